From an optimization exercise on the open Yosys and OpenROAD flow, aimed at small area, a short achievable clock period and few clock cycles per item; shortcuts taken in it are not production practice. Where RTL was checked, it was by simulation tests only, not by an equivalence proof against the original. Order is by start time. A run may have started before the one above it ended, and the first run may already hold edits. The series may have gaps, and a smaller design here may also do less where the tests do not look. Only the layout flow was run in runs 3 and 6; the RTL was not checked for function there. No activity file was given, so power comes from the tool's default toggle rates.

File: design/flow/design.v
module lbm_macroscopic #(
  parameter int GRID_DIM        = 256,
  parameter int DATA_WIDTH      = 64,
  parameter int FRACTIONAL_BITS = 56,
  parameter int ADDRESS_WIDTH   = $clog2(GRID_DIM),
  parameter int DATA_WIDTH_F    = 9*DATA_WIDTH
) (
  input  logic                     CLOCK_50,
  input  logic                     RESET,
  input  logic                     in_valid,
  output logic                     in_ready,
  input  logic [DATA_WIDTH_F-1:0]  fin,
  input  logic [ADDRESS_WIDTH-1:0] in_addr,
  output logic                     out_valid,
  input  logic                     out_ready,
  output logic [DATA_WIDTH-1:0]    rho,
  output logic [DATA_WIDTH-1:0]    ux,
  output logic [DATA_WIDTH-1:0]    uy,
  output logic [ADDRESS_WIDTH-1:0] out_addr,
  output logic                     div_zero,
  output logic                     sat,
  output logic                     frame_done
);
  localparam logic [ADDRESS_WIDTH-1:0] LAST = ADDRESS_WIDTH'(GRID_DIM-1);
  function automatic [1:0] ctz4(input [3:0] d);
    ctz4 = d[0] ? 2'd0 : d[1] ? 2'd1 : d[2] ? 2'd2 : 2'd3;
  endfunction
  logic       rd_run;       
  logic [4:0] sc;           
  logic       hold_s;       
  logic       v2;           
  logic [4:0] i2;           
  logic [1:0] post;         
  logic       full;         
  logic       load;
  logic [3:0] fd [9];       
  logic [63:0] rr;          
  logic [63:0] vx, vy;      
  logic [7:0]  vlox, vloy;  
  logic [3:0]  cr;          
  logic [2:0]  cx, cy;      
  logic        bx, by;      
  logic        nx, ny;      
  logic        zx, zy;       
  logic        ltx, lty;    
  logic        gex, gey;    
  logic        rnz;         
  logic        tf;          
  logic [5:0]  t;           
  logic [ADDRESS_WIDTH-1:0] addr_s;
  logic        p2, first2, lo2;
  logic [3:0]  di;
  logic [7:0]  rs;
  logic [6:0]  ax, ay;
  logic [3:0]  nmx, nmy;
  logic [3:0]  gx [6], gy [6];   
  logic [4:0]  dx, dy;
  logic [3:0]  csub;
  logic [3:0]  r7;
  logic        bz, skipb, dz_s;
  assign p2     = i2[4];
  assign di     = i2[3:0];
  assign first2 = di == 4'd0;
  assign lo2    = di < 4'd2;
  assign nmx    = {4{p2 & nx}};
  assign nmy    = {4{p2 & ny}};
  assign bz     = tf & (t[5:3] != 3'b111);
  always_comb begin
    rs = 8'(fd[0]) + 8'(fd[1]) + 8'(fd[2]) + 8'(fd[3]) + 8'(fd[4]) + 8'(fd[5]) +
         8'(fd[6]) + 8'(fd[7]) + 8'(fd[8]) + (first2 ? 8'd0 : 8'(cr));
    gx[0] = fd[1] ^ nmx;  gx[1] = fd[5] ^ nmx;  gx[2] = fd[8] ^ nmx;
    gx[3] = ~fd[3] ^ nmx; gx[4] = ~fd[6] ^ nmx; gx[5] = ~fd[7] ^ nmx;
    gy[0] = fd[2] ^ nmy;  gy[1] = fd[5] ^ nmy;  gy[2] = fd[6] ^ nmy;
    gy[3] = ~fd[4] ^ nmy; gy[4] = ~fd[7] ^ nmy; gy[5] = ~fd[8] ^ nmy;
    ax = first2 ? 7'd3 : 7'(cx);
    ay = first2 ? 7'd3 : 7'(cy);
    for (int k = 0; k < 6; k++) begin
      ax = ax + 7'(gx[k]);
      ay = ay + 7'(gy[k]);
    end
    csub = lo2 ? rr[59:56] : 4'd0;
    dx = {1'b0, ax[3:0]} - {1'b0, nx ? csub : 4'd0} -
         5'(first2 ? (nx & bz) : bx);
    dy = {1'b0, ay[3:0]} - {1'b0, ny ? csub : 4'd0} -
         5'(first2 ? (ny & bz) : by);
    r7 = (di == 4'd0) ? 4'd0 : (di == 4'd1) ? {rr[60], 3'd0} : rr[60:57];
  end
  assign dz_s  = rr[63] | ~rnz;
  assign skipb = dz_s | ((ltx | zx) & (lty | zy));
  always_ff @(posedge CLOCK_50 or negedge RESET) begin
    if (!RESET) begin
      rd_run   <= 1'b0;
      sc       <= '0;
      in_ready <= 1'b0;
      v2       <= 1'b0;
      i2       <= '0;
      hold_s   <= 1'b0;
      post     <= '0;
      full     <= 1'b0;
    end else begin
      v2       <= rd_run;
      i2       <= sc;
      in_ready <= rd_run && sc == 5'd30;
      if (rd_run) begin
        sc <= sc + 5'd1;
        if (sc == 5'd31) rd_run <= 1'b0;
      end else if (in_valid && !hold_s) begin
        rd_run <= 1'b1;
      end
      if (rd_run && sc == 5'd31) hold_s <= 1'b1;
      else if (load)             hold_s <= 1'b0;
      if (v2 && i2 == 5'd31) post <= 2'd1;
      else if (post == 2'd1)  post <= skipb ? 2'd0 : 2'd2;
      else if (post == 2'd2)  post <= 2'd3;
      else if (post == 2'd3)  post <= 2'd0;
      if ((post == 2'd1 && skipb) || post == 2'd3) full <= 1'b1;
      else if (load)                               full <= 1'b0;
    end
  end
  always_ff @(posedge CLOCK_50) begin
    for (int k = 0; k < 9; k++) fd[k] <= fin[k*64 + 4*sc[3:0] +: 4];
    if (rd_run && sc == 5'd31) addr_s <= in_addr;
    if (v2) begin
      cr <= rs[7:4];
      cx <= ax[6:4];
      cy <= ay[6:4];
      if (!p2) begin
        rr <= {rs[3:0], rr[63:4]};
        if (first2) rnz <= |rs[3:0];
        else        rnz <= rnz | (|rs[3:0]);
        if (first2 || !tf) begin
          tf <= |rs[3:0];
          t  <= {di, ctz4(rs[3:0])};
        end
        if (di == 4'd15) begin
          nx <= ax[3];
          ny <= ay[3];
        end
      end else begin
        rr <= {rr[3:0], rr[63:4]};
        vx <= {dx[3:0], vx[63:4]};
        vy <= {dy[3:0], vy[63:4]};
        bx <= dx[4];
        by <= dy[4];
        if (di == 4'd15) begin
          zx <= nx & dx[4];
          zy <= ny & dy[4];
        end
        ltx <= (dx[3:0] < rr[3:0]) | ((dx[3:0] == rr[3:0]) & ~first2 & ltx);
        lty <= (dy[3:0] < rr[3:0]) | ((dy[3:0] == rr[3:0]) & ~first2 & lty);
        gex <= (ax[3:0] > r7) | ((ax[3:0] == r7) & (first2 | gex));
        gey <= (ay[3:0] > r7) | ((ay[3:0] == r7) & (first2 | gey));
        if (first2) begin
          vlox <= '0;
          vloy <= '0;
        end
      end
    end else if (post[1]) begin
      vx   <= {4'd0, vx[63:4]};
      vy   <= {4'd0, vy[63:4]};
      vlox <= {vx[3:0], vlox[7:4]};
      vloy <= {vy[3:0], vloy[7:4]};
    end
  end
  logic        busy, ov;
  logic [6:0]  cnt;
  logic [63:0] dvs;
  logic [63:0] remx, remy, ax_q, ay_q;
  logic        ngx, ngy, stx, sty, zrx, zry, lq;
  logic [5:0]  td;
  logic [63:0] sumx, sumy, opx, opy;
  logic        sbx, sby, ox, oy, fst, lst, cix, ciy;
  logic [5:0]  pn;
  logic        lbit;
  logic        sat_x, sat_y, top_x, top_y;
  assign load = full & ~busy & (~ov | out_ready);
  assign sat_x = ~dz_s & gex & (rr[62:57] == 6'd0);
  assign sat_y = ~dz_s & gey & (rr[62:57] == 6'd0);
  assign top_x = skipb & nx & ~(dz_s | zx);
  assign top_y = skipb & ny & ~(dz_s | zy);
  assign fst = cnt == 7'd64;
  assign lst = cnt == 7'd1;
  assign sbx = ax_q[63] | (ngx & lq);
  assign sby = ay_q[63] | (ngy & lq);
  assign opx = remx[63] ? dvs : ~dvs;
  assign opy = remy[63] ? dvs : ~dvs;
  assign cix  = ~remx[63];
  assign ciy  = ~remy[63];
  assign sumx = {remx[62:0], sbx} + opx + 64'(cix);
  assign sumy = {remy[62:0], sby} + opy + 64'(ciy);
  assign ox = stx ? (ngx ? (fst | lst) : ~fst) : ~zrx & (~sumx[63] ^ ngx);
  assign oy = sty ? (ngy ? (fst | lst) : ~fst) : ~zry & (~sumy[63] ^ ngy);
  assign pn   = 6'(cnt - 7'd2);
  assign lbit = (pn < 6'd56) & (dvs[pn] ^ (pn > td));
  always_ff @(posedge CLOCK_50 or negedge RESET) begin
    if (!RESET) begin
      busy       <= 1'b0;
      ov         <= 1'b0;
      cnt        <= '0;
      frame_done <= 1'b0;
    end else begin
      frame_done <= ov & out_ready & (out_addr == LAST);
      if (load) begin
        busy <= ~dz_s;
        ov   <= dz_s;
        cnt  <= skipb ? 7'd56 : 7'd64;
      end else begin
        if (ov && out_ready) ov <= 1'b0;
        if (busy) begin
          cnt <= cnt - 7'd1;
          if (lst) begin
            busy <= 1'b0;
            ov   <= 1'b1;
          end
        end
      end
    end
  end
  always_ff @(posedge CLOCK_50) begin
    if (load) begin
      dvs      <= rr;
      remx     <= vx;
      remy     <= vy;
      ax_q     <= {vlox, 48'd0, {8{top_x}}};
      ay_q     <= {vloy, 48'd0, {8{top_y}}};
      ngx      <= nx;
      ngy      <= ny;
      stx      <= sat_x;
      sty      <= sat_y;
      zrx      <= dz_s | zx;
      zry      <= dz_s | zy;
      td       <= t;
      lq       <= skipb & (rr[55] ^ (t < 6'd55));
      out_addr <= addr_s;
      div_zero <= dz_s;
      sat      <= sat_x | sat_y;
    end else if (busy) begin
      remx <= sumx;
      remy <= sumy;
      ax_q <= {ax_q[62:0], ox};
      ay_q <= {ay_q[62:0], oy};
      lq   <= lbit;
    end
  end
  assign out_valid = ov;
  assign rho = dvs;
  assign ux  = ax_q;
  assign uy  = ay_q;
endmodule
File: design/flow/run.sh
#!/bin/bash
# synth_recipe.tcl (not shown) runs the flow's synth.tcl, then flattens the netlist and writes it again
# the make line also repeats each setting of config.mk as NAME=value (left out here)
make -C /OpenROAD-flow-scripts/flow DESIGN_CONFIG=/design/flow/config.mk WORK_HOME=/design/flow/orfs CLKGATE_MAP_FILE= SYNTH_SCRIPT=/design/flow/synth_recipe.tcl finish
File: design/flow/config.mk
export PLATFORM = sky130hd
export DESIGN_NAME = lbm_macroscopic
export DESIGN_NICKNAME = lbm_macroscopic
export VERILOG_FILES = /design/flow/design.v
export SDC_FILE = /design/flow/constraint.sdc
export NUM_CORES = 4
export LEC_CHECK = 0
export CAP_MARGIN = 20
export CORE_MARGIN = 2
export CORE_UTILIZATION = 40
export SLEW_MARGIN = 20
File: design/flow/constraint.sdc
create_clock -name core_clock -period 8.0 [get_ports {CLOCK_50}]
set_input_delay 1.6000 -clock core_clock [delete_from_list [all_inputs] [get_ports {CLOCK_50}]]
set_output_delay 1.6000 -clock core_clock [all_outputs]
set_load 0.01 [all_outputs]
==> metrics.md, run 1 <==
| Metric | Value |
|---|---|
| Status | `no timing/DRC/antenna violations` |
| Worst Path Buf+Inv | `4` |
| Max frequency | `~160 MHz` |
| CP Class | `flop to flop` |
| Setup_tns | `0 ns` |
| Chip width | `between 300 and 400 um` |
| Max cap viols | `0` |
| Syn_nets | `just over 4,000` |
| Final Cycle Share | `0.773` |
| Root buffer cell | `clkbuf_16` |
| Final Hold Viols | `0` |
| DRC | `0` |
| R2r setup slk | `between 1.5 and 2 ns` |
| Post-route design area | `between 50,000 and 60,000 um2` |
| Reg2Reg Depth | `19` |
| H-tree level count | `3` |
| Slowest cell on the critical path | `nand2_1` |
| Commonest cells after routing, fill and taps aside | `791 x clkdlybuf4s50_1, 491 x edfxtp_1, 234 x a21oi_1` |
| Syn Inst Count | `approximately 3,200` |
| Detailed-route via count | `29,000` |
| Most common cell after layout, fill and taps aside | `clkdlybuf4s50_1` |
| Rel. slew slack | `0.181` |
| Max-slew violation count | `0` |
| IO Port Bufs | `about 800` |
| Drt pass-1 iters | `6` |
| Post-CTS resize count | `0` |
| Initial Util | `0.405` |
| Die ar. | `approximately 100,000 um2` |
| Grt ovf | `0` |
| Worst flop-to-flop path startpoint | `i2[4]` |
| Nets | `about 4,800` |
| Yosys warnings | `4` |
| Sequential fraction of the synthesis area | `0.468` |
| # hold bufs at CTS | `0` |
| CP Cell Sequence | `nand2_1 -> xor2_1 -> fa_1 -> fa_1 -> fa_1 -> inv_1 -> ha_1 -> ha_1 -> inv_1 -> fa_1 -> xnor2_1 -> inv_1 -> ha_1 -> inv_1 -> ha_1 -> xnor2_1 -> ha_1 -> nand2_1 -> o32ai_1` |
| CTS sink cnt | `between 600 and 700` |
| Worst setup startpoint | `i2[4]` |
| Post-CTS Setup Inserts | `0` |
| Mapped cell area | `between 30,000 and 40,000 um2` |
| Worst EP required | `8.44 ns` |
| TritonCTS clock tree | `done` |
| Number of flops mapped to enable cells by yosys | `between 400 and 500` |
| Fraction of layout cells with a size suffix above 1 | `0.0942` |
| CTS clk-pin slew, worst paths | `0.06 ns` |
| Routed WL | `129 mm` |
| Tightest Hold Check Type | `flop to flop` |
| Rows | `~110` |
| Total track usage | `0.254` |
| DRT antenna net count | `0` |
| Vias per inst | `about 5.5` |
| WL/cell | `around 25 um` |
| Placed Area | `47,700 um2` |
| DR iter-0 viols | `about 2,300` |
| Area Growth Syn to Fin | `30.4%` |
| Crit path capture | `lty` |
| TritonCTS buffer count | `74` |
| Hold Path Depth | `0` |
| Initial antenna violation count | `22` |
| First-pass GRT wire length | `approximately 190 mm` |
| Die height | `between 300 and 400 um` |
| Crit path DAT | `approximately 6.6 ns` |
| Fin util | `0.528` |
| Largest net degree at the start of global routing | `200` |
| Most used cell, CP | `ha_1` |
| FF-to-FF End | `lty` |
| Final Setup Violations | `0` |
| Clk buf depth | `3` |
| Top FF cell, synth | `edfxtp_1` |
| Async SR Flop Fraction | `0.0415` |
| Post-layout min period | `a little over 6 ns` |
| Crit end category | `flop` |
| Core area | `about 95,000 um2` |
| Critical Path Max Stage Delay | `about 0.67 ns` |
| Io pins | `793` |
| Detailed placement HPWL | `a little over 100 mm` |
| Cell family with most CP delay | `adder cells` |
| Vias in the first global route | `29,100` |
| Final GP Congestion | `between 0.9 and 1` |
| Unrepaired setup endpoints after global routing | `no` |
| Clock Latency Late Sink | `approximately 0.64 ns` |
| Actual slew at the worst max-slew pin | `approximately 1.2 ns` |
| Register bit total from synthesis | `650` |
| WP depth | `19` |
| Yosys cell types | `71` |
| Crit-path max FO | `23` |
| Worst Clk Skew | `roughly 0.032 ns` |
| Average cell area after synthesis | `between 10 and 15 um2` |
| Startpoint types | `flop` |
==> synth_stat cells, types with 39 or more instances <==
cell,n,area share
inv_1,149,0.014
dfxtp_1,132,0.068
nor2_1,211,0.021
fa_1,59,0.031
xor2_1,80,0.018
ha_1,205,0.066
mux4_2,200,0.12
nor3_1,40,0.0052
a21oi_1,235,0.030
o21ai_0,102,0.013
nand3_1,47,0.0061
nand2_1,200,0.019
clkbuf_1,146,0.014
a21o_1,89,0.017
a22o_1,116,0.026
edfxtp_1,491,0.38
nor2b_1,39,0.0063
xnor2_1,222,0.050
==> layer usage <==
metal | routed length, um | vias up | part of all wire | GRT usage
li1 | - | 13500 | - | -
met1 | 51400 | 14300 | 0.40 | 0.327
met2 | 64200 | 1016 | 0.50 | 0.434
met3 | 8410 | 186 | 0.065 | 0.0393
met4 | 4630 | 4 | 0.036 | 0.0918
met5 | 24 | - | 0.00019 | 0
==> layout make-up <==
class / count / area, um2
diodes: 9 / 22.5
clock buffers: 92 / 1980
multi-input cells: 2220 / 19300
fillers: 8390 / 45000
repair buffers: 815 / 8160
well taps: 1265 / 1580
clock inverters: 43 / 606
inverters: 150 / 573
flip-flops and latches: 650 / 18100
==> per-stage QoR <==
stage	hold slack [ns]	cells	worst slack [ns]
after global routing	0.423	5241	1.39
after detailed placement	0.405	5100	1.84
after floorplan	0.352	3202	2.20
final	0.418	5244	1.81
after CTS	0.417	5235	1.77
after global placement	0.400	5100	2.01
==> worst min-delay path by stage <==
stage,start,end
2_1_floorplan,sc[2],i2[2]
3_3_place_gp,addr_s[5],out_addr[5]
3_5_place_dp,addr_s[1],out_addr[1]
4_1_cts,addr_s[1],out_addr[1]
5_1_grt,addr_s[1],out_addr[1]
6_report,addr_s[1],out_addr[1]
==> registers in the layout (all words and copies together), names as in the netlist, 6 cells and up <==
register,flops
vlox,8
vy,64
out_addr,8
rr,64
vx,64
vloy,8
fd,36
cnt,7
t,6
td,6
ay_q,64
remx,64
dvs,64
addr_s,8
remy,64
ax_q,64
==> kinds of logic (layout without fill, tap and decap cells) <==
family	count (synthesis)	after routing	share of synthesized area
AOI/OAI and AO/OA	740	740	0.128
and+or+nand+nor	698	698	0.0848
DFF	650	650	0.468
buffers and inverters	332	1100	0.0327
xor gates and xnor gates	302	302	0.0685
adders and majority gates	265	265	0.0973
muxes	215	215	0.121
other	0	9	0
Testbench counts, summed over its fixed seeds: cycles 22,176, items 384.
Power of run 1 is not shown: default switching activity piles up to over one toggle a cycle in this logic, so the estimate is an artifact.
==> run 2: changes to the inputs <==
--- a/design/flow/design.v
+++ b/design/flow/design.v
@@ -30,4 +30,4 @@
   logic       hold_s;       
-  logic       v2;           
-  logic [4:0] i2;           
+  logic       vb, vc, vd;   
+  logic [4:0] ib, ic, id;   
   logic [1:0] post;         
@@ -36,2 +36,5 @@
   logic [3:0] fd [9];       
+  logic [5:0]  r3a, r3b, r3c;   
+  logic [6:0]  ex, ey;          
+  logic [3:0]  mdx, mdy;        
   logic [63:0] rr;          
@@ -43,3 +46,3 @@
   logic        nx, ny;      
-  logic        zx, zy;       
+  logic        zx, zy;      
   logic        ltx, lty;    
@@ -50,8 +53,6 @@
   logic [ADDRESS_WIDTH-1:0] addr_s;
-  logic        p2, first2, lo2;
-  logic [3:0]  di;
+  logic        firstc, firstd, lod;
+  logic [3:0]  dic, did;
   logic [7:0]  rs;
-  logic [6:0]  ax, ay;
-  logic [3:0]  nmx, nmy;
-  logic [3:0]  gx [6], gy [6];   
+  logic [6:0]  tx, ty;
   logic [4:0]  dx, dy;
@@ -60,28 +61,16 @@
   logic        bz, skipb, dz_s;
-  assign p2     = i2[4];
-  assign di     = i2[3:0];
-  assign first2 = di == 4'd0;
-  assign lo2    = di < 4'd2;
-  assign nmx    = {4{p2 & nx}};
-  assign nmy    = {4{p2 & ny}};
+  assign dic    = ic[3:0];
+  assign did    = id[3:0];
+  assign firstc = dic == 4'd0;
+  assign firstd = did == 4'd0;
+  assign lod    = did < 4'd2;
   assign bz     = tf & (t[5:3] != 3'b111);
   always_comb begin
-    rs = 8'(fd[0]) + 8'(fd[1]) + 8'(fd[2]) + 8'(fd[3]) + 8'(fd[4]) + 8'(fd[5]) +
-         8'(fd[6]) + 8'(fd[7]) + 8'(fd[8]) + (first2 ? 8'd0 : 8'(cr));
-    gx[0] = fd[1] ^ nmx;  gx[1] = fd[5] ^ nmx;  gx[2] = fd[8] ^ nmx;
-    gx[3] = ~fd[3] ^ nmx; gx[4] = ~fd[6] ^ nmx; gx[5] = ~fd[7] ^ nmx;
-    gy[0] = fd[2] ^ nmy;  gy[1] = fd[5] ^ nmy;  gy[2] = fd[6] ^ nmy;
-    gy[3] = ~fd[4] ^ nmy; gy[4] = ~fd[7] ^ nmy; gy[5] = ~fd[8] ^ nmy;
-    ax = first2 ? 7'd3 : 7'(cx);
-    ay = first2 ? 7'd3 : 7'(cy);
-    for (int k = 0; k < 6; k++) begin
-      ax = ax + 7'(gx[k]);
-      ay = ay + 7'(gy[k]);
-    end
-    csub = lo2 ? rr[59:56] : 4'd0;
-    dx = {1'b0, ax[3:0]} - {1'b0, nx ? csub : 4'd0} -
-         5'(first2 ? (nx & bz) : bx);
-    dy = {1'b0, ay[3:0]} - {1'b0, ny ? csub : 4'd0} -
-         5'(first2 ? (ny & bz) : by);
-    r7 = (di == 4'd0) ? 4'd0 : (di == 4'd1) ? {rr[60], 3'd0} : rr[60:57];
+    rs = 8'(r3a) + 8'(r3b) + 8'(r3c) + (firstc ? 8'd0 : 8'(cr));
+    tx = ((ic[4] & nx) ? -ex : ex) + (firstc ? 7'd0 : {{4{cx[2]}}, cx});
+    ty = ((ic[4] & ny) ? -ey : ey) + (firstc ? 7'd0 : {{4{cy[2]}}, cy});
+    csub = lod ? rr[59:56] : 4'd0;
+    dx = {1'b0, mdx} - {1'b0, nx ? csub : 4'd0} - 5'(firstd ? (nx & bz) : bx);
+    dy = {1'b0, mdy} - {1'b0, ny ? csub : 4'd0} - 5'(firstd ? (ny & bz) : by);
+    r7 = (did == 4'd0) ? 4'd0 : (did == 4'd1) ? {rr[60], 3'd0} : rr[60:57];
   end
@@ -94,4 +83,8 @@
       in_ready <= 1'b0;
-      v2       <= 1'b0;
-      i2       <= '0;
+      vb       <= 1'b0;
+      vc       <= 1'b0;
+      vd       <= 1'b0;
+      ib       <= '0;
+      ic       <= '0;
+      id       <= '0;
       hold_s   <= 1'b0;
@@ -100,4 +93,8 @@
     end else begin
-      v2       <= rd_run;
-      i2       <= sc;
+      vb       <= rd_run;
+      vc       <= vb;
+      vd       <= vc;
+      ib       <= sc;
+      ic       <= ib;
+      id       <= ic;
       in_ready <= rd_run && sc == 5'd30;
@@ -111,3 +108,3 @@
       else if (load)             hold_s <= 1'b0;
-      if (v2 && i2 == 5'd31) post <= 2'd1;
+      if (vd && id == 5'd31) post <= 2'd1;
       else if (post == 2'd1)  post <= skipb ? 2'd0 : 2'd2;
@@ -122,36 +119,44 @@
     if (rd_run && sc == 5'd31) addr_s <= in_addr;
-    if (v2) begin
-      cr <= rs[7:4];
-      cx <= ax[6:4];
-      cy <= ay[6:4];
-      if (!p2) begin
+    r3a <= 6'(fd[0]) + 6'(fd[1]) + 6'(fd[2]);
+    r3b <= 6'(fd[3]) + 6'(fd[4]) + 6'(fd[5]);
+    r3c <= 6'(fd[6]) + 6'(fd[7]) + 6'(fd[8]);
+    ex  <= 7'(fd[1]) + 7'(fd[5]) + 7'(fd[8]) - 7'(fd[3]) - 7'(fd[6]) - 7'(fd[7]);
+    ey  <= 7'(fd[2]) + 7'(fd[5]) + 7'(fd[6]) - 7'(fd[4]) - 7'(fd[7]) - 7'(fd[8]);
+    if (vc) begin
+      cx  <= tx[6:4];
+      cy  <= ty[6:4];
+      mdx <= tx[3:0];
+      mdy <= ty[3:0];
+      if (!ic[4]) begin
+        cr <= rs[7:4];
         rr <= {rs[3:0], rr[63:4]};
-        if (first2) rnz <= |rs[3:0];
+        if (firstc) rnz <= |rs[3:0];
         else        rnz <= rnz | (|rs[3:0]);
-        if (first2 || !tf) begin
+        if (firstc || !tf) begin
           tf <= |rs[3:0];
-          t  <= {di, ctz4(rs[3:0])};
+          t  <= {dic, ctz4(rs[3:0])};
         end
-        if (di == 4'd15) begin
-          nx <= ax[3];
-          ny <= ay[3];
+        if (dic == 4'd15) begin
+          nx <= tx[3];
+          ny <= ty[3];
         end
-      end else begin
-        rr <= {rr[3:0], rr[63:4]};
-        vx <= {dx[3:0], vx[63:4]};
-        vy <= {dy[3:0], vy[63:4]};
-        bx <= dx[4];
-        by <= dy[4];
-        if (di == 4'd15) begin
-          zx <= nx & dx[4];
-          zy <= ny & dy[4];
-        end
-        ltx <= (dx[3:0] < rr[3:0]) | ((dx[3:0] == rr[3:0]) & ~first2 & ltx);
-        lty <= (dy[3:0] < rr[3:0]) | ((dy[3:0] == rr[3:0]) & ~first2 & lty);
-        gex <= (ax[3:0] > r7) | ((ax[3:0] == r7) & (first2 | gex));
-        gey <= (ay[3:0] > r7) | ((ay[3:0] == r7) & (first2 | gey));
-        if (first2) begin
-          vlox <= '0;
-          vloy <= '0;
-        end
+      end
+    end
+    if (vd && id[4]) begin
+      rr <= {rr[3:0], rr[63:4]};
+      vx <= {dx[3:0], vx[63:4]};
+      vy <= {dy[3:0], vy[63:4]};
+      bx <= dx[4];
+      by <= dy[4];
+      if (did == 4'd15) begin
+        zx <= nx & dx[4];
+        zy <= ny & dy[4];
+      end
+      ltx <= (dx[3:0] < rr[3:0]) | ((dx[3:0] == rr[3:0]) & ~firstd & ltx);
+      lty <= (dy[3:0] < rr[3:0]) | ((dy[3:0] == rr[3:0]) & ~firstd & lty);
+      gex <= (mdx > r7) | ((mdx == r7) & (firstd | gex));
+      gey <= (mdy > r7) | ((mdy == r7) & (firstd | gey));
+      if (firstd) begin
+        vlox <= '0;
+        vloy <= '0;
       end
@@ -221,4 +226,2 @@
       dvs      <= rr;
-      remx     <= vx;
-      remy     <= vy;
       ax_q     <= {vlox, 48'd0, {8{top_x}}};
@@ -237,4 +240,2 @@
     end else if (busy) begin
-      remx <= sumx;
-      remy <= sumy;
       ax_q <= {ax_q[62:0], ox};
@@ -243,2 +244,6 @@
     end
+  end
+  always_ff @(posedge CLOCK_50) begin
+    remx <= load ? vx : sumx;
+    remy <= load ? vy : sumy;
   end
--- a/design/flow/config.mk
+++ b/design/flow/config.mk
@@ -10,2 +10,3 @@
 export CORE_UTILIZATION = 40
+export SETUP_SLACK_MARGIN = 5
 export SLEW_MARGIN = 20
==> run 2 against run 1 <==
Effect of this change: routed wire length rose by 9.1%; via count rose by 7.9%; die area fell by 0.12%; still clean on timing, DRC and antenna.
==> metrics.md, run 2 <==
| Metric | Value |
|---|---|
| Clk buf depth | `3 (unchanged)` |
| Commonest cells after routing, fill and taps aside | `586 x clkdlybuf4s50_1, 371 x edfxtp_1, 277 x dfxtp_1` |
| Worst Clk Skew | `0.0379 ns (+0.00576 ns)` |
| Detailed-route via count | `31,300 (+7.9%)` |
| Routing usage on met3 | `0.0326 (-0.00665)` |
| Crit-path max FO | `2 (-91%)` |
| GR peak layer | `met2` |
| Crit end category | `flop` |
| Worst EP required | `8.50 ns (+0.06 ns)` |
| Most common cell after layout, fill and taps aside | `clkdlybuf4s50_1` |
| Met2 Usage GRT | `0.478 (+0.0437)` |
| Final Setup Violations | `0 (unchanged)` |
| Max-slew violation count | `0 (unchanged)` |
| Clock Latency Late Sink | `0.66 ns (+0.02 ns)` |
| Fin util | `0.595 (+0.0674)` |
| Yosys top cell area share | `0.289 (-0.0930)` |
| Post-route insts no fill | `5,743 (+9.5%)` |
| Unrepaired setup endpoints after global routing | `yes` |
| Top cells by area in the synthesized netlist | `edfxtp_1 29%, dfxtp_1 15%, mux4_2 12%` |
| H-tree level count | `3 (unchanged)` |
| Io pins | `793 (unchanged)` |
| CTS sink cnt | `702 (+8.0%)` |
| Rows | `113 (unchanged)` |
| Post-synth top cells | `371 x edfxtp_1, 292 x dfxtp_1, 277 x a21oi_1, 226 x xnor2_1, 210 x ha_1` |
| Max cap viols | `0 (unchanged)` |
| Core area | `95,300 um2 (unchanged)` |
| TritonCTS clock tree | `done` |
| Layout fillers | `7,697 (-8.3%)` |
| Syn Inst Count | `3,264 (+1.9%)` |
| Max frequency | `266 MHz (+65%)` |
| Initial Util | `0.404 (-0.000486)` |
| Crit path DAT | `4.25 ns (-2.37 ns)` |
| WL/cell | `24.5 um (-0.39%)` |
| Yosys cell types | `79 (+11%)` |
| Async SR Flop Fraction | `0.0556 (+0.0140)` |
| Average cell area after synthesis | `11.8 um2 (-2.0%)` |
| Vias per inst | `5.44 (-1.5%)` |
| Total track usage | `0.270 (+0.0158)` |
| GR Layer Usage met1 | `0.348 (+0.0212)` |
| Syn_nets | `4,127 (+1.8%)` |
| Die ar. | `98,900 um2 (-0.12%)` |
| Sequential fraction of the synthesis area | `0.466 (-0.00203)` |
| Area Growth Syn to Fin | `47.2%` |
| Nets | `5,266 (+11%)` |
| Chip width | `314 um (about the same)` |
| Post-layout min period | `3.75 ns (-2.43 ns)` |
| Fraction of layout cells with a size suffix above 1 | `0.275 (+0.181)` |
| Final Cycle Share | `0.469 (-0.304)` |
| Root buffer cell | `clkbuf_16` |
| Detailed placement HPWL | `100 mm (-0.54%)` |
| Count leader, synth | `edfxtp_1` |
| Vias in the first global route | `31,100 (+6.8%)` |
| Drt pass-1 iters | `6 (unchanged)` |
| Die height | `314 um (about the same)` |
| First-pass GRT wire length | `200 mm (+6.3%)` |
| Register area | `18,000 um2 (-0.32%)` |
| Top FF cell, synth | `edfxtp_1` |
| Largest net degree at the start of global routing | `131 (-35%)` |
| Yosys warnings | `2 (-2)` |
| Final Hold Viols | `0 (unchanged)` |
| DRC | `0 (unchanged)` |
| DRT antenna net count | `0 (unchanged)` |
| Worst hold slack | `0.321 ns (-0.0964 ns)` |
| Yosys top cell by area | `edfxtp_1` |
| IO Port Bufs | `792 (unchanged)` |
| Rel. slew slack | `0.312 (+0.132)` |
| Placed cell count | `5,172 (+1.4%)` |
| TritonCTS buffer count | `80 (+8.1%)` |
| CTS clk-pin slew, worst paths | `0.06 ns (about the same)` |
| Actual slew at the worst max-slew pin | `1.03 ns (-0.197 ns)` |
| Setup_tns | `0 ns (unchanged)` |
| Mapped cell area | `38,500 um2 (-0.12%)` |
| Final GP Congestion | `0.887 (-3.0%)` |
| Routed WL | `140 mm (+9.1%)` |
| CP Class | `flop to flop` |
| Tightest Hold Check Type | `flop to flop` |
| DR iter-0 viols | `2,518 (+11%)` |
| Number of flops mapped to enable cells by yosys | `371 (-24%)` |
| Grt ovf | `0 (unchanged)` |
| Initial antenna violation count | `33 (+50%)` |
| Footprint of the multi-input gates | `21,700 um2 (+13%)` |
| Startpoint types | `flop` |
| Status | `no timing/DRC/antenna violations` |
| Register bit total from synthesis | `702 (+8.0%)` |
## run 2: changes by cell type in the layout (fill, tap and decap cells not counted), sizes merged, moves of 16 or more
cell,delta
buf,+459
clkdlybuf4s50,-205
dfxtp,+160
edfxtp,-120
dlygate4sd2,+110
a21oi,+44
clkdlybuf4s15,+36
o21ai,+36
a211oi,-19
nor2,-19
and2,+16
clkbuf,+16
inv,+16
## run 2: area by class of cell
| class | count | area share |
|---|---|---|
| well taps | 1265 | 0.0279 |
| multi-input cells | 2224 | 0.383 |
| repair inverters | 3 | 0.000529 |
| inverters | 172 | 0.0121 |
| diodes | 8 | 0.000353 |
| flip-flops and latches | 702 | 0.318 |
| repair buffers | 1220 | 0.210 |
| clock buffers | 104 | 0.0382 |
| clock inverters | 45 | 0.0100 |
## run 2: cells by family after synthesis
kind of cell             synth area share
buffers and inverters              0.0332
XOR/XNOR                           0.0693
flip-flops                          0.466
AND/OR/NAND/NOR                    0.0806
multiplexers                        0.120
adder cells (fa/ha/maj)             0.102
AO/OA/AOI/OAI                       0.129
## run 2: per-stage QoR
step                      instance area, um2  setup WS [ns]
after floorplan                        39100           4.42
after global placement                 47900           3.47
after detailed placement               47900           3.42
after CTS                              54600           4.27
after global routing                   56700           4.16
final                                  56700           4.25
## run 2: metal layers
metal / part of all wire / vias up / wire length [um]
met5: 0.00026 / - / 37
met2: 0.51 / 1127 / 71700
met1: 0.40 / 15600 / 56500
met4: 0.032 / 6 / 4490
li1: - / 14300 / -
met3: 0.055 / 218 / 7740
## run 2: worst paths after layout
check                        endpoint  slack [ns]   start  cells past startpoint
setup reg to reg             remx[36]        4.25  dvs[1]                     20
setup / recovery             remx[36]        4.25  dvs[1]                     20
hold reg to reg                 ic[0]        0.32   ib[0]                      0
max in group asynchronous       sc[1]        6.24   RESET                      1
hold / removal                  ic[0]        0.32   ib[0]                      0
min in group asynchronous  frame_done        1.09   RESET                      1
## run 2: repair_timing
item                                    CTS  global route
hold buffers                              0             0
pin swaps                               175           184
gates resized for setup                 834           283
setup buffers                           292           113
gates cloned                              6             3
endpoints found under the setup margin  437           348
## run 2: critical path, stage by stage, from the launching register on
cell and delay, ns:
edfxtp_1 0.49, buf_6 0.17, buf_6 0.12, xnor2_4 0.16, inv_2 0.05, fa_2 0.37, nor2b_4 0.13, o2111ai_2 0.13
a21oi_2 0.23, o211ai_2 0.15, a31oi_4 0.24, a221o_1 0.27, a41o_4 0.29, buf_6 0.11, buf_6 0.08, buf_6 0.10
nand2_4 0.06, a21oi_2 0.12, nor2b_1 0.06, xor2_1 0.16, a21oi_1 0.09
Testbench counts for the RTL of run 2, summed over its fixed seeds: cycles 22,192, items 384.
Power of run 2 is not shown: the default activity estimate is doubtful for this run.
==> run 3: changes to the inputs <==
==> design/flow/design.v (replaced) <==
module lbm_macroscopic #(
  parameter int GRID_DIM        = 256,
  parameter int DATA_WIDTH      = 64,
  parameter int FRACTIONAL_BITS = 56,
  parameter int ADDRESS_WIDTH   = $clog2(GRID_DIM),
  parameter int DATA_WIDTH_F    = 9*DATA_WIDTH
) (
  input  logic                     CLOCK_50,
  input  logic                     RESET,
  input  logic                     in_valid,
  output logic                     in_ready,
  input  logic [DATA_WIDTH_F-1:0]  fin,
  input  logic [ADDRESS_WIDTH-1:0] in_addr,
  output logic                     out_valid,
  input  logic                     out_ready,
  output logic [DATA_WIDTH-1:0]    rho,
  output logic [DATA_WIDTH-1:0]    ux,
  output logic [DATA_WIDTH-1:0]    uy,
  output logic [ADDRESS_WIDTH-1:0] out_addr,
  output logic                     div_zero,
  output logic                     sat,
  output logic                     frame_done
);
  localparam logic [ADDRESS_WIDTH-1:0] LAST = ADDRESS_WIDTH'(GRID_DIM-1);
  function automatic [2:0] ctz8(input [7:0] d);
    ctz8 = d[0] ? 3'd0 : d[1] ? 3'd1 : d[2] ? 3'd2 : d[3] ? 3'd3 :
           d[4] ? 3'd4 : d[5] ? 3'd5 : d[6] ? 3'd6 : 3'd7;
  endfunction
  logic       rd_run;       
  logic [3:0] sc;           
  logic       hold_s;       
  logic       vb, vc, vd;   
  logic [3:0] ib, ic, id;   
  logic [1:0] post;         
  logic       full;         
  logic       load;
  logic [7:0] fd [9];       
  logic [9:0]  r3a, r3b, r3c;   
  logic [10:0] ex, ey;          
  logic [7:0]  mdx, mdy;        
  logic [63:0] rr;          
  logic [63:0] r3;          
  logic [63:0] vx, vy;      
  logic [7:0]  vlox, vloy;  
  logic [3:0]  cr;          
  logic [1:0]  c3;          
  logic [2:0]  cx, cy;      
  logic        bx, by;      
  logic        nx, ny;      
  logic        zx, zy;      
  logic        ltx, lty;    
  logic        gex, gey;    
  logic        rnz;         
  logic        tf;          
  logic [5:0]  t;           
  logic [ADDRESS_WIDTH-1:0] addr_s;
  logic        firstc, firstd;
  logic [2:0]  dic, did;
  logic [11:0] rs;
  logic [11:0] tx, ty;
  logic [9:0]  t3;
  logic [8:0]  dx, dy;
  logic [7:0]  csub;
  logic [7:0]  r7;
  logic        bz, skipb, dz_s;
  assign dic    = ic[2:0];
  assign did    = id[2:0];
  assign firstc = dic == 3'd0;
  assign firstd = did == 3'd0;
  assign bz     = tf & (t[5:3] != 3'b111);
  always_comb begin
    rs = 12'(r3a) + 12'(r3b) + 12'(r3c) + (firstc ? 12'd0 : 12'(cr));
    tx = ((ic[3] & nx) ? -{ex[10], ex} : {ex[10], ex}) +
         (firstc ? 12'd0 : {{9{cx[2]}}, cx});
    ty = ((ic[3] & ny) ? -{ey[10], ey} : {ey[10], ey}) +
         (firstc ? 12'd0 : {{9{cy[2]}}, cy});
    t3 = 10'(rr[63:56]) + 10'({rr[62:56], firstd ? 1'b0 : rr[55]}) +
         (firstd ? 10'd0 : 10'(c3));
    csub = firstd ? rr[63:56] : 8'd0;
    dx = {1'b0, mdx} - {1'b0, nx ? csub : 8'd0} - 9'(firstd ? (nx & bz) : bx);
    dy = {1'b0, mdy} - {1'b0, ny ? csub : 8'd0} - 9'(firstd ? (ny & bz) : by);
    r7 = {rr[0], firstd ? 7'd0 : rr[63:57]};
  end
  assign dz_s  = rr[63] | ~rnz;
  assign skipb = dz_s | ((ltx | zx) & (lty | zy));
  always_ff @(posedge CLOCK_50 or negedge RESET) begin
    if (!RESET) begin
      rd_run   <= 1'b0;
      sc       <= '0;
      in_ready <= 1'b0;
      vb       <= 1'b0;
      vc       <= 1'b0;
      vd       <= 1'b0;
      ib       <= '0;
      ic       <= '0;
      id       <= '0;
      hold_s   <= 1'b0;
      post     <= '0;
      full     <= 1'b0;
    end else begin
      vb       <= rd_run;
      vc       <= vb;
      vd       <= vc;
      ib       <= sc;
      ic       <= ib;
      id       <= ic;
      in_ready <= rd_run && sc == 4'd14;
      if (rd_run) begin
        sc <= sc + 4'd1;
        if (sc == 4'd15) rd_run <= 1'b0;
      end else if (in_valid && !hold_s) begin
        rd_run <= 1'b1;
      end
      if (rd_run && sc == 4'd15) hold_s <= 1'b1;
      else if (load)             hold_s <= 1'b0;
      if (vd && id == 4'd15) post <= 2'd1;
      else if (post == 2'd1)  post <= skipb ? 2'd0 : 2'd2;
      else if (post == 2'd2)  post <= 2'd0;
      if ((post == 2'd1 && skipb) || post == 2'd2) full <= 1'b1;
      else if (load)                               full <= 1'b0;
    end
  end
  always_ff @(posedge CLOCK_50) begin
    for (int k = 0; k < 9; k++) fd[k] <= fin[k*64 + 8*sc[2:0] +: 8];
    if (rd_run && sc == 4'd15) addr_s <= in_addr;
    r3a <= 10'(fd[0]) + 10'(fd[1]) + 10'(fd[2]);
    r3b <= 10'(fd[3]) + 10'(fd[4]) + 10'(fd[5]);
    r3c <= 10'(fd[6]) + 10'(fd[7]) + 10'(fd[8]);
    ex  <= 11'(fd[1]) + 11'(fd[5]) + 11'(fd[8]) - 11'(fd[3]) - 11'(fd[6]) - 11'(fd[7]);
    ey  <= 11'(fd[2]) + 11'(fd[5]) + 11'(fd[6]) - 11'(fd[4]) - 11'(fd[7]) - 11'(fd[8]);
    if (vc) begin
      cx  <= tx[10:8];
      cy  <= ty[10:8];
      mdx <= tx[7:0];
      mdy <= ty[7:0];
      if (!ic[3]) begin
        cr <= rs[11:8];
        rr <= {rs[7:0], rr[63:8]};
        if (firstc) rnz <= |rs[7:0];
        else        rnz <= rnz | (|rs[7:0]);
        if (firstc || !tf) begin
          tf <= |rs[7:0];
          t  <= {dic, ctz8(rs[7:0])};
        end
        if (dic == 3'd7) begin
          nx <= tx[7];
          ny <= ty[7];
        end
      end
    end
    if (vd && !id[3]) begin
      r3 <= {t3[7:0], r3[63:8]};
      c3 <= t3[9:8];
    end
    if (vd && id[3]) begin
      rr <= {rr[7:0], rr[63:8]};
      vx <= {dx[7:0], vx[63:8]};
      vy <= {dy[7:0], vy[63:8]};
      bx <= dx[8];
      by <= dy[8];
      if (did == 3'd7) begin
        zx <= nx & dx[8];
        zy <= ny & dy[8];
      end
      ltx <= (dx[7:0] < rr[7:0]) | ((dx[7:0] == rr[7:0]) & ~firstd & ltx);
      lty <= (dy[7:0] < rr[7:0]) | ((dy[7:0] == rr[7:0]) & ~firstd & lty);
      gex <= (mdx > r7) | ((mdx == r7) & (firstd | gex));
      gey <= (mdy > r7) | ((mdy == r7) & (firstd | gey));
    end else if (post[1]) begin
      vx   <= {8'd0, vx[63:8]};
      vy   <= {8'd0, vy[63:8]};
    end
    if (vd && id[3] && firstd) begin
      vlox <= '0;
      vloy <= '0;
    end else if (post[1]) begin
      vlox <= vx[7:0];
      vloy <= vy[7:0];
    end
  end
  logic        busy, ov;
  logic [5:0]  cnt;         
  logic [63:0] dvs, d3;     
  logic [63:0] remx, remy, ax_q, ay_q;
  logic        ngx, ngy, stx, sty, zrx, zry, lq1, lq2;
  logic [5:0]  td;
  logic        fst, lst;
  logic [5:0]  pn1, pn2;
  logic        lb1, lb2;
  logic        sat_x, sat_y, top_x, top_y;
  assign load = full & ~busy & (~ov | out_ready);
  assign sat_x = ~dz_s & gex & (rr[62:57] == 6'd0);
  assign sat_y = ~dz_s & gey & (rr[62:57] == 6'd0);
  assign top_x = skipb & nx & ~(dz_s | zx);
  assign top_y = skipb & ny & ~(dz_s | zy);
  assign fst = cnt == 6'd32;
  assign lst = cnt == 6'd1;
  function automatic [65:0] step2(input [63:0] r, input [63:0] d, input [63:0] d3v,
                                  input b1, input b2, input neg, input st,
                                  input zr, input f, input l);
    logic        s, ns, s1, q1, q2, o1, o2;
    logic [63:0] r1, ca, cb, base, r2;
    s    = r[63];
    ns   = ~s;
    r1   = {r[62:0], b1} + (s ? d : ~d) + 64'(ns);
    s1   = r1[63];
    base = {r[61:0], b1, b2};
    ca   = base + (s ? d : ~d3v) + 64'(ns);      
    cb   = base + (s ? d3v : ~d) + 64'(ns);      
    r2   = s1 ? cb : ca;
    q1   = ~s1;
    q2   = ~r2[63];
    if (st) begin
      o1 = neg ? f : ~f;
      o2 = neg ? l : 1'b1;
    end else begin
      o1 = ~zr & (q1 ^ neg);
      o2 = ~zr & (q2 ^ neg);
    end
    step2 = {r2, o1, o2};
  endfunction
  logic [65:0] nx2, ny2;
  assign nx2 = step2(remx, dvs, d3, ax_q[63] | (ngx & lq1), ax_q[62] | (ngx & lq2),
                     ngx, stx, zrx, fst, lst);
  assign ny2 = step2(remy, dvs, d3, ay_q[63] | (ngy & lq1), ay_q[62] | (ngy & lq2),
                     ngy, sty, zry, fst, lst);
  assign pn1 = 6'(2*cnt - 6'd3);
  assign pn2 = 6'(2*cnt - 6'd4);
  assign lb1 = (pn1 < 6'd56) & (dvs[pn1] ^ (pn1 > td));
  assign lb2 = (pn2 < 6'd56) & (dvs[pn2] ^ (pn2 > td));
  always_ff @(posedge CLOCK_50 or negedge RESET) begin
    if (!RESET) begin
      busy       <= 1'b0;
      ov         <= 1'b0;
      cnt        <= '0;
      frame_done <= 1'b0;
    end else begin
      frame_done <= ov & out_ready & (out_addr == LAST);
      if (load) begin
        busy <= ~dz_s;
        ov   <= dz_s;
        cnt  <= skipb ? 6'd28 : 6'd32;
      end else begin
        if (ov && out_ready) ov <= 1'b0;
        if (busy) begin
          cnt <= cnt - 6'd1;
          if (lst) begin
            busy <= 1'b0;
            ov   <= 1'b1;
          end
        end
      end
    end
  end
  always_ff @(posedge CLOCK_50) begin
    if (load) begin
      dvs      <= rr;
      d3       <= r3;
      ax_q     <= {vlox, 48'd0, {8{top_x}}};
      ay_q     <= {vloy, 48'd0, {8{top_y}}};
      ngx      <= nx;
      ngy      <= ny;
      stx      <= sat_x;
      sty      <= sat_y;
      zrx      <= dz_s | zx;
      zry      <= dz_s | zy;
      td       <= t;
      lq1      <= skipb & (rr[55] ^ (t < 6'd55));
      lq2      <= skipb & (rr[54] ^ (t < 6'd54));
      out_addr <= addr_s;
      div_zero <= dz_s;
      sat      <= sat_x | sat_y;
    end else if (busy) begin
      ax_q <= {ax_q[61:0], nx2[1:0]};
      ay_q <= {ay_q[61:0], ny2[1:0]};
      lq1  <= lb1;
      lq2  <= lb2;
    end
  end
  always_ff @(posedge CLOCK_50) begin
    remx <= load ? vx : nx2[65:2];
    remy <= load ? vy : ny2[65:2];
  end
  assign out_valid = ov;
  assign rho = dvs;
  assign ux  = ax_q;
  assign uy  = ay_q;
endmodule
==> design/flow/flow/run.sh (new file) <==
#!/bin/bash
set -euo pipefail
bash standard.sh 'BUFFER_PORTS_ARGS=-buffer_cell sky130_fd_sc_hd__buf_1' finish > make_finish.log 2>&1
==> design/flow/standard.sh (new file) <==
#!/bin/bash
# synth_recipe.tcl (not shown) runs the flow's synth.tcl, then flattens the netlist and writes it again
# the make line also repeats each setting of config.mk as NAME=value (left out here)
make -C /OpenROAD-flow-scripts/flow DESIGN_CONFIG=/design/flow/config.mk WORK_HOME=/design/flow/orfs CLKGATE_MAP_FILE= SYNTH_SCRIPT=/design/flow/synth_recipe.tcl "${@:-finish}"
removed: design/flow/run.sh
==> run 3 against run 2 <==
Effect of this change: area after synthesis rose by 59%; via count rose by 76%; sequential share of layout area down 3.5 points; largest cell class unchanged; hold slack better by 0.030 ns; non-clock buffer count grew 244; cell count grew 66%; maximum frequency fell by 15%; flip-flop and latch count up 190.
==> metrics.md, run 3 <==
| Metric | Value |
|---|---|
| Status | `no timing/DRC/antenna violations` |
| Initial Util | `0.403 (-0.00103)` |
| Post-layout min period | `4.40 ns (+0.647 ns)` |
| Placed Area | `67,100 um2 (+40%)` |
| Pre-CTS setup slack | `2.45 ns (-0.976 ns)` |
| TritonCTS clock tree | `done` |
| Number of flops mapped to enable cells by yosys | `494 (+33%)` |
| Die ar. | `157,000 um2 (+59%)` |
| DRT antenna net count | `0 (unchanged)` |
| CTS clk-pin slew, worst paths | `0.06 ns (about the same)` |
| Register bit total from synthesis | `892 (+27%)` |
| CP Class | `flop to flop` |
| Largest net degree at the start of global routing | `121 (-7.6%)` |
| Grt ovf | `0 (unchanged)` |
| Setup_tns | `0 ns (unchanged)` |
| Routed WL | `255 mm (+82%)` |
| Max IR drop VDD | `approximately 0.30 mV` |
| Worst Clk Skew | `0.0772 ns (+0.0393 ns)` |
| Final Cycle Share | `0.550 (+0.0809)` |
| PwrDens | `roughly 160 nW/um2` |
| Most common cell after layout, fill and taps aside | `buf_1` |
| Unrepaired setup endpoints after global routing | `yes` |
| Mapped cell area | `61,400 um2 (+59%)` |
| Post-route setup slack | `3.60 ns (-0.647 ns)` |
| Post-synth top cells | `558 x a21oi_1, 543 x ha_1, 519 x nand2_1, 494 x edfxtp_1, 391 x o21ai_0` |
| Initial antenna violation count | `14 (-58%)` |
| Max frequency | `227 MHz (-15%)` |
| Crit path DAT | `4.96 ns (+0.71 ns)` |
| TritonCTS buffer count | `100 (+25%)` |
| Max cap viols | `0 (unchanged)` |
| DRC | `0 (unchanged)` |
| Crit end category | `flop` |
| Final GP Congestion | `1.00 (+13%)` |
| Root buffer cell | `clkbuf_16` |
| Average cell area after synthesis | `10.1 um2 (-14%)` |
| Yosys top cell area share | `0.241 (-0.0476)` |
| Detailed-route via count | `55,000 (+76%)` |
| Yosys cell types | `93 (+18%)` |
| CP Cell Sequence | `buf_6 -> buf_12 -> buf_16 -> a21oi_2 -> fa_2 -> nand3b_1 -> a211oi_4 -> o31ai_4 -> a2111oi_4 -> o2111ai_2 -> a21oi_2 -> a211oi_4 -> o41ai_2 -> xnor2_1 -> mux2i_2 -> buf_4 -> mux2_4 -> o311ai_2` |
| IO Port Bufs | `792 (unchanged)` |
| Max-slew violation count | `0 (unchanged)` |
| WL/cell | `26.8 um (+9.8%)` |
| Fin util | `0.535 (-0.0604)` |
| Die height | `396 um (+26%)` |
| Fraction of layout cells with a size suffix above 1 | `0.251 (-0.0240)` |
| Actual slew at the worst max-slew pin | `1.05 ns (+0.0222 ns)` |
| Worst EP required | `8.56 ns (+0.06 ns)` |
| Yosys top cell by area | `edfxtp_1` |
| Area Growth Syn to Fin | `32.6%` |
| Vias in the first global route | `53,700 (+73%)` |
| Final Setup Violations | `0 (unchanged)` |
| Syn Inst Count | `6,054 (+85%)` |
| Vias per inst | `5.79 (+6.4%)` |
| Syn_nets | `7,307 (+77%)` |
| Top FF cell, synth | `edfxtp_1` |
| Max FFs per register | `roughly 70` |
| Async SR Flop Fraction | `0.0381 (-0.0174)` |
| Io pins | `793 (unchanged)` |
| DR iter-0 viols | `4,307 (+71%)` |
| H-tree level count | `3 (unchanged)` |
| Drt pass-1 iters | `6 (unchanged)` |
| Core area | `152,000 um2 (+60%)` |
| Clock Latency Late Sink | `0.76 ns (+0.10 ns)` |
| Count leader, synth | `a21oi_1` |
| # hold bufs at CTS | `0 (unchanged)` |
| Rel. slew slack | `0.297 (-0.0148)` |
| Biggest register | `fd` |
| Tightest Hold Check Type | `flop to flop` |
| Total track usage | `0.310 (+0.0405)` |
| P_leak | `~0.032 uW` |
| Crit-path max FO | `7 (+5)` |
| Clk buf depth | `3 (unchanged)` |
| Yosys warnings | `2 (unchanged)` |
| Chip width | `396 um (+26%)` |
| Critical Path Max Stage Delay | `0.45 ns (-0.04 ns)` |
| Slowest cell on the critical path | `dfxtp_4` |
| Startpoint types | `flop` |
| Commonest cells after routing, fill and taps aside | `749 x buf_1, 494 x edfxtp_1, 484 x nand2_1` |
| First-pass GRT wire length | `358 mm (+79%)` |
| Detailed placement HPWL | `187 mm (+87%)` |
| Total power | `between 10,000 and 15,000 uW` |
| CTS sink cnt | `892 (+27%)` |
| Sequential fraction of the synthesis area | `0.374 (-0.0921)` |
| Final Hold Viols | `0 (unchanged)` |
| Rows | `143 (+27%)` |
| Nets | `8,615 (+64%)` |
| Top cells by area in the synthesized netlist | `edfxtp_1 24%, dfxtp_1 12%, ha_1 11%` |
| Post-route design area | `81,400 um2 (+44%)` |
## run 3: per-stage QoR
stage / hold WS (ns) / std cells
3_3_place_gp: 0.334 / 8649
6_report: 0.352 / 9506
5_1_grt: 0.358 / 9498
3_5_place_dp: 0.335 / 8649
2_1_floorplan: 0.331 / 6054
4_1_cts: 0.352 / 9309
## run 3: power by group
group | switching [uW] | total (uW) | internal (uW)
Combinational | 1600 | 3190 | 1590
Sequential | 126 | 5150 | 5030
Clock | 2120 | 4900 | 2780
Total | 3850 | 13200 | 9400
## run 3: routing by layer
layer  wire length, um  vias up  track usage
met5                 0        -            0
met4             22000        0        0.228
met3             16000      764       0.0448
met2            123000     2494        0.524
met1             94500    26900        0.359
li1                  -    24900            -
## run 3: final timing paths
path | from | endpoint | slack (ns) | depth (start not counted)
max in group asynchronous | RESET | busy | 6.56 | 2
min in group asynchronous | RESET | vd | 0.95 | 2
hold / removal | vb | vc | 0.35 | 0
setup reg to reg | remy[63] | ay_q[0] | 3.60 | 18
setup / recovery | remy[63] | ay_q[0] | 3.60 | 18
hold reg to reg | vb | vc | 0.35 | 0
## run 3: cell families after synthesis
| logic type | after synthesis | synth area share |
|---|---|---|
| AOI/OAI and AO/OA | 1679 | 0.172 |
| and+or+nand+nor | 1306 | 0.0974 |
| DFF | 892 | 0.374 |
| adders and majority gates | 665 | 0.150 |
| buffers and inverters | 647 | 0.0396 |
| xor gates and xnor gates | 473 | 0.0674 |
| muxes | 392 | 0.0989 |
## run 3: final cells by class
type,instances,area (um2)
Clock inverter,60,709
Timing Repair inverter,3,27.5
Timing Repair Buffer,1464,10500
Multi-Input combinational cell,4518,40300
Clock buffer,129,2780
Antenna cell,27,67.6
Tap cell,2030,2540
Fill cell,13500,70800
Sequential cell,892,23000
Inverter,383,1490
## run 3: what timing repair did
item,CTS,global route
resized for setup,752,418
setup buffers,438,159
setup endpoints to repair,444,397
pin swaps,319,317
cloned,33,11
## run 3: critical path, delay by kind of cell (launching register included)
family                     cells  cell delay, ns
adders and majority gates      1            0.35
xor gates and xnor gates       1            0.13
muxes                          2            0.45
and+or+nand+nor                1            0.23
DFF                            1            0.45
AOI/OAI and AO/OA              9            2.06
buffers and inverters          4            0.55
==> run 4: changes to the inputs <==
==> design/flow/design.v: back to that of run 2 <==
==> run 4 against run 3 <==
Effect of this change: clock skew down 0.047 ns; sequential share of layout area grew 7.0 points; via count fell by 44%; still clean; area after synthesis shrank 37%; first-iteration DRC count is 42% lower; largest cell class unchanged; utilization grew 0.18 points; flip-flop and latch count down 190; routed wire length shrank 47%; die area fell by 37%; non-clock buffer count down 325; highest routed layer is now met5.
==> metrics.md, run 4 <==
| Metric | Value |
|---|---|
| Average cell area after synthesis | `11.8 um2 (+16%)` |
| Io pins | `793 (unchanged)` |
| Crit path DAT | `4.30 ns (-0.66 ns)` |
| Detailed placement HPWL | `98.7 mm (-47%)` |
| Post-route setup slack | `4.25 ns (+0.646 ns)` |
| Die height | `314 um (-21%)` |
| Rows | `113 (-21%)` |
| Nets | `5,181 (-40%)` |
| Worst Clk Skew | `0.0300 ns (-0.0472 ns)` |
| Initial antenna violation count | `31 (+17)` |
| Max-slew violation count | `0 (unchanged)` |
| Top FF cell, synth | `edfxtp_1` |
| Syn_nets | `4,127 (-44%)` |
| Root buffer cell | `clkbuf_16` |
| Largest net degree at the start of global routing | `105 (-13%)` |
| Top cells by area in the synthesized netlist | `edfxtp_1 29%, dfxtp_1 15%, mux4_2 12%` |
| Crit-path max FO | `4 (-3)` |
| Startpoint types | `flop` |
| Yosys top cell area share | `0.289 (+0.0476)` |
| Syn Inst Count | `3,264 (-46%)` |
| Grt ovf | `0 (unchanged)` |
| Drt pass-1 iters | `6 (unchanged)` |
| Mapped cell area | `38,500 um2 (-37%)` |
| Unrepaired setup endpoints after global routing | `yes` |
| Tightest Hold Check Type | `flop to flop` |
| Die ar. | `98,900 um2 (-37%)` |
| Reg2Reg Depth | `15 (-3)` |
| Worst flop-to-flop path startpoint | `dvs[2]` |
| FF-to-FF End | `remx[61]` |
| Final GP Congestion | `0.938 (-6.4%)` |
| Final Setup Violations | `0 (unchanged)` |
| Routed WL | `136 mm (-47%)` |
| Yosys top cell by area | `edfxtp_1` |
| WL/cell | `24.0 um (-11%)` |
| CTS clk-pin slew, worst paths | `0.07 ns (about the same)` |
| Setup_tns | `0 ns (unchanged)` |
| Commonest cells after routing, fill and taps aside | `756 x buf_1, 371 x edfxtp_1, 275 x dfxtp_1` |
| Post-synth top cells | `371 x edfxtp_1, 292 x dfxtp_1, 277 x a21oi_1, 226 x xnor2_1, 210 x ha_1` |
| Pre-CTS setup slack | `3.60 ns (+1.15 ns)` |
| DRC | `0 (unchanged)` |
| Max cap viols | `0 (unchanged)` |
| R2r setup slk | `4.25 ns (+0.65 ns)` |
| Post-layout min period | `3.75 ns (-0.646 ns)` |
| Max frequency | `266 MHz (+17%)` |
| DR iter-0 viols | `2,502 (-42%)` |
| Hold Path Depth | `0 (unchanged)` |
| Vias per inst | `5.49 (-5.2%)` |
| Yosys warnings | `2 (unchanged)` |
| Vias in the first global route | `30,500 (-43%)` |
| Worst EP required | `8.55 ns (about the same)` |
| IO Port Bufs | `792 (unchanged)` |
| DRT antenna net count | `0 (unchanged)` |
| Initial Util | `0.404 (+0.00103)` |
| Register bit total from synthesis | `702 (-21%)` |
| Sequential fraction of the synthesis area | `0.466 (+0.0921)` |
| H-tree level count | `3 (unchanged)` |
| TritonCTS buffer count | `79 (-21%)` |
| Chip width | `314 um (-21%)` |
| Hold_sp | `ib[2]` |
| CP Class | `flop to flop` |
| Status | `no timing/DRC/antenna violations` |
| Rel. slew slack | `0.281 (-0.0166)` |
| Actual slew at the worst max-slew pin | `1.08 ns (+0.0249 ns)` |
| Number of flops mapped to enable cells by yosys | `371 (-25%)` |
| WHS Endpoint | `ic[2]` |
| Fraction of layout cells with a size suffix above 1 | `0.249 (-0.00169)` |
| Crit end category | `flop` |
| Final Cycle Share | `0.469 (-0.0808)` |
| Count leader, synth | `edfxtp_1` |
| TritonCTS clock tree | `done` |
| Async SR Flop Fraction | `0.0556 (+0.0174)` |
| Clock Latency Late Sink | `0.64 ns (-0.12 ns)` |
| Clk buf depth | `3 (unchanged)` |
| # hold bufs at CTS | `0 (unchanged)` |
| CTS sink cnt | `702 (-21%)` |
| First-pass GRT wire length | `194 mm (-46%)` |
| Final Hold Viols | `0 (unchanged)` |
| Area Growth Syn to Fin | `32.7% (about the same)` |
| Yosys cell types | `79 (-15%)` |
| Total track usage | `0.262 (-0.0480)` |
| Most common cell after layout, fill and taps aside | `buf_1` |
| Detailed-route via count | `31,100 (-44%)` |
| Core area | `95,300 um2 (-37%)` |
==> run 4: cell count changes in the layout (fill, tap and decap cells not counted), sizes merged, moves of 72 or more <==
cell / delta
o21ai: -264
mux2: -73
a21oi: -280
mux2i: -145
a21o: -97
inv: -215
dfxtp: -72
buf: -304
nor2: -147
ha: -333
edfxtp: -123
nand2: -315
xnor2: -114
==> run 4: what timing repair did <==
action                                 CTS  global route
setup endpoints to repair              242           162
pin swaps                              198           143
resized for setup                      411           212
cloned                                   5             0
endpoints found under the hold margin    0             0
setup buffers                          232            90
==> run 4: layout make-up <==
class,instances,area (um2)
Clock inverter,47,508
Clock buffer,101,2160
Tap cell,1265,1580
Multi-Input combinational cell,2224,21700
Fill cell,8244,44200
Antenna cell,9,22.5
Inverter,172,661
Sequential cell,702,18000
Timing Repair Buffer,1139,6440
==> run 4: cells by family after synthesis <==
| kind of cell | Yosys count | share of synthesized area |
|---|---|---|
| buf+inv | 338 | 0.0332 |
| fa+ha+maj | 275 | 0.102 |
| xor+xnor | 305 | 0.0693 |
| flops | 702 | 0.466 |
| mux | 210 | 0.120 |
| simple gates | 660 | 0.0806 |
| compound gates | 774 | 0.129 |
==> run 4: worst max-delay path: stages, from the launching register on <==
cell	delay [ns]
edfxtp_1	0.56
xnor2_4	0.23
ha_4	0.29
buf_6	0.10
nor2_4	0.03
o21a_1	0.18
a311oi_4	0.40
o2111ai_4	0.20
a21oi_2	0.24
o22ai_2	0.13
o31a_1	0.34
or2_4	0.26
nor2_4	0.11
nor2_2	0.06
mux2_4	0.32
a31oi_1	0.20
==> run 4: stage by stage <==
step           std cells  utilization  area (um2)  hold slack (ns)
2_1_floorplan       3264            -       39100            0.331
3_3_place_gp        5174        0.451       43000            0.334
3_5_place_dp        5175        0.451       43000            0.335
4_1_cts             5560        0.519       49500            0.348
5_1_grt             5656        0.537       51100            0.363
6_report            5659        0.537       51100            0.347
==> run 4: routing by layer <==
layer / vias up / wire length [um] / GRT usage
li1: 14200 / - / -
met1: 15400 / 54600 / 0.335
met2: 1192 / 66700 / 0.447
met3: 286 / 7920 / 0.0352
met4: 10 / 6350 / 0.113
met5: - / 56 / 0
==> run 4: how the worst max path moves through the flow <==
| stage | from | to | slack [ns] | depth (start not counted) |
|---|---|---|---|---|
| 2_1_floorplan | ic[2] | rnz | 4.42 | 11 |
| 3_3_place_gp | remx[63] | ax_q[0] | 3.65 | 14 |
| 3_5_place_dp | remx[63] | ax_q[0] | 3.60 | 14 |
| 4_1_cts | remx[63] | remx[61] | 4.36 | 15 |
| 5_1_grt | remx[63] | remx[48] | 4.21 | 15 |
| 6_report | dvs[2] | remx[61] | 4.25 | 15 |
Testbench counts for the RTL of run 4, summed over its fixed seeds: cycles 22,192, items 384.
Power of run 4 is not shown: default switching activity piles up to over one toggle a cycle in this logic, so the estimate is an artifact.
==> run 5: changes to the inputs <==
==> design/flow/design.v (replaced) <==
module lbm_macroscopic #(
  parameter int GRID_DIM        = 256,
  parameter int DATA_WIDTH      = 64,
  parameter int FRACTIONAL_BITS = 56,
  parameter int ADDRESS_WIDTH   = $clog2(GRID_DIM),
  parameter int DATA_WIDTH_F    = 9*DATA_WIDTH
) (
  input  logic                     CLOCK_50,
  input  logic                     RESET,
  input  logic                     in_valid,
  output logic                     in_ready,
  input  logic [DATA_WIDTH_F-1:0]  fin,
  input  logic [ADDRESS_WIDTH-1:0] in_addr,
  output logic                     out_valid,
  input  logic                     out_ready,
  output logic [DATA_WIDTH-1:0]    rho,
  output logic [DATA_WIDTH-1:0]    ux,
  output logic [DATA_WIDTH-1:0]    uy,
  output logic [ADDRESS_WIDTH-1:0] out_addr,
  output logic                     div_zero,
  output logic                     sat,
  output logic                     frame_done
);
  localparam logic [ADDRESS_WIDTH-1:0] LAST = ADDRESS_WIDTH'(GRID_DIM-1);
  function automatic [2:0] ctz8(input [7:0] d);
    ctz8 = d[0] ? 3'd0 : d[1] ? 3'd1 : d[2] ? 3'd2 : d[3] ? 3'd3 :
           d[4] ? 3'd4 : d[5] ? 3'd5 : d[6] ? 3'd6 : 3'd7;
  endfunction
  logic       rd_run;       
  logic [3:0] sc;           
  logic       hold_s;       
  logic       vb, vc, vd;   
  logic [3:0] ib, ic, id;   
  logic [1:0] post;         
  logic       full;         
  logic       load;
  logic [7:0] fd [9];       
  logic [9:0]  r3a, r3b, r3c;   
  logic [10:0] ex, ey;          
  logic [7:0]  mdx, mdy;        
  logic [63:0] rr;          
  logic [63:0] r3;          
  logic [63:0] vx, vy;      
  logic [7:0]  vlox, vloy;  
  logic [3:0]  cr;          
  logic [1:0]  c3;          
  logic [2:0]  cx, cy;      
  logic        bx, by;      
  logic        nx, ny;      
  logic        zx, zy;      
  logic        ltx, lty;    
  logic        gex, gey;    
  logic        rnz;         
  logic        tf;          
  logic [5:0]  t;           
  logic [ADDRESS_WIDTH-1:0] addr_s;
  logic        firstc, firstd;
  logic [2:0]  dic, did;
  logic [11:0] rs;
  logic [11:0] tx, ty;
  logic [9:0]  t3;
  logic [8:0]  dx, dy;
  logic [7:0]  csub;
  logic [7:0]  r7;
  logic        bz, skipb, dz_s;
  assign dic    = ic[2:0];
  assign did    = id[2:0];
  assign firstc = dic == 3'd0;
  assign firstd = did == 3'd0;
  assign bz     = tf & (t[5:3] != 3'b111);
  always_comb begin
    rs = 12'(r3a) + 12'(r3b) + 12'(r3c) + (firstc ? 12'd0 : 12'(cr));
    tx = ((ic[3] & nx) ? -{ex[10], ex} : {ex[10], ex}) +
         (firstc ? 12'd0 : {{9{cx[2]}}, cx});
    ty = ((ic[3] & ny) ? -{ey[10], ey} : {ey[10], ey}) +
         (firstc ? 12'd0 : {{9{cy[2]}}, cy});
    t3 = 10'(rr[63:56]) + 10'({rr[62:56], firstd ? 1'b0 : rr[55]}) +
         (firstd ? 10'd0 : 10'(c3));
    csub = firstd ? rr[63:56] : 8'd0;
    dx = {1'b0, mdx} - {1'b0, nx ? csub : 8'd0} - 9'(firstd ? (nx & bz) : bx);
    dy = {1'b0, mdy} - {1'b0, ny ? csub : 8'd0} - 9'(firstd ? (ny & bz) : by);
    r7 = {rr[0], firstd ? 7'd0 : rr[63:57]};
  end
  assign dz_s  = rr[63] | ~rnz;
  assign skipb = dz_s | ((ltx | zx) & (lty | zy));
  always_ff @(posedge CLOCK_50 or negedge RESET) begin
    if (!RESET) begin
      rd_run   <= 1'b0;
      sc       <= '0;
      in_ready <= 1'b0;
      vb       <= 1'b0;
      vc       <= 1'b0;
      vd       <= 1'b0;
      ib       <= '0;
      ic       <= '0;
      id       <= '0;
      hold_s   <= 1'b0;
      post     <= '0;
      full     <= 1'b0;
    end else begin
      vb       <= rd_run;
      vc       <= vb;
      vd       <= vc;
      ib       <= sc;
      ic       <= ib;
      id       <= ic;
      in_ready <= rd_run && sc == 4'd14;
      if (rd_run) begin
        sc <= sc + 4'd1;
        if (sc == 4'd15) rd_run <= 1'b0;
      end else if (in_valid && !hold_s) begin
        rd_run <= 1'b1;
      end
      if (rd_run && sc == 4'd15) hold_s <= 1'b1;
      else if (load)             hold_s <= 1'b0;
      if (vd && id == 4'd15) post <= 2'd1;
      else if (post == 2'd1)  post <= skipb ? 2'd0 : 2'd2;
      else if (post == 2'd2)  post <= 2'd0;
      if ((post == 2'd1 && skipb) || post == 2'd2) full <= 1'b1;
      else if (load)                               full <= 1'b0;
    end
  end
  always_ff @(posedge CLOCK_50) begin
    for (int k = 0; k < 9; k++) fd[k] <= fin[k*64 + 8*sc[2:0] +: 8];
    if (rd_run && sc == 4'd15) addr_s <= in_addr;
    r3a <= 10'(fd[0]) + 10'(fd[1]) + 10'(fd[2]);
    r3b <= 10'(fd[3]) + 10'(fd[4]) + 10'(fd[5]);
    r3c <= 10'(fd[6]) + 10'(fd[7]) + 10'(fd[8]);
    ex  <= 11'(fd[1]) + 11'(fd[5]) + 11'(fd[8]) - 11'(fd[3]) - 11'(fd[6]) - 11'(fd[7]);
    ey  <= 11'(fd[2]) + 11'(fd[5]) + 11'(fd[6]) - 11'(fd[4]) - 11'(fd[7]) - 11'(fd[8]);
    if (vc) begin
      cx  <= tx[10:8];
      cy  <= ty[10:8];
      mdx <= tx[7:0];
      mdy <= ty[7:0];
      if (!ic[3]) begin
        cr <= rs[11:8];
        rr <= {rs[7:0], rr[63:8]};
        if (firstc) rnz <= |rs[7:0];
        else        rnz <= rnz | (|rs[7:0]);
        if (firstc || !tf) begin
          tf <= |rs[7:0];
          t  <= {dic, ctz8(rs[7:0])};
        end
        if (dic == 3'd7) begin
          nx <= tx[7];
          ny <= ty[7];
        end
      end
    end
    if (vd && !id[3]) begin
      r3 <= {t3[7:0], r3[63:8]};
      c3 <= t3[9:8];
    end
    if (vd && id[3]) begin
      rr <= {rr[7:0], rr[63:8]};
      vx <= {dx[7:0], vx[63:8]};
      vy <= {dy[7:0], vy[63:8]};
      bx <= dx[8];
      by <= dy[8];
      if (did == 3'd7) begin
        zx <= nx & dx[8];
        zy <= ny & dy[8];
      end
      ltx <= (dx[7:0] < rr[7:0]) | ((dx[7:0] == rr[7:0]) & ~firstd & ltx);
      lty <= (dy[7:0] < rr[7:0]) | ((dy[7:0] == rr[7:0]) & ~firstd & lty);
      gex <= (mdx > r7) | ((mdx == r7) & (firstd | gex));
      gey <= (mdy > r7) | ((mdy == r7) & (firstd | gey));
    end else if (post[1]) begin
      vx   <= {8'd0, vx[63:8]};
      vy   <= {8'd0, vy[63:8]};
    end
    if (vd && id[3] && firstd) begin
      vlox <= '0;
      vloy <= '0;
    end else if (post[1]) begin
      vlox <= vx[7:0];
      vloy <= vy[7:0];
    end
  end
  logic        busy, ov;
  logic [5:0]  cnt;         
  logic [63:0] dvs, d3;     
  logic [63:0] remx, remy, ax_q, ay_q;
  logic        ngx, ngy, stx, sty, zrx, zry, lq1, lq2;
  logic [5:0]  td;
  logic        fst, lst;
  logic [5:0]  pn1, pn2;
  logic        lb1, lb2;
  logic        sat_x, sat_y, top_x, top_y;
  assign load = full & ~busy & (~ov | out_ready);
  assign sat_x = ~dz_s & gex & (rr[62:57] == 6'd0);
  assign sat_y = ~dz_s & gey & (rr[62:57] == 6'd0);
  assign top_x = skipb & nx & ~(dz_s | zx);
  assign top_y = skipb & ny & ~(dz_s | zy);
  assign fst = cnt == 6'd32;
  assign lst = cnt == 6'd1;
  function automatic [63:0] add64(input [63:0] a, input [63:0] b, input ci);
    logic [63:0] g, p, x;
    g = a & b;
    p = a ^ b;
    x = p;
    g[0] = g[0] | (p[0] & ci);
    for (int l = 0; l < 6; l++)
      for (int j = 0; j < 64; j++)
        if ((j >> l) % 2 == 1) begin
          g[j] = g[j] | (p[j] & g[((j >> l) << l) - 1]);
          p[j] = p[j] & p[((j >> l) << l) - 1];
        end
    add64 = x ^ {g[62:0], ci};
  endfunction
  function automatic [65:0] step2(input [63:0] r, input [63:0] d, input [63:0] d3v,
                                  input b1, input b2, input neg, input st,
                                  input zr, input f, input l);
    logic        s, ns, s1, q1, q2, o1, o2;
    logic [63:0] r1, ca, cb, base, r2;
    s    = r[63];
    ns   = ~s;
    r1   = add64({r[62:0], b1}, s ? d : ~d, ns);
    s1   = r1[63];
    base = {r[61:0], b1, b2};
    ca   = add64(base, s ? d : ~d3v, ns);      
    cb   = add64(base, s ? d3v : ~d, ns);      
    r2   = s1 ? cb : ca;
    q1   = ~s1;
    q2   = ~r2[63];
    if (st) begin
      o1 = neg ? f : ~f;
      o2 = neg ? l : 1'b1;
    end else begin
      o1 = ~zr & (q1 ^ neg);
      o2 = ~zr & (q2 ^ neg);
    end
    step2 = {r2, o1, o2};
  endfunction
  logic [65:0] nx2, ny2;
  assign nx2 = step2(remx, dvs, d3, ax_q[63] | (ngx & lq1), ax_q[62] | (ngx & lq2),
                     ngx, stx, zrx, fst, lst);
  assign ny2 = step2(remy, dvs, d3, ay_q[63] | (ngy & lq1), ay_q[62] | (ngy & lq2),
                     ngy, sty, zry, fst, lst);
  assign pn1 = 6'(2*cnt - 6'd3);
  assign pn2 = 6'(2*cnt - 6'd4);
  assign lb1 = (pn1 < 6'd56) & (dvs[pn1] ^ (pn1 > td));
  assign lb2 = (pn2 < 6'd56) & (dvs[pn2] ^ (pn2 > td));
  always_ff @(posedge CLOCK_50 or negedge RESET) begin
    if (!RESET) begin
      busy       <= 1'b0;
      ov         <= 1'b0;
      cnt        <= '0;
      frame_done <= 1'b0;
    end else begin
      frame_done <= ov & out_ready & (out_addr == LAST);
      if (load) begin
        busy <= ~dz_s;
        ov   <= dz_s;
        cnt  <= skipb ? 6'd28 : 6'd32;
      end else begin
        if (ov && out_ready) ov <= 1'b0;
        if (busy) begin
          cnt <= cnt - 6'd1;
          if (lst) begin
            busy <= 1'b0;
            ov   <= 1'b1;
          end
        end
      end
    end
  end
  always_ff @(posedge CLOCK_50) begin
    if (load) begin
      dvs      <= rr;
      d3       <= r3;
      ax_q     <= {vlox, 48'd0, {8{top_x}}};
      ay_q     <= {vloy, 48'd0, {8{top_y}}};
      ngx      <= nx;
      ngy      <= ny;
      stx      <= sat_x;
      sty      <= sat_y;
      zrx      <= dz_s | zx;
      zry      <= dz_s | zy;
      td       <= t;
      lq1      <= skipb & (rr[55] ^ (t < 6'd55));
      lq2      <= skipb & (rr[54] ^ (t < 6'd54));
      out_addr <= addr_s;
      div_zero <= dz_s;
      sat      <= sat_x | sat_y;
    end else if (busy) begin
      ax_q <= {ax_q[61:0], nx2[1:0]};
      ay_q <= {ay_q[61:0], ny2[1:0]};
      lq1  <= lb1;
      lq2  <= lb2;
    end
  end
  always_ff @(posedge CLOCK_50) begin
    remx <= load ? vx : nx2[65:2];
    remy <= load ? vy : ny2[65:2];
  end
  assign out_valid = ov;
  assign rho = dvs;
  assign ux  = ax_q;
  assign uy  = ay_q;
endmodule
--- a/design/flow/config.mk
+++ b/design/flow/config.mk
@@ -10,3 +10,3 @@
 export CORE_UTILIZATION = 40
-export SETUP_SLACK_MARGIN = 5
+export SETUP_SLACK_MARGIN = 3.5
 export SLEW_MARGIN = 20
==> run 5 against run 4 <==
Effect of this change: routed wire length grew 47%; still clean; hold slack lost 0.0042 ns; clock skew rose by 0.015 ns; critical path type unchanged; critical path depth rose by 2; via count increased by 44%; critical endpoint is now remx[14]; global-route usage is essentially flat; register-to-register slack worse by 0.70 ns.
==> metrics.md, run 5 <==
| Metric | Value |
|---|---|
| Syn_nets | `6,499 (+57%)` |
| Commonest cells after routing, fill and taps aside | `791 x buf_1, 542 x ha_1, 494 x edfxtp_1` |
| Syn Inst Count | `5,230 (+60%)` |
| Top cells by area in the synthesized netlist | `edfxtp_1 26%, dfxtp_1 13%, ha_1 12%` |
| Fraction of layout cells with a size suffix above 1 | `0.108 (-0.141)` |
| DR iter-0 viols | `3,095 (+24%)` |
| WL/cell | `24.8 um (+3.5%)` |
| DRT antenna net count | `0 (unchanged)` |
| Register bit total from synthesis | `892 (+27%)` |
| Detailed placement HPWL | `155 mm (+57%)` |
| H-tree level count | `3 (unchanged)` |
| CTS sink cnt | `892 (+27%)` |
| XOR/XNOR Fraction of Synth Area | `0.0615 (-0.00779)` |
| Fin util | `0.472 (-0.0643)` |
| Die height | `383 um (+22%)` |
| Max-slew violation count | `0 (unchanged)` |
| Clock Latency Late Sink | `0.74 ns (+0.10 ns)` |
| Vias per inst | `5.56 (+1.3%)` |
| Startpoint types | `flop` |
| Largest net degree at the start of global routing | `118 (+12%)` |
| Chip width | `383 um (+22%)` |
| Main combinational cell family by area after synthesis | `adder cells` |
| Initial Util | `0.402 (-0.00261)` |
| Drt pass-1 iters | `5 (-1)` |
| Post-synthesis adder-cell area fraction | `0.166 (+0.0642)` |
| Mapped cell area | `57,500 um2 (+49%)` |
| Post-synthesis mux area share | `0.110 (-0.0101)` |
| Critical Path Max Stage Delay | `0.51 ns (-0.05 ns)` |
| Crit end category | `flop` |
| Setup_tns | `0 ns (unchanged)` |
| Actual slew at the worst max-slew pin | `1.07 ns (-0.00819 ns)` |
| Yosys warnings | `2 (unchanged)` |
| Average cell area after synthesis | `11.0 um2 (-6.9%)` |
| Rows | `139 (+23%)` |
| Max cap viols | `0 (unchanged)` |
| Unrepaired setup endpoints after global routing | `yes` |
| Vias in the first global route | `44,100 (+44%)` |
| Total track usage | `0.263 (+0.000496)` |
| Tightest Hold Check Type | `flop to flop` |
| Routed WL | `200 mm (+47%)` |
| Final Hold Viols | `0 (unchanged)` |
| Worst Clk Skew | `0.0447 ns (+0.0147 ns)` |
| Core area | `143,000 um2 (+50%)` |
| Post-route setup slack | `3.55 ns (-0.697 ns)` |
| Sequential fraction of the synthesis area | `0.399 (-0.0666)` |
| Pre-CTS setup slack | `2.27 ns (-1.33 ns)` |
| Detailed-route via count | `44,800 (+44%)` |
| Die ar. | `147,000 um2 (+49%)` |
| Most common cell after layout, fill and taps aside | `buf_1` |
| Biggest register | `fd` |
| Io pins | `793 (unchanged)` |
| Root buffer cell | `clkbuf_16` |
| Slowest cell on the critical path | `buf_4` |
| Worst EP required | `8.60 ns (+0.05 ns)` |
| Status | `no timing/DRC/antenna violations` |
| Post-layout min period | `4.45 ns (+0.697 ns)` |
| Crit-path max FO | `37 (+33)` |
| IO Port Bufs | `792 (unchanged)` |
| Top FF cell, synth | `edfxtp_1` |
| Post-synth top cells | `543 x ha_1, 494 x edfxtp_1, 372 x inv_1, 364 x dfxtp_1` |
| Final Cycle Share | `0.556 (+0.0871)` |
| Area Growth Syn to Fin | `17.5%` |
| # hold bufs at CTS | `0 (unchanged)` |
| Crit path DAT | `5.05 ns (+0.75 ns)` |
| First-pass GRT wire length | `287 mm (+48%)` |
| Number of flops mapped to enable cells by yosys | `494 (+33%)` |
| Simple-gate share of the synthesized area | `0.0817 (+0.00113)` |
| Count leader, synth | `ha_1` |
| DRC | `0 (unchanged)` |
| Yosys cell types | `99 (+25%)` |
| Async SR Flop Fraction | `0.0381 (-0.0174)` |
| TritonCTS buffer count | `103 (+30%)` |
| TritonCTS clock tree | `done` |
| Rel. slew slack | `0.286 (+0.00546)` |
| CP Cell Sequence | `buf_16 -> buf_12 -> bufbuf_16 -> xnor2_1 -> ha_1 -> a21o_1 -> a21oi_1 -> nor2b_1 -> o31a_1 -> o31ai_2 -> nand4_1 -> xnor2_4 -> inv_1 -> buf_4 -> nor3_1 -> a311o_1 -> o21a_1` |
| Max frequency | `225 MHz (-16%)` |
| Nets | `7,316 (+41%)` |
| Final Setup Violations | `0 (unchanged)` |
| Yosys top cell by area | `edfxtp_1` |
| Initial antenna violation count | `17 (-45%)` |
| CP Class | `flop to flop` |
| CTS clk-pin slew, worst paths | `0.06 ns (about the same)` |
| Max FFs per register | `between 70 and 80` |
| Final GP Congestion | `0.959 (+2.3%)` |
| Yosys top cell area share | `0.258 (-0.0311)` |
| Post-synthesis compound-gate area fraction | `0.145 (+0.0155)` |
| Grt ovf | `0 (unchanged)` |
| Clk buf depth | `3 (unchanged)` |
run 5: changes by cell type after synthesis, sizes merged, moves of 77 or more:
cell | previous run | this run
ha | 210 | 543
inv | 172 | 374
o21ai | 139 | 310
mux2i | 4 | 167
nand2 | 206 | 350
edfxtp | 371 | 494
nor2 | 192 | 277
mux2 | 6 | 83
run 5: final timing paths:
check,from,end,slack [ns],cells after the start
min in group asynchronous,RESET,frame_done,1.02,1
max reg2reg,remx[63],remx[14],3.55,17
min reg2reg,vb,vc,0.34,0
max,remx[63],remx[14],3.55,17
max in group asynchronous,RESET,busy,6.28,1
min,vb,vc,0.34,0
run 5: cells by family after synthesis:
group | Yosys count
AOI/OAI and AO/OA | 1268
xor gates and xnor gates | 404
adders and majority gates | 681
buffers and inverters | 561
DFF | 892
muxes | 414
and+or+nand+nor | 1010
run 5: routing by layer:
| metal | up-vias | track usage | wire, um |
|---|---|---|---|
| met3 | 356 | 0.0310 | 9160 |
| li1 | 20900 | - | - |
| met1 | 22100 | 0.320 | 79600 |
| met5 | - | 0 | 41 |
| met2 | 1416 | 0.471 | 102000 |
| met4 | 6 | 0.104 | 8900 |
run 5: cell type report:
class                   count  area, um2
flip-flops and latches    892      23000
clock inverters            55        631
multi-input cells        3778      33000
inverters                 374       1430
fillers                 13400      75500
diodes                      6       15.0
repair buffers            898       4240
well taps                1903       2380
clock buffers             141       2930
run 5: stage by stage:
stage	std cells	hold WS, ns	instance area, um2
3_5_place_dp	7787	0.336	62700
2_1_floorplan	5230	0.331	57500
3_3_place_gp	7787	0.333	62700
4_1_cts	8012	0.345	67000
5_1_grt	8047	0.345	67600
6_report	8047	0.343	67600
run 5: worst max-delay path, delay by kind of cell (launching register included):
kind	cells	cell delay, ns
AOI/OAI and AO/OA	6	1.39
xor gates and xnor gates	2	0.39
adders and majority gates	1	0.27
buffers and inverters	5	1.28
DFF	1	0.44
and+or+nand+nor	3	0.52
run 5: what timing repair did:
action	in CTS	in global routing
pin swaps	15	35
cloned	8	4
setup buffers	21	25
gates resized for setup	78	61
endpoints found under the setup margin	134	79
Testbench counts for the RTL of run 5, summed over its fixed seeds: cycles 11,312, items 384.
Power of run 5 is left out for the same reason.
==> run 6: changes to the inputs <==
--- a/design/flow/design.v
+++ b/design/flow/design.v
@@ -42,2 +42,3 @@
   logic [63:0] r3;          
+  logic [1:0]  r3h;         
   logic [63:0] vx, vy;      
@@ -153,2 +154,3 @@
       c3 <= t3[9:8];
+      if (did == 3'd7) r3h <= t3[9:8];
     end
@@ -182,4 +184,6 @@
   logic [5:0]  cnt;         
-  logic [63:0] dvs, d3;     
-  logic [63:0] remx, remy, ax_q, ay_q;
+  logic [63:0] dvs;         
+  logic [65:0] d3;          
+  logic [62:0] remx, remy;
+  logic [63:0] ax_q, ay_q;
   logic        ngx, ngy, stx, sty, zrx, zry, lq1, lq2;
@@ -197,10 +201,11 @@
   assign lst = cnt == 6'd1;
-  function automatic [63:0] add64(input [63:0] a, input [63:0] b, input ci);
-    logic [63:0] g, p, x;
-    g = a & b;
-    p = a ^ b;
+  function automatic [63:0] sub66(input [65:0] a, input [65:0] b);
+    logic [65:0] g, p, x, bn;
+    bn = ~b;
+    g = a & bn;
+    p = a ^ bn;
     x = p;
-    g[0] = g[0] | (p[0] & ci);
-    for (int l = 0; l < 6; l++)
-      for (int j = 0; j < 64; j++)
+    g[0] = g[0] | p[0];                   
+    for (int l = 0; l < 7; l++)
+      for (int j = 0; j < 66; j++)
         if ((j >> l) % 2 == 1) begin
@@ -209,19 +214,21 @@
         end
-    add64 = x ^ {g[62:0], ci};
+    sub66 = {g[65], x[62:0] ^ {g[61:0], 1'b1}};
   endfunction
-  function automatic [65:0] step2(input [63:0] r, input [63:0] d, input [63:0] d3v,
+  function automatic [64:0] step2(input [62:0] r, input [63:0] d, input [65:0] d3v,
                                   input b1, input b2, input neg, input st,
                                   input zr, input f, input l);
-    logic        s, ns, s1, q1, q2, o1, o2;
-    logic [63:0] r1, ca, cb, base, r2;
-    s    = r[63];
-    ns   = ~s;
-    r1   = add64({r[62:0], b1}, s ? d : ~d, ns);
-    s1   = r1[63];
-    base = {r[61:0], b1, b2};
-    ca   = add64(base, s ? d : ~d3v, ns);      
-    cb   = add64(base, s ? d3v : ~d, ns);      
-    r2   = s1 ? cb : ca;
-    q1   = ~s1;
-    q2   = ~r2[63];
+    logic        ge1, ge2, ge3, q1, q2, o1, o2;
+    logic [65:0] r4;
+    logic [63:0] t1, t2, t3;
+    logic [62:0] rn;
+    r4  = {1'b0, r, b1, b2};
+    t1  = sub66(r4, {2'b0, d});
+    t2  = sub66(r4, {1'b0, d, 1'b0});
+    t3  = sub66(r4, d3v);
+    ge1 = t1[63];
+    ge2 = t2[63];
+    ge3 = t3[63];
+    rn  = ge3 ? t3[62:0] : ge2 ? t2[62:0] : ge1 ? t1[62:0] : r4[62:0];
+    q1  = ge2;
+    q2  = ge1 ^ ge2 ^ ge3;
     if (st) begin
@@ -233,5 +240,5 @@
     end
-    step2 = {r2, o1, o2};
+    step2 = {rn, o1, o2};
   endfunction
-  logic [65:0] nx2, ny2;
+  logic [64:0] nx2, ny2;
   assign nx2 = step2(remx, dvs, d3, ax_q[63] | (ngx & lq1), ax_q[62] | (ngx & lq2),
@@ -271,3 +278,3 @@
       dvs      <= rr;
-      d3       <= r3;
+      d3       <= {r3h, r3};
       ax_q     <= {vlox, 48'd0, {8{top_x}}};
@@ -294,4 +301,4 @@
   always_ff @(posedge CLOCK_50) begin
-    remx <= load ? vx : nx2[65:2];
-    remy <= load ? vy : ny2[65:2];
+    remx <= load ? vx[62:0] : nx2[64:2];
+    remy <= load ? vy[62:0] : ny2[64:2];
   end
--- a/design/flow/config.mk
+++ b/design/flow/config.mk
@@ -10,3 +10,4 @@
 export CORE_UTILIZATION = 40
-export SETUP_SLACK_MARGIN = 3.5
+export SETUP_SLACK_MARGIN = 3.8
 export SLEW_MARGIN = 20
+export TNS_END_PERCENT = 10
==> run 6 against run 5 <==
Effect of this change: still clean; utilization is 1.0 points higher; die area is 1.5% higher; cell area is 3.7% higher; critical endpoint is now remx[55].
==> metrics.md, run 6 <==
| Metric | Value |
|---|---|
| WL/cell | `29.9 um (+21%)` |
| Async SR Flop Fraction | `0.0380 (-0.0000853)` |
| Die height | `386 um (+0.73%)` |
| Die ar. | `149,000 um2 (+1.5%)` |
| Vias in the first global route | `46,300 (+4.9%)` |
| Fraction of layout cells with a size suffix above 1 | `0.131 (+0.0230)` |
| Area Growth Syn to Fin | `20.1%` |
| Crit path DAT | `4.95 ns (-0.10 ns)` |
| Top cells by area in the synthesized netlist | `edfxtp_1 26%, dfxtp_1 12%, ha_1 12%` |
| Post-route insts no fill | `8,369 (+4.0%)` |
| Actual slew at the worst max-slew pin | `1.11 ns (+0.0443 ns)` |
| Mapped cell area | `58,400 um2 (+1.5%)` |
| Yosys cell types | `95 (-4.0%)` |
| Setup_tns | `0 ns (unchanged)` |
| Layout fillers | `13,300 (-0.63%)` |
| Max-slew violation count | `0 (unchanged)` |
| Rows | `140 (+0.72%)` |
| Clock Latency Late Sink | `0.79 ns (+0.05 ns)` |
| Max frequency | `229 MHz (+2.1%)` |
| Crit end category | `flop` |
| Largest registers | `fd: 72 flops, d3: 66 flops` |
| Rel. slew slack | `0.257 (-0.0296)` |
| Yosys top cell by area | `edfxtp_1` |
| Detailed placement HPWL | `197 mm (+27%)` |
| Startpoint types | `flop` |
| Max cap viols | `0 (unchanged)` |
| Initial Util | `0.402 (about the same)` |
| Sequential fraction of the synthesis area | `0.395 (-0.00445)` |
| Largest net degree at the start of global routing | `117 (-0.85%)` |
| Nets | `7,608 (+4.0%)` |
| IO Port Bufs | `792 (unchanged)` |
| Biggest register | `fd` |
| Average cell area after synthesis | `10.9 um2 (-1.2%)` |
| DRT antenna net count | `0 (unchanged)` |
| Post-route setup slack | `3.64 ns (+0.0918 ns)` |
| Yosys warnings | `2 (unchanged)` |
| Syn_nets | `6,658 (+2.4%)` |
| Drt pass-1 iters | `6 (+1)` |
| Chip width | `386 um (+0.73%)` |
| Core area | `145,000 um2 (+1.5%)` |
| Register area | `23,100 um2 (+0.33%)` |
| Unrepaired setup endpoints after global routing | `yes` |
| DR iter-0 viols | `5,016 (+62%)` |
| Root buffer cell | `clkbuf_16` |
| CTS clk-pin slew, worst paths | `0.06 ns (about the same)` |
| TritonCTS clock tree | `done` |
| Routed WL | `250 mm (+25%)` |
| Worst flop-to-flop path startpoint | `dvs[14]` |
| Commonest cells after routing, fill and taps aside | `791 x buf_1, 533 x ha_1, 498 x edfxtp_1` |
| H-tree level count | `3 (unchanged)` |
| Detailed-route via count | `49,100 (+9.6%)` |
| Final Setup Violations | `0 (unchanged)` |
| Final GP Congestion | `1.01 (+5.4%)` |
| Pre-CTS setup slack | `2.00 ns (-0.273 ns)` |
| Initial antenna violation count | `47 (+30)` |
| Io pins | `793 (unchanged)` |
| Syn Inst Count | `5,371 (+2.7%)` |
| Clk buf depth | `3 (unchanged)` |
| CTS sink cnt | `894 (+0.22%)` |
| Placed cell count | `7,973 (+2.4%)` |
| Tightest Hold Check Type | `flop to flop` |
| Most common cell after layout, fill and taps aside | `buf_1` |
| Max FFs per register | `72 (unchanged)` |
| Yosys top cell area share | `0.256 (-0.00170)` |
| CP Class | `flop to flop` |
| Crit-path max FO | `6 (-84%)` |
| Post-synth top cells | `551 x ha_1, 498 x edfxtp_1, 458 x inv_1, 431 x a21oi_1, 362 x dfxtp_1` |
| DRC | `0 (unchanged)` |
| Total track usage | `0.323 (+0.0598)` |
| Worst EP required | `8.59 ns (about the same)` |
| Number of flops mapped to enable cells by yosys | `498 (+0.81%)` |
| Worst Clk Skew | `0.0885 ns (+0.0437 ns)` |
| Vias per inst | `5.86 (+5.4%)` |
| Hold_sp | `vb` |
| Top FF cell, synth | `edfxtp_1` |
| First-pass GRT wire length | `340 mm (+19%)` |
| Count leader, synth | `ha_1` |
| Register bit total from synthesis | `894 (+0.22%)` |
| TritonCTS buffer count | `102 (-0.97%)` |
| Final Cycle Share | `0.545 (-0.0115)` |
| Footprint of the multi-input gates | `34,000 um2 (+2.9%)` |
| Status | `no timing/DRC/antenna violations` |
| Post-layout min period | `4.36 ns (-0.0918 ns)` |
| Final Hold Viols | `0 (unchanged)` |
| Grt ovf | `0 (unchanged)` |
| Worst setup startpoint | `dvs[14]` |
## run 6: cell types whose count changed after synthesis, sizes merged, moves of 36 or more
cell and delta:
a21oi +78, nand2 -67, mux2i -133, xor2 +36, o22ai +36, inv +84, o21ai -64
## run 6: cells by family after synthesis
logic type                 Yosys count  synth area share
AOI/OAI and AO/OA                 1467             0.167
and+or+nand+nor                    999            0.0821
buffers and inverters              625            0.0411
xor gates and xnor gates           408            0.0615
DFF                                894             0.395
muxes                              279            0.0847
adders and majority gates          699             0.169
## run 6: worst max-delay path, stage by stage (launching register included)
cell	delay, ns
edfxtp_1	0.43
inv_2	0.10
ha_4	0.31
nand4_1	0.15
o41ai_2	0.42
a211oi_2	0.09
buf_4	0.18
a2111oi_4	0.55
o2111ai_4	0.26
a21o_1	0.28
o211ai_4	0.22
buf_12	0.16
and2_4	0.19
buf_12	0.15
mux2i_1	0.21
mux2i_1	0.12
a221o_1	0.32
## run 6: path summary, 6_finish.rpt
kind                               to  slack [ns]  cells past startpoint
max reg2reg                  remx[55]        3.64                     16
max                          remx[55]        3.64                     16
min                                vc        0.35                      0
min in group asynchronous  frame_done        0.95                      1
min reg2reg                        vc        0.35                      0
max in group asynchronous       sc[1]        6.34                      1
## run 6: stage by stage
step,cell area (um2),hold WS (ns),utilization
final,70100,0.350,0.483
after global routing,70100,0.361,0.483
after CTS,68700,0.351,0.473
after detailed placement,63700,0.337,0.438
after global placement,63700,0.335,0.438
after floorplan,58400,0.331,-
## run 6: layer usage
| metal | share of wire | GRT usage | vias to the layer above |
|---|---|---|---|
| met5 | 0.0010 | 0.00390 | - |
| met4 | 0.072 | 0.208 | 24 |
| met3 | 0.086 | 0.0772 | 581 |
| met2 | 0.47 | 0.523 | 2507 |
| met1 | 0.37 | 0.382 | 24100 |
| li1 | - | - | 21900 |
## run 6: layout make-up
| cell class | count | share of cell area |
|---|---|---|
| Multi-Input combinational cell | 3853 | 0.484 |
| Sequential cell | 894 | 0.329 |
| Timing Repair Buffer | 1011 | 0.0737 |
| Clock buffer | 140 | 0.0423 |
| Tap cell | 1917 | 0.0342 |
| Inverter | 459 | 0.0254 |
| Clock inverter | 54 | 0.00962 |
| Antenna cell | 41 | 0.00146 |
## run 6: timing repair
| action | 4_1_cts | 5_1_grt |
|---|---|---|
| cloned | 7 | 6 |
| hold buffers | 0 | 0 |
| pin swaps | 32 | 67 |
| gates resized for setup | 137 | 135 |
| endpoints found under the setup margin | 138 | 139 |
| hold endpoints to repair | 0 | 0 |
| setup buffers | 71 | 77 |
Power of run 6 is left out for the same reason.
==> run 7: changes to the inputs <==
==> design/flow/design.v: back to that of run 5 <==
--- a/design/flow/config.mk
+++ b/design/flow/config.mk
@@ -10,4 +10,4 @@
 export CORE_UTILIZATION = 40
-export SETUP_SLACK_MARGIN = 3.8
+export CTS_BUF_LIST = sky130_fd_sc_hd__clkbuf_4 sky130_fd_sc_hd__clkbuf_8
+export SETUP_SLACK_MARGIN = 3.5
 export SLEW_MARGIN = 20
-export TNS_END_PERCENT = 10
==> run 7 against run 6 <==
Effect of this change: critical endpoint is now ay_q[0]; setup slack lost 0.091 ns; synthesized cell count down 2.6%; sequential share of layout area rose by 1.1 points; cell area shrank 3.4%; still clean on timing, DRC and antenna; critical path depth is 1 lower; first-iteration DRC count decreased by 40%; utilization fell by 0.98 points.
==> metrics.md, run 7 <==
| Metric | Value |
|---|---|
| Grt ovf | `0 (unchanged)` |
| Final Hold Viols | `0 (unchanged)` |
| Commonest cells after routing, fill and taps aside | `791 x buf_1, 543 x ha_1, 494 x edfxtp_1` |
| Count leader, synth | `ha_1` |
| First-pass GRT wire length | `288 mm (-15%)` |
| TritonCTS buffer count | `163 (+60%)` |
| Fraction of layout cells with a size suffix above 1 | `0.128 (-0.00352)` |
| Max cap viols | `0 (unchanged)` |
| Clk buf depth | `3 (unchanged)` |
| Slowest cell on the critical path | `o21ai_0` |
| Top FF cell, synth | `edfxtp_1` |
| Detailed-route via count | `45,100 (-8.1%)` |
| CTS clk-pin slew, worst paths | `0.06 ns (about the same)` |
| Vias per inst | `5.52 (-5.8%)` |
| H-tree level count | `4 (+1)` |
| IO Port Bufs | `792 (unchanged)` |
| CP Class | `flop to flop` |
| Area Growth Syn to Fin | `17.7%` |
| Hold Path Depth | `0 (unchanged)` |
| Average cell area after synthesis | `11.0 um2 (+1.2%)` |
| Initial antenna violation count | `17 (-64%)` |
| Worst Path Buf+Inv | `2 (-2)` |
| Post-synth top cells | `543 x ha_1, 494 x edfxtp_1, 372 x inv_1, 364 x dfxtp_1` |
| Yosys top cell area share | `0.258 (+0.00170)` |
| Sequential fraction of the synthesis area | `0.399 (+0.00445)` |
| Top cells by area in the synthesized netlist | `edfxtp_1 26%, dfxtp_1 13%, ha_1 12%` |
| CP Cell Sequence | `buf_4 -> buf_16 -> o21ai_0 -> ha_1 -> and4_1 -> and3_1 -> nand3_1 -> nor4_2 -> o211ai_1 -> a31oi_4 -> a21oi_4 -> a21oi_2 -> mux2i_2 -> mux2_2 -> nor2_1` |
| Vias in the first global route | `44,800 (-3.2%)` |
| Cell family with most CP delay | `compound AO/OA/AOI/OAI gates` |
| Clock Latency Late Sink | `0.91 ns (+0.12 ns)` |
| Tightest Hold Check Type | `flop to flop` |
| Root buffer cell | `clkbuf_8` |
| Setup_tns | `0 ns (unchanged)` |
| Drt pass-1 iters | `5 (-1)` |
| # hold bufs at CTS | `0 (unchanged)` |
| Yosys cell types | `99 (+4.2%)` |
| Syn_nets | `6,499 (-2.4%)` |
| Critical Path Max Stage Delay | `0.47 ns (-0.08 ns)` |
| Rel. slew slack | `0.294 (+0.0375)` |
| Post-layout min period | `4.45 ns (+0.0914 ns)` |
| TritonCTS clock tree | `done` |
| WL/cell | `24.5 um (-18%)` |
| Biggest register | `fd` |
| CTS sink cnt | `892 (-0.22%)` |
| DRT antenna net count | `0 (unchanged)` |
| Core area | `143,000 um2 (-1.4%)` |
| Async SR Flop Fraction | `0.0381 (+0.0000853)` |
| Register bit total from synthesis | `892 (-0.22%)` |
| Detailed placement HPWL | `155 mm (-21%)` |
| Final Setup Violations | `0 (unchanged)` |
| Crit path DAT | `5.18 ns (+0.23 ns)` |
| Status | `no timing/DRC/antenna violations` |
| Most common cell after layout, fill and taps aside | `buf_1` |
| DR iter-0 viols | `3,007 (-40%)` |
| Max FFs per register | `72 (unchanged)` |
| Actual slew at the worst max-slew pin | `1.06 ns (-0.0563 ns)` |
| Routed WL | `200 mm (-20%)` |
| Total track usage | `0.265 (-0.0580)` |
| Chip width | `383 um (-0.72%)` |
| Final GP Congestion | `0.959 (-5.2%)` |
| Die ar. | `147,000 um2 (-1.4%)` |
| Number of flops mapped to enable cells by yosys | `494 (-0.80%)` |
| Syn Inst Count | `5,230 (-2.6%)` |
| Die height | `383 um (-0.72%)` |
| Max-slew violation count | `0 (unchanged)` |
| Yosys warnings | `2 (unchanged)` |
| Largest net degree at the start of global routing | `118 (+0.85%)` |
| Worst EP required | `8.73 ns (+0.14 ns)` |
| DRC | `0 (unchanged)` |
| Crit end category | `flop` |
| Final Cycle Share | `0.556 (+0.0114)` |
| Reg2Reg Depth | `15 (-1)` |
| Mapped cell area | `57,500 um2 (-1.5%)` |
| Max frequency | `225 MHz (-2.1%)` |
| Io pins | `793 (unchanged)` |
| Startpoint types | `flop` |
| Crit-path max FO | `34 (+28)` |
| Nets | `7,381 (-3.0%)` |
| WP depth | `15 (-1)` |
| Worst Clk Skew | `0.0684 ns (-0.0201 ns)` |
| Yosys top cell by area | `edfxtp_1` |
| Unrepaired setup endpoints after global routing | `yes` |
| Fin util | `0.473 (-0.00979)` |
| Initial Util | `0.402 (about the same)` |
| Rows | `139 (-0.71%)` |
-- run 7: changes by cell type in the layout (fill, tap and decap cells not counted), moves of 35 or more --
cell       previous run  this run
a21oi_1             421       338
buf_4               169        81
clkbuf_16           111         2
clkbuf_4              1        57
clkbuf_8             18       188
inv_1               432       369
mux2i_1              34       166
nand2_1             269       345
o21ai_0             222       278
o22ai_1              43         8
xor2_1              157       122
-- run 7: layer usage --
metal / global-route usage / part of all wire / vias to the layer above
li1: - / - / 21100
met5: 0 / 0.00013 / -
met2: 0.474 / 0.51 / 1429
met1: 0.318 / 0.40 / 22200
met4: 0.111 / 0.043 / 4
met3: 0.0347 / 0.048 / 358
-- run 7: kinds of logic (layout without fill, tap and decap cells) --
kind of cell             count (synthesis)  after routing  share of synthesized area
AO/OA/AOI/OAI                         1268           1268                      0.145
AND/OR/NAND/NOR                       1010           1011                     0.0817
flip-flops                             892            892                      0.399
adder cells (fa/ha/maj)                681            681                      0.166
buffers and inverters                  561           1581                     0.0368
multiplexers                           414            414                      0.110
XOR/XNOR                               404            404                     0.0615
other                                    0             11                          0
-- run 7: area by class of cell --
| cell class | instances | area, um2 |
|---|---|---|
| fill | 13400 | 75400 |
| multi-input combinational | 3778 | 33000 |
| sequential | 892 | 23000 |
| timing repair buffer | 903 | 4260 |
| clock buffer | 244 | 3010 |
| tap | 1903 | 2380 |
| inverter | 374 | 1430 |
| clock inverter | 60 | 569 |
| antenna | 11 | 27.5 |
-- run 7: path summary, 6_finish.rpt --
kind,from,end,slack [ns]
max in group asynchronous,RESET,sc[2],6.44
max,remy[63],ay_q[0],3.55
min reg2reg,vb,vc,0.35
max reg2reg,remy[63],ay_q[0],3.55
min in group asynchronous,RESET,id[2],0.86
min,vb,vc,0.35
-- run 7: metrics by stage --
step                area [um2]  setup slack (ns)  hold WS, ns  instances
floorplan                57500              3.59        0.331       5230
global placement         62700              2.43        0.333       7787
detailed placement       62700              2.27        0.336       7787
CTS                      67100              3.45        0.348       8124
global route             67700              3.41        0.356       8162
finish                   67700              3.55        0.346       8165
-- run 7: timing repair --
action	in CTS	in global routing
setup buffers	24	28
gates resized for setup	80	70
pin swaps	16	36
cloned	9	2
setup endpoints to repair	133	118
-- run 7: worst register-to-register path, cell delays in order (launching register included) --
cell and delay [ns]:
dfxtp_4 0.40, buf_4 0.17, buf_16 0.17, o21ai_0 0.50
ha_1 0.26, and4_1 0.26, and3_1 0.28, nand3_1 0.21
nor4_2 0.20, o211ai_1 0.26, a31oi_4 0.45, a21oi_4 0.13
a21oi_2 0.23, mux2i_2 0.31, mux2_2 0.37, nor2_1 0.09
Testbench counts for the RTL of run 7, summed over its fixed seeds: cycles 11,312, items 384.
Power of run 7 is left out for the same reason.
==> run 8: changes to the inputs <==
--- a/design/flow/design.v
+++ b/design/flow/design.v
@@ -33,2 +33,3 @@
   logic [3:0] ib, ic, id;   
+  logic       fb, fc, fdg;  
   logic [1:0] post;         
@@ -42,2 +43,3 @@
   logic [63:0] r3;          
+  logic [1:0]  r3h;         
   logic [63:0] vx, vy;      
@@ -67,4 +69,4 @@
   assign did    = id[2:0];
-  assign firstc = dic == 3'd0;
-  assign firstd = did == 3'd0;
+  assign firstc = fc;
+  assign firstd = fdg;
   assign bz     = tf & (t[5:3] != 3'b111);
@@ -96,2 +98,5 @@
       id       <= '0;
+      fb       <= 1'b0;
+      fc       <= 1'b0;
+      fdg      <= 1'b0;
       hold_s   <= 1'b0;
@@ -106,2 +111,5 @@
       id       <= ic;
+      fb       <= sc[2:0] == 3'd0;
+      fc       <= fb;
+      fdg      <= fc;
       in_ready <= rd_run && sc == 4'd14;
@@ -153,2 +161,3 @@
       c3 <= t3[9:8];
+      if (did == 3'd7) r3h <= t3[9:8];
     end
@@ -182,4 +191,6 @@
   logic [5:0]  cnt;         
-  logic [63:0] dvs, d3;     
-  logic [63:0] remx, remy, ax_q, ay_q;
+  logic [63:0] dvs;         
+  logic [65:0] d3;          
+  logic [62:0] remx, remy;
+  logic [63:0] ax_q, ay_q;
   logic        ngx, ngy, stx, sty, zrx, zry, lq1, lq2;
@@ -197,10 +208,11 @@
   assign lst = cnt == 6'd1;
-  function automatic [63:0] add64(input [63:0] a, input [63:0] b, input ci);
-    logic [63:0] g, p, x;
-    g = a & b;
-    p = a ^ b;
+  function automatic [63:0] sub66(input [65:0] a, input [65:0] b);
+    logic [65:0] g, p, x, bn;
+    bn = ~b;
+    g = a & bn;
+    p = a ^ bn;
     x = p;
-    g[0] = g[0] | (p[0] & ci);
-    for (int l = 0; l < 6; l++)
-      for (int j = 0; j < 64; j++)
+    g[0] = g[0] | p[0];                   
+    for (int l = 0; l < 7; l++)
+      for (int j = 0; j < 66; j++)
         if ((j >> l) % 2 == 1) begin
@@ -209,19 +221,21 @@
         end
-    add64 = x ^ {g[62:0], ci};
+    sub66 = {g[65], x[62:0] ^ {g[61:0], 1'b1}};
   endfunction
-  function automatic [65:0] step2(input [63:0] r, input [63:0] d, input [63:0] d3v,
+  function automatic [64:0] step2(input [62:0] r, input [63:0] d, input [65:0] d3v,
                                   input b1, input b2, input neg, input st,
                                   input zr, input f, input l);
-    logic        s, ns, s1, q1, q2, o1, o2;
-    logic [63:0] r1, ca, cb, base, r2;
-    s    = r[63];
-    ns   = ~s;
-    r1   = add64({r[62:0], b1}, s ? d : ~d, ns);
-    s1   = r1[63];
-    base = {r[61:0], b1, b2};
-    ca   = add64(base, s ? d : ~d3v, ns);      
-    cb   = add64(base, s ? d3v : ~d, ns);      
-    r2   = s1 ? cb : ca;
-    q1   = ~s1;
-    q2   = ~r2[63];
+    logic        ge1, ge2, ge3, q1, q2, o1, o2;
+    logic [65:0] r4;
+    logic [63:0] t1, t2, t3;
+    logic [62:0] rn;
+    r4  = {1'b0, r, b1, b2};
+    t1  = sub66(r4, {2'b0, d});
+    t2  = sub66(r4, {1'b0, d, 1'b0});
+    t3  = sub66(r4, d3v);
+    ge1 = t1[63];
+    ge2 = t2[63];
+    ge3 = t3[63];
+    rn  = ge3 ? t3[62:0] : ge2 ? t2[62:0] : ge1 ? t1[62:0] : r4[62:0];
+    q1  = ge2;
+    q2  = ge1 ^ ge2 ^ ge3;
     if (st) begin
@@ -233,5 +247,5 @@
     end
-    step2 = {r2, o1, o2};
+    step2 = {rn, o1, o2};
   endfunction
-  logic [65:0] nx2, ny2;
+  logic [64:0] nx2, ny2;
   assign nx2 = step2(remx, dvs, d3, ax_q[63] | (ngx & lq1), ax_q[62] | (ngx & lq2),
@@ -271,3 +285,3 @@
       dvs      <= rr;
-      d3       <= r3;
+      d3       <= {r3h, r3};
       ax_q     <= {vlox, 48'd0, {8{top_x}}};
@@ -294,4 +308,4 @@
   always_ff @(posedge CLOCK_50) begin
-    remx <= load ? vx : nx2[65:2];
-    remy <= load ? vy : ny2[65:2];
+    remx <= load ? vx[62:0] : nx2[64:2];
+    remy <= load ? vy[62:0] : ny2[64:2];
   end
--- a/design/flow/config.mk
+++ b/design/flow/config.mk
@@ -9,5 +9,5 @@
 export CORE_MARGIN = 2
-export CORE_UTILIZATION = 40
-export CTS_BUF_LIST = sky130_fd_sc_hd__clkbuf_4 sky130_fd_sc_hd__clkbuf_8
-export SETUP_SLACK_MARGIN = 3.5
+export CORE_UTILIZATION = 55
+export SETUP_SLACK_MARGIN = 3.8
 export SLEW_MARGIN = 20
+export TNS_END_PERCENT = 10
==> run 8 against run 7 <==
Effect of this change: area after synthesis grew 1.2%; routed wire length grew 12%; hold slack gained 0.0017 ns; clock skew shrank 0.014 ns; utilization grew 17 points; die area shrank 26%; non-clock buffer count grew 43; critical endpoint unchanged; critical path depth grew 5.
==> metrics.md, run 8 <==
| Metric | Value |
|---|---|
| Unrepaired setup endpoints after global routing | `yes` |
| Die height | `329 um (-14%)` |
| Detailed-route via count | `48,500 (+7.6%)` |
| Biggest register | `fd` |
| CTS clk-pin slew, worst paths | `0.06 ns (about the same)` |
| Worst EP required | `8.44 ns (-0.29 ns)` |
| Async SR Flop Fraction | `0.0412 (+0.00313)` |
| Commonest cells after routing, fill and taps aside | `791 x buf_1, 546 x ha_1, 498 x edfxtp_1` |
| Fraction of layout cells with a size suffix above 1 | `0.112 (-0.0154)` |
| Layout fillers | `8,469 (-37%)` |
| Sequential fraction of the synthesis area | `0.397 (-0.00220)` |
| Average cell area after synthesis | `10.9 um2 (-0.96%)` |
| Register area | `23,100 um2 (+0.65%)` |
| Register bit total from synthesis | `897 (+0.56%)` |
| Mapped cell area | `58,200 um2 (+1.2%)` |
| Cell family with most CP delay | `compound AO/OA/AOI/OAI gates` |
| IO Port Bufs | `792 (unchanged)` |
| Worst setup startpoint | `ngy` |
| Vias per inst | `6.29 (+14%)` |
| Top cells by area in the synthesized netlist | `edfxtp_1 26%, dfxtp_1 12%, ha_1 12%` |
| Crit path capture | `ay_q[0]` |
| Syn Inst Count | `5,346 (+2.2%)` |
| Yosys cell types | `100 (+1.0%)` |
| Final Setup Violations | `0 (unchanged)` |
| Status | `no timing/DRC/antenna violations` |
| Max FFs per register | `72 (unchanged)` |
| Die ar. | `108,000 um2 (-26%)` |
| Post-synth top cells | `552 x ha_1, 498 x edfxtp_1, 468 x a21oi_1, 442 x inv_1, 362 x dfxtp_1` |
| Post-layout min period | `4.27 ns (-0.179 ns)` |
| R2r setup slk | `3.73 ns (+0.18 ns)` |
| Initial antenna violation count | `33 (+16)` |
| Worst Clk Skew | `0.0548 ns (-0.0136 ns)` |
| Worst flop-to-flop path startpoint | `ngy` |
| Number of flops mapped to enable cells by yosys | `498 (+0.81%)` |
| Syn_nets | `6,634 (+2.1%)` |
| Count leader, synth | `ha_1` |
| Routed WL | `224 mm (+12%)` |
| Largest registers | `fd: 72 flops, d3: 66 flops` |
| Max cap viols | `0 (unchanged)` |
| DRT antenna net count | `0 (unchanged)` |
| DRC | `0 (unchanged)` |
| Initial Util | `0.554 (+0.152)` |
| Final GP Congestion | `1.02 (+6.1%)` |
| TritonCTS buffer count | `96 (-41%)` |
| Max frequency | `234 MHz (+4.2%)` |
| Tightest Hold Check Type | `flop to flop` |
| Final Hold Viols | `0 (unchanged)` |
| Root buffer cell | `clkbuf_16` |
| Yosys top cell by area | `edfxtp_1` |
| Max-slew violation count | `0 (unchanged)` |
| Setup_tns | `0 ns (unchanged)` |
| Chip width | `329 um (-14%)` |
| Rows | `119 (-14%)` |
| CTS sink cnt | `897 (+0.56%)` |
| Total track usage | `0.397 (+0.132)` |
| Clock Latency Late Sink | `0.71 ns (-0.20 ns)` |
| Yosys top cell area share | `0.257 (-0.00108)` |
| FF-to-FF End | `ay_q[0]` |
| Area Growth Syn to Fin | `16.3%` |
| Yosys warnings | `2 (unchanged)` |
| Rel. slew slack | `0.253 (-0.0410)` |
| First-pass GRT wire length | `311 mm (+7.7%)` |
| Grt ovf | `0 (unchanged)` |
| H-tree level count | `3 (-1)` |
| Crit path DAT | `4.71 ns (-0.47 ns)` |
| Reg2Reg Depth | `20 (+5)` |
| Vias in the first global route | `45,600 (+1.9%)` |
| DR iter-0 viols | `5,086 (+69%)` |
| Crit-path max FO | `6 (-82%)` |
| Critical Path Max Stage Delay | `0.53 ns (+0.06 ns)` |
| WP depth | `20 (+5)` |
| Nets | `7,511 (+1.8%)` |
| WL/cell | `29.0 um (+18%)` |
| CP Cell Sequence | `a21oi_2 -> buf_4 -> ha_4 -> inv_2 -> fa_2 -> a211oi_4 -> nor4_4 -> o21ai_2 -> a2111oi_4 -> buf_6 -> o2111ai_4 -> nand3_4 -> a21oi_4 -> buf_12 -> buf_12 -> xnor2_4 -> xnor2_4 -> xnor2_1 -> a21oi_1 -> o21ai_1` |
| Startpoint types | `flop` |
| Worst Path Buf+Inv | `5 (+3)` |
| CP Class | `flop to flop` |
| Footprint of the multi-input gates | `33,400 um2 (+1.2%)` |
| # hold bufs at CTS | `0 (unchanged)` |
| Top FF cell, synth | `edfxtp_1` |
| Core area | `105,000 um2 (-27%)` |
| Most common cell after layout, fill and taps aside | `buf_1` |
| Final Cycle Share | `0.534 (-0.0223)` |
| Io pins | `793 (unchanged)` |
| Drt pass-1 iters | `6 (+1)` |
| Actual slew at the worst max-slew pin | `1.12 ns (+0.0614 ns)` |
| Slowest cell on the critical path | `edfxtp_1` |
| Largest net degree at the start of global routing | `145 (+23%)` |
| Crit end category | `flop` |
| TritonCTS clock tree | `done` |
| Detailed placement HPWL | `176 mm (+14%)` |
| Clk buf depth | `3 (unchanged)` |
## run 8: logic make-up after synthesis
family,count (synthesis),synth area share
AO/OA/AOI/OAI,1464,0.166
XOR/XNOR,391,0.0589
adder cells (fa/ha/maj),700,0.169
buffers and inverters,616,0.0413
flip-flops,897,0.397
multiplexers,269,0.0831
AND/OR/NAND/NOR,1009,0.0842
## run 8: final cells by class
type	instances	share of cell area
diodes	21	0.000776
clock buffers	149	0.0422
clock inverters	32	0.00547
inverters	443	0.0253
multi-input cells	3839	0.493
flip-flops and latches	897	0.342
well taps	1391	0.0257
repair buffers	946	0.0655
## run 8: repair_timing
| action | CTS | global route |
|---|---|---|
| setup endpoints to repair | 132 | 136 |
| hold endpoints to repair | 0 | 0 |
| pin swaps | 17 | 44 |
| resized for setup | 64 | 100 |
| gates cloned | 4 | 6 |
| setup buffers | 33 | 78 |
## run 8: how the worst min path moves through the flow
stage                     startpoint    end  slack (ns)  cells after the start
after floorplan                   fb     fc        0.33                      0
after global placement            fb     fc        0.33                      0
after detailed placement          fb     fc        0.34                      0
after CTS                      ib[0]  ic[0]        0.35                      0
after global routing           ib[1]  ic[1]        0.36                      0
final                          ib[0]  ic[0]        0.35                      0
## run 8: metrics by stage
step | hold WS, ns | cell area, um2 | std cells | utilization | setup slack [ns]
floorplan | 0.331 | 58200 | 5346 | - | 3.59
CTS | 0.347 | 66500 | 7613 | 0.632 | 3.56
global placement | 0.332 | 62600 | 7395 | 0.596 | 2.64
global route | 0.358 | 67700 | 7703 | 0.644 | 3.57
finish | 0.348 | 67700 | 7718 | 0.644 | 3.73
detailed placement | 0.336 | 62600 | 7395 | 0.596 | 2.51
## run 8: per-layer routing
metal,wire (um),up-vias,GRT usage
li1,-,21600,-
met1,85100,23600,0.503
met2,96200,2704,0.589
met3,25000,595,0.117
met4,17500,22,0.268
met5,138,-,0
Testbench counts for the RTL of run 8, summed over its fixed seeds: cycles 11,312, items 384.
Power of run 8 is left out for the same reason.
==> run 9: changes to the inputs <==
==> design/flow/design.v: back to that of run 5 <==
==> run 9 against run 8 <==
Effect of this change: still clean; routed wire length fell by 9.2%; utilization barely moved; critical path depth fell by 2; non-clock buffer count fell by 38; area after synthesis fell by 1.2%; maximum frequency fell by 3.7%; setup slack got worse by 0.16 ns; hold slack got worse by 0.0013 ns.
==> metrics.md, run 9 <==
| Metric | Value |
|---|---|
| Max frequency | `226 MHz (-3.7%)` |
| Fraction of layout cells with a size suffix above 1 | `0.108 (-0.00401)` |
| Routed WL | `203 mm (-9.2%)` |
| Top FF cell, synth | `edfxtp_1` |
| Initial Util | `0.555 (+0.00103)` |
| Tightest Hold Check Type | `flop to flop` |
| Die ar. | `107,000 um2 (-1.2%)` |
| Unrepaired setup endpoints after global routing | `yes` |
| CP Class | `flop to flop` |
| Die height | `327 um (-0.60%)` |
| Post-route insts no fill | `7,519 (-2.6%)` |
| Max-slew violation count | `0 (unchanged)` |
| Worst Clk Skew | `0.0404 ns (-0.0145 ns)` |
| Status | `no timing/DRC/antenna violations` |
| Final GP Congestion | `0.994 (-2.4%)` |
| Max FFs per register | `72 (unchanged)` |
| Rows | `118 (-0.84%)` |
| Rel. slew slack | `0.312 (+0.0582)` |
| Crit end category | `flop` |
| Critical Path Max Stage Delay | `0.57 ns (+0.04 ns)` |
| Count leader, synth | `ha_1` |
| Syn_nets | `6,499 (-2.0%)` |
| Placed Area | `61,900 um2 (-1.2%)` |
| Async SR Flop Fraction | `0.0381 (-0.00313)` |
| Area Growth Syn to Fin | `16.1%` |
| Worst EP required | `8.57 ns (+0.13 ns)` |
| TritonCTS clock tree | `done` |
| Nets | `7,318 (-2.6%)` |
| Register area | `23,000 um2 (-0.64%)` |
| Final Cycle Share | `0.554 (+0.0203)` |
| Final Setup Violations | `0 (unchanged)` |
| DRT antenna net count | `0 (unchanged)` |
| Most common cell after layout, fill and taps aside | `buf_1` |
| Startpoint types | `flop` |
| Commonest cells after routing, fill and taps aside | `791 x buf_1, 542 x ha_1, 494 x edfxtp_1` |
| Final Hold Viols | `0 (unchanged)` |
| Average cell area after synthesis | `11.0 um2 (+0.97%)` |
| Io pins | `793 (unchanged)` |
| Layout fillers | `8,484 (+0.18%)` |
| Cell family with most CP delay | `compound AO/OA/AOI/OAI gates` |
| IO Port Bufs | `792 (unchanged)` |
| Post-synth top cells | `543 x ha_1, 494 x edfxtp_1, 372 x inv_1, 364 x dfxtp_1` |
| Yosys warnings | `2 (unchanged)` |
| Fin util | `0.644 (about the same)` |
| Crit path DAT | `5.01 ns (+0.30 ns)` |
| H-tree level count | `3 (unchanged)` |
| WL/cell | `27.1 um (-6.8%)` |
| TritonCTS buffer count | `96 (unchanged)` |
| Grt ovf | `0 (unchanged)` |
| Footprint of the multi-input gates | `33,000 um2 (-1.2%)` |
| Largest net degree at the start of global routing | `112 (-23%)` |
| Core area | `104,000 um2 (-1.4%)` |
| R2r setup slk | `3.57 ns (-0.16 ns)` |
| Crit-path max FO | `3 (-3)` |
| Chip width | `327 um (-0.60%)` |
| Max cap viols | `0 (unchanged)` |
| Yosys top cell by area | `edfxtp_1` |
| Number of flops mapped to enable cells by yosys | `494 (-0.80%)` |
| Yosys cell types | `99 (-1.0%)` |
| Vias in the first global route | `45,100 (-1.3%)` |
| CTS sink cnt | `892 (-0.56%)` |
| Detailed-route via count | `45,700 (-5.8%)` |
| Slowest cell on the critical path | `a2111oi_4` |
| Top cells by area in the synthesized netlist | `edfxtp_1 26%, dfxtp_1 13%, ha_1 12%` |
| # hold bufs at CTS | `0 (unchanged)` |
| Post-route design area | `66,800 um2 (-1.4%)` |
| Vias per inst | `6.08 (-3.3%)` |
| Detailed placement HPWL | `162 mm (-8.1%)` |
| Drt pass-1 iters | `7 (+1)` |
| Worst Path Buf+Inv | `2 (-3)` |
| First-pass GRT wire length | `292 mm (-6.1%)` |
| Yosys top cell area share | `0.258 (+0.00108)` |
| Actual slew at the worst max-slew pin | `1.03 ns (-0.0874 ns)` |
| DRC | `0 (unchanged)` |
| Root buffer cell | `clkbuf_16` |
| Sequential fraction of the synthesis area | `0.399 (+0.00220)` |
| Biggest register | `fd` |
| Setup_tns | `0 ns (unchanged)` |
| Clock Latency Late Sink | `0.70 ns (about the same)` |
| DR iter-0 viols | `4,092 (-20%)` |
| Initial antenna violation count | `28 (-15%)` |
| Clk buf depth | `3 (unchanged)` |
| CP Cell Sequence | `a21oi_4 -> buf_6 -> xor2_2 -> ha_2 -> o21bai_4 -> fa_2 -> a21o_1 -> and4_4 -> o31a_4 -> o31a_4 -> nand4_4 -> a2111oi_4 -> o2111ai_2 -> o21ai_2 -> xnor2_2 -> buf_6 -> mux2_4 -> mux2_4` |
| Placed cell count | `7,248 (-2.0%)` |
| Syn Inst Count | `5,230 (-2.2%)` |
| Post-layout min period | `4.43 ns (+0.162 ns)` |
| CTS clk-pin slew, worst paths | `0.06 ns (about the same)` |
| Register bit total from synthesis | `892 (-0.56%)` |
| Mapped cell area | `57,500 um2 (-1.2%)` |
| Total track usage | `0.372 (-0.0256)` |
[run 9: changes by cell type after synthesis, moves of 36 or more]
cell      before  now
mux2i_1       29  167
a21oi_1      468  349
nand2_1      259  349
inv_1        442  372
o21ai_0      221  288
xnor2_1      236  282
a211oi_1      67   24
o22ai_1       48    8
o211ai_1      50   11
nand2b_1      60   24
[run 9: worst register-to-register path, cell delays in order, from the launching register on]
cell       delay (ns)
edfxtp_1         0.51
a21oi_4          0.26
buf_6            0.14
xor2_2           0.13
ha_2             0.19
o21bai_4         0.12
fa_2             0.24
a21o_1           0.16
and4_4           0.23
o31a_4           0.16
o31a_4           0.16
nand4_4          0.13
a2111oi_4        0.57
o2111ai_2        0.24
o21ai_2          0.26
xnor2_2          0.10
buf_6            0.14
mux2_4           0.28
mux2_4           0.30
[run 9: timing repair]
item,in CTS,in global routing
pin swaps,38,34
setup buffers,54,24
endpoints found under the setup margin,140,136
cloned,3,1
endpoints found under the hold margin,0,0
resized for setup,92,57
[run 9: cells by family after synthesis]
family                   synth area share
AO/OA/AOI/OAI                       0.145
AND/OR/NAND/NOR                    0.0817
XOR/XNOR                           0.0615
buffers and inverters              0.0368
flip-flops                          0.399
adder cells (fa/ha/maj)             0.166
multiplexers                        0.110
[run 9: worst paths after layout]
| path | from | endpoint | cells past startpoint |
|---|---|---|---|
| worst max-delay path | ngx | remx[63] | 18 |
| min in group asynchronous | RESET | frame_done | 1 |
| worst min-delay path | vb | vc | 0 |
| worst min register to register | vb | vc | 0 |
| worst max register to register | ngx | remx[63] | 18 |
| max in group asynchronous | RESET | sc[0] | 1 |
[run 9: area by class of cell]
cell class / count / area share
timing repair buffer: 908 / 0.0638
sequential: 892 / 0.344
inverter: 374 / 0.0213
multi-input combinational: 3777 / 0.494
tap: 1380 / 0.0259
antenna: 6 / 0.000225
clock inverter: 51 / 0.0101
clock buffer: 131 / 0.0399
[run 9: metrics by stage]
step	worst slack, ns	hold WS (ns)
final	3.57	0.346
after global routing	3.46	0.351
after CTS	3.61	0.348
after global placement	2.16	0.331
after detailed placement	2.35	0.335
after floorplan	3.59	0.331
[run 9: layer usage]
layer  global-route usage  up-vias  routed length [um]
li1                     -    20900                   -
met1                0.471    22400               79900
met2                0.579     1961               91800
met3               0.0904      490               17600
met4                0.219       14               14000
met5                    0        -                  96
Testbench counts for the RTL of run 9, summed over its fixed seeds: cycles 11,312, items 384.
Power of run 9 is left out for the same reason.
==> run 10: changes to the inputs <==
==> design/flow/design.v: back to that of run 8 <==
--- a/design/flow/config.mk
+++ b/design/flow/config.mk
@@ -10,3 +10,3 @@
 export CORE_UTILIZATION = 55
-export SETUP_SLACK_MARGIN = 3.8
+export SETUP_SLACK_MARGIN = 4.3
 export SLEW_MARGIN = 20
==> run 10 against run 9 <==
Effect of this change: synthesized cell count grew 2.2%; still clean on timing, DRC and antenna; via count grew 8.4%; largest cell class unchanged; flip-flop and latch count grew 5; non-clock buffer count grew 146; count of clock-buffer cells in the layout shrank 7; cell count grew 3.9%; area after synthesis grew 1.2%; first-iteration DRC count grew 30%; critical endpoint is now ax_q[0]; critical path depth is the same; routed wire length grew 12%; sequential share of layout area shrank 1.4 points; die area grew 1.2%.
==> metrics.md, run 10 <==
| Metric | Value |
|---|---|
| Detailed placement HPWL | `172 mm (+6.1%)` |
| Critical Path Max Stage Delay | `0.51 ns (-0.06 ns)` |
| Yosys top cell by area | `edfxtp_1` |
| Worst EP required | `8.45 ns (-0.12 ns)` |
| Average cell area after synthesis | `10.9 um2 (-0.96%)` |
| Vias per inst | `6.34 (+4.3%)` |
| Most common cell after layout, fill and taps aside | `buf_1` |
| Initial Util | `0.554 (-0.00103)` |
| Yosys warnings | `2 (unchanged)` |
| Final GP Congestion | `1.02 (+2.8%)` |
| Area Growth Syn to Fin | `20.4%` |
| TritonCTS clock tree | `done` |
| Max-slew violation count | `0 (unchanged)` |
| TritonCTS buffer count | `96 (unchanged)` |
| Drt pass-1 iters | `6 (-1)` |
| Post-layout min period | `4.07 ns (-0.365 ns)` |
| Crit end category | `flop` |
| DRT antenna net count | `0 (unchanged)` |
| Sequential fraction of the synthesis area | `0.397 (-0.00220)` |
| Worst Clk Skew | `0.0484 ns (+0.00802 ns)` |
| Most used cell, CP | `a21oi_4` |
| Die ar. | `108,000 um2 (+1.2%)` |
| Final Hold Viols | `0 (unchanged)` |
| Nets | `7,617 (+4.1%)` |
| Commonest cells after routing, fill and taps aside | `791 x buf_1, 526 x ha_1, 498 x edfxtp_1` |
| WL/cell | `29.2 um (+7.8%)` |
| CP Cell Sequence | `a21oi_4 -> ha_2 -> inv_2 -> fa_2 -> a21o_1 -> nand4_1 -> a21oi_2 -> o211ai_1 -> buf_4 -> a311o_2 -> a21oi_4 -> a21oi_4 -> buf_12 -> xnor2_4 -> xnor2_2 -> xnor2_1 -> a21oi_1 -> o21ai_1` |
| Top FF cell, synth | `edfxtp_1` |
| # hold bufs at CTS | `0 (unchanged)` |
| Clock Latency Late Sink | `0.73 ns (+0.03 ns)` |
| Top cells by area in the synthesized netlist | `edfxtp_1 26%, dfxtp_1 12%, ha_1 12%` |
| Placed cell count | `7,395 (+2.0%)` |
| CTS clk-pin slew, worst paths | `0.06 ns (about the same)` |
| Post-synth top cells | `552 x ha_1, 498 x edfxtp_1, 468 x a21oi_1, 442 x inv_1, 362 x dfxtp_1` |
| Core area | `105,000 um2 (+1.4%)` |
| Max cap viols | `0 (unchanged)` |
| Unrepaired setup endpoints after global routing | `yes` |
| CP Class | `flop to flop` |
| Worst hold slack | `0.346 ns (-0.000833 ns)` |
| Initial antenna violation count | `34 (+21%)` |
| Root buffer cell | `clkbuf_16` |
| Async SR Flop Fraction | `0.0412 (+0.00313)` |
| Vias in the first global route | `46,200 (+2.5%)` |
| Max frequency | `246 MHz (+9.0%)` |
| Cell family with most CP delay | `compound AO/OA/AOI/OAI gates` |
| Layout fillers | `8,354 (-1.5%)` |
| Biggest register | `fd` |
| DR iter-0 viols | `5,303 (+30%)` |
| Slowest cell on the critical path | `edfxtp_1` |
| Placed Area | `62,700 um2 (+1.2%)` |
| Post-route design area | `70,100 um2 (+5.0%)` |
| Register bit total from synthesis | `897 (+0.56%)` |
| Rel. slew slack | `0.306 (-0.00514)` |
| DRC | `0 (unchanged)` |
| Syn Inst Count | `5,346 (+2.2%)` |
| Io pins | `793 (unchanged)` |
| Chip width | `329 um (+0.61%)` |
| First-pass GRT wire length | `315 mm (+8.0%)` |
| H-tree level count | `3 (unchanged)` |
| Number of flops mapped to enable cells by yosys | `498 (+0.81%)` |
| Startpoint types | `flop` |
| Final Setup Violations | `0 (unchanged)` |
| Tightest Hold Check Type | `flop to flop` |
| Clk buf depth | `3 (unchanged)` |
| Post-route insts no fill | `7,814 (+3.9%)` |
| Actual slew at the worst max-slew pin | `1.04 ns (+0.00771 ns)` |
| Setup_tns | `0 ns (unchanged)` |
| Syn_nets | `6,634 (+2.1%)` |
| Rows | `119 (+0.85%)` |
| Largest net degree at the start of global routing | `141 (+26%)` |
| Largest registers | `fd: 72 flops, d3: 66 flops` |
| Grt ovf | `0 (unchanged)` |
| Fraction of layout cells with a size suffix above 1 | `0.150 (+0.0419)` |
| Crit-path max FO | `7 (+4)` |
| Die height | `329 um (+0.61%)` |
| Crit path DAT | `4.52 ns (-0.49 ns)` |
| CTS sink cnt | `897 (+0.56%)` |
| Yosys cell types | `100 (+1.0%)` |
| Status | `no timing/DRC/antenna violations` |
| Final Cycle Share | `0.509 (-0.0456)` |
| Detailed-route via count | `49,500 (+8.4%)` |
| Max FFs per register | `72 (unchanged)` |
| Yosys top cell area share | `0.257 (-0.00108)` |
| Total track usage | `0.404 (+0.0328)` |
| Routed WL | `228 mm (+12%)` |
| Count leader, synth | `ha_1` |
| IO Port Bufs | `792 (unchanged)` |
| Worst Path Buf+Inv | `3 (+1)` |
| Mapped cell area | `58,200 um2 (+1.2%)` |
==> run 10: metrics by stage <==
| stage | utilization | worst slack (ns) |
|---|---|---|
| 3_5_place_dp | 0.596 | 2.56 |
| 4_1_cts | 0.653 | 4.03 |
| 2_1_floorplan | - | 3.96 |
| 6_report | 0.667 | 3.93 |
| 5_1_grt | 0.667 | 3.70 |
| 3_3_place_gp | 0.596 | 2.61 |
==> run 10: timing repair <==
item | CTS | global route
setup buffers | 136 | 67
endpoints found under the setup margin | 149 | 152
resized for setup | 217 | 194
cloned | 17 | 7
pin swaps | 87 | 93
==> run 10: cell families (layout without fill, tap and decap cells) <==
family | Yosys count | count (layout) | share of synthesized area
other | 0 | 11 | 0
XOR/XNOR | 391 | 391 | 0.0589
multiplexers | 269 | 269 | 0.0831
flip-flops | 897 | 897 | 0.397
buffers and inverters | 616 | 1678 | 0.0413
adder cells (fa/ha/maj) | 700 | 700 | 0.169
AND/OR/NAND/NOR | 1009 | 1012 | 0.0842
AO/OA/AOI/OAI | 1464 | 1465 | 0.166
==> run 10: area by class of cell <==
cell class              count  area (um2)  area share
diodes                     11        27.5    0.000393
clock buffers             124        2620      0.0374
clock inverters            57         676     0.00964
inverters                 443        1720      0.0245
multi-input cells        3837       34200       0.488
flip-flops and latches    897       23200       0.331
well taps                1391        1740      0.0248
repair buffers           1054        5940      0.0848
==> run 10: routing by layer <==
metal / global-route usage / routed length, um
met1: 0.522 / 86900
met2: 0.575 / 95700
met3: 0.118 / 25600
met4: 0.302 / 19600
met5: 0 / 155
==> run 10: worst register-to-register path, stage by stage, from the launching register on <==
cell and delay [ns]:
edfxtp_1 0.51, a21oi_4 0.20, ha_2 0.20, inv_2 0.04, fa_2 0.39, a21o_1 0.20
nand4_1 0.11, a21oi_2 0.10, o211ai_1 0.20, buf_4 0.18, a311o_2 0.31, a21oi_4 0.11
a21oi_4 0.36, buf_12 0.22, xnor2_4 0.17, xnor2_2 0.14, xnor2_1 0.11, a21oi_1 0.16
o21ai_1 0.08
==> run 10: path summary, 6_finish.rpt <==
path / start / end / slack, ns / cells past startpoint
setup / recovery: ngx / ax_q[0] / 3.93 / 18
hold / removal: ib[1] / ic[1] / 0.35 / 0
setup reg to reg: ngx / ax_q[0] / 3.93 / 18
hold reg to reg: ib[1] / ic[1] / 0.35 / 0
max in group asynchronous: RESET / busy / 6.27 / 1
min in group asynchronous: RESET / id[0] / 1.03 / 1
Testbench counts for the RTL of run 10, summed over its fixed seeds: cycles 11,312, items 384.
Power of run 10 is left out for the same reason.
==> run 11: changes to the inputs <==
--- a/design/flow/config.mk
+++ b/design/flow/config.mk
@@ -10,3 +10,3 @@
 export CORE_UTILIZATION = 55
-export SETUP_SLACK_MARGIN = 4.3
+export SETUP_SLACK_MARGIN = 4.6
 export SLEW_MARGIN = 20
==> run 11 against run 10 <==
Effect of this change: still clean; first-iteration DRC count grew 2.1%; utilization decreased by 0.32 points; die area did not move; flip-flop and latch count unchanged; maximum frequency decreased by 1.4%; cell count down 0.27%; critical path depth is 2 lower; synthesized cell count is the same; count of clock-buffer cells in the layout decreased by 6; sequential share of layout area grew 0.14 points; highest routed layer unchanged; critical endpoint is now remy[58]; clock skew rose by 0.0057 ns; critical path type unchanged.
==> metrics.md, run 11 <==
| Metric | Value |
|---|---|
| Status | `no timing/DRC/antenna violations` |
| Final Cycle Share | `0.516 (+0.00732)` |
| Worst EP required | `8.62 ns (+0.17 ns)` |
| Final Setup Violations | `0 (unchanged)` |
| Clock Latency Late Sink | `0.74 ns (about the same)` |
| Initial Util | `0.554 (unchanged)` |
| Vias per inst | `6.33 (-0.21%)` |
| R2r setup slk | `3.87 ns (-0.06 ns)` |
| Total track usage | `0.406 (+0.00179)` |
| GR peak layer | `met2` |
| Async SR Flop Fraction | `0.0412 (unchanged)` |
| Cell family with most CP delay | `compound AO/OA/AOI/OAI gates` |
| CP Cell Sequence | `clkinvlp_4 -> ha_4 -> nand3_2 -> nor4_4 -> o21ai_2 -> a2111oi_4 -> buf_6 -> nor2_4 -> buf_4 -> o41ai_4 -> a21o_1 -> a21oi_1 -> xor2_1 -> o2111ai_1 -> o221ai_1 -> a21oi_1` |
| Post-layout min period | `4.13 ns (+0.0586 ns)` |
| Sequential fraction of the synthesis area | `0.397 (unchanged)` |
| Fraction of layout cells with a size suffix above 1 | `0.139 (-0.0109)` |
| CTS clk-pin slew, worst paths | `0.06 ns (about the same)` |
| Yosys cell types | `100 (unchanged)` |
| WL/cell | `29.4 um (+0.87%)` |
| Tightest Hold Check Type | `flop to flop` |
| Max cap viols | `0 (unchanged)` |
| Biggest register | `fd` |
| Worst Path Buf+Inv | `3 (unchanged)` |
| DR iter-0 viols | `5,413 (+2.1%)` |
| Core area | `105,000 um2 (unchanged)` |
| DRC | `0 (unchanged)` |
| Number of flops mapped to enable cells by yosys | `498 (unchanged)` |
| Routing usage on met3 | `0.111 (-0.00693)` |
| IO Port Bufs | `792 (unchanged)` |
| Average cell area after synthesis | `10.9 um2 (unchanged)` |
| Actual slew at the worst max-slew pin | `1.09 ns (+0.0539 ns)` |
| Worst flop-to-flop path startpoint | `dvs[8]` |
| Clk buf depth | `3 (unchanged)` |
| Nets | `7,578 (-0.51%)` |
| Routed WL | `229 mm (+0.59%)` |
| Setup_tns | `0 ns (unchanged)` |
| Largest registers | `fd: 72 flops, d3: 66 flops` |
| Max FFs per register | `72 (unchanged)` |
| Top cells by area in the synthesized netlist | `edfxtp_1 26%, dfxtp_1 12%, ha_1 12%` |
| Max-slew violation count | `0 (unchanged)` |
| Rel. slew slack | `0.270 (-0.0359)` |
| GR Layer Usage met1 | `0.515 (-0.00667)` |
| Die ar. | `108,000 um2 (unchanged)` |
| Most used cell, CP | `a21oi_1` |
| Area Growth Syn to Fin | `19.8%` |
| Startpoint types | `flop` |
| Syn_nets | `6,634 (unchanged)` |
| Worst setup startpoint | `dvs[8]` |
| CP Class | `flop to flop` |
| Fin util | `0.664 (-0.00320)` |
| Io pins | `793 (unchanged)` |
| Syn Inst Count | `5,346 (unchanged)` |
| Grt ovf | `0 (unchanged)` |
| Hold_sp | `ib[0]` |
| Largest net degree at the start of global routing | `145 (+2.8%)` |
| H-tree level count | `3 (unchanged)` |
| Root buffer cell | `clkbuf_16` |
| Worst Clk Skew | `0.0541 ns (+0.00566 ns)` |
| Chip width | `329 um (unchanged)` |
| Vias in the first global route | `46,200 (+0.16%)` |
| Detailed-route via count | `49,300 (-0.48%)` |
| Max frequency | `242 MHz (-1.4%)` |
| Initial antenna violation count | `26 (-24%)` |
| Register bit total from synthesis | `897 (unchanged)` |
| Die height | `329 um (unchanged)` |
| Crit path DAT | `4.75 ns (+0.23 ns)` |
| Final GP Congestion | `1.02 (+0.21%)` |
| CTS sink cnt | `897 (unchanged)` |
| DRT antenna net count | `0 (unchanged)` |
| Yosys top cell area share | `0.257 (unchanged)` |
| Crit-path max FO | `4 (-3)` |
| Final Hold Viols | `0 (unchanged)` |
| Unrepaired setup endpoints after global routing | `yes` |
| Most common cell after layout, fill and taps aside | `buf_1` |
| TritonCTS clock tree | `done` |
| Yosys top cell by area | `edfxtp_1` |
| Detailed placement HPWL | `174 mm (+1.3%)` |
| # hold bufs at CTS | `0 (unchanged)` |
| Yosys warnings | `2 (unchanged)` |
| Count leader, synth | `ha_1` |
| Mapped cell area | `58,200 um2 (unchanged)` |
| Slowest cell on the critical path | `o41ai_4` |
| Commonest cells after routing, fill and taps aside | `791 x buf_1, 540 x ha_1, 498 x edfxtp_1` |
| Critical Path Max Stage Delay | `0.49 ns (-0.02 ns)` |
| TritonCTS buffer count | `98 (+2.1%)` |
| Post-synth top cells | `552 x ha_1, 498 x edfxtp_1, 468 x a21oi_1, 442 x inv_1, 362 x dfxtp_1` |
| Top FF cell, synth | `edfxtp_1` |
| First-pass GRT wire length | `316 mm (+0.38%)` |
| Rows | `119 (unchanged)` |
| Drt pass-1 iters | `7 (+1)` |
| Worst hold slack | `0.348 ns (+0.00208 ns)` |
| Crit end category | `flop` |
| Met2 Usage GRT | `0.597 (+0.0214)` |
-- run 11: path summary, 6_finish.rpt --
kind                       cells past startpoint         end
hold reg to reg                                0       ic[0]
setup / recovery                              16    remy[58]
min in group asynchronous                      1  frame_done
setup reg to reg                              16    remy[58]
hold / removal                                 0       ic[0]
max in group asynchronous                      1       sc[2]
-- run 11: final cells by class --
type                            count  area [um2]
Fill cell                        8266       35300
Multi-Input combinational cell   3834       33900
Sequential cell                   897       23200
Clock buffer                      118        2670
Clock inverter                     68        1030
Tap cell                         1391        1740
Inverter                          443        1690
Timing Repair Buffer             1016        5560
Antenna cell                       26        65.1
-- run 11: kinds of logic (layout without fill, tap and decap cells) --
family | Yosys count | after routing | share of synthesized area
compound gates | 1464 | 1465 | 0.166
xor+xnor | 391 | 391 | 0.0589
fa+ha+maj | 700 | 700 | 0.169
buf+inv | 616 | 1645 | 0.0413
flops | 897 | 897 | 0.397
mux | 269 | 269 | 0.0831
other cells | 0 | 26 | 0
simple gates | 1009 | 1009 | 0.0842
-- run 11: routing by layer --
metal	part of all wire	wire length (um)
met3	0.12	26700
met1	0.37	85100
met2	0.43	97700
met4	0.085	19500
met5	0.0011	257
-- run 11: per-stage QoR --
| stage | cell area, um2 | std cells | setup WS [ns] |
|---|---|---|---|
| CTS | 68400 | 7695 | 3.98 |
| floorplan | 58300 | 5346 | 3.96 |
| finish | 69800 | 7793 | 3.87 |
| global route | 69800 | 7789 | 3.79 |
| detailed placement | 62700 | 7396 | 2.31 |
| global placement | 62700 | 7396 | 2.43 |
-- run 11: what timing repair did --
item	in CTS	in global routing
pin swaps	59	78
resized for setup	193	153
gates cloned	13	11
setup buffers	100	61
endpoints found under the setup margin	183	258
Power of run 11 is left out for the same reason.
==> run 12: changes to the inputs <==
--- a/design/flow/config.mk
+++ b/design/flow/config.mk
@@ -10,3 +10,3 @@
 export CORE_UTILIZATION = 55
-export SETUP_SLACK_MARGIN = 4.6
+export SETUP_SLACK_MARGIN = 4.0
 export SLEW_MARGIN = 20
==> run 12 against run 11 <==
Effect of this change: setup slack worse by 0.050 ns; routed wire length decreased by 3.2%; hold slack lost 0.0037 ns; register-to-register slack lost 0.05 ns; largest cell class unchanged; area after synthesis unchanged; highest routed layer unchanged; flip-flop and latch count stayed put; synthesized cell count is the same; cell area down 2.1%; non-clock buffer count decreased by 51; die area unchanged.
==> metrics.md, run 12 <==
| Metric | Value |
|---|---|
| TritonCTS clock tree | `done` |
| Post-route insts no fill | `7,745 (-0.62%)` |
| Worst EP required | `8.46 ns (-0.16 ns)` |
| Layout fillers | `8,504 (+2.9%)` |
| Core area | `105,000 um2 (unchanged)` |
| Placed cell count | `7,395 (-0.014%)` |
| Footprint of the multi-input gates | `33,400 um2 (-1.3%)` |
| Drt pass-1 iters | `6 (-1)` |
| DR iter-0 viols | `4,840 (-11%)` |
| Tightest Hold Check Type | `flop to flop` |
| Hold_sp | `ib[3]` |
| Clk buf depth | `3 (unchanged)` |
| Total track usage | `0.397 (-0.00883)` |
| Max cap viols | `0 (unchanged)` |
| Status | `no timing/DRC/antenna violations` |
| Wl on met1 | `84.5 mm (-0.66%)` |
| Hold Path Depth | `0 (unchanged)` |
| Critical Path Max Stage Delay | `0.52 ns (+0.03 ns)` |
| Final GP Congestion | `1.05 (+2.8%)` |
| Vias per inst | `6.24 (-1.4%)` |
| Reg2Reg Depth | `19 (+3)` |
| DRC | `0 (unchanged)` |
| Clock Latency Late Sink | `0.73 ns (about the same)` |
| Worst Clk Skew | `0.0602 ns (+0.00613 ns)` |
| Post-synthesis mux area share | `0.0831 (unchanged)` |
| H-tree level count | `3 (unchanged)` |
| WL met2 | `94.4 mm (-3.4%)` |
| Max FFs per register | `72 (unchanged)` |
| Worst hold slack | `0.344 ns (-0.00368 ns)` |
| Top cells by area in the synthesized netlist | `edfxtp_1 26%, dfxtp_1 12%, ha_1 12%` |
| Most common cell after layout, fill and taps aside | `buf_1` |
| Simple-gate share of the synthesized area | `0.0842 (unchanged)` |
| Rows | `119 (unchanged)` |
| Yosys warnings | `2 (unchanged)` |
| WHS Endpoint | `ic[3]` |
| Post-synth top cells | `552 x ha_1, 498 x edfxtp_1, 468 x a21oi_1, 442 x inv_1, 362 x dfxtp_1` |
| CP Class | `flop to flop` |
| Detailed placement HPWL | `172 mm (-1.0%)` |
| Yosys top cell area share | `0.257 (unchanged)` |
| Crit path DAT | `4.63 ns (-0.12 ns)` |
| Chip width | `329 um (unchanged)` |
| Initial Util | `0.554 (unchanged)` |
| IO Port Bufs | `792 (unchanged)` |
| Detailed-route via count | `48,300 (-2.0%)` |
| Register bit total from synthesis | `897 (unchanged)` |
| Worst flop-to-flop path startpoint | `ngy` |
| Initial antenna violation count | `31 (+19%)` |
| Count leader, synth | `ha_1` |
| Syn Inst Count | `5,346 (unchanged)` |
| XOR/XNOR Fraction of Synth Area | `0.0589 (unchanged)` |
| Crit end category | `flop` |
| Main combinational cell family by area after synthesis | `adder cells` |
| Slowest cell on the critical path | `edfxtp_1` |
| Biggest register | `fd` |
| Fin util | `0.650 (-0.0142)` |
| Io pins | `793 (unchanged)` |
| Mapped cell area | `58,200 um2 (unchanged)` |
| TritonCTS buffer count | `99 (+1.0%)` |
| Area Growth Syn to Fin | `17.3%` |
| Register area | `23,200 um2 (about the same)` |
| Average cell area after synthesis | `10.9 um2 (unchanged)` |
| Unrepaired setup endpoints after global routing | `yes` |
| Cell family with most CP delay | `compound AO/OA/AOI/OAI gates` |
| DR WL met3 | `23.6 mm (-12%)` |
| Nets | `7,531 (-0.62%)` |
| Max frequency | `239 MHz (-1.2%)` |
| Grt ovf | `0 (unchanged)` |
| Yosys cell types | `100 (unchanged)` |
| DR top layer | `met5` |
| Top FF cell, synth | `edfxtp_1` |
| Vias in the first global route | `45,400 (-1.7%)` |
| Syn_nets | `6,634 (unchanged)` |
| First-pass GRT wire length | `310 mm (-2.0%)` |
| WP depth | `19 (+3)` |
| CTS sink cnt | `897 (unchanged)` |
| Startpoint types | `flop` |
| Die ar. | `108,000 um2 (unchanged)` |
| CP Cell Sequence | `buf_4 -> a21oi_4 -> inv_2 -> fa_2 -> a211oi_4 -> nor4_4 -> o21ai_2 -> a2111oi_4 -> buf_6 -> o2111ai_4 -> nand3_4 -> a21oi_4 -> buf_12 -> buf_12 -> xnor2_2 -> xnor2_2 -> xnor2_1 -> a21oi_1 -> o21ai_1` |
| Die height | `329 um (unchanged)` |
| Final Cycle Share | `0.522 (+0.00622)` |
| Largest registers | `fd: 72 flops, d3: 66 flops` |
| Setup_tns | `0 ns (unchanged)` |
| Post-layout min period | `4.18 ns (+0.0498 ns)` |
| R2r setup slk | `3.82 ns (-0.05 ns)` |
| Largest net degree at the start of global routing | `111 (-23%)` |
| Final Setup Violations | `0 (unchanged)` |
| Sequential fraction of the synthesis area | `0.397 (unchanged)` |
| Routed WL | `222 mm (-3.2%)` |
| Fraction of layout cells with a size suffix above 1 | `0.118 (-0.0216)` |
| Root buffer cell | `clkbuf_16` |
| Worst Path Buf+Inv | `5 (+2)` |
| Final Hold Viols | `0 (unchanged)` |
| CTS clk-pin slew, worst paths | `0.06 ns (about the same)` |
| Crit-path max FO | `6 (+2)` |
| Actual slew at the worst max-slew pin | `1.12 ns (+0.0228 ns)` |
| Post-synthesis compound-gate area fraction | `0.166 (unchanged)` |
| Async SR Flop Fraction | `0.0412 (unchanged)` |
| Commonest cells after routing, fill and taps aside | `790 x buf_1, 549 x ha_1, 498 x edfxtp_1` |
| DRT antenna net count | `0 (unchanged)` |
| Rel. slew slack | `0.255 (-0.0152)` |
| Max-slew violation count | `0 (unchanged)` |
| Worst setup startpoint | `ngy` |
| Number of flops mapped to enable cells by yosys | `498 (unchanged)` |
| Yosys top cell by area | `edfxtp_1` |
| FF-to-FF End | `ay_q[0]` |
| Post-synthesis adder-cell area fraction | `0.169 (unchanged)` |
| WL/cell | `28.7 um (-2.6%)` |
-- run 12: changes by cell type in the layout (fill, tap and decap cells not counted), moves of 9 or more --
cell / before / now
inv_1: 413 / 433
buf_16: 14 / 2
o21ai_0: 191 / 207
buf_4: 151 / 127
a211oi_1: 49 / 59
o21ai_1: 40 / 30
ha_1: 540 / 549
inv_2: 23 / 5
clkinv_1: 4 / 16
-- run 12: cell type report --
type                       instances  area share
clock inverter                    60      0.0109
antenna                           24    0.000880
multi-input combinational       3837       0.489
clock buffer                     128      0.0395
timing repair buffer             965      0.0700
tap                             1391      0.0255
sequential                       897       0.339
inverter                         443      0.0247
-- run 12: what timing repair did --
item | CTS | global route
pin swaps | 34 | 51
setup buffers | 74 | 51
setup endpoints to repair | 137 | 142
cloned | 7 | 5
gates resized for setup | 103 | 94
hold buffers | 0 | 0
-- run 12: logic make-up after synthesis --
| logic type | after synthesis |
|---|---|
| AO/OA/AOI/OAI | 1464 |
| flip-flops | 897 |
| buffers and inverters | 616 |
| AND/OR/NAND/NOR | 1009 |
| XOR/XNOR | 391 |
| adder cells (fa/ha/maj) | 700 |
| multiplexers | 269 |
-- run 12: worst reg2reg max path, stage by stage, from the launching register on --
cell and delay, ns:
edfxtp_1 0.52, buf_4 0.21, a21oi_4 0.21, inv_2 0.09
fa_2 0.40, a211oi_4 0.34, nor4_4 0.10, o21ai_2 0.27
a2111oi_4 0.13, buf_6 0.18, o2111ai_4 0.25, nand3_4 0.13
a21oi_4 0.17, buf_12 0.16, buf_12 0.14, xnor2_2 0.09
xnor2_2 0.23, xnor2_1 0.10, a21oi_1 0.14, o21ai_1 0.07
-- run 12: through the flow --
step           setup WS [ns]  area (um2)
3_3_place_gp            2.43       62600
3_5_place_dp            2.33       62600
6_report                3.82       68300
2_1_floorplan           3.96       58200
4_1_cts                 3.81       67300
5_1_grt                 3.70       68300
-- run 12: worst max-delay path by stage --
stage	endpoint	slack, ns
3_3_place_gp	remx[47]	2.43
6_report	ay_q[0]	3.82
3_5_place_dp	remx[47]	2.33
4_1_cts	remy[22]	3.81
5_1_grt	ay_q[0]	3.70
2_1_floorplan	r3h[0]	3.96
-- run 12: routing by layer --
metal	up-vias	track usage
li1	21600	-
met1	23400	0.504
met2	2549	0.582
met3	641	0.113
met4	22	0.283
met5	-	0.0165
Power of run 12 is left out for the same reason.
==> run 13: changes to the inputs <==
--- a/design/flow/config.mk
+++ b/design/flow/config.mk
@@ -12,2 +12,2 @@
 export SLEW_MARGIN = 20
-export TNS_END_PERCENT = 10
+export TNS_END_PERCENT = 0
==> run 13 against run 12 <==
Effect of this change: first-iteration DRC count is 7.2% higher; sequential share of layout area hardly changed; critical endpoint is now ax_q[0]; flip-flop and latch count stayed put; utilization is 0.086 points lower; global-route usage is 0.11 points higher; cell count is 0.50% lower; non-clock buffer count is 22 lower; setup slack better by 0.044 ns; synthesized cell count stayed put; area after synthesis stayed put; highest routed layer unchanged; still clean on timing, DRC and antenna; critical path depth is 1 lower.
==> metrics.md, run 13 <==
| Metric | Value |
|---|---|
| Worst EP required | `8.46 ns (about the same)` |
| Vias per inst | `6.27 (+0.55%)` |
| Max cap viols | `0 (unchanged)` |
| Detailed-route via count | `48,300 (+0.043%)` |
| Setup_tns | `0 ns (unchanged)` |
| Sequential fraction of the synthesis area | `0.397 (unchanged)` |
| Post-layout min period | `4.13 ns (-0.0440 ns)` |
| CP Class | `flop to flop` |
| Slowest cell on the critical path | `a311o_2` |
| Tightest Hold Check Type | `flop to flop` |
| Footprint of the multi-input gates | `33,400 um2 (about the same)` |
| Initial antenna violation count | `24 (-23%)` |
| DRC | `0 (unchanged)` |
| Initial Util | `0.554 (unchanged)` |
| Max-slew violation count | `0 (unchanged)` |
| Nets | `7,507 (-0.32%)` |
| CP Cell Sequence | `a21oi_2 -> ha_1 -> inv_1 -> fa_2 -> a21o_1 -> nand4_1 -> a21oi_4 -> o211ai_1 -> a311o_2 -> a21oi_4 -> a21oi_4 -> buf_12 -> buf_12 -> xnor2_1 -> xnor2_2 -> xnor2_1 -> a21oi_1 -> o21ai_0` |
| Max FFs per register | `72 (unchanged)` |
| Detailed placement HPWL | `174 mm (+0.84%)` |
| Root buffer cell | `clkbuf_16` |
| CTS sink cnt | `897 (unchanged)` |
| Mapped cell area | `58,200 um2 (unchanged)` |
| Fraction of layout cells with a size suffix above 1 | `0.116 (-0.00163)` |
| Register area | `23,100 um2 (about the same)` |
| Most common cell after layout, fill and taps aside | `buf_1` |
| TritonCTS clock tree | `done` |
| Average cell area after synthesis | `10.9 um2 (unchanged)` |
| H-tree level count | `3 (unchanged)` |
| Largest net degree at the start of global routing | `104 (-6.3%)` |
| Top FF cell, synth | `edfxtp_1` |
| Register bit total from synthesis | `897 (unchanged)` |
| Grt ovf | `0 (unchanged)` |
| Area Growth Syn to Fin | `17.1%` |
| Total track usage | `0.398 (+0.00106)` |
| Number of flops mapped to enable cells by yosys | `498 (unchanged)` |
| Biggest register | `fd` |
| Rel. slew slack | `0.249 (-0.00635)` |
| Top cells by area in the synthesized netlist | `edfxtp_1 26%, dfxtp_1 12%, ha_1 12%` |
| Crit-path max FO | `15 (+9)` |
| DRT antenna net count | `0 (unchanged)` |
| Final Cycle Share | `0.517 (-0.00550)` |
| Final Setup Violations | `0 (unchanged)` |
| Post-synth top cells | `552 x ha_1, 498 x edfxtp_1, 468 x a21oi_1, 442 x inv_1, 362 x dfxtp_1` |
| TritonCTS buffer count | `100 (+1.0%)` |
| Yosys top cell area share | `0.257 (unchanged)` |
| Yosys top cell by area | `edfxtp_1` |
| Io pins | `793 (unchanged)` |
| Startpoint types | `flop` |
| Actual slew at the worst max-slew pin | `1.13 ns (+0.00953 ns)` |
| Die height | `329 um (unchanged)` |
| Worst Path Buf+Inv | `3 (-2)` |
| Final Hold Viols | `0 (unchanged)` |
| Chip width | `329 um (unchanged)` |
| Yosys cell types | `100 (unchanged)` |
| CTS clk-pin slew, worst paths | `0.07 ns (about the same)` |
| Clock Latency Late Sink | `0.73 ns (about the same)` |
| Largest registers | `fd: 72 flops, d3: 66 flops` |
| Die ar. | `108,000 um2 (unchanged)` |
| Crit end category | `flop` |
| Crit path DAT | `4.59 ns (-0.04 ns)` |
| Status | `no timing/DRC/antenna violations` |
| Count leader, synth | `ha_1` |
| Routed WL | `222 mm (about the same)` |
| Critical Path Max Stage Delay | `0.50 ns (-0.02 ns)` |
| Commonest cells after routing, fill and taps aside | `791 x buf_1, 546 x ha_1, 498 x edfxtp_1` |
| First-pass GRT wire length | `311 mm (+0.22%)` |
| Rows | `119 (unchanged)` |
| Core area | `105,000 um2 (unchanged)` |
| Syn Inst Count | `5,346 (unchanged)` |
| Drt pass-1 iters | `9 (+3)` |
| DR iter-0 viols | `5,188 (+7.2%)` |
| Worst Clk Skew | `0.0483 ns (-0.0119 ns)` |
| Yosys warnings | `2 (unchanged)` |
| Vias in the first global route | `45,700 (+0.52%)` |
| Clk buf depth | `3 (unchanged)` |
| Unrepaired setup endpoints after global routing | `yes` |
| Most used cell, CP | `a21oi_4` |
| Async SR Flop Fraction | `0.0412 (unchanged)` |
| Max frequency | `242 MHz (+1.1%)` |
| Layout fillers | `8,566 (+0.73%)` |
| IO Port Bufs | `792 (unchanged)` |
| Syn_nets | `6,634 (unchanged)` |
| Final GP Congestion | `1.04 (-1.3%)` |
| WL/cell | `28.8 um (+0.41%)` |
| Cell family with most CP delay | `compound AO/OA/AOI/OAI gates` |
==> run 13: path summary, 6_finish.rpt <==
check / slack, ns / start / depth (start not counted) / to
max: 3.87 / ngx / 18 / ax_q[0]
min: 0.34 / vb / 0 / vc
max reg2reg: 3.87 / ngx / 18 / ax_q[0]
min reg2reg: 0.34 / vb / 0 / vc
max in group asynchronous: 6.26 / RESET / 1 / sc[1]
min in group asynchronous: 1.01 / RESET / 1 / cnt[5]
==> run 13: timing repair <==
item / in CTS / in global routing
pin swaps: 47 / 21
hold buffers: 0 / 0
endpoints found under the setup margin: 137 / 140
setup buffers: 83 / 19
gates cloned: 3 / 1
gates resized for setup: 149 / 44
==> run 13: cells by family (layout without fill, tap and decap cells) <==
kind of cell               after synthesis  in the layout  synth area share
DFF                                    897            897             0.397
adders and majority gates              700            700             0.169
xor gates and xnor gates               391            391            0.0589
AOI/OAI and AO/OA                     1464           1465             0.166
buffers and inverters                  616           1576            0.0413
muxes                                  269            269            0.0831
and+or+nand+nor                       1009           1009            0.0842
other                                    0              8                 0
==> run 13: per-layer routing <==
| metal | global-route usage | routed length (um) | vias to the layer above |
|---|---|---|---|
| li1 | - | - | 21600 |
| met1 | 0.499 | 83000 | 23400 |
| met2 | 0.593 | 95500 | 2733 |
| met3 | 0.119 | 24700 | 601 |
| met4 | 0.274 | 18200 | 26 |
| met5 | 0 | 159 | - |
==> run 13: through the flow <==
stage          setup slack [ns]  hold slack [ns]  instance area, um2   util  std cells
2_1_floorplan              3.79            0.331               58200      -       5346
3_3_place_gp               2.45            0.331               62700  0.596       7402
3_5_place_dp               2.63            0.336               62700  0.596       7402
4_1_cts                    3.94            0.350               67800  0.645       7678
5_1_grt                    3.79            0.353               68200  0.649       7701
6_report                   3.87            0.344               68200  0.649       7706
==> run 13: layout make-up <==
| class | count | area share |
|---|---|---|
| multi-input combinational | 3834 | 0.490 |
| sequential | 897 | 0.339 |
| timing repair buffer | 943 | 0.0663 |
| clock buffer | 126 | 0.0402 |
| tap | 1391 | 0.0255 |
| inverter | 443 | 0.0249 |
| clock inverter | 64 | 0.0132 |
| antenna | 8 | 0.000294 |
Power of run 13 is left out for the same reason.
==> run 14: changes to the inputs <==
--- a/design/flow/config.mk
+++ b/design/flow/config.mk
@@ -10,3 +10,3 @@
 export CORE_UTILIZATION = 55
-export SETUP_SLACK_MARGIN = 4.0
+export SETUP_SLACK_MARGIN = 4.3
 export SLEW_MARGIN = 20
==> run 14 against run 13 <==
Effect of this change: non-clock buffer count unchanged; highest routed layer unchanged; flip-flop and latch count unchanged; count of clock-buffer cells in the layout unchanged; maximum frequency unchanged; sequential share of layout area unchanged; setup slack unchanged.
==> metrics.md, run 14 <==
| Metric | Value |
|---|---|
| Final Setup Violations | `0 (unchanged)` |
| TritonCTS buffer count | `100 (unchanged)` |
| Detailed placement HPWL | `174 mm (unchanged)` |
| Vias in the first global route | `45,700 (unchanged)` |
| Die ar. | `108,000 um2 (unchanged)` |
| Footprint of the multi-input gates | `33,400 um2 (unchanged)` |
| GR Layer Usage met1 | `0.499 (unchanged)` |
| Largest net degree at the start of global routing | `104 (unchanged)` |
| Count leader, synth | `ha_1` |
| Core area | `105,000 um2 (unchanged)` |
| Chip width | `329 um (unchanged)` |
| Met2 Usage GRT | `0.593 (unchanged)` |
| Commonest cells after routing, fill and taps aside | `791 x buf_1, 546 x ha_1, 498 x edfxtp_1` |
| Syn_nets | `6,634 (unchanged)` |
| Area Growth Syn to Fin | `17.1% (unchanged)` |
| Yosys warnings | `2 (unchanged)` |
| Routing usage on met3 | `0.119 (unchanged)` |
| Post-layout min period | `4.13 ns (unchanged)` |
| Sequential fraction of the synthesis area | `0.397 (unchanged)` |
| Layout fillers | `8,566 (unchanged)` |
| Status | `no timing/DRC/antenna violations` |
| Max-slew violation count | `0 (unchanged)` |
| Average cell area after synthesis | `10.9 um2 (unchanged)` |
| Total track usage | `0.398 (unchanged)` |
| Yosys cell types | `100 (unchanged)` |
| GR peak layer | `met2` |
| Die height | `329 um (unchanged)` |
| Final Cycle Share | `0.517 (unchanged)` |
| Grt ovf | `0 (unchanged)` |
| Fraction of layout cells with a size suffix above 1 | `0.116 (unchanged)` |
| Final GP Congestion | `1.04 (unchanged)` |
| Routed WL | `222 mm (unchanged)` |
| Clk buf depth | `3 (unchanged)` |
| Biggest register | `fd` |
| Most used cell, CP | `a21oi_4` |
| DRC | `0 (unchanged)` |
| Top FF cell, synth | `edfxtp_1` |
| Max frequency | `242 MHz (unchanged)` |
| Most common cell after layout, fill and taps aside | `buf_1` |
| Post-synth top cells | `552 x ha_1, 498 x edfxtp_1, 468 x a21oi_1, 442 x inv_1, 362 x dfxtp_1` |
| Mapped cell area | `58,200 um2 (unchanged)` |
| Largest registers | `fd: 72 flops, d3: 66 flops` |
| Io pins | `793 (unchanged)` |
| Max cap viols | `0 (unchanged)` |
| Yosys top cell by area | `edfxtp_1` |
| DRT antenna net count | `0 (unchanged)` |
| Initial antenna violation count | `24 (unchanged)` |
| Nets | `7,507 (unchanged)` |
| CP Cell Sequence | `a21oi_2 -> ha_1 -> inv_1 -> fa_2 -> a21o_1 -> nand4_1 -> a21oi_4 -> o211ai_1 -> a311o_2 -> a21oi_4 -> a21oi_4 -> buf_12 -> buf_12 -> xnor2_1 -> xnor2_2 -> xnor2_1 -> a21oi_1 -> o21ai_0` |
| Detailed-route via count | `48,300 (unchanged)` |
| Crit end category | `flop` |
| Setup_tns | `0 ns (unchanged)` |
| Actual slew at the worst max-slew pin | `1.13 ns (unchanged)` |
| Register bit total from synthesis | `897 (unchanged)` |
| First-pass GRT wire length | `311 mm (unchanged)` |
| H-tree level count | `3 (unchanged)` |
| Tightest Hold Check Type | `flop to flop` |
| Root buffer cell | `clkbuf_16` |
| CP Class | `flop to flop` |
| Clock Latency Late Sink | `0.73 ns (about the same)` |
| Top cells by area in the synthesized netlist | `edfxtp_1 26%, dfxtp_1 12%, ha_1 12%` |
| Vias per inst | `6.27 (unchanged)` |
| Rows | `119 (unchanged)` |
| Drt pass-1 iters | `9 (unchanged)` |
| IO Port Bufs | `792 (unchanged)` |
| TritonCTS clock tree | `done` |
| Initial Util | `0.554 (unchanged)` |
| Unrepaired setup endpoints after global routing | `yes` |
| CTS sink cnt | `897 (unchanged)` |
| CTS clk-pin slew, worst paths | `0.07 ns (about the same)` |
| Critical Path Max Stage Delay | `0.50 ns (about the same)` |
| Register area | `23,100 um2 (unchanged)` |
| Max FFs per register | `72 (unchanged)` |
| Yosys top cell area share | `0.257 (unchanged)` |
| Startpoint types | `flop` |
| Crit path DAT | `4.59 ns (about the same)` |
| Worst Clk Skew | `0.0483 ns (unchanged)` |
| Crit-path max FO | `15 (unchanged)` |
| Slowest cell on the critical path | `a311o_2` |
| Number of flops mapped to enable cells by yosys | `498 (unchanged)` |
| Worst EP required | `8.46 ns (about the same)` |
| Final Hold Viols | `0 (unchanged)` |
| Async SR Flop Fraction | `0.0412 (unchanged)` |
| WL/cell | `28.8 um (unchanged)` |
| Rel. slew slack | `0.249 (unchanged)` |
| Syn Inst Count | `5,346 (unchanged)` |
| DR iter-0 viols | `5,188 (unchanged)` |
[run 14: cell counts after synthesis]
Identical to the previous run, type by type.
[run 14: final timing paths]
check,cells past startpoint,from,end,slack [ns]
max,18,ngx,ax_q[0],3.87
min,0,vb,vc,0.34
max reg2reg,18,ngx,ax_q[0],3.87
min reg2reg,0,vb,vc,0.34
max in group asynchronous,1,RESET,sc[1],6.26
min in group asynchronous,1,RESET,cnt[5],1.01
[run 14: logic make-up after synthesis]
kind of cell / after synthesis / synth area share
buf+inv: 616 / 0.0413
flops: 897 / 0.397
compound gates: 1464 / 0.166
simple gates: 1009 / 0.0842
fa+ha+maj: 700 / 0.169
mux: 269 / 0.0831
xor+xnor: 391 / 0.0589
[run 14: per-stage QoR]
stage	setup slack [ns]	std cells	area (um2)	util	hold WS [ns]
6_report	3.87	7706	68200	0.649	0.344
3_3_place_gp	2.45	7402	62700	0.596	0.331
4_1_cts	3.94	7678	67800	0.645	0.350
5_1_grt	3.79	7701	68200	0.649	0.353
2_1_floorplan	3.79	5346	58200	-	0.331
3_5_place_dp	2.63	7402	62700	0.596	0.336
[run 14: layer usage]
layer,up-vias,wire length (um)
met5,-,159
met4,26,18200
met3,601,24700
met2,2733,95500
met1,23400,83000
li1,21600,-
[run 14: worst max-delay path: cells and delay by family, from the launching register on]
kind / cells / cell delay (ns)
AO/OA/AOI/OAI: 9 / 1.90
XOR/XNOR: 3 / 0.47
flip-flops: 1 / 0.45
adder cells (fa/ha/maj): 2 / 0.42
buffers and inverters: 3 / 0.40
AND/OR/NAND/NOR: 1 / 0.19
[run 14: timing repair]
action                     CTS  global route
pin swaps                   47            21
setup buffers               83            19
gates resized for setup    149            44
cloned                       3             1
hold buffers                 0             0
setup endpoints to repair  149           200
[run 14: area by class of cell]
cell class                 count  area share
clock buffer                 126      0.0402
timing repair buffer         943      0.0663
clock inverter                64      0.0132
sequential                   897       0.339
inverter                     443      0.0249
multi-input combinational   3834       0.490
antenna                        8    0.000294
tap                         1391      0.0255
Power of run 14 is left out for the same reason.

## re-timing with driven ports
The results above use ideal ports. As a check the final layouts listed here were re-extracted and re-timed, cells and wires unchanged. Step 1, drivers: a clkbuf_16 drives CLOCK_50 and a buf_2 each remaining input, both assumed. Step 2 also shifts input and output timing later by t, the mid clock arrival at the registers, as if the neighbouring blocks saw the same clock. Slacks: no drivers / after step 1 / after step 2; pairs: no drivers / after step 1.
run	t (ns)	setup slack, ns	worst register clock-pin slew, ns
run 1	0.676	1.814 / 1.814 / 1.814	0.07 / 0.07
run 2	0.696	4.247 / 4.247 / 4.247	0.07 / 0.07
run 3	0.807	3.600 / 3.600 / 3.600	0.07 / 0.07
run 4	0.681	4.246 / 4.246 / 4.246	0.07 / 0.07
run 5	0.800	3.550 / 3.550 / 3.116	0.07 / 0.07
run 6	0.825	3.641 / 3.641 / 3.588	0.07 / 0.07
run 7	0.956	3.550 / 3.550 / 3.066	0.07 / 0.07
run 8	0.764	3.729 / 3.729 / 3.194	0.07 / 0.07
run 9	0.756	3.567 / 3.567 / 3.089	0.06 / 0.06
run 10	0.786	3.931 / 3.931 / 3.735	0.07 / 0.07
run 11	0.787	3.873 / 3.873 / 3.511	0.07 / 0.07
run 12	0.776	3.823 / 3.823 / 3.541	0.07 / 0.07
run 13	0.782	3.867 / 3.867 / 3.283	0.07 / 0.07
run 14	0.782	3.867 / 3.867 / 3.283	0.07 / 0.07
After both steps setup and hold are still met in every run listed.
